What follows belongs to an exercise in optimizing a design on an open flow for small area; a production flow would make more cautious choices. Where RTL was checked, it was by simulation tests only, not by an equivalence proof against the original. Runs are listed by start time; runs that overlapped did not see each other's results, and the first one shown may already differ from the original design. Some runs may be left out. An edit can pass the tests and still lose a function that they never use. Function not checked in runs 6, 9 and 17: the RTL went through the layout flow alone. No driver is modelled on the clock port, so clocking that relies on it looks cheaper here than on a real chip. Power is estimated from default activity; no workload was simulated.

==> flow/design.v <==
package sha1_stream_pkg;
  localparam int IN_BYTES  = 4;
  localparam int OUT_BYTES = 64;
  localparam int WORDS     = OUT_BYTES / IN_BYTES;
  localparam int IDX_W     = $clog2(WORDS);
  localparam int IN_W      = 8 * IN_BYTES;
  localparam int OUT_W     = 8 * OUT_BYTES;
  typedef struct packed {
    logic [OUT_W-1:0]     data;
    logic [OUT_BYTES-1:0] keep;
    logic                 last;
  } beat_t;
endpackage
module sha1_beat_slot
(
  input  logic  clk,
  input  logic  reset,
  input  logic  i_load,
  input  sha1_stream_pkg::beat_t i_beat,
  input  logic  i_ready,
  output logic  o_valid,
  output sha1_stream_pkg::beat_t o_beat
);
  logic  r_valid;
  sha1_stream_pkg::beat_t r_beat;
  always_ff @(posedge clk or posedge reset) begin
    if (reset) begin
      r_valid <= 1'b0;
      r_beat  <= '0;
    end else if (i_load) begin
      r_valid <= 1'b1;
      r_beat  <= i_beat;
    end else if (r_valid && i_ready) begin
      r_valid <= 1'b0;
    end
  end
  assign o_valid = r_valid;
  assign o_beat  = r_beat;
endmodule
module sha1_stream_packer
(
  input  logic                 clk,
  input  logic                 reset,
  output logic                 o_tready_in,
  input  logic                 i_tvalid_in,
  input  logic [sha1_stream_pkg::IN_W-1:0]      i_tdata_in,
  input  logic [sha1_stream_pkg::IN_BYTES-1:0]  i_tkeep_in,
  input  logic                 i_tlast_in,
  input  logic                 i_tready_out,
  output logic                 o_tvalid_out,
  output logic [sha1_stream_pkg::OUT_W-1:0]     o_tdata_out,
  output logic [sha1_stream_pkg::OUT_BYTES-1:0] o_tkeep_out,
  output logic                 o_tlast_out
);
  logic [sha1_stream_pkg::OUT_W-1:0]     r_data,  w_data_nxt;
  logic [sha1_stream_pkg::OUT_BYTES-1:0] r_keep,  w_keep_nxt;
  logic [sha1_stream_pkg::IDX_W-1:0]     r_idx,   w_idx_nxt, w_base_idx;
  logic                 r_acc_done, w_done_nxt;
  logic                 r_acc_last, w_last_nxt;
  logic                 w_slot_valid, w_slot_free, w_xfer, w_accept, w_tready_in;
  logic [sha1_stream_pkg::IN_BYTES-1:0]  w_wkeep;
  logic [sha1_stream_pkg::IN_W-1:0]      w_wdata;
  sha1_stream_pkg::beat_t                w_acc_beat, w_slot_beat;
  assign w_slot_free = !w_slot_valid || i_tready_out;
  assign w_xfer      = r_acc_done && w_slot_free;
  assign w_tready_in = !reset && (!r_acc_done || w_slot_free);
  assign w_accept    = i_tvalid_in && w_tready_in;
  assign w_base_idx  = w_xfer ? '0 : r_idx;
  assign w_wkeep     = i_tlast_in ? i_tkeep_in : '1;
  always_comb begin
    w_wdata = '0;
    for (int b = 0; b < sha1_stream_pkg::IN_BYTES; b++) begin
      if (w_wkeep[b]) w_wdata[8*b +: 8] = i_tdata_in[8*b +: 8];
    end
  end
  always_comb begin
    w_data_nxt = w_xfer ? '0 : r_data;
    w_keep_nxt = w_xfer ? '0 : r_keep;
    w_idx_nxt  = w_base_idx;
    w_done_nxt = w_xfer ? 1'b0 : r_acc_done;
    w_last_nxt = w_xfer ? 1'b0 : r_acc_last;
    if (w_accept) begin
      w_data_nxt[sha1_stream_pkg::IN_W*w_base_idx +: sha1_stream_pkg::IN_W]         = w_wdata;
      w_keep_nxt[sha1_stream_pkg::IN_BYTES*w_base_idx +: sha1_stream_pkg::IN_BYTES] = w_wkeep;
      w_idx_nxt = w_base_idx + 1'b1;
      if (i_tlast_in) begin
        w_done_nxt = 1'b1;
        w_last_nxt = 1'b1;
      end else if (w_base_idx == (sha1_stream_pkg::WORDS-1)) begin
        w_done_nxt = 1'b1;
      end
    end
  end
  always_ff @(posedge clk or posedge reset) begin
    if (reset) begin
      r_data     <= '0;
      r_keep     <= '0;
      r_idx      <= '0;
      r_acc_done <= 1'b0;
      r_acc_last <= 1'b0;
    end else begin
      r_data     <= w_data_nxt;
      r_keep     <= w_keep_nxt;
      r_idx      <= w_idx_nxt;
      r_acc_done <= w_done_nxt;
      r_acc_last <= w_last_nxt;
    end
  end
  assign w_acc_beat = {r_data, r_keep, r_acc_last};
  sha1_beat_slot u_slot (
    .clk     (clk),
    .reset   (reset),
    .i_load  (w_xfer),
    .i_beat  (w_acc_beat),
    .i_ready (i_tready_out),
    .o_valid (w_slot_valid),
    .o_beat  (w_slot_beat)
  );
  assign o_tready_in  = w_tready_in;
  assign o_tvalid_out = w_slot_valid;
  assign o_tdata_out  = w_slot_beat.data;
  assign o_tkeep_out  = w_slot_beat.keep;
  assign o_tlast_out  = w_slot_beat.last;
endmodule
==> flow/run.sh <==
#!/bin/bash
# synth_recipe.tcl (not shown) runs the flow's synth.tcl, then flattens the netlist and writes it again
# the make line also repeats each setting of config.mk as NAME=value (left out here)
make -C /OpenROAD-flow-scripts/flow DESIGN_CONFIG=/design/flow/config.mk WORK_HOME=/design/flow/orfs CLKGATE_MAP_FILE= SYNTH_SCRIPT=/design/flow/synth_recipe.tcl finish
==> flow/config.mk <==
export PLATFORM = sky130hd
export DESIGN_NAME = sha1_stream_packer
export DESIGN_NICKNAME = sha1_stream_packer
export VERILOG_FILES = /design/flow/design.v
export SDC_FILE = /design/flow/constraint.sdc
export NUM_CORES = 4
export LEC_CHECK = 0
export CAP_MARGIN = 20
export CORE_MARGIN = 2
export CORE_UTILIZATION = 40
export SLEW_MARGIN = 20
==> flow/constraint.sdc <==
create_clock -name core_clock -period 5.0 [get_ports {clk}]
set_input_delay 1.0000 -clock core_clock [delete_from_list [all_inputs] [get_ports {clk}]]
set_output_delay 1.0000 -clock core_clock [all_outputs]
set_load 0.01 [all_outputs]
==> results of run 1 <==
[logic make-up after synthesis]
group / count (synthesis) / synth area share [%]
AND/OR/NAND/NOR: 2426 / 21.4
flip-flops: 1160 / 63.7
multiplexers: 468 / 10.3
buffers and inverters: 290 / 2.92
AO/OA/AOI/OAI: 121 / 1.51
XOR/XNOR: 4 / 0.0934
adder cells (fa/ha/maj): 3 / 0.0824
[synth_stat cells, types with 3 or more instances]
cell                          n
sky130_fd_sc_hd__inv_1        5
sky130_fd_sc_hd__o21ai_1     22
sky130_fd_sc_hd__mux2i_1    468
sky130_fd_sc_hd__ha_1         3
sky130_fd_sc_hd__nor2b_1      5
sky130_fd_sc_hd__o21ai_0     87
sky130_fd_sc_hd__clkbuf_1   179
sky130_fd_sc_hd__nor2_1       4
sky130_fd_sc_hd__buf_1       25
sky130_fd_sc_hd__dfrtp_1   1160
sky130_fd_sc_hd__buf_2       48
sky130_fd_sc_hd__nand3_4     26
sky130_fd_sc_hd__nand2_1   2238
sky130_fd_sc_hd__nand4_1      5
sky130_fd_sc_hd__nand3_1    119
sky130_fd_sc_hd__buf_6       15
sky130_fd_sc_hd__nand2_2      5
sky130_fd_sc_hd__buf_4       18
sky130_fd_sc_hd__nand2b_1     7
[worst register-to-register path, cell delays in order, from the launching register on]
cell and delay (ns):
sky130_fd_sc_hd__dfrtp_1 0.60, sky130_fd_sc_hd__a21oi_2 0.24, sky130_fd_sc_hd__inv_1 0.06, sky130_fd_sc_hd__ha_1 0.51, sky130_fd_sc_hd__or3b_1 0.44, sky130_fd_sc_hd__a21oi_2 0.24, sky130_fd_sc_hd__nand3_4 0.39, sky130_fd_sc_hd__buf_12 0.34
sky130_fd_sc_hd__mux2i_1 0.18
[layout make-up]
cell class,instances,area (µm²)
antenna,6,15.0
multi-input combinational,3022,15300
inverter,5,22.5
timing repair buffer,699,7140
clock inverter,51,594
clock buffer,163,3360
sequential,1160,29000
tap,1500,1880
fill,10299,55500
[sequential cells by signal, summed over array words and instances (netlist names)]
name,cells
r_idx,4
r_keep,64
u_slot.r_beat,577
r_acc_done,1
r_acc_last,1
r_data,512
u_slot.r_valid,1
[layer usage]
layer  global-route usage, %  part of all wire (%)  wire length (µm)
met1                    33.5                    44             63100
met3                    5.16                   5.9              8440
met4                    7.12                   2.5              3620
met2                    38.3                    47             66800
met5                       0                  0.20               282
[cells in the final DEF (no fill, tap or decap), types with 3 or more instances in the layout]
master / synthesis / final
sky130_fd_sc_hd__buf_12: 0 / 27
sky130_fd_sc_hd__buf_4: 18 / 51
sky130_fd_sc_hd__bufinv_16: 0 / 11
sky130_fd_sc_hd__clkbuf_1: 179 / 20
sky130_fd_sc_hd__clkbuf_16: 0 / 117
sky130_fd_sc_hd__clkbuf_8: 0 / 26
sky130_fd_sc_hd__clkdlybuf4s50_1: 0 / 619
sky130_fd_sc_hd__clkinv_2: 0 / 25
sky130_fd_sc_hd__clkinvlp_4: 0 / 7
sky130_fd_sc_hd__dfrtp_1: 1160 / 1160
sky130_fd_sc_hd__diode_2: 0 / 6
sky130_fd_sc_hd__ha_1: 3 / 3
sky130_fd_sc_hd__inv_1: 5 / 4
sky130_fd_sc_hd__inv_6: 0 / 5
sky130_fd_sc_hd__mux2i_1: 468 / 468
sky130_fd_sc_hd__nand2_1: 2238 / 2237
sky130_fd_sc_hd__nand2_2: 5 / 5
sky130_fd_sc_hd__nand2b_1: 7 / 6
sky130_fd_sc_hd__nand3_1: 119 / 115
sky130_fd_sc_hd__nand3_4: 26 / 30
sky130_fd_sc_hd__nand4_1: 5 / 5
sky130_fd_sc_hd__nor2_1: 4 / 4
sky130_fd_sc_hd__nor2b_1: 5 / 5
sky130_fd_sc_hd__o21ai_0: 87 / 87
sky130_fd_sc_hd__o21ai_1: 22 / 22
[report_power, final]
part           total (µW)  internal (µW)  switching (µW)
registers           10500          10000             488
logic                3300           1250            2050
clock network        9020           5250            3770
total               22800          16500            6310
[per-stage QoR]
stage               setup WS, ns  std cells  utilization, %  hold WS (ns)  instance area, µm²
detailed placement         0.740       6386            47.3         0.448               53300
CTS                         1.49       6600            50.8         0.449               57300
global placement           0.762       6386            47.3         0.446               53300
floorplan                 -12.02       4472               -         0.438               45600
finish                      1.43       6606            50.8         0.457               57300
global route                1.33       6600            50.8         0.479               57300
[worst paths after layout]
check	endpoint	depth (start not counted)
hold reg to reg	u_slot.r_beat[284]	2
setup / recovery	r_data[85]	10
max in group asynchronous	u_slot.r_beat[17]	4
setup reg to reg	r_data[85]	8
hold / removal	u_slot.r_beat[284]	2
min in group asynchronous	r_acc_done	2
==> qor.log, run 1 <==
qor: run_status.status complete, no violations
qor: finish.final_net_count 5048
qor: clock_network.worst_setup_hold_path_clk_slew 0.07 ns
qor: logic_synthesis.synth-seq-cells 1160
qor: floorplan.design.portCount 620
qor: drt.drt-total-wl 142000 µm
qor: placement.place.gp.congestion 0.795
qor: logic_synthesis.biggest_area_contributors_in_the_synthesized_netlist sky130_fd_sc_hd__dfrtp_1, sky130_fd_sc_hd__nand2_1, sky130_fd_sc_hd__mux2i_1
qor: setup_path.critPathLaunchType primary input
qor: sta.fin_skew 0.0228 ns
qor: finish.area.growth.synth_to_final 25.8%
qor: setup_path.cpMaxStageDelayCell sky130_fd_sc_hd__ha_1
qor: sta.layout_worst_path_cycle_share 71.5%
qor: setup_path.critical_path.max_fanout 19
qor: clock_network.tritoncts done
qor: sta.maxClockFrequency 280 MHz
qor: min_path.worstHoldPathType reg -> reg
qor: sta.timing.slew.headroom 18.7%
qor: global_route.wire_length_of_the_first_global_routing_pass 213000 µm
qor: global_route.globalRouteTotalUtil 24.2%
qor: global_route.grt_overflow 0
qor: setup_path.timing.rr.start r_acc_done
qor: logic_synthesis.yosysTopAreaCellShare 63.7%
qor: clock_network.cts_post_setup_buffers_inserted 0
qor: floorplan.die_w 341 µm
qor: sta.worstMarginPinSlew 1.22 ns
qor: sta.finalHoldViolCount 0
qor: floorplan.floorplan.die_area 117000 µm²
qor: placement.place.port_buffers 619
qor: setup_path.timing.setup.critical_path_class in -> reg
qor: setup_path.timing.critical_path.to_type register
qor: setup_path.critical_path.n_buffers_inverters 3
qor: power_and_ir_drop.vdd.ir_drop.worst 275 µV
qor: logic_synthesis.synth_async_sr_flop_share 100%
qor: setup_path.setup_crit_start i_tready_out
qor: sta.finalSetupViolCount 0
qor: sta.min_period 3.57 ns
qor: drt.drtIter0Drc 2592
qor: floorplan.initial_core_util 40.4%
qor: logic_synthesis.synth_fp_nets 4516
qor: logic_synthesis.post_synth_instance_area 45600 µm²
qor: floorplan.die_height 341 µm
qor: drt.drt_first_pass_iters 7
qor: logic_synthesis.syn_inst 4472
qor: clock_network.clk_root_buffer_cell sky130_fd_sc_hd__clkbuf_16
qor: clock_network.tritoncts_num_sinks 1160
qor: global_route.vias_in_the_first_global_route 32783
qor: clock_network.clock_path_buffers 3
qor: logic_synthesis.synth_cell_type_count 47
qor: global_route.number_of_antenna_violations_at_the_first_check_in_global_routing 30
qor: drt.route.detailed.wl_per_inst 21.5 µm
qor: setup_path.crit_path_cells clkdlybuf4s50_1 -> nand2b_1 -> a21oi_2 -> inv_1 -> ha_1 -> or3b_1 -> a21oi_2 -> nand3_4 -> buf_12 -> mux2i_1
qor: clock_network.h-tree-depth 3
qor: floorplan.coreArea 113000 µm²
qor: power_and_ir_drop.p_leak 0.0303 µW
qor: sta.slew_viol_final 0
qor: setup_path.critical_path.top_delay_family simple AND/OR/NAND/NOR gates
qor: setup_path.critical-path-max-stage-delay 0.51 ns
qor: power_and_ir_drop.power.density 399 nW/µm²
qor: setup_path.cp.arrival 4.12 ns
qor: drt.antenna_violating_nets_post_route 0
qor: finish.layout-drive-gt1-share 6.41%
qor: logic_synthesis.synth_edf_count 0
qor: clock_network.clkLatencyLatePin 0.72 ns
qor: placement.dpl.hpwl 93000 µm
qor: sta.fin_setup_tns 0 ns
qor: global_route.pin_count_of_the_biggest_net_entering_global_routing 249
qor: logic_synthesis.post_synth.cell_area_avg 10.2 µm²
qor: min_path.min_from r_data[219]
qor: setup_path.cp_common_cell sky130_fd_sc_hd__a21oi_2
qor: setup_path.timing.reg2reg.setup_slack 1.85 ns
qor: logic_synthesis.yosysSeqAreaShare 63.7%
qor: clock_network.postCtsHoldBufs 0
qor: drt.via_per_inst 4.97
qor: logic_synthesis.ys.warnings.count 2
qor: clock_network.cts-resized-gates 0
qor: power_and_ir_drop.design_power_total 22800 µW
qor: sta.setup_repair_after_global_routing_missed_its_margin false
qor: floorplan.rows 123
qor: drt.route.vias.total 32828
qor: logic_synthesis.ys.flop_type sky130_fd_sc_hd__dfrtp_1
qor: run.max_cap_viol_count 0
qor: drt.number_of_drc_violations_after_detailed_routing 0
qor: logic_synthesis.synth_largest_area_cell sky130_fd_sc_hd__dfrtp_1
qor: setup_path.worstPathRequired 5.55 ns
qor: clock_network.cts_inserted_buffers 116
==> run 2: changes to the inputs <==
==> flow/design.v (replaced) <==
package sha1_stream_pkg;
  localparam int IN_BYTES  = 4;
  localparam int OUT_BYTES = 64;
  localparam int WORDS     = OUT_BYTES / IN_BYTES;
  localparam int IDX_W     = $clog2(WORDS);
  localparam int IN_W      = 8 * IN_BYTES;
  localparam int OUT_W     = 8 * OUT_BYTES;
endpackage
module sha1_beat_slot
(
  input  logic          clk,
  input  logic          reset,
  input  logic          i_load,
  input  logic [511:0]  i_data,
  input  logic [3:0]    i_lane,     
  input  logic [3:0]    i_lkeep,    
  input  logic          i_last,
  input  logic          i_ready,
  output logic          o_valid,
  output logic [511:0]  o_data,
  output logic [63:0]   o_keep,
  output logic          o_last
);
  logic         r_valid;
  logic [511:0] r_data;
  logic [3:0]   r_lane;
  logic [3:0]   r_lkeep;
  logic         r_last;
  always_ff @(posedge clk or posedge reset) begin
    if (reset)            r_valid <= 1'b0;
    else if (i_load)      r_valid <= 1'b1;
    else if (i_ready)     r_valid <= 1'b0;
  end
  always_ff @(posedge clk) begin
    if (i_load) begin
      r_data  <= i_data;
      r_lane  <= i_lane;
      r_lkeep <= i_lkeep;
      r_last  <= i_last;
    end
  end
  always_comb begin
    for (int j = 0; j < 16; j++) begin
      for (int b = 0; b < 4; b++) begin
        o_keep[4*j+b] = (j < r_lane) || ((j == r_lane) && r_lkeep[b]);
      end
    end
  end
  assign o_valid = r_valid;
  assign o_data  = r_data;
  assign o_last  = r_last;
endmodule
module sha1_stream_packer
(
  input  logic                 clk,
  input  logic                 reset,
  output logic                 o_tready_in,
  input  logic                 i_tvalid_in,
  input  logic [sha1_stream_pkg::IN_W-1:0]      i_tdata_in,
  input  logic [sha1_stream_pkg::IN_BYTES-1:0]  i_tkeep_in,
  input  logic                 i_tlast_in,
  input  logic                 i_tready_out,
  output logic                 o_tvalid_out,
  output logic [sha1_stream_pkg::OUT_W-1:0]     o_tdata_out,
  output logic [sha1_stream_pkg::OUT_BYTES-1:0] o_tkeep_out,
  output logic                 o_tlast_out
);
  logic [3:0]   r_idx;
  logic         r_done;
  logic         r_clean;       
  logic [511:0] r_data;
  logic [3:0]   r_lkeep;       
  logic         r_last;        
  logic         w_slot_valid, w_slot_free, w_xfer, w_accept, w_tready_in;
  logic [3:0]   w_base_idx;
  logic [3:0]   w_wkeep;
  logic [31:0]  w_wdata;
  logic [15:0]  w_we;
  assign w_slot_free = !w_slot_valid || i_tready_out;
  assign w_xfer      = r_done && w_slot_free;
  assign w_tready_in = !reset && (!r_done || w_slot_free);
  assign w_accept    = i_tvalid_in && w_tready_in;
  assign w_base_idx  = w_xfer ? 4'd0 : r_idx;
  assign w_wkeep     = i_tlast_in ? i_tkeep_in : 4'hF;
  always_comb begin
    for (int b = 0; b < 4; b++) w_wdata[8*b +: 8] = i_tdata_in[8*b +: 8] & {8{w_wkeep[b]}};
  end
  logic        w_clr;
  logic [31:0] w_wdata_hi;
  assign w_clr      = w_xfer || !r_clean;
  assign w_wdata_hi = w_wdata & {32{!w_clr}};
  always_comb begin
    for (int k = 0; k < 16; k++) w_we[k] = w_accept && (w_base_idx == k);
  end
  always_ff @(posedge clk) begin
    if (w_we[0]) r_data[31:0] <= w_wdata;
    for (int k = 1; k < 16; k++)
      if (w_we[k] || w_clr) r_data[32*k +: 32] <= w_wdata_hi;
    if (w_accept) begin
      r_lkeep <= w_wkeep;
      r_last  <= i_tlast_in;
    end
  end
  always_ff @(posedge clk or posedge reset) begin
    if (reset) begin
      r_idx   <= 4'd0;
      r_done  <= 1'b0;
      r_clean <= 1'b0;
    end else begin
      r_clean <= 1'b1;
      if (w_accept) begin
        r_idx  <= w_base_idx + 4'd1;
        r_done <= i_tlast_in || (w_base_idx == 4'd15);
      end else begin
        r_idx  <= w_base_idx;
        r_done <= r_done && !w_xfer;
      end
    end
  end
  sha1_beat_slot u_slot (
    .clk     (clk),
    .reset   (reset),
    .i_load  (w_xfer),
    .i_data  (r_data),
    .i_lane  (r_idx - 4'd1),
    .i_lkeep (r_lkeep),
    .i_last  (r_last),
    .i_ready (i_tready_out),
    .o_valid (w_slot_valid),
    .o_data  (o_tdata_out),
    .o_keep  (o_tkeep_out),
    .o_last  (o_tlast_out)
  );
  assign o_tready_in  = w_tready_in;
  assign o_tvalid_out = w_slot_valid;
endmodule
==> run 2 against run 1 <==
Against the previous run:
- clock-buffer cell count fell by 52
- combinational power is 58% lower
- largest power group unchanged
- wire length is 39% lower
==> qor.log, run 2 <==
qor: power_and_ir_drop.design_power_total 19600 µW [-14%]
qor: run_status.status complete, no violations
qor: min_path.worstHoldPathType reg -> reg
qor: floorplan.floorplan.die_area 84300 µm² [-28%]
qor: sta.fin_skew 0.0237 ns [+0.000851 ns]
qor: setup_path.ff2ff_path_depth 4 [-4]
qor: min_path.hold-path-cell-count 0 [-2]
qor: setup_path.critical-path-max-stage-delay 0.93 ns [+0.42 ns]
qor: sta.worstMarginPinSlew 0.990 ns [-0.230 ns]
qor: drt.drt-total-wl 87300 µm [-39%]
qor: setup_path.crit_path_cells nand2_1 -> nor2_1 -> clkdlybuf4s50_1
qor: logic_synthesis.post_synth.cell_area_avg 25.1 µm² [+150%]
qor: sta.min_period 3.97 ns [+0.401 ns]
qor: sta.timing.slew.headroom 33.7% [+15 points]
qor: global_route.globalRouteTotalUtil 20.4% [-3.8 points]
qor: global_route.wire_length_of_the_first_global_routing_pass 119000 µm [-44%]
qor: setup_path.worstPathRequired 4.00 ns [-1.55 ns]
qor: drt.route.detailed.wl_per_inst 27.5 µm [+28%]
qor: logic_synthesis.synth_fp_nets 1349 [-70%]
qor: power_and_ir_drop.vdd.ir_drop.worst 290 µV [+5.3%]
qor: clock_network.clkLatencyLatePin 0.64 ns [-0.08 ns]
qor: global_route.number_of_antenna_violations_at_the_first_check_in_global_routing 2 [-93%]
qor: placement.placed_cell_area 40800 µm² [-23%]
qor: logic_synthesis.syn_inst 1307 [-71%]
qor: finish.area.growth.synth_to_final 34.3%
qor: setup_path.cp.arrival 2.97 ns [-1.15 ns]
qor: drt.via_per_inst 4.88 [-1.8%]
qor: logic_synthesis.netlist_top_cells_count sky130_fd_sc_hd__edfxtp_1, sky130_fd_sc_hd__and2_1, sky130_fd_sc_hd__nand2_1
qor: logic_synthesis.yosysSeqAreaShare 95.6% [+32 points]
qor: drt.drt_first_pass_iters 7 [unchanged]
qor: setup_path.timing.setup.critical_path_class reg -> out
qor: finish.filler_cell_count 6133 [-40%]
qor: setup_path.critical_path.max_fanout 34 [+15]
qor: floorplan.die_height 290 µm [-15%]
qor: finish.layout.cells.most_common_list sky130_fd_sc_hd__edfxtp_1, sky130_fd_sc_hd__clkdlybuf4s50_1, sky130_fd_sc_hd__clkbuf_16, sky130_fd_sc_hd__and2_1, sky130_fd_sc_hd__nand2_1
qor: setup_path.timing.rr.start r_done
qor: finish.final_net_count 2072 [-59%]
qor: power_and_ir_drop.pwr-share-clk 37.4% [-2.1 points]
qor: power_and_ir_drop.power.density 445 nW/µm² [+12%]
qor: setup_path.setup_crit_start u_slot.r_lane[3]
qor: sta.slew_viol_final 0 [unchanged]
qor: floorplan.coreArea 81600 µm² [-28%]
qor: finish.final_cells 3179 [-52%]
qor: logic_synthesis.synth_async_sr_flop_share 0.670% [-99 points]
qor: sta.layout_worst_path_cycle_share 79.5% [+8.0 points]
qor: run.max_cap_viol_count 0 [unchanged]
qor: logic_synthesis.synth_largest_area_cell sky130_fd_sc_hd__edfxtp_1
qor: placement.dp.cells 3000 [-53%]
qor: setup_path.timing.critical_path.to_type output pin
qor: sta.maxClockFrequency 252 MHz [-10%]
qor: logic_synthesis.ys.flop_type sky130_fd_sc_hd__edfxtp_1
qor: clock_network.h-tree-depth 3 [unchanged]
qor: placement.dpl.hpwl 60200 µm [-35%]
qor: clock_network.clk_root_buffer_cell sky130_fd_sc_hd__clkbuf_16
qor: clock_network.cts_post_setup_buffers_inserted 0 [unchanged]
qor: placement.post-place-ws 0.991 ns [+0.251 ns]
qor: logic_synthesis.post_synth_instance_area 32800 µm² [-28%]
qor: finish.reg_top3 r_data: 512 flops, u_slot.r_data: 512 flops
qor: power_and_ir_drop.p_leak 0.0150 µW [-50%]
qor: global_route.vias_in_the_first_global_route 15163 [-54%]
qor: power_and_ir_drop.p_switching 4290 µW [-32%]
qor: finish.stdcell_area 44000 µm² [-23%]
qor: sta.setup_repair_after_global_routing_missed_its_margin false
qor: clock_network.tritoncts_num_sinks 1045 [-9.9%]
qor: clock_network.worst_setup_hold_path_clk_slew 0.06 ns [about the same]
qor: sta.layout_setup_ws 1.03 ns [-0.401 ns]
qor: clock_network.postCtsHoldBufs 0 [unchanged]
qor: setup_path.timing.reg2reg.setup_slack 2.12 ns [+0.27 ns]
qor: setup_path.cpMaxStageDelayCell sky130_fd_sc_hd__edfxtp_1
qor: global_route.pin_count_of_the_biggest_net_entering_global_routing 108 [-57%]
qor: floorplan.rows 105 [-15%]
qor: finish.final_common_cell sky130_fd_sc_hd__edfxtp_1
qor: drt.route.vias.total 15512 [-53%]
qor: placement.place.gp.congestion 0.859 [+8.1%]
qor: floorplan.design.portCount 620 [unchanged]
qor: placement.place.port_buffers 619 [unchanged]
qor: floorplan.die_w 290 µm [-15%]
qor: logic_synthesis.synth_edf_count 1038 [+1038]
qor: logic_synthesis.synth-seq-cells 1045 [-9.9%]
qor: clock_network.cts-resized-gates 0 [unchanged]
qor: setup_path.worstReg2RegEnd r_data[42]
qor: setup_path.critPathLaunchType register
qor: min_path.min_from r_data[385]
qor: logic_synthesis.synth_cell_type_count 36 [-23%]
qor: clock_network.cts_inserted_buffers 98 [-16%]
qor: logic_synthesis.yosysTopAreaCellShare 95.1% [+31 points]
qor: clock_network.tritoncts done
qor: drt.antenna_violating_nets_post_route 0 [unchanged]
qor: logic_synthesis.ys.warnings.count 2 [unchanged]
qor: drt.drtIter0Drc 1994 [-23%]
qor: global_route.grt_overflow 0 [unchanged]
qor: power_and_ir_drop.power.combinational.fraction 7.2% [-7.3 points]
qor: power_and_ir_drop.p_int 15300 µW [-7.6%]
qor: logic_synthesis.yosysMostFrequentCell sky130_fd_sc_hd__edfxtp_1
qor: power_and_ir_drop.sw_ratio 21.9% [-5.7 points]
qor: clock_network.clock_path_buffers 3 [unchanged]
qor: setup_path.crit_end o_tkeep_out[60]
qor: sta.finalSetupViolCount 0 [unchanged]
qor: floorplan.initial_core_util 40.2% [-0.19 points]
qor: logic_synthesis.biggest_area_contributors_in_the_synthesized_netlist sky130_fd_sc_hd__edfxtp_1, sky130_fd_sc_hd__and2_1, sky130_fd_sc_hd__dfrtp_1
qor: sta.finalHoldViolCount 0 [unchanged]
qor: drt.number_of_drc_violations_after_detailed_routing 0 [unchanged]
qor: finish.layout-drive-gt1-share 9.25% [+2.8 points]
qor: power_and_ir_drop.power.sequential.fraction 55.5% [+9.4 points]
-- run 2: changes by cell type in the layout (fill, tap and decap cells not counted), moves of 30 or more --
| cell | change |
|---|---|
| sky130_fd_sc_hd__nand2_1 | -2210 |
| sky130_fd_sc_hd__dfrtp_1 | -1153 |
| sky130_fd_sc_hd__edfxtp_1 | +1038 |
| sky130_fd_sc_hd__mux2i_1 | -468 |
| sky130_fd_sc_hd__nand3_1 | -106 |
| sky130_fd_sc_hd__o21ai_0 | -83 |
| sky130_fd_sc_hd__and2_1 | +64 |
| sky130_fd_sc_hd__nand3_4 | -30 |
-- run 2: critical path: cells and delay by family, from the launching register on --
family / cells / cell delay, ns
buf+inv: 1 / 0.57
simple gates: 2 / 0.83
flops: 1 / 0.93
-- run 2: how the worst min path moves through the flow --
stage / end
after global placement: u_slot.r_data[46]
after global routing: u_slot.r_data[42]
final: u_slot.r_data[385]
after floorplan: u_slot.r_data[0]
after CTS: u_slot.r_data[255]
after detailed placement: u_slot.r_data[103]
-- run 2: routing by layer --
metal	track usage, %	up-vias	share of wire (%)
li1	-	6616	-
met1	27.1	7908	40
met2	34.3	901	50
met3	4.09	87	8.0
met4	5.51	0	2.0
met5	0	-	0
-- run 2: cells by family (layout without fill, tap and decap cells) --
family                   count (synthesis)  after routing  share of synthesized area [%]
other                                    1              2                         0.0114
buffers and inverters                   38            839                          0.454
AO/OA/AOI/OAI                           66             66                           1.33
flip-flops                            1045           1045                           95.6
adder cells (fa/ha/maj)                  1              1                         0.0382
AND/OR/NAND/NOR                        153            153                           2.50
XOR/XNOR                                 3              3                         0.0801
-- run 2: through the flow --
step                      utilization (%)  TNS, ns  hold WS, ns
after floorplan                         -  -156.38        0.400
after global placement               50.0        0        0.401
after detailed placement             50.0        0        0.405
after CTS                            54.0        0        0.412
after global routing                 54.0        0        0.416
final                                54.0        0        0.408
-- run 2: layout make-up --
type / instances / area, µm² / area share (%)
Antenna cell: 1 / 2.50 / 0.00568
Clock buffer: 111 / 2540 / 5.78
Clock inverter: 67 / 671 / 1.52
Inverter: 7 / 26.3 / 0.0597
Multi-Input combinational cell: 224 / 1490 / 3.39
Sequential cell: 1045 / 31300 / 71.2
Tap cell: 1070 / 1340 / 3.04
Timing Repair Buffer: 654 / 6610 / 15.0
-- run 2: power groups by stage --
stage               logic, µW  clock network [µW]  registers [µW]
global route             1490                7820           10900
global placement         1390                   0           11100
CTS                      1430                7450           10900
detailed placement       1430                   0           11000
finish                   1400                7310           10900
floorplan                 475                   0           10900
==> run 3: changes to the inputs <==
==> flow/flow/run.sh (new file) <==
#!/bin/bash
# Standard layout, with the port buffers made from the smallest buffer and CTS without dummy loads.
set -euo pipefail
cat >> config.mk <<'EOC'
export BUFFER_PORTS_ARGS = -buffer_cell sky130_fd_sc_hd__buf_1
export CTS_ARGS = -sink_clustering_enable -repair_clock_nets -dont_use_dummy_load
EOC
bash standard.sh > flow_make.log 2>&1
==> flow/standard.sh (new file) <==
#!/bin/bash
# synth_recipe.tcl (not shown) runs the flow's synth.tcl, then flattens the netlist and writes it again
# the make line also repeats each setting of config.mk as NAME=value (left out here)
make -C /OpenROAD-flow-scripts/flow DESIGN_CONFIG=/design/flow/config.mk WORK_HOME=/design/flow/orfs CLKGATE_MAP_FILE= SYNTH_SCRIPT=/design/flow/synth_recipe.tcl "${@:-finish}"
--- a/flow/config.mk
+++ b/flow/config.mk
@@ -7,5 +7,7 @@
 export LEC_CHECK = 0
 export CAP_MARGIN = 20
 export CORE_MARGIN = 2
-export CORE_UTILIZATION = 40
+export CORE_UTILIZATION = 60
 export SLEW_MARGIN = 20
+export BUFFER_PORTS_ARGS = -buffer_cell sky130_fd_sc_hd__buf_1
+export CTS_ARGS = -sink_clustering_enable -repair_clock_nets -dont_use_dummy_load
removed: flow/run.sh
==> run 3 against run 2 <==
Against the previous run:
- synthesized cell count unchanged
- sequential share of layout area increased by 9.6 points
- clock-buffer cell count decreased by 15
- final area decreased by 12%
- area after synthesis unchanged
- setup slack improved by 0.37 ns
- hold slack got worse by 0.037 ns
- core utilization increased by 18 points
- global-route usage increased by 8.4 points
- critical path depth unchanged
- flip-flop and latch count unchanged
- clock skew increased by 0.034 ns
- largest power group unchanged
==> qor.log, run 3 <==
qor: sta.maxClockFrequency 277 MHz [+10%]
qor: finish.layout.cells.most_common_list sky130_fd_sc_hd__edfxtp_1, sky130_fd_sc_hd__buf_1, sky130_fd_sc_hd__clkbuf_16, sky130_fd_sc_hd__and2_1, sky130_fd_sc_hd__nand2_1
qor: finish.stdcell_area 38800 µm² [-12%]
qor: clock_network.clk_root_buffer_cell sky130_fd_sc_hd__clkbuf_16
qor: global_route.most_crowded_layer_after_global_routing met2
qor: sta.slew_viol_final 0 [unchanged]
qor: clock_network.tritoncts done
qor: drt.route.detailed.wl_per_inst 30.2 µm [+10%]
qor: logic_synthesis.ys.warnings.count 2 [unchanged]
qor: run.max_cap_viol_count 0 [unchanged]
qor: logic_synthesis.synth_largest_area_cell sky130_fd_sc_hd__edfxtp_1
qor: drt.number_of_drc_violations_after_detailed_routing 0 [unchanged]
qor: floorplan.design.portCount 620 [unchanged]
qor: floorplan.die_height 238 µm [-18%]
qor: setup_path.timing.rr.start r_done
qor: global_route.vias_in_the_first_global_route 14711 [-3.0%]
qor: drt.antenna_violating_nets_post_route 0 [unchanged]
qor: finish.final_cells 2715 [-15%]
qor: placement.place.port_buffers 619 [unchanged]
qor: global_route.grt_use_met3 7.15% [+3.1 points]
qor: drt.via_per_inst 5.70 [+17%]
qor: setup_path.timing.setup.critical_path_class reg -> out
qor: setup_path.critical_path.max_fanout 34 [unchanged]
qor: clock_network.clock_path_buffers 3 [unchanged]
qor: logic_synthesis.yosysMostFrequentCell sky130_fd_sc_hd__edfxtp_1
qor: global_route.number_of_antenna_violations_at_the_first_check_in_global_routing 4 [+2]
qor: logic_synthesis.synth_edf_count 1038 [unchanged]
qor: finish.final_net_count 2060 [-0.58%]
qor: drt.route.vias.total 15482 [-0.19%]
qor: sta.worstMarginPinSlew 1.03 ns [+0.0416 ns]
qor: global_route.use_met2 44.6% [+10 points]
qor: clock_network.cts_inserted_buffers 96 [-2.0%]
qor: power_and_ir_drop.p_int 14100 µW [-7.9%]
qor: clock_network.cts-resized-gates 0 [unchanged]
qor: finish.area.growth.synth_to_final 18.3%
qor: logic_synthesis.syn_inst 1307 [unchanged]
qor: setup_path.timing.reg2reg.setup_slack 2.16 ns [+0.04 ns]
qor: placement.post-place-ws 1.55 ns [+0.559 ns]
qor: floorplan.die_w 238 µm [-18%]
qor: setup_path.worstPathRequired 4.00 ns [about the same]
qor: logic_synthesis.synth_cell_type_count 36 [unchanged]
qor: power_and_ir_drop.power.density 463 nW/µm² [+4.2%]
qor: placement.dpl.hpwl 54200 µm [-10%]
qor: sta.fin_skew 0.0581 ns [+0.0344 ns]
qor: setup_path.cp.arrival 2.61 ns [-0.36 ns]
qor: sta.setup_repair_after_global_routing_missed_its_margin false
qor: logic_synthesis.synth_fp_nets 1349 [unchanged]
qor: logic_synthesis.biggest_area_contributors_in_the_synthesized_netlist sky130_fd_sc_hd__edfxtp_1, sky130_fd_sc_hd__and2_1, sky130_fd_sc_hd__dfrtp_1
qor: clock_network.cts_post_setup_buffers_inserted 0 [unchanged]
qor: setup_path.critPathLaunchType register
qor: setup_path.critical_path.top_delay_family flip-flops
qor: clock_network.tritoncts_num_sinks 1045 [unchanged]
qor: sta.timing.slew.headroom 30.9% [-2.8 points]
qor: floorplan.initial_core_util 60.8% [+21 points]
qor: global_route.wire_length_of_the_first_global_routing_pass 110000 µm [-7.8%]
qor: sta.layout_setup_ws 1.39 ns [+0.367 ns]
qor: sta.finalHoldViolCount 0 [unchanged]
qor: drt.drt-total-wl 82100 µm [-6.0%]
qor: logic_synthesis.yosysSeqAreaShare 95.6% [unchanged]
qor: floorplan.coreArea 53900 µm² [-34%]
qor: sta.finalSetupViolCount 0 [unchanged]
qor: finish.reg_top3 r_data: 512 flops, u_slot.r_data: 512 flops
qor: setup_path.cpMaxStageDelayCell sky130_fd_sc_hd__edfxtp_1
qor: min_path.worstHoldPathType reg -> reg
qor: logic_synthesis.ys.flop_type sky130_fd_sc_hd__edfxtp_1
qor: clock_network.h-tree-depth 3 [unchanged]
qor: setup_path.critical-path-max-stage-delay 0.91 ns [-0.02 ns]
qor: clock_network.clkLatencyLatePin 0.64 ns [about the same]
qor: setup_path.timing.critical_path.to_type output pin
qor: placement.place.gp.congestion 0.953 [+11%]
qor: setup_path.crit_path_cells nand2_1 -> nor2_1 -> buf_1
qor: logic_synthesis.post_synth_instance_area 32800 µm² [unchanged]
qor: global_route.globalRouteTotalUtil 28.8% [+8.4 points]
qor: min_path.min_from r_data[217]
qor: clock_network.postCtsHoldBufs 0 [unchanged]
qor: global_route.pin_count_of_the_biggest_net_entering_global_routing 139 [+29%]
qor: floorplan.rows 85 [-19%]
qor: power_and_ir_drop.pwr-share-clk 33.8% [-3.6 points]
qor: drt.drtIter0Drc 1697 [-15%]
qor: sta.min_period 3.61 ns [-0.367 ns]
qor: min_path.hold-path-cell-count 0 [unchanged]
qor: power_and_ir_drop.power.combinational.fraction 6.1% [-1.1 points]
qor: power_and_ir_drop.p_leak 0.0129 µW [-14%]
qor: power_and_ir_drop.power.sequential.fraction 60.1% [+4.6 points]
qor: min_path.min_to u_slot.r_data[217]
qor: global_route.grt_overflow 0 [unchanged]
qor: logic_synthesis.yosysTopAreaCellShare 95.1% [unchanged]
qor: run_status.status complete, no violations
qor: power_and_ir_drop.p_switching 3900 µW [-9.0%]
qor: power_and_ir_drop.vdd.ir_drop.worst 270 µV [-6.7%]
qor: logic_synthesis.post_synth.cell_area_avg 25.1 µm² [unchanged]
qor: power_and_ir_drop.sw_ratio 21.7% [-0.21 points]
qor: finish.layout-drive-gt1-share 6.94% [-2.3 points]
qor: finish.final_common_cell sky130_fd_sc_hd__edfxtp_1
qor: sta.layout_worst_path_cycle_share 72.1% [-7.3 points]
qor: global_route.grt_use_met1 40.7% [+14 points]
qor: placement.dp.cells 2616 [-13%]
qor: clock_network.worst_setup_hold_path_clk_slew 0.06 ns [about the same]
qor: floorplan.floorplan.die_area 56500 µm² [-33%]
qor: setup_path.ff2ff_path_depth 4 [unchanged]
qor: setup_path.critical_path.n_buffers_inverters 1 [unchanged]
qor: drt.drt_first_pass_iters 6 [-1]
qor: logic_synthesis.netlist_top_cells_count sky130_fd_sc_hd__edfxtp_1, sky130_fd_sc_hd__and2_1, sky130_fd_sc_hd__nand2_1
qor: finish.layout.core_utilization 71.9% [+18 points]
qor: setup_path.worstReg2RegEnd r_data[87]
qor: logic_synthesis.synth-seq-cells 1045 [unchanged]
qor: placement.placed_cell_area 36400 µm² [-11%]
qor: logic_synthesis.synth_async_sr_flop_share 0.670% [unchanged]
[run 3: cell counts after synthesis]
Identical to the previous run, type by type.
[run 3: final cells by class]
cell class / instances / area [µm²]
Timing Repair Buffer: 644 / 2640
Multi-Input combinational cell: 224 / 1490
Fill cell: 3254 / 15100
Antenna cell: 3 / 7.51
Inverter: 7 / 26.3
Tap cell: 696 / 871
Sequential cell: 1045 / 31300
Clock buffer: 96 / 2400
[run 3: cell families (layout without fill, tap and decap cells)]
| family | after synthesis | after routing | share of synthesized area [%] |
|---|---|---|---|
| fa+ha+maj | 1 | 1 | 0.0382 |
| xor+xnor | 3 | 3 | 0.0801 |
| buf+inv | 38 | 747 | 0.454 |
| other cells | 1 | 4 | 0.0114 |
| flops | 1045 | 1045 | 95.6 |
| simple gates | 153 | 153 | 2.50 |
| compound gates | 66 | 66 | 1.33 |
[run 3: routing by layer]
layer  wire length, µm  share of wire (%)
met5                13              0.016
met4              2520                3.1
met3              7650                9.3
met2             39500                 48
met1             32300                 39
[run 3: worst reg2reg max path, stage by stage, from the launching register on]
cell                      delay (ns)
sky130_fd_sc_hd__dfrtp_1        0.54
sky130_fd_sc_hd__and3b_1        0.34
sky130_fd_sc_hd__or4_4          0.57
sky130_fd_sc_hd__o21ai_4        0.67
sky130_fd_sc_hd__buf_4          0.38
[run 3: per-stage QoR]
stage          power, µW  setup TNS (ns)  hold WS, ns
4_1_cts            18100               0        0.373
6_report           18000               0        0.371
2_1_floorplan      11400         -156.38        0.400
3_5_place_dp       12100               0        0.405
5_1_grt            18500               0        0.384
3_3_place_gp       12100               0        0.400
[run 3: worst max-delay path by stage]
| stage | startpoint | depth (start not counted) | end | slack, ns |
|---|---|---|---|---|
| final | u_slot.r_lane[3] | 3 | o_tkeep_out[53] | 1.39 |
| after detailed placement | i_tvalid_in | 5 | r_data[179] | 1.55 |
| after global routing | u_slot.r_lane[3] | 3 | o_tkeep_out[53] | 1.25 |
| after global placement | i_tvalid_in | 5 | r_data[389] | 1.61 |
| after CTS | u_slot.r_lane[3] | 3 | o_tkeep_out[53] | 1.47 |
| after floorplan | i_tready_out | 3 | u_slot.r_data[0] | -0.30 |
[run 3: power groups by stage]
| stage | sequential, µW | combinational [µW] | clock, µW |
|---|---|---|---|
| 6_report | 10800 | 1090 | 6080 |
| 5_1_grt | 10800 | 1160 | 6490 |
| 4_1_cts | 10800 | 1100 | 6160 |
| 3_5_place_dp | 11000 | 1090 | 0 |
| 3_3_place_gp | 11000 | 1080 | 0 |
| 2_1_floorplan | 10900 | 475 | 0 |
==> run 4: changes to the inputs <==
==> flow/flow/run.sh (replaced) <==
#!/bin/bash
# Standard layout, with the port buffers made from the smallest buffer and a leaner clock tree.
set -euo pipefail
cat >> config.mk <<'EOC'
export BUFFER_PORTS_ARGS = -buffer_cell sky130_fd_sc_hd__buf_1
export CTS_ARGS = -sink_clustering_enable -repair_clock_nets -dont_use_dummy_load -buf_list {sky130_fd_sc_hd__clkbuf_8 sky130_fd_sc_hd__clkbuf_16} -root_buf sky130_fd_sc_hd__clkbuf_16 -sink_clustering_size 20 -sink_clustering_max_diameter 50
EOC
bash standard.sh > flow_make.log 2>&1
--- a/flow/config.mk
+++ b/flow/config.mk
@@ -10,4 +10,4 @@
 export CORE_UTILIZATION = 60
 export SLEW_MARGIN = 20
 export BUFFER_PORTS_ARGS = -buffer_cell sky130_fd_sc_hd__buf_1
-export CTS_ARGS = -sink_clustering_enable -repair_clock_nets -dont_use_dummy_load
+export CTS_ARGS = -sink_clustering_enable -repair_clock_nets -dont_use_dummy_load -buf_list {sky130_fd_sc_hd__clkbuf_8 sky130_fd_sc_hd__clkbuf_16} -root_buf sky130_fd_sc_hd__clkbuf_16 -sink_clustering_size 20 -sink_clustering_max_diameter 50
==> run 4 against run 3 <==
Against the previous run:
- still clean
- die area unchanged
- flip-flop and latch count unchanged
- area after synthesis is the same
- combinational power hardly changed
- global-route usage is 0.18 points lower
- first-iteration DRC count is 5.2% higher
- final area down 1.2%
- non-clock buffer count unchanged
==> qor.log, run 4 <==
qor: setup_path.worstPathRequired 4.00 ns [about the same]
qor: global_route.vias_in_the_first_global_route 14594 [-0.80%]
qor: logic_synthesis.synth_largest_area_cell sky130_fd_sc_hd__edfxtp_1
qor: drt.route.detailed.wl_per_inst 30.3 µm [+0.38%]
qor: clock_network.postCtsHoldBufs 0 [unchanged]
qor: finish.stdcell_area 38300 µm² [-1.2%]
qor: logic_synthesis.synth_fp_nets 1349 [unchanged]
qor: drt.drt-total-wl 81700 µm [-0.39%]
qor: logic_synthesis.ys.flop_type sky130_fd_sc_hd__edfxtp_1
qor: logic_synthesis.yosysMostFrequentCell sky130_fd_sc_hd__edfxtp_1
qor: setup_path.cp.arrival 2.56 ns [-0.05 ns]
qor: drt.via_per_inst 5.74 [+0.62%]
qor: finish.layout.core_utilization 71.0% [-0.89 points]
qor: drt.drtIter0Drc 1786 [+5.2%]
qor: clock_network.tritoncts done
qor: clock_network.cts_post_setup_buffers_inserted 0 [unchanged]
qor: sta.timing.slew.headroom 29.8% [-1.1 points]
qor: power_and_ir_drop.p_leak 0.0127 µW [-1.8%]
qor: clock_network.clkLatencyLatePin 0.63 ns [about the same]
qor: floorplan.rows 85 [unchanged]
qor: sta.finalHoldViolCount 0 [unchanged]
qor: finish.area.growth.synth_to_final 16.8%
qor: global_route.pin_count_of_the_biggest_net_entering_global_routing 139 [unchanged]
qor: placement.place.gp.congestion 0.953 [unchanged]
qor: logic_synthesis.synth_cell_type_count 36 [unchanged]
qor: setup_path.crit_end o_tkeep_out[2]
qor: floorplan.initial_core_util 60.8% [unchanged]
qor: logic_synthesis.synth-seq-cells 1045 [unchanged]
qor: floorplan.floorplan.die_area 56500 µm² [unchanged]
qor: min_path.worstHoldPathType reg -> reg
qor: min_path.min_from r_data[369]
qor: placement.dpl.hpwl 54200 µm [unchanged]
qor: sta.setup_repair_after_global_routing_missed_its_margin false
qor: sta.layout_worst_path_cycle_share 71.3% [-0.83 points]
qor: logic_synthesis.synth_async_sr_flop_share 0.670% [unchanged]
qor: clock_network.clock_path_buffers 3 [unchanged]
qor: setup_path.timing.critical_path.to_type output pin
qor: logic_synthesis.yosys-mux-area-fraction 0% [unchanged]
qor: clock_network.tritoncts_num_sinks 1045 [unchanged]
qor: drt.route.vias.total 15458 [-0.16%]
qor: floorplan.die_w 238 µm [unchanged]
qor: global_route.grt_overflow 0 [unchanged]
qor: logic_synthesis.synth_edf_count 1038 [unchanged]
qor: run_status.status complete, no violations
qor: setup_path.worstReg2RegEnd r_data[68]
qor: sta.slew_viol_final 0 [unchanged]
qor: floorplan.coreArea 53900 µm² [unchanged]
qor: logic_synthesis.biggest_area_contributors_in_the_synthesized_netlist sky130_fd_sc_hd__edfxtp_1, sky130_fd_sc_hd__and2_1, sky130_fd_sc_hd__dfrtp_1
qor: power_and_ir_drop.power.density 449 nW/µm² [-3.1%]
qor: setup_path.critPathLaunchType register
qor: finish.final_common_cell sky130_fd_sc_hd__edfxtp_1
qor: logic_synthesis.yosysTopAreaCellShare 95.1% [unchanged]
qor: sta.finalSetupViolCount 0 [unchanged]
qor: logic_synthesis.synth_comb_area_leader simple AND/OR/NAND/NOR gates
qor: setup_path.critical_path.max_fanout 34 [unchanged]
qor: logic_synthesis.post_synth_instance_area 32800 µm² [unchanged]
qor: setup_path.setup_crit_start u_slot.r_lane[3]
qor: global_route.globalRouteTotalUtil 28.6% [-0.18 points]
qor: drt.drt_first_pass_iters 5 [-1]
qor: finish.layout.cells.most_common_list sky130_fd_sc_hd__edfxtp_1, sky130_fd_sc_hd__buf_1, sky130_fd_sc_hd__clkbuf_16, sky130_fd_sc_hd__and2_1, sky130_fd_sc_hd__nand2_1
qor: logic_synthesis.post_synth_and_or_nand_nor_area_fraction 2.50% [unchanged]
qor: logic_synthesis.synth-adder-area-share 0.0382% [unchanged]
qor: drt.number_of_drc_violations_after_detailed_routing 0 [unchanged]
qor: clock_network.worst_setup_hold_path_clk_slew 0.07 ns [about the same]
qor: floorplan.design.portCount 620 [unchanged]
qor: logic_synthesis.syn_inst 1307 [unchanged]
qor: clock_network.clk_root_buffer_cell sky130_fd_sc_hd__clkbuf_16
qor: setup_path.ff2ff_path_depth 4 [unchanged]
qor: global_route.wire_length_of_the_first_global_routing_pass 110000 µm [about the same]
qor: finish.layout-drive-gt1-share 6.06% [-0.89 points]
qor: drt.antenna_violating_nets_post_route 0 [unchanged]
qor: sta.min_period 3.56 ns [-0.0414 ns]
qor: setup_path.timing.reg2reg.setup_slack 2.18 ns [+0.02 ns]
qor: logic_synthesis.yosysSeqAreaShare 95.6% [unchanged]
qor: placement.placed_cell_area 36400 µm² [unchanged]
qor: setup_path.timing.setup.critical_path_class reg -> out
qor: finish.final_net_count 2041 [-0.92%]
qor: power_and_ir_drop.vdd.ir_drop.worst 385 µV [+42%]
qor: sta.worstMarginPinSlew 1.05 ns [+0.0170 ns]
qor: logic_synthesis.ys.warnings.count 2 [unchanged]
qor: clock_network.h-tree-depth 3 [unchanged]
qor: logic_synthesis.netlist_top_cells_count sky130_fd_sc_hd__edfxtp_1, sky130_fd_sc_hd__and2_1, sky130_fd_sc_hd__nand2_1
qor: floorplan.die_height 238 µm [unchanged]
qor: clock_network.cts-resized-gates 0 [unchanged]
qor: setup_path.timing.rr.start r_done
qor: placement.place.port_buffers 619 [unchanged]
qor: sta.maxClockFrequency 281 MHz [+1.2%]
qor: logic_synthesis.post_synth.cell_area_avg 25.1 µm² [unchanged]
qor: global_route.number_of_antenna_violations_at_the_first_check_in_global_routing 2 [-2]
qor: clock_network.cts_inserted_buffers 77 [-20%]
qor: run.max_cap_viol_count 0 [unchanged]
qor: logic_synthesis.synth_compound_area_share 1.33% [unchanged]
qor: finish.reg_top3 r_data: 512 flops, u_slot.r_data: 512 flops
qor: logic_synthesis.post_synth_xor_area_fraction 0.0801% [unchanged]
qor: sta.fin_skew 0.0623 ns [+0.00416 ns]
qor: sta.fin_setup_tns 0 ns [unchanged]
## run 4: cell counts after synthesis
No cell type changed its count.
## run 4: layout make-up
type / instances / area [µm²]
sequential: 1045 / 31300
fill: 3303 / 15600
timing repair buffer: 644 / 2640
clock buffer: 77 / 1930
multi-input combinational: 224 / 1490
tap: 696 / 871
inverter: 7 / 26.3
antenna: 1 / 2.50
## run 4: cells by family (layout without fill, tap and decap cells)
kind of cell / count (synthesis) / count (layout)
fa+ha+maj: 1 / 1
flops: 1045 / 1045
xor+xnor: 3 / 3
simple gates: 153 / 153
compound gates: 66 / 66
buf+inv: 38 / 728
other cells: 1 / 2
## run 4: how the worst min path moves through the flow
stage	endpoint	slack (ns)	cells past startpoint
2_1_floorplan	u_slot.r_data[0]	0.40	0
5_1_grt	u_slot.r_data[305]	0.37	0
3_5_place_dp	u_slot.r_data[145]	0.40	0
3_3_place_gp	u_slot.r_data[23]	0.40	0
4_1_cts	u_slot.r_data[305]	0.38	0
6_report	u_slot.r_data[369]	0.37	0
## run 4: worst max-delay path, stage by stage, from the launching register on
cell                       delay [ns]
sky130_fd_sc_hd__edfxtp_1        0.73
sky130_fd_sc_hd__nor2_1          0.94
sky130_fd_sc_hd__nand2_1         0.13
sky130_fd_sc_hd__buf_1           0.18
## run 4: power breakdown
| part | internal [µW] | total, µW | leakage, µW | switching, µW |
|---|---|---|---|---|
| Sequential | 10500 | 10800 | 0.0103 | 336 |
| Combinational | 242 | 1090 | 0.00146 | 848 |
| Clock | 2720 | 5310 | 0.000949 | 2590 |
## run 4: per-stage QoR
step           power (µW)  worst slack, ns  instances  hold slack, ns
5_1_grt             17700             1.30       2694           0.371
2_1_floorplan       11400           -0.300       1307           0.400
3_3_place_gp        12100             1.61       2616           0.400
6_report            17200             1.44       2694           0.367
3_5_place_dp        12100             1.55       2616           0.405
4_1_cts             17300             1.50       2693           0.379
## run 4: layer usage
layer / vias to the layer above / track usage (%) / routed length, µm
met3: 102 / 6.55 / 7140
met1: 8049 / 41.2 / 32800
met5: - / 0 / 13
met2: 855 / 44.7 / 39600
met4: 2 / 8.92 / 2210
li1: 6450 / - / -
==> run 5: changes to the inputs <==
==> flow/flow/run.sh (replaced) <==
#!/bin/bash
# Standard layout, with the port buffers made from the smallest buffer and a leaner clock tree.
set -euo pipefail
cat >> config.mk <<'EOC'
export BUFFER_PORTS_ARGS = -buffer_cell sky130_fd_sc_hd__buf_1
export CTS_ARGS = -sink_clustering_enable -repair_clock_nets -dont_use_dummy_load -buf_list {sky130_fd_sc_hd__clkbuf_4 sky130_fd_sc_hd__clkbuf_8 sky130_fd_sc_hd__clkbuf_16} -root_buf sky130_fd_sc_hd__clkbuf_16
EOC
bash standard.sh > flow_make.log 2>&1
==> flow/config.mk (replaced) <==
export PLATFORM = sky130hd
export DESIGN_NAME = sha1_stream_packer
export DESIGN_NICKNAME = sha1_stream_packer
export VERILOG_FILES = /design/flow/design.v
export SDC_FILE = /design/flow/constraint.sdc
export NUM_CORES = 4
export LEC_CHECK = 0
export CAP_MARGIN = 20
export CORE_MARGIN = 2
export CORE_UTILIZATION = 60
export SLEW_MARGIN = 20
export BUFFER_PORTS_ARGS = -buffer_cell sky130_fd_sc_hd__buf_1
export CTS_ARGS = -sink_clustering_enable -repair_clock_nets -dont_use_dummy_load -buf_list {sky130_fd_sc_hd__clkbuf_4 sky130_fd_sc_hd__clkbuf_8 sky130_fd_sc_hd__clkbuf_16} -root_buf sky130_fd_sc_hd__clkbuf_16
==> run 5 against run 4 <==
Against the previous run:
- combinational power hardly changed
- final area rose by 1.3%
- global-route usage is 0.18 points higher
- register-to-register slack got worse by 0.02 ns
- critical path type unchanged
==> qor.log, run 5 <==
qor: power_and_ir_drop.design_power_total 18000 µW [+4.5%]
qor: sta.timing.slew.headroom 30.9% [+1.1 points]
qor: sta.slew_viol_final 0 [unchanged]
qor: logic_synthesis.yosysSeqAreaShare 95.6% [unchanged]
qor: finish.seqCellArea 31300 µm² [unchanged]
qor: finish.multi_input_combinational_cell_area 1490 µm² [unchanged]
qor: placement.placed_cell_area 36400 µm² [unchanged]
qor: floorplan.coreArea 53900 µm² [unchanged]
qor: finish.reg_top3 r_data: 512 flops, u_slot.r_data: 512 flops
qor: global_route.number_of_antenna_violations_at_the_first_check_in_global_routing 4 [+2]
qor: clock_network.h-tree-depth 3 [unchanged]
qor: clock_network.clkLatencyLatePin 0.64 ns [about the same]
qor: global_route.vias_in_the_first_global_route 14711 [+0.80%]
qor: sta.finalSetupViolCount 0 [unchanged]
qor: drt.drt-total-wl 82100 µm [+0.40%]
qor: placement.post-place-ws 1.55 ns [unchanged]
qor: clock_network.worst_setup_hold_path_clk_slew 0.06 ns [about the same]
qor: drt.drt_first_pass_iters 6 [+1]
qor: sta.setup_repair_after_global_routing_missed_its_margin false
qor: finish.layout.core_utilization 71.9% [+0.89 points]
qor: sta.maxClockFrequency 277 MHz [-1.1%]
qor: run_status.status complete, no violations
qor: run.max_cap_viol_count 0 [unchanged]
qor: logic_synthesis.synth_comb_area_leader simple AND/OR/NAND/NOR gates
qor: logic_synthesis.synth_largest_area_cell sky130_fd_sc_hd__edfxtp_1
qor: logic_synthesis.synth_fp_nets 1349 [unchanged]
qor: logic_synthesis.synth_compound_area_share 1.33% [unchanged]
qor: clock_network.tritoncts_num_sinks 1045 [unchanged]
qor: global_route.use_met2 44.6% [-0.062 points]
qor: global_route.globalRouteTotalUtil 28.8% [+0.18 points]
qor: drt.drtIter0Drc 1697 [-5.0%]
qor: sta.finalHoldViolCount 0 [unchanged]
qor: logic_synthesis.synth-adder-area-share 0.0382% [unchanged]
qor: drt.route.detailed.wl_per_inst 30.2 µm [-0.38%]
qor: clock_network.tritoncts done
qor: setup_path.ff2ff_path_depth 4 [unchanged]
qor: logic_synthesis.post_synth_and_or_nand_nor_area_fraction 2.50% [unchanged]
qor: floorplan.floorplan.die_area 56500 µm² [unchanged]
qor: clock_network.cts_post_setup_buffers_inserted 0 [unchanged]
qor: min_path.worstHoldPathType reg -> reg
qor: logic_synthesis.synth-seq-cells 1045 [unchanged]
qor: logic_synthesis.post_synth.cell_area_avg 25.1 µm² [unchanged]
qor: finish.stdcell_area 38800 µm² [+1.3%]
qor: global_route.pin_count_of_the_biggest_net_entering_global_routing 139 [unchanged]
qor: finish.layout-drive-gt1-share 6.94% [+0.89 points]
qor: sta.fin_setup_tns 0 ns [unchanged]
qor: min_path.hold-path-cell-count 0 [unchanged]
qor: drt.via_per_inst 5.70 [-0.62%]
qor: drt.number_of_drc_violations_after_detailed_routing 0 [unchanged]
qor: global_route.most_crowded_layer_after_global_routing met2
qor: global_route.grt_use_met1 40.7% [-0.42 points]
qor: logic_synthesis.post_synth_instance_area 32800 µm² [unchanged]
qor: finish.final_net_count 2060 [+0.93%]
qor: setup_path.timing.critical_path.to_type output pin
qor: power_and_ir_drop.power.density 463 nW/µm² [+3.2%]
qor: clock_network.clk_root_buffer_cell sky130_fd_sc_hd__clkbuf_16
qor: logic_synthesis.synth_edf_count 1038 [unchanged]
qor: finish.area.growth.synth_to_final 18.3%
qor: logic_synthesis.biggest_area_contributors_in_the_synthesized_netlist sky130_fd_sc_hd__edfxtp_1, sky130_fd_sc_hd__and2_1, sky130_fd_sc_hd__dfrtp_1
qor: clock_network.clock_path_buffers 3 [unchanged]
qor: clock_network.postCtsHoldBufs 0 [unchanged]
qor: logic_synthesis.yosysTopAreaCellShare 95.1% [unchanged]
qor: finish.layout.cells.most_common_list sky130_fd_sc_hd__edfxtp_1, sky130_fd_sc_hd__buf_1, sky130_fd_sc_hd__clkbuf_16, sky130_fd_sc_hd__and2_1, sky130_fd_sc_hd__nand2_1
qor: placement.dpl.hpwl 54200 µm [unchanged]
qor: sta.layout_setup_ws 1.39 ns [-0.0414 ns]
qor: setup_path.critical_path.max_fanout 34 [unchanged]
qor: floorplan.initial_core_util 60.8% [unchanged]
qor: logic_synthesis.yosysMostFrequentCell sky130_fd_sc_hd__edfxtp_1
qor: setup_path.critPathLaunchType register
qor: placement.place.port_buffers 619 [unchanged]
qor: floorplan.rows 85 [unchanged]
qor: floorplan.die_height 238 µm [unchanged]
qor: logic_synthesis.netlist_top_cells_count sky130_fd_sc_hd__edfxtp_1, sky130_fd_sc_hd__and2_1, sky130_fd_sc_hd__nand2_1
qor: floorplan.die_w 238 µm [unchanged]
qor: logic_synthesis.synth_cell_type_count 36 [unchanged]
qor: power_and_ir_drop.vdd.ir_drop.worst 270 µV [-30%]
qor: finish.final_common_cell sky130_fd_sc_hd__edfxtp_1
qor: clock_network.cts_inserted_buffers 96 [+25%]
qor: sta.worstMarginPinSlew 1.03 ns [-0.0170 ns]
qor: sta.fin_skew 0.0581 ns [-0.00416 ns]
qor: logic_synthesis.post_synth_xor_area_fraction 0.0801% [unchanged]
qor: setup_path.timing.setup.critical_path_class reg -> out
qor: drt.route.vias.total 15482 [+0.16%]
qor: drt.antenna_violating_nets_post_route 0 [unchanged]
qor: global_route.wire_length_of_the_first_global_routing_pass 110000 µm [about the same]
qor: setup_path.cp.arrival 2.61 ns [+0.05 ns]
qor: global_route.grt_overflow 0 [unchanged]
qor: floorplan.design.portCount 620 [unchanged]
qor: logic_synthesis.syn_inst 1307 [unchanged]
qor: finish.filler_cell_count 3254 [-1.5%]
qor: placement.place.gp.congestion 0.953 [unchanged]
qor: power_and_ir_drop.p_leak 0.0129 µW [+1.8%]
qor: logic_synthesis.synth_async_sr_flop_share 0.670% [unchanged]
qor: setup_path.worstPathRequired 4.00 ns [about the same]
qor: logic_synthesis.ys.warnings.count 2 [unchanged]
qor: logic_synthesis.yosys-mux-area-fraction 0% [unchanged]
qor: logic_synthesis.ys.flop_type sky130_fd_sc_hd__edfxtp_1
qor: sta.layout_worst_path_cycle_share 72.1% [+0.83 points]
qor: clock_network.cts-resized-gates 0 [unchanged]
qor: global_route.grt_use_met3 7.15% [+0.60 points]
qor: sta.min_period 3.61 ns [+0.0414 ns]
run 5: per-layer routing:
metal / vias to the layer above / share of wire, %
li1: 6501 / -
met1: 7927 / 39
met2: 931 / 48
met3: 121 / 9.3
met4: 2 / 3.1
met5: - / 0.016
run 5: cell families (layout without fill, tap and decap cells):
logic type               Yosys count  count (layout)
AND/OR/NAND/NOR                  153             153
XOR/XNOR                           3               3
other                              1               4
adder cells (fa/ha/maj)            1               1
buffers and inverters             38             747
flip-flops                      1045            1045
AO/OA/AOI/OAI                     66              66
run 5: critical path, cell delays in order (launching register included):
cell and delay [ns]:
sky130_fd_sc_hd__edfxtp_1 0.91, sky130_fd_sc_hd__nand2_1 0.60, sky130_fd_sc_hd__nor2_1 0.30, sky130_fd_sc_hd__buf_1 0.19
run 5: stage by stage:
stage,cells,hold WS (ns)
global placement,2616,0.400
floorplan,1307,0.400
global route,2714,0.384
CTS,2712,0.373
finish,2715,0.371
detailed placement,2616,0.405
run 5: final cells by class:
| class | instances | share of cell area [%] |
|---|---|---|
| timing repair buffer | 644 | 6.80 |
| tap | 696 | 2.25 |
| clock buffer | 96 | 6.19 |
| antenna | 3 | 0.0194 |
| inverter | 7 | 0.0678 |
| multi-input combinational | 224 | 3.85 |
| sequential | 1045 | 80.8 |
run 5: worst paths after layout:
path                                   from                  to  slack (ns)
hold / removal                  r_data[217]  u_slot.r_data[217]        0.37
setup / recovery           u_slot.r_lane[3]     o_tkeep_out[53]        1.39
min in group asynchronous             reset              r_done        0.40
setup reg to reg                     r_done          r_data[87]        2.16
hold reg to reg                 r_data[217]  u_slot.r_data[217]        0.37
max in group asynchronous             reset             r_clean        4.36
run 5: where the power goes:
part,internal [µW],switching [µW],leakage (µW)
Sequential,10500,337,0.0103
Clock,3360,2720,0.00118
Combinational,242,847,0.00146
Total,14100,3900,0.0129
==> run 6: changes to the inputs <==
--- a/flow/design.v
+++ b/flow/design.v
@@ -31,9 +31,11 @@
     else if (i_load)      r_valid <= 1'b1;
     else if (i_ready)     r_valid <= 1'b0;
   end
+  logic w_hold;
+  assign w_hold = !(i_load || (r_valid && i_ready));
   always_ff @(posedge clk) begin
+    r_data <= (r_data & {512{w_hold}}) | (i_data & {512{i_load}});
     if (i_load) begin
-      r_data  <= i_data;
       r_lane  <= i_lane;
       r_lkeep <= i_lkeep;
       r_last  <= i_last;
==> flow/flow/run.sh (replaced) <==
#!/bin/bash
# Standard layout, with the port buffers made from the smallest buffer and a leaner clock tree.
set -euo pipefail
cat >> config.mk <<'EOC'
export BUFFER_PORTS_ARGS = -buffer_cell sky130_fd_sc_hd__buf_1
export CTS_ARGS = -sink_clustering_enable -repair_clock_nets -dont_use_dummy_load -buf_list {sky130_fd_sc_hd__clkbuf_8 sky130_fd_sc_hd__clkbuf_16} -root_buf sky130_fd_sc_hd__clkbuf_16 -sink_clustering_size 20 -sink_clustering_max_diameter 50
EOC
bash standard.sh > flow_make.log 2>&1
--- a/flow/config.mk
+++ b/flow/config.mk
@@ -10,4 +10,4 @@
 export CORE_UTILIZATION = 60
 export SLEW_MARGIN = 20
 export BUFFER_PORTS_ARGS = -buffer_cell sky130_fd_sc_hd__buf_1
-export CTS_ARGS = -sink_clustering_enable -repair_clock_nets -dont_use_dummy_load -buf_list {sky130_fd_sc_hd__clkbuf_4 sky130_fd_sc_hd__clkbuf_8 sky130_fd_sc_hd__clkbuf_16} -root_buf sky130_fd_sc_hd__clkbuf_16
+export CTS_ARGS = -sink_clustering_enable -repair_clock_nets -dont_use_dummy_load -buf_list {sky130_fd_sc_hd__clkbuf_8 sky130_fd_sc_hd__clkbuf_16} -root_buf sky130_fd_sc_hd__clkbuf_16 -sink_clustering_size 20 -sink_clustering_max_diameter 50
==> run 6 against run 5 <==
Against the previous run:
- clock-buffer cell count fell by 22
- clock power fell by 13%
- synthesized cell count rose by 47%
- total power rose by 4.7%
- still clean
- fmax fell by 6.7%
- die area rose by 0.48%
- cell count rose by 18%
- final area fell by 3.0%
- wire length rose by 21%
==> qor.log, run 6 <==
qor: clock_network.tritoncts done
qor: sta.fin_skew 0.0462 ns [-0.0119 ns]
qor: setup_path.worstReg2RegEnd r_data[187]
qor: sta.timing.slew.headroom 20.7% [-10 points]
qor: sta.layout_worst_path_cycle_share 77.3% [+5.2 points]
qor: global_route.number_of_antenna_violations_at_the_first_check_in_global_routing 11 [+7]
qor: power_and_ir_drop.power.density 500 nW/µm² [+8.0%]
qor: placement.dp.cells 3131 [+20%]
qor: logic_synthesis.biggest_area_contributors_in_the_synthesized_netlist sky130_fd_sc_hd__edfxtp_1, sky130_fd_sc_hd__dfxtp_1, sky130_fd_sc_hd__a22o_1
qor: floorplan.coreArea 54000 µm² [+0.20%]
qor: logic_synthesis.yosysTopAreaCellShare 47.9% [-47 points]
qor: clock_network.cts-resized-gates 0 [unchanged]
qor: logic_synthesis.synth_largest_area_cell sky130_fd_sc_hd__edfxtp_1
qor: logic_synthesis.yosysMostFrequentCell sky130_fd_sc_hd__edfxtp_1
qor: sta.fin_setup_tns 0 ns [unchanged]
qor: logic_synthesis.synth-adder-area-share 0.0380% [-0.00019 points]
qor: sta.maxClockFrequency 259 MHz [-6.7%]
qor: logic_synthesis.synth_edf_count 526 [-49%]
qor: finish.filler_cell_count 3689 [+13%]
qor: setup_path.critical_path.max_fanout 34 [unchanged]
qor: power_and_ir_drop.vdd.ir_drop.worst 270 µV [-0.23%]
qor: floorplan.initial_core_util 61.0% [+0.18 points]
qor: finish.layout.cells.most_common_list sky130_fd_sc_hd__buf_1, sky130_fd_sc_hd__edfxtp_1, sky130_fd_sc_hd__a22o_1, sky130_fd_sc_hd__dfxtp_1, sky130_fd_sc_hd__clkbuf_16
qor: min_path.hold-path-cell-count 0 [unchanged]
qor: logic_synthesis.yosys-mux-area-fraction 0.0683% [+0.068 points]
qor: floorplan.design.portCount 620 [unchanged]
qor: placement.place.gp.congestion 0.893 [-6.2%]
qor: clock_network.tritoncts_num_sinks 1045 [unchanged]
qor: logic_synthesis.synth-seq-cells 1045 [unchanged]
qor: setup_path.timing.reg2reg.setup_slack 2.05 ns [-0.11 ns]
qor: floorplan.die_height 238 µm [+0.24%]
qor: clock_network.cts_post_setup_buffers_inserted 0 [unchanged]
qor: placement.place.port_buffers 619 [unchanged]
qor: clock_network.worst_setup_hold_path_clk_slew 0.07 ns [about the same]
qor: global_route.vias_in_the_first_global_route 18729 [+27%]
qor: drt.drtIter0Drc 2465 [+45%]
qor: setup_path.timing.rr.start u_slot.r_valid
qor: setup_path.worstPathRequired 4.00 ns [about the same]
qor: clock_network.clk_root_buffer_cell sky130_fd_sc_hd__clkbuf_16
qor: setup_path.cpMaxStageDelayCell sky130_fd_sc_hd__edfxtp_1
qor: logic_synthesis.synth_fp_nets 1965 [+46%]
qor: finish.final_common_cell sky130_fd_sc_hd__buf_1
qor: clock_network.h-tree-depth 3 [unchanged]
qor: setup_path.critPathLaunchType register
qor: drt.drt_first_pass_iters 5 [-1]
qor: setup_path.critical_path.n_buffers_inverters 1 [unchanged]
qor: sta.worstMarginPinSlew 1.19 ns [+0.158 ns]
qor: logic_synthesis.synth_comb_area_leader compound AO/OA/AOI/OAI gates
qor: drt.number_of_drc_violations_after_detailed_routing 0 [unchanged]
qor: floorplan.die_w 238 µm [+0.24%]
qor: logic_synthesis.syn_inst 1923 [+47%]
qor: finish.reg_top3 r_data: 512 flops, u_slot.r_data: 512 flops
qor: clock_network.clkLatencyLatePin 0.63 ns [about the same]
qor: sta.setup_repair_after_global_routing_missed_its_margin false
qor: drt.drt-total-wl 99500 µm [+21%]
qor: logic_synthesis.post_synth_instance_area 33000 µm² [+0.50%]
qor: logic_synthesis.synth_cell_type_count 37 [+2.8%]
qor: logic_synthesis.post_synth.cell_area_avg 17.1 µm² [-32%]
qor: logic_synthesis.netlist_top_cells_count sky130_fd_sc_hd__edfxtp_1, sky130_fd_sc_hd__a22o_1, sky130_fd_sc_hd__dfxtp_1
qor: setup_path.ff2ff_path_depth 4 [unchanged]
qor: clock_network.cts_inserted_buffers 74 [-23%]
qor: global_route.globalRouteTotalUtil 34.3% [+5.6 points]
qor: power_and_ir_drop.p_leak 0.0141 µW [+9.5%]
qor: clock_network.clock_path_buffers 3 [unchanged]
qor: placement.post-place-ws 1.22 ns [-0.335 ns]
qor: sta.min_period 3.87 ns [+0.261 ns]
qor: finish.area.growth.synth_to_final 14.2%
qor: setup_path.cp.arrival 2.87 ns [+0.26 ns]
qor: clock_network.postCtsHoldBufs 0 [unchanged]
qor: global_route.grt_overflow 0 [unchanged]
qor: logic_synthesis.ys.flop_type sky130_fd_sc_hd__edfxtp_1
qor: min_path.worstHoldPathType reg -> reg
qor: min_path.min_from r_last
qor: drt.route.detailed.wl_per_inst 31.0 µm [+2.7%]
qor: finish.layout-drive-gt1-share 5.69% [-1.2 points]
qor: min_path.min_to u_slot.r_last
qor: logic_synthesis.post_synth_and_or_nand_nor_area_fraction 2.37% [-0.13 points]
qor: floorplan.rows 85 [unchanged]
qor: run.max_cap_viol_count 0 [unchanged]
qor: sta.slew_viol_final 0 [unchanged]
qor: setup_path.critical-path-max-stage-delay 0.92 ns [about the same]
qor: run_status.status complete, no violations
qor: logic_synthesis.synth_async_sr_flop_share 0.670% [unchanged]
qor: finish.final_net_count 2555 [+24%]
qor: drt.route.vias.total 20349 [+31%]
qor: drt.via_per_inst 6.34 [+11%]
qor: global_route.pin_count_of_the_biggest_net_entering_global_routing 227 [+63%]
qor: logic_synthesis.yosysSeqAreaShare 79.6% [-16 points]
qor: sta.finalSetupViolCount 0 [unchanged]
qor: drt.antenna_violating_nets_post_route 0 [unchanged]
qor: global_route.wire_length_of_the_first_global_routing_pass 137000 µm [+25%]
qor: logic_synthesis.ys.warnings.count 2 [unchanged]
qor: sta.layout_setup_ws 1.13 ns [-0.261 ns]
qor: logic_synthesis.post_synth_xor_area_fraction 0.106% [+0.026 points]
qor: placement.dpl.hpwl 65700 µm [+21%]
qor: floorplan.floorplan.die_area 56800 µm² [+0.48%]
qor: logic_synthesis.synth_compound_area_share 14.9% [+14 points]
qor: setup_path.critical_path.top_delay_family simple AND/OR/NAND/NOR gates
qor: setup_path.timing.critical_path.to_type output pin
qor: setup_path.crit_path_cells nand2_1 -> nor2_1 -> buf_1
qor: setup_path.timing.setup.critical_path_class reg -> out
qor: sta.finalHoldViolCount 0 [unchanged]
qor: finish.final_cells 3208 [+18%]
run 6: cell families after synthesis:
| group | count (synthesis) |
|---|---|
| compound gates | 577 |
| fa+ha+maj | 1 |
| flops | 1045 |
| mux | 1 |
| other cells | 1 |
| simple gates | 146 |
| xor+xnor | 4 |
| buf+inv | 148 |
run 6: per-stage QoR:
| stage | total power (µW) | utilization (%) | cell area (µm²) | hold WS (ns) |
|---|---|---|---|---|
| floorplan | 12300 | - | 33000 | 0.400 |
| global placement | 13600 | 66.0 | 35700 | 0.401 |
| detailed placement | 13700 | 66.1 | 35700 | 0.421 |
| CTS | 18800 | 69.5 | 37600 | 0.403 |
| global route | 19400 | 69.6 | 37600 | 0.402 |
| finish | 18800 | 69.6 | 37600 | 0.410 |
run 6: power by group:
group | switching, µW | internal [µW]
sequential | 867 | 10200
clock | 2660 | 2620
combinational | 1570 | 897
run 6: routing by layer:
layer  vias up  part of all wire (%)  track usage (%)
met4         0                   3.8             12.9
li1       8561                     -                -
met5         -                     0                0
met3       151                    11             6.72
met1     10325                    39             49.2
met2      1312                    46             52.7
run 6: worst max-delay path by stage:
| stage | end | startpoint | slack (ns) | cells past startpoint |
|---|---|---|---|---|
| finish | o_tkeep_out[57] | u_slot.r_lane[3] | 1.13 | 3 |
| global route | o_tkeep_out[57] | u_slot.r_lane[3] | 0.98 | 3 |
| CTS | o_tkeep_out[57] | u_slot.r_lane[3] | 1.19 | 3 |
| detailed placement | r_data[156] | i_tready_out | 1.22 | 5 |
| global placement | r_data[278] | i_tready_out | 1.01 | 5 |
| floorplan | r_data[32] | i_tready_out | 0.52 | 3 |
run 6: final cells by class:
class	count	area (µm²)	area share, %
Sequential cell	1045	26200	69.7
Multi-Input combinational cell	730	5960	15.8
Timing Repair Buffer	655	2690	7.15
Clock buffer	74	1850	4.92
Tap cell	696	871	2.31
Inverter	7	26.3	0.0698
Antenna cell	1	2.50	0.00665
==> run 7: changes to the inputs <==
--- a/flow/design.v
+++ b/flow/design.v
@@ -31,11 +31,9 @@
     else if (i_load)      r_valid <= 1'b1;
     else if (i_ready)     r_valid <= 1'b0;
   end
-  logic w_hold;
-  assign w_hold = !(i_load || (r_valid && i_ready));
   always_ff @(posedge clk) begin
-    r_data <= (r_data & {512{w_hold}}) | (i_data & {512{i_load}});
     if (i_load) begin
+      r_data  <= i_data;
       r_lane  <= i_lane;
       r_lkeep <= i_lkeep;
       r_last  <= i_last;
==> flow/flow/run.sh (replaced) <==
#!/bin/bash
# Standard layout, with the port buffers made from the smallest buffer and a leaner clock tree.
set -euo pipefail
cat >> config.mk <<'EOC'
export BUFFER_PORTS_ARGS = -buffer_cell sky130_fd_sc_hd__buf_1
export CTS_ARGS = -sink_clustering_enable -repair_clock_nets -dont_use_dummy_load -buf_list {sky130_fd_sc_hd__clkbuf_16} -root_buf sky130_fd_sc_hd__clkbuf_16 -sink_clustering_size 25 -sink_clustering_max_diameter 70
EOC
bash standard.sh > flow_make.log 2>&1
==> flow/config.mk (replaced) <==
export PLATFORM = sky130hd
export DESIGN_NAME = sha1_stream_packer
export DESIGN_NICKNAME = sha1_stream_packer
export VERILOG_FILES = /design/flow/design.v
export SDC_FILE = /design/flow/constraint.sdc
export NUM_CORES = 4
export LEC_CHECK = 0
export CAP_MARGIN = 20
export CORE_MARGIN = 2
export CORE_UTILIZATION = 60
export SLEW_MARGIN = 20
export BUFFER_PORTS_ARGS = -buffer_cell sky130_fd_sc_hd__buf_1
export CTS_ARGS = -sink_clustering_enable -repair_clock_nets -dont_use_dummy_load -buf_list {sky130_fd_sc_hd__clkbuf_16} -root_buf sky130_fd_sc_hd__clkbuf_16 -sink_clustering_size 25 -sink_clustering_max_diameter 70
==> run 7 against run 6 <==
Against the previous run:
- largest cell class unchanged
- global-route usage down 6.1 points
- clock-buffer cell count down 26
- sequential share of layout area grew 14 points
- flip-flop and latch count unchanged
- die area fell by 0.48%
- hold slack lost 0.014 ns
- wire length decreased by 19%
- non-clock buffer count fell by 11
- final area is 0.12% lower
==> qor.log, run 7 <==
qor: drt.via_per_inst 5.71 [-9.9%]
qor: setup_path.critical_path.top_delay_family flip-flops
qor: drt.drt_first_pass_iters 5 [unchanged]
qor: sta.setup_repair_after_global_routing_missed_its_margin false
qor: floorplan.floorplan.die_area 56500 µm² [-0.48%]
qor: setup_path.cp.arrival 2.59 ns [-0.28 ns]
qor: floorplan.coreArea 53900 µm² [-0.20%]
qor: power_and_ir_drop.vdd.ir_drop.worst 283 µV [+5.0%]
qor: logic_synthesis.biggest_area_contributors_in_the_synthesized_netlist sky130_fd_sc_hd__edfxtp_1, sky130_fd_sc_hd__and2_1, sky130_fd_sc_hd__dfrtp_1
qor: drt.drtIter0Drc 1661 [-33%]
qor: placement.place.gp.congestion 0.953 [+6.7%]
qor: floorplan.initial_core_util 60.8% [-0.18 points]
qor: drt.route.vias.total 15221 [-25%]
qor: setup_path.worstPathRequired 4.00 ns [about the same]
qor: power_and_ir_drop.power.combinational.fraction 6.8% [-6.3 points]
qor: sta.worstMarginPinSlew 1.05 ns [-0.142 ns]
qor: finish.layout-drive-gt1-share 4.67% [-1.0 points]
qor: setup_path.timing.setup.critical_path_class reg -> out
qor: floorplan.die_height 238 µm [-0.24%]
qor: sta.slew_viol_final 0 [unchanged]
qor: logic_synthesis.synth_cell_type_count 36 [-2.7%]
qor: clock_network.clkLatencyLatePin 0.61 ns [-0.02 ns]
qor: placement.placed_cell_area 36400 µm² [+1.8%]
qor: logic_synthesis.synth_edf_count 1038 [+97%]
qor: logic_synthesis.ys.flop_type sky130_fd_sc_hd__edfxtp_1
qor: finish.layout.core_utilization 69.7% [about the same]
qor: clock_network.postCtsHoldBufs 0 [unchanged]
qor: finish.filler_cell_count 3383 [-8.3%]
qor: finish.area.growth.synth_to_final 14.6%
qor: setup_path.critical_path.max_fanout 34 [unchanged]
qor: power_and_ir_drop.sw_ratio 22.3% [-4.8 points]
qor: logic_synthesis.synth_largest_area_cell sky130_fd_sc_hd__edfxtp_1
qor: power_and_ir_drop.pwr-share-clk 25.7% [-2.4 points]
qor: power_and_ir_drop.power.sequential.fraction 67.5% [+8.7 points]
qor: logic_synthesis.yosysMostFrequentCell sky130_fd_sc_hd__edfxtp_1
qor: setup_path.critical_path.n_buffers_inverters 1 [unchanged]
qor: setup_path.critPathLaunchType register
qor: global_route.globalRouteTotalUtil 28.2% [-6.1 points]
qor: floorplan.design.portCount 620 [unchanged]
qor: min_path.worstHoldPathType in -> async
qor: power_and_ir_drop.power.density 425 nW/µm² [-15%]
qor: run_status.status complete, no violations
qor: floorplan.die_w 238 µm [-0.24%]
qor: power_and_ir_drop.p_leak 0.0123 µW [-13%]
qor: logic_synthesis.yosysSeqAreaShare 95.6% [+16 points]
qor: clock_network.worst_setup_hold_path_clk_slew 0.09 ns [+0.02 ns]
qor: setup_path.critical-path-max-stage-delay 0.91 ns [about the same]
qor: finish.diodes 0 [-1]
qor: finish.layout.cells.most_common_list sky130_fd_sc_hd__edfxtp_1, sky130_fd_sc_hd__buf_1, sky130_fd_sc_hd__and2_1, sky130_fd_sc_hd__clkbuf_16, sky130_fd_sc_hd__nand2_1
qor: logic_synthesis.netlist_top_cells_count sky130_fd_sc_hd__edfxtp_1, sky130_fd_sc_hd__and2_1, sky130_fd_sc_hd__nand2_1
qor: logic_synthesis.post_synth_instance_area 32800 µm² [-0.49%]
qor: finish.final_net_count 2012 [-21%]
qor: sta.timing.slew.headroom 29.9% [+9.2 points]
qor: clock_network.cts-resized-gates 0 [unchanged]
qor: global_route.number_of_antenna_violations_at_the_first_check_in_global_routing 2 [-9]
qor: logic_synthesis.yosysTopAreaCellShare 95.1% [+47 points]
qor: sta.maxClockFrequency 278 MHz [+7.6%]
qor: logic_synthesis.synth_async_sr_flop_share 0.670% [unchanged]
qor: logic_synthesis.syn_inst 1307 [-32%]
qor: placement.dpl.hpwl 54200 µm [-17%]
qor: drt.antenna_violating_nets_post_route 0 [unchanged]
qor: placement.place.port_buffers 619 [unchanged]
qor: sta.finalSetupViolCount 0 [unchanged]
qor: global_route.grt_overflow 0 [unchanged]
qor: clock_network.h-tree-depth 2 [-1]
qor: clock_network.cts_inserted_buffers 48 [-35%]
qor: logic_synthesis.synth-seq-cells 1045 [unchanged]
qor: clock_network.tritoncts_num_sinks 1045 [unchanged]
qor: global_route.wire_length_of_the_first_global_routing_pass 108000 µm [-21%]
qor: global_route.vias_in_the_first_global_route 14193 [-24%]
qor: sta.finalHoldViolCount 0 [unchanged]
qor: drt.number_of_drc_violations_after_detailed_routing 0 [unchanged]
qor: global_route.pin_count_of_the_biggest_net_entering_global_routing 139 [-39%]
qor: sta.fin_skew 0.0320 ns [-0.0142 ns]
qor: finish.reg_top3 r_data: 512 flops, u_slot.r_data: 512 flops
qor: power_and_ir_drop.p_int 12400 µW [-9.5%]
qor: setup_path.timing.critical_path.to_type output pin
qor: drt.route.detailed.wl_per_inst 30.4 µm [-2.1%]
qor: power_and_ir_drop.p_switching 3570 µW [-30%]
qor: clock_network.tritoncts done
qor: run.max_cap_viol_count 0 [unchanged]
qor: logic_synthesis.ys.warnings.count 2 [unchanged]
qor: sta.fin_setup_tns 0 ns [unchanged]
qor: clock_network.clock_path_buffers 3 [unchanged]
qor: sta.layout_setup_ws 1.41 ns [+0.274 ns]
qor: setup_path.crit_path_cells nand2_1 -> nor2_1 -> buf_1
qor: finish.final_common_cell sky130_fd_sc_hd__edfxtp_1
qor: finish.stdcell_area 37600 µm² [-0.12%]
qor: drt.drt-total-wl 80900 µm [-19%]
qor: sta.layout_worst_path_cycle_share 71.9% [-5.5 points]
qor: floorplan.rows 85 [unchanged]
qor: logic_synthesis.post_synth.cell_area_avg 25.1 µm² [+46%]
qor: placement.post-place-ws 1.55 ns [+0.335 ns]
qor: sta.min_period 3.59 ns [-0.274 ns]
qor: clock_network.clk_root_buffer_cell sky130_fd_sc_hd__clkbuf_16
qor: logic_synthesis.synth_fp_nets 1349 [-31%]
qor: setup_path.cpMaxStageDelayCell sky130_fd_sc_hd__edfxtp_1
qor: clock_network.cts_post_setup_buffers_inserted 0 [unchanged]
[run 7: worst register-to-register path: stages, from the launching register on]
cell and delay, ns:
sky130_fd_sc_hd__dfrtp_1 0.54, sky130_fd_sc_hd__and3b_1 0.34, sky130_fd_sc_hd__or4_4 0.57, sky130_fd_sc_hd__o21ai_4 0.68
sky130_fd_sc_hd__buf_4 0.39
[run 7: final timing paths]
kind                                        from                 end  slack (ns)  cells after the start
min in group core_clock              r_data[187]  u_slot.r_data[187]        0.41                      0
worst min register to register       r_data[187]  u_slot.r_data[187]        0.41                      0
max in group asynchronous                  reset            r_idx[3]        4.37                      2
worst max-delay path            u_slot.r_lane[3]     o_tkeep_out[53]        1.41                      3
worst max register to register            r_done          r_data[76]        2.17                      4
worst min-delay path                       reset            r_idx[0]        0.40                      2
[run 7: logic make-up (layout without fill, tap and decap cells)]
kind of cell / Yosys count / count (layout) / synth area share [%]
other: 1 / 1 / 0.0114
AO/OA/AOI/OAI: 66 / 66 / 1.33
XOR/XNOR: 3 / 3 / 0.0801
flip-flops: 1045 / 1045 / 95.6
buffers and inverters: 38 / 699 / 0.454
adder cells (fa/ha/maj): 1 / 1 / 0.0382
AND/OR/NAND/NOR: 153 / 153 / 2.50
[run 7: area by class of cell]
class	instances	area, µm²	share of cell area (%)
Multi-Input combinational cell	224	1490	3.97
Sequential cell	1045	31300	83.4
Tap cell	696	871	2.32
Inverter	7	26.3	0.0699
Clock buffer	48	1200	3.20
Timing Repair Buffer	644	2640	7.02
[run 7: metrics by stage]
step	hold slack, ns	cells	total power [µW]
finish	0.396	2664	16000
global route	0.398	2664	16500
CTS	0.375	2664	16100
detailed placement	0.405	2616	12100
global placement	0.400	2616	12100
floorplan	0.400	1307	11400
[run 7: per-layer routing]
metal | vias up | wire [µm] | global-route usage (%)
met5 | - | 23 | 0
met4 | 4 | 2420 | 8.12
met3 | 112 | 7180 | 6.91
met2 | 828 | 38800 | 44.0
met1 | 7884 | 32400 | 40.7
li1 | 6393 | - | -
[run 7: power groups by stage]
stage                     registers, µW  clock network, µW  logic (µW)
after global routing              10800               4470        1160
after floorplan                   10900                  0         475
after CTS                         10800               4180        1100
after global placement            11000                  0        1080
final                             10800               4100        1090
after detailed placement          11000                  0        1090
==> run 8: changes to the inputs <==
==> flow/flow/run.sh (replaced) <==
#!/bin/bash
# Standard layout, with the port buffers made from the smallest buffer and a leaner clock tree.
set -euo pipefail
cat >> config.mk <<'EOC'
export BUFFER_PORTS_ARGS = -buffer_cell sky130_fd_sc_hd__buf_1
export CTS_ARGS = -sink_clustering_enable -repair_clock_nets -dont_use_dummy_load -buf_list {sky130_fd_sc_hd__clkbuf_16} -root_buf sky130_fd_sc_hd__clkbuf_16 -sink_clustering_size 32 -sink_clustering_max_diameter 90
EOC
bash standard.sh > flow_make.log 2>&1
--- a/flow/config.mk
+++ b/flow/config.mk
@@ -10,4 +10,4 @@
 export CORE_UTILIZATION = 60
 export SLEW_MARGIN = 20
 export BUFFER_PORTS_ARGS = -buffer_cell sky130_fd_sc_hd__buf_1
-export CTS_ARGS = -sink_clustering_enable -repair_clock_nets -dont_use_dummy_load -buf_list {sky130_fd_sc_hd__clkbuf_16} -root_buf sky130_fd_sc_hd__clkbuf_16 -sink_clustering_size 25 -sink_clustering_max_diameter 70
+export CTS_ARGS = -sink_clustering_enable -repair_clock_nets -dont_use_dummy_load -buf_list {sky130_fd_sc_hd__clkbuf_16} -root_buf sky130_fd_sc_hd__clkbuf_16 -sink_clustering_size 32 -sink_clustering_max_diameter 90
==> run 8 against run 7 <==
Against the previous run:
- critical path depth is the same
- global-route usage shrank 0.19 points
- fmax grew 0.22%
- clock power shrank 9.8%
- synthesized cell count is the same
- flip-flop and latch count is the same
- first-iteration DRC count shrank 1.3%
- combinational power is essentially flat
- setup slack gained 0.0080 ns
- sequential share of layout area grew 0.55 points
==> qor.log, run 8 <==
qor: run_status.status complete, no violations
qor: sta.maxClockFrequency 279 MHz [+0.22%]
qor: clock_network.cts_post_setup_buffers_inserted 0 [unchanged]
qor: clock_network.cts_inserted_buffers 38 [-21%]
qor: finish.filler_cell_count 3413 [+0.89%]
qor: clock_network.cts-resized-gates 0 [unchanged]
qor: finish.final_net_count 2002 [-0.50%]
qor: floorplan.initial_core_util 60.8% [unchanged]
qor: logic_synthesis.synth_fp_nets 1349 [unchanged]
qor: floorplan.floorplan.die_area 56500 µm² [unchanged]
qor: floorplan.design.portCount 620 [unchanged]
qor: logic_synthesis.post_synth_instance_area 32800 µm² [unchanged]
qor: logic_synthesis.netlist_top_cells_count sky130_fd_sc_hd__edfxtp_1, sky130_fd_sc_hd__and2_1, sky130_fd_sc_hd__nand2_1
qor: global_route.pin_count_of_the_biggest_net_entering_global_routing 139 [unchanged]
qor: setup_path.timing.setup.critical_path_class reg -> out
qor: sta.fin_skew 0.0341 ns [+0.00206 ns]
qor: run.max_cap_viol_count 0 [unchanged]
qor: global_route.wire_length_of_the_first_global_routing_pass 107000 µm [-0.79%]
qor: sta.timing.slew.headroom 30.6% [+0.68 points]
qor: logic_synthesis.yosysSeqAreaShare 95.6% [unchanged]
qor: sta.hold-worst-slack 0.406 ns [+0.0108 ns]
qor: drt.drtIter0Drc 1640 [-1.3%]
qor: power_and_ir_drop.p_leak 0.0122 µW [-1.0%]
qor: finish.layout-drive-gt1-share 4.19% [-0.49 points]
qor: power_and_ir_drop.vdd.ir_drop.worst 297 µV [+4.9%]
qor: finish.reg_top3 r_data: 512 flops, u_slot.r_data: 512 flops
qor: drt.drt-total-wl 80700 µm [-0.24%]
qor: finish.layout.core_utilization 69.2% [-0.45 points]
qor: setup_path.cp.arrival 2.59 ns [about the same]
qor: clock_network.tritoncts done
qor: setup_path.critical-path-max-stage-delay 0.93 ns [+0.02 ns]
qor: clock_network.tritoncts_num_sinks 1045 [unchanged]
qor: logic_synthesis.synth_edf_count 1038 [unchanged]
qor: floorplan.rows 85 [unchanged]
qor: setup_path.critical_path.max_fanout 34 [unchanged]
qor: setup_path.crit_path_cells nor2_1 -> nand2_1 -> buf_1
qor: drt.route.detailed.wl_per_inst 30.4 µm [about the same]
qor: drt.number_of_drc_violations_after_detailed_routing 0 [unchanged]
qor: logic_synthesis.yosysTopAreaCellShare 95.1% [unchanged]
qor: sta.min_period 3.59 ns [-0.00798 ns]
qor: sta.finalHoldViolCount 0 [unchanged]
qor: placement.dpl.hpwl 54200 µm [unchanged]
qor: logic_synthesis.ys.flop_type sky130_fd_sc_hd__edfxtp_1
qor: clock_network.h-tree-depth 2 [unchanged]
qor: setup_path.critical_path.n_buffers_inverters 1 [unchanged]
qor: global_route.globalRouteTotalUtil 28.0% [-0.19 points]
qor: drt.via_per_inst 5.68 [-0.61%]
qor: logic_synthesis.yosysMostFrequentCell sky130_fd_sc_hd__edfxtp_1
qor: finish.layout.cells.most_common_list sky130_fd_sc_hd__edfxtp_1, sky130_fd_sc_hd__buf_1, sky130_fd_sc_hd__and2_1, sky130_fd_sc_hd__clkbuf_16, sky130_fd_sc_hd__nand2_1
qor: setup_path.critPathLaunchType register
qor: clock_network.clkLatencyLatePin 0.61 ns [about the same]
qor: drt.drt_first_pass_iters 5 [unchanged]
qor: floorplan.die_w 238 µm [unchanged]
qor: sta.slew_viol_final 0 [unchanged]
qor: placement.placed_cell_area 36400 µm² [unchanged]
qor: clock_network.clock_path_buffers 3 [unchanged]
qor: min_path.worstHoldPathType in -> async
qor: logic_synthesis.biggest_area_contributors_in_the_synthesized_netlist sky130_fd_sc_hd__edfxtp_1, sky130_fd_sc_hd__and2_1, sky130_fd_sc_hd__dfrtp_1
qor: setup_path.worstPathRequired 4.00 ns [about the same]
qor: logic_synthesis.synth_cell_type_count 36 [unchanged]
qor: logic_synthesis.synth_largest_area_cell sky130_fd_sc_hd__edfxtp_1
qor: logic_synthesis.ys.warnings.count 2 [unchanged]
qor: setup_path.cpMaxStageDelayCell sky130_fd_sc_hd__nor2_1
qor: setup_path.critical_path.top_delay_family simple AND/OR/NAND/NOR gates
qor: logic_synthesis.synth_async_sr_flop_share 0.670% [unchanged]
qor: clock_network.worst_setup_hold_path_clk_slew 0.12 ns [+0.03 ns]
qor: global_route.vias_in_the_first_global_route 14089 [-0.73%]
qor: global_route.grt_overflow 0 [unchanged]
qor: power_and_ir_drop.power.density 417 nW/µm² [-1.9%]
qor: floorplan.coreArea 53900 µm² [unchanged]
qor: logic_synthesis.syn_inst 1307 [unchanged]
qor: finish.stdcell_area 37300 µm² [-0.65%]
qor: clock_network.clk_root_buffer_cell sky130_fd_sc_hd__clkbuf_16
qor: finish.final_common_cell sky130_fd_sc_hd__edfxtp_1
qor: setup_path.timing.critical_path.to_type output pin
qor: drt.antenna_violating_nets_post_route 0 [unchanged]
qor: placement.place.port_buffers 619 [unchanged]
qor: sta.setup_repair_after_global_routing_missed_its_margin false
qor: finish.area.growth.synth_to_final 13.8%
qor: placement.place.gp.congestion 0.953 [unchanged]
qor: logic_synthesis.post_synth.cell_area_avg 25.1 µm² [unchanged]
qor: sta.layout_worst_path_cycle_share 71.7% [-0.16 points]
qor: global_route.number_of_antenna_violations_at_the_first_check_in_global_routing 3 [+1]
qor: logic_synthesis.synth-seq-cells 1045 [unchanged]
qor: drt.route.vias.total 15083 [-0.91%]
qor: floorplan.die_height 238 µm [unchanged]
qor: sta.worstMarginPinSlew 1.04 ns [-0.0102 ns]
qor: sta.finalSetupViolCount 0 [unchanged]
qor: clock_network.postCtsHoldBufs 0 [unchanged]
## run 8: worst reg2reg max path, cell delays in order, from the launching register on
cell	delay [ns]
sky130_fd_sc_hd__dfrtp_1	0.55
sky130_fd_sc_hd__and3b_1	0.34
sky130_fd_sc_hd__or4_4	0.57
sky130_fd_sc_hd__o21ai_4	0.66
sky130_fd_sc_hd__buf_4	0.39
## run 8: area by class of cell
type | instances | area, µm² | area share [%]
clock buffer | 38 | 951 | 2.55
multi-input combinational | 224 | 1490 | 4.00
antenna | 2 | 5.00 | 0.0134
timing repair buffer | 644 | 2640 | 7.06
inverter | 7 | 26.3 | 0.0704
sequential | 1045 | 31300 | 84.0
tap | 696 | 871 | 2.33
## run 8: path summary, 6_finish.rpt
path | startpoint | end | slack, ns | depth (start not counted)
hold reg to reg | r_data[409] | u_slot.r_data[409] | 0.41 | 0
max in group asynchronous | reset | r_clean | 4.37 | 2
min in group core_clock | r_data[409] | u_slot.r_data[409] | 0.41 | 0
setup reg to reg | r_done | r_data[68] | 2.18 | 4
setup / recovery | u_slot.r_lane[3] | o_tkeep_out[0] | 1.41 | 3
hold / removal | reset | r_idx[2] | 0.41 | 2
## run 8: stage by stage
stage               power, µW  std cells  setup slack (ns)  TNS (ns)
finish                  15600       2656              1.41         0
global route            16000       2654              1.25         0
CTS                     15600       2654              1.46         0
detailed placement      12100       2616              1.55         0
global placement        12100       2616              1.61         0
floorplan               11400       1307            -0.300   -156.38
## run 8: routing by layer
layer / up-vias / global-route usage, % / wire length (µm)
li1: 6374 / - / -
met2: 822 / 44.1 / 38800
met5: - / 0 / 13
met4: 2 / 8.56 / 2310
met3: 83 / 6.50 / 7230
met1: 7802 / 40.1 / 32300
## run 8: power by group
| part | total, µW | switching [µW] | leakage [µW] | internal [µW] |
|---|---|---|---|---|
| clock | 3700 | 2320 | 0.000468 | 1390 |
| sequential | 10800 | 335 | 0.0103 | 10400 |
| combinational | 1090 | 843 | 0.00146 | 242 |
| total | 15600 | 3490 | 0.0122 | 12100 |
## run 8: logic make-up after synthesis
family / after synthesis / synth area share, %
buffers and inverters: 38 / 0.454
AOI/OAI and AO/OA: 66 / 1.33
and+or+nand+nor: 153 / 2.50
DFF: 1045 / 95.6
adders and majority gates: 1 / 0.0382
xor gates and xnor gates: 3 / 0.0801
other: 1 / 0.0114
==> run 9: changes to the inputs <==
--- a/flow/design.v
+++ b/flow/design.v
@@ -31,9 +31,11 @@
     else if (i_load)      r_valid <= 1'b1;
     else if (i_ready)     r_valid <= 1'b0;
   end
+  logic w_hold;
+  assign w_hold = !(i_load || (r_valid && i_ready));
   always_ff @(posedge clk) begin
+    r_data <= (r_data & {512{w_hold}}) | (i_data & {512{i_load}});
     if (i_load) begin
-      r_data  <= i_data;
       r_lane  <= i_lane;
       r_lkeep <= i_lkeep;
       r_last  <= i_last;
==> run 9 against run 8 <==
Against the previous run:
- critical endpoint is now o_tkeep_out[57]
- critical path type unchanged
- total power increased by 11%
- final area decreased by 1.5%
- sequential power about the same
- die area increased by 0.48%
==> qor.log, run 9 <==
qor: finish.layout.cells.most_common_list sky130_fd_sc_hd__buf_1, sky130_fd_sc_hd__edfxtp_1, sky130_fd_sc_hd__a22o_1, sky130_fd_sc_hd__dfxtp_1, sky130_fd_sc_hd__and2_1
qor: finish.final_common_cell sky130_fd_sc_hd__buf_1
qor: logic_synthesis.yosysTopAreaCellShare 47.9% [-47 points]
qor: finish.area.growth.synth_to_final 11.5%
qor: sta.fin_skew 0.0779 ns [+0.0438 ns]
qor: clock_network.cts_post_setup_buffers_inserted 0 [unchanged]
qor: logic_synthesis.synth_largest_area_cell sky130_fd_sc_hd__edfxtp_1
qor: sta.slew_viol_final 0 [unchanged]
qor: logic_synthesis.post_synth.cell_area_avg 17.1 µm² [-32%]
qor: min_path.worstHoldPathType reg -> reg
qor: setup_path.critPathLaunchType register
qor: floorplan.floorplan.die_area 56800 µm² [+0.48%]
qor: sta.timing.slew.headroom 15.2% [-15 points]
qor: power_and_ir_drop.p_int 12500 µW [+3.6%]
qor: logic_synthesis.netlist_top_cells_count sky130_fd_sc_hd__edfxtp_1, sky130_fd_sc_hd__a22o_1, sky130_fd_sc_hd__dfxtp_1
qor: setup_path.timing.rr.start u_slot.r_valid
qor: drt.drtIter0Drc 2503 [+53%]
qor: floorplan.coreArea 54000 µm² [+0.20%]
qor: logic_synthesis.synth-seq-cells 1045 [unchanged]
qor: logic_synthesis.ys.flop_type sky130_fd_sc_hd__edfxtp_1
qor: global_route.pin_count_of_the_biggest_net_entering_global_routing 227 [+63%]
qor: drt.number_of_drc_violations_after_detailed_routing 0 [unchanged]
qor: finish.reg_top3 r_data: 512 flops, u_slot.r_data: 512 flops
qor: drt.drt-total-wl 98900 µm [+23%]
qor: clock_network.worst_setup_hold_path_clk_slew 0.11 ns [about the same]
qor: sta.maxClockFrequency 254 MHz [-9.0%]
qor: logic_synthesis.yosysSeqAreaShare 79.6% [-16 points]
qor: logic_synthesis.post_synth_instance_area 33000 µm² [+0.50%]
qor: floorplan.initial_core_util 61.0% [+0.18 points]
qor: finish.layout-drive-gt1-share 4.32% [+0.13 points]
qor: sta.hold-worst-slack 0.400 ns [-0.00653 ns]
qor: global_route.grt_overflow 0 [unchanged]
qor: clock_network.cts-resized-gates 0 [unchanged]
qor: finish.stdcell_area 36700 µm² [-1.5%]
qor: logic_synthesis.synth_fp_nets 1965 [+46%]
qor: placement.dpl.hpwl 65700 µm [+21%]
qor: run.max_cap_viol_count 0 [unchanged]
qor: placement.placed_cell_area 35700 µm² [-1.8%]
qor: global_route.vias_in_the_first_global_route 18387 [+31%]
qor: power_and_ir_drop.sw_ratio 27.9% [+5.4 points]
qor: finish.layout.core_utilization 68.0% [-1.2 points]
qor: clock_network.clk_root_buffer_cell sky130_fd_sc_hd__clkbuf_16
qor: sta.setup_repair_after_global_routing_missed_its_margin false
qor: power_and_ir_drop.vdd.ir_drop.worst 284 µV [-4.3%]
qor: setup_path.critical_path.max_fanout 34 [unchanged]
qor: setup_path.timing.setup.critical_path_class reg -> out
qor: sta.min_period 3.94 ns [+0.353 ns]
qor: global_route.number_of_antenna_violations_at_the_first_check_in_global_routing 9 [+6]
qor: drt.via_per_inst 6.36 [+12%]
qor: logic_synthesis.synth_edf_count 526 [-49%]
qor: floorplan.design.portCount 620 [unchanged]
qor: floorplan.die_height 238 µm [+0.24%]
qor: global_route.globalRouteTotalUtil 33.9% [+5.8 points]
qor: floorplan.die_w 238 µm [+0.24%]
qor: sta.fin_setup_tns 0 ns [unchanged]
qor: placement.place.port_buffers 619 [unchanged]
qor: logic_synthesis.synth_cell_type_count 37 [+2.8%]
qor: clock_network.cts_inserted_buffers 39 [+2.6%]
qor: drt.route.vias.total 20215 [+34%]
qor: power_and_ir_drop.power.sequential.fraction 63.7% [-5.6 points]
qor: logic_synthesis.ys.warnings.count 2 [unchanged]
qor: clock_network.tritoncts_num_sinks 1045 [unchanged]
qor: power_and_ir_drop.power.combinational.fraction 14.2% [+7.2 points]
qor: logic_synthesis.synth_async_sr_flop_share 0.670% [unchanged]
qor: sta.finalSetupViolCount 0 [unchanged]
qor: min_path.min_from r_data[483]
qor: power_and_ir_drop.power.density 472 nW/µm² [+13%]
qor: clock_network.clkLatencyLatePin 0.61 ns [about the same]
qor: power_and_ir_drop.pwr-share-clk 22.0% [-1.8 points]
qor: run_status.status complete, no violations
qor: logic_synthesis.biggest_area_contributors_in_the_synthesized_netlist sky130_fd_sc_hd__edfxtp_1, sky130_fd_sc_hd__dfxtp_1, sky130_fd_sc_hd__a22o_1
qor: floorplan.rows 85 [unchanged]
qor: setup_path.worstPathRequired 4.00 ns [about the same]
qor: global_route.wire_length_of_the_first_global_routing_pass 136000 µm [+27%]
qor: drt.antenna_violating_nets_post_route 0 [unchanged]
qor: clock_network.h-tree-depth 2 [unchanged]
qor: finish.final_net_count 2520 [+26%]
qor: setup_path.cp.arrival 2.94 ns [+0.35 ns]
qor: sta.worstMarginPinSlew 1.27 ns [+0.235 ns]
qor: drt.route.detailed.wl_per_inst 31.1 µm [+2.5%]
qor: drt.drt_first_pass_iters 5 [unchanged]
qor: power_and_ir_drop.p_switching 4840 µW [+38%]
qor: setup_path.setup_crit_start u_slot.r_lane[3]
qor: finish.filler_cell_count 3793 [+11%]
qor: placement.place.gp.congestion 0.893 [-6.2%]
qor: sta.layout_worst_path_cycle_share 78.8% [+7.1 points]
qor: clock_network.postCtsHoldBufs 0 [unchanged]
qor: logic_synthesis.syn_inst 1923 [+47%]
qor: logic_synthesis.yosysMostFrequentCell sky130_fd_sc_hd__edfxtp_1
qor: sta.finalHoldViolCount 0 [unchanged]
qor: clock_network.clock_path_buffers 3 [unchanged]
qor: clock_network.tritoncts done
qor: setup_path.timing.critical_path.to_type output pin
qor: power_and_ir_drop.p_leak 0.0137 µW [+12%]
-- run 9: cell types whose count changed after synthesis, moves of 3 or more --
| cell | delta |
|---|---|
| sky130_fd_sc_hd__a22o_1 | +512 |
| sky130_fd_sc_hd__dfxtp_1 | +512 |
| sky130_fd_sc_hd__clkbuf_1 | +24 |
| sky130_fd_sc_hd__buf_6 | +52 |
| sky130_fd_sc_hd__o21ai_1 | -3 |
| sky130_fd_sc_hd__buf_1 | +21 |
| sky130_fd_sc_hd__edfxtp_1 | -512 |
| sky130_fd_sc_hd__buf_2 | +13 |
| sky130_fd_sc_hd__nand3_1 | -3 |
| sky130_fd_sc_hd__a22oi_1 | -3 |
-- run 9: area by class of cell --
| cell class | count | area [µm²] | share of cell area (%) |
|---|---|---|---|
| Sequential cell | 1045 | 26200 | 71.3 |
| Antenna cell | 4 | 10.0 | 0.0272 |
| Tap cell | 696 | 871 | 2.37 |
| Multi-Input combinational cell | 730 | 5950 | 16.2 |
| Timing Repair Buffer | 655 | 2690 | 7.32 |
| Clock buffer | 39 | 976 | 2.66 |
| Inverter | 7 | 26.3 | 0.0715 |
-- run 9: metal layers --
metal	up-vias	track usage, %	wire length, µm
met5	-	0	0
met4	0	11.1	3650
met2	1140	52.8	46300
met1	10445	48.9	39400
li1	8484	-	-
met3	146	5.91	9510
-- run 9: cell families after synthesis --
group	share of synthesized area, %
AO/OA/AOI/OAI	14.9
XOR/XNOR	0.106
adder cells (fa/ha/maj)	0.0380
buffers and inverters	2.94
flip-flops	79.6
multiplexers	0.0683
other	0.0114
AND/OR/NAND/NOR	2.37
-- run 9: per-stage QoR --
| stage | instances | power, µW | worst slack (ns) |
|---|---|---|---|
| floorplan | 1923 | 12300 | 0.517 |
| global placement | 3130 | 13600 | 1.01 |
| detailed placement | 3131 | 13700 | 1.22 |
| CTS | 3170 | 17400 | 1.16 |
| global route | 3173 | 17900 | 0.944 |
| finish | 3176 | 17400 | 1.06 |
-- run 9: path summary, 6_finish.rpt --
check,to,slack [ns],cells past startpoint
max in group asynchronous,r_clean,4.35,2
hold / removal,u_slot.r_data[483],0.40,1
min in group asynchronous,u_slot.r_valid,0.43,2
setup reg to reg,r_data[469],1.95,4
hold reg to reg,u_slot.r_data[483],0.40,1
setup / recovery,o_tkeep_out[57],1.06,3
-- run 9: critical path, stage by stage, from the launching register on --
cell,delay (ns)
sky130_fd_sc_hd__edfxtp_1,0.94
sky130_fd_sc_hd__nand2_1,0.56
sky130_fd_sc_hd__nor2_1,0.63
sky130_fd_sc_hd__buf_1,0.21
-- run 9: power by group through the flow --
stage,sequential (µW),clock [µW],combinational [µW]
after floorplan,11100,0,1150
after global placement,11200,0,2420
after detailed placement,11200,0,2440
after CTS,11000,3850,2460
after global routing,11100,4120,2640
final,11100,3820,2470
==> run 10: changes to the inputs <==
--- a/flow/design.v
+++ b/flow/design.v
@@ -76,28 +76,27 @@
   logic         w_slot_valid, w_slot_free, w_xfer, w_accept, w_tready_in;
   logic [3:0]   w_base_idx;
   logic [3:0]   w_wkeep;
-  logic [31:0]  w_wdata;
-  logic [15:0]  w_we;
   assign w_slot_free = !w_slot_valid || i_tready_out;
   assign w_xfer      = r_done && w_slot_free;
   assign w_tready_in = !reset && (!r_done || w_slot_free);
   assign w_accept    = i_tvalid_in && w_tready_in;
   assign w_base_idx  = w_xfer ? 4'd0 : r_idx;
   assign w_wkeep     = i_tlast_in ? i_tkeep_in : 4'hF;
+  logic w_clr;
+  assign w_clr = w_xfer || !r_clean;
+  logic [15:0] w_we;
+  logic [63:0] w_take;
   always_comb begin
-    for (int b = 0; b < 4; b++) w_wdata[8*b +: 8] = i_tdata_in[8*b +: 8] & {8{w_wkeep[b]}};
-  end
-  logic        w_clr;
-  logic [31:0] w_wdata_hi;
-  assign w_clr      = w_xfer || !r_clean;
-  assign w_wdata_hi = w_wdata & {32{!w_clr}};
-  always_comb begin
-    for (int k = 0; k < 16; k++) w_we[k] = w_accept && (w_base_idx == k);
+    for (int k = 0; k < 16; k++) begin
+      w_we[k] = w_accept && (w_base_idx == k);
+      for (int b = 0; b < 4; b++) w_take[4*k+b] = w_we[k] && w_wkeep[b];
+    end
   end
   always_ff @(posedge clk) begin
-    if (w_we[0]) r_data[31:0] <= w_wdata;
-    for (int k = 1; k < 16; k++)
-      if (w_we[k] || w_clr) r_data[32*k +: 32] <= w_wdata_hi;
+    for (int k = 0; k < 16; k++)
+      for (int b = 0; b < 4; b++)
+        r_data[32*k+8*b +: 8] <= (r_data[32*k+8*b +: 8] & {8{(k == 0) ? !w_we[0] : !w_clr}})
+                               | (i_tdata_in[8*b +: 8] & {8{w_take[4*k+b]}});
     if (w_accept) begin
       r_lkeep <= w_wkeep;
       r_last  <= i_tlast_in;
==> run 10 against run 9 <==
Against the previous run:
- cell count rose by 18%
- total power fell by 15%
- sequential share of layout area fell by 13 points
- register-to-register slack got worse by 0.07 ns
- critical path type unchanged
- critical path depth did not move
- via count rose by 20%
- area after synthesis rose by 0.71%
- largest power group unchanged
- hold slack barely moved
- clock power barely moved
==> qor.log, run 10 <==
qor: drt.drt_first_pass_iters 7 [+2]
qor: sta.finalSetupViolCount 0 [unchanged]
qor: logic_synthesis.synth_async_sr_flop_share 0.670% [unchanged]
qor: setup_path.timing.critical_path.to_type output pin
qor: placement.post-place-ws 1.37 ns [+0.158 ns]
qor: clock_network.clock_path_buffers 3 [unchanged]
qor: run.max_cap_viol_count 0 [unchanged]
qor: clock_network.clkLatencyLatePin 0.62 ns [about the same]
qor: floorplan.die_w 239 µm [+0.35%]
qor: clock_network.worst_setup_hold_path_clk_slew 0.12 ns [about the same]
qor: finish.layout.cells.most_common_list sky130_fd_sc_hd__dfxtp_1, sky130_fd_sc_hd__a22o_1, sky130_fd_sc_hd__buf_1, sky130_fd_sc_hd__o2bb2ai_1, sky130_fd_sc_hd__a32o_1
qor: finish.filler_cell_count 4355 [+15%]
qor: clock_network.clk_root_buffer_cell sky130_fd_sc_hd__clkbuf_16
qor: global_route.pin_count_of_the_biggest_net_entering_global_routing 268 [+18%]
qor: power_and_ir_drop.p_leak 0.0132 µW [-3.8%]
qor: logic_synthesis.post_synth_xor_area_fraction 0.106% [-0.00075 points]
qor: sta.min_period 3.93 ns [-0.00452 ns]
qor: drt.number_of_drc_violations_after_detailed_routing 0 [unchanged]
qor: setup_path.timing.setup.critical_path_class reg -> out
qor: placement.dp.cells 3694 [+18%]
qor: drt.route.detailed.wl_per_inst 27.9 µm [-10%]
qor: sta.slew_viol_final 0 [unchanged]
qor: finish.area.growth.synth_to_final 9.54%
qor: finish.final_net_count 3076 [+22%]
qor: sta.layout_worst_path_cycle_share 78.7% [-0.090 points]
qor: clock_network.cts-resized-gates 0 [unchanged]
qor: drt.via_per_inst 6.50 [+2.1%]
qor: logic_synthesis.netlist_top_cells_count sky130_fd_sc_hd__dfxtp_1, sky130_fd_sc_hd__a22o_1, sky130_fd_sc_hd__o2bb2ai_1
qor: logic_synthesis.ys.flop_type sky130_fd_sc_hd__dfxtp_1
qor: logic_synthesis.synth_edf_count 14 [-97%]
qor: power_and_ir_drop.p_switching 4010 µW [-17%]
qor: power_and_ir_drop.power.combinational.fraction 12.6% [-1.6 points]
qor: placement.place.gp.congestion 0.854 [-4.4%]
qor: logic_synthesis.yosysSeqAreaShare 63.6% [-16 points]
qor: sta.finalHoldViolCount 0 [unchanged]
qor: global_route.grt_overflow 0 [unchanged]
qor: floorplan.coreArea 54900 µm² [+1.6%]
qor: logic_synthesis.post_synth_and_or_nand_nor_area_fraction 3.00% [+0.63 points]
qor: logic_synthesis.yosys-mux-area-fraction 1.15% [+1.1 points]
qor: min_path.worstHoldPathType in -> async
qor: placement.place.port_buffers 619 [unchanged]
qor: sta.layout_setup_ws 1.07 ns [+0.00452 ns]
qor: logic_synthesis.synth_cell_type_count 44 [+19%]
qor: setup_path.crit_path_cells nor2_1 -> nand2_1 -> buf_1
qor: logic_synthesis.synth_largest_area_cell sky130_fd_sc_hd__dfxtp_1
qor: finish.final_cells 3739 [+18%]
qor: logic_synthesis.synth_comb_area_leader compound AO/OA/AOI/OAI gates
qor: logic_synthesis.yosysMostFrequentCell sky130_fd_sc_hd__dfxtp_1
qor: power_and_ir_drop.power.sequential.fraction 61.6% [-2.1 points]
qor: global_route.number_of_antenna_violations_at_the_first_check_in_global_routing 10 [+1]
qor: sta.worstMarginPinSlew 1.10 ns [-0.170 ns]
qor: global_route.vias_in_the_first_global_route 22437 [+22%]
qor: finish.reg_top3 r_data: 512 flops, u_slot.r_data: 512 flops
qor: logic_synthesis.synth-seq-cells 1045 [unchanged]
qor: drt.antenna_violating_nets_post_route 0 [unchanged]
qor: floorplan.floorplan.die_area 57200 µm² [+0.70%]
qor: logic_synthesis.biggest_area_contributors_in_the_synthesized_netlist sky130_fd_sc_hd__dfxtp_1, sky130_fd_sc_hd__a22o_1, sky130_fd_sc_hd__o2bb2ai_1
qor: power_and_ir_drop.design_power_total 14700 µW [-15%]
qor: clock_network.tritoncts_num_sinks 1045 [unchanged]
qor: setup_path.cp.arrival 2.93 ns [about the same]
qor: clock_network.tritoncts done
qor: sta.maxClockFrequency 254 MHz [+0.12%]
qor: logic_synthesis.yosysTopAreaCellShare 61.8% [+14 points]
qor: sta.setup_repair_after_global_routing_missed_its_margin false
qor: logic_synthesis.post_synth_instance_area 33200 µm² [+0.71%]
qor: floorplan.initial_core_util 60.5% [-0.52 points]
qor: power_and_ir_drop.power.density 404 nW/µm² [-14%]
qor: logic_synthesis.synth-adder-area-share 0.0377% [-0.00027 points]
qor: power_and_ir_drop.pwr-share-clk 25.8% [+3.8 points]
qor: finish.layout.core_utilization 66.2% [-1.8 points]
qor: finish.layout-drive-gt1-share 3.69% [-0.63 points]
qor: setup_path.critPathLaunchType register
qor: logic_synthesis.post_synth.cell_area_avg 12.6 µm² [-27%]
qor: drt.drtIter0Drc 2593 [+3.6%]
qor: global_route.wire_length_of_the_first_global_routing_pass 150000 µm [+10%]
qor: clock_network.cts_inserted_buffers 38 [-2.6%]
qor: sta.fin_setup_tns 0 ns [unchanged]
qor: global_route.globalRouteTotalUtil 34.8% [+0.98 points]
qor: floorplan.rows 86 [+1.2%]
qor: clock_network.h-tree-depth 2 [unchanged]
qor: finish.final_common_cell sky130_fd_sc_hd__dfxtp_1
qor: power_and_ir_drop.p_int 10700 µW [-15%]
qor: sta.timing.slew.headroom 26.5% [+11 points]
qor: setup_path.critical-path-max-stage-delay 0.98 ns [+0.04 ns]
qor: floorplan.die_height 239 µm [+0.35%]
qor: power_and_ir_drop.vdd.ir_drop.worst 289 µV [+1.5%]
qor: setup_path.worstPathRequired 4.00 ns [about the same]
qor: placement.dpl.hpwl 69300 µm [+5.5%]
qor: logic_synthesis.synth_fp_nets 2685 [+37%]
qor: sta.fin_skew 0.0295 ns [-0.0484 ns]
qor: logic_synthesis.syn_inst 2643 [+37%]
qor: logic_synthesis.ys.warnings.count 2 [unchanged]
qor: clock_network.postCtsHoldBufs 0 [unchanged]
qor: floorplan.design.portCount 620 [unchanged]
qor: power_and_ir_drop.sw_ratio 27.3% [-0.57 points]
qor: clock_network.cts_post_setup_buffers_inserted 0 [unchanged]
qor: setup_path.critical_path.max_fanout 34 [unchanged]
qor: run_status.status complete, no violations
qor: drt.route.vias.total 24303 [+20%]
qor: logic_synthesis.synth_compound_area_share 27.7% [+13 points]
qor: drt.drt-total-wl 104000 µm [+5.5%]
qor: setup_path.cpMaxStageDelayCell sky130_fd_sc_hd__nor2_1
==> run 10: final cells by class <==
class                   instances  area, µm²  share of cell area (%)
well taps                     704        881                    2.42
clock buffers                  38        951                    2.62
flip-flops and latches       1045      21100                    58.0
multi-input cells            1296      10700                    29.4
repair buffers                647       2710                    7.44
inverters                       6       30.0                  0.0826
diodes                          3       7.51                  0.0206
==> run 10: stage by stage <==
stage	hold WS, ns	area, µm²
after floorplan	0.400	33200
after detailed placement	0.409	35300
after global routing	0.390	36400
final	0.400	36400
after global placement	0.403	35300
after CTS	0.366	36200
==> run 10: logic make-up (layout without fill, tap and decap cells) <==
logic type               after synthesis  after routing
flip-flops                          1045           1045
other                                  1              4
multiplexers                          34             34
AO/OA/AOI/OAI                       1038           1038
AND/OR/NAND/NOR                      218            218
adder cells (fa/ha/maj)                1              1
XOR/XNOR                               4              4
buffers and inverters                302            691
==> run 10: power by group through the flow <==
| stage | Clock [µW] | Combinational (µW) | Sequential, µW |
|---|---|---|---|
| after floorplan | 0 | 1150 | 9170 |
| after global routing | 4100 | 1950 | 9090 |
| after global placement | 0 | 1780 | 9220 |
| after detailed placement | 0 | 1800 | 9230 |
| final | 3800 | 1840 | 9050 |
| after CTS | 3830 | 1810 | 9040 |
==> run 10: worst paths after layout <==
| check | start | end | slack [ns] | depth (start not counted) |
|---|---|---|---|---|
| worst max-delay path | u_slot.r_lane[3] | o_tkeep_out[8] | 1.07 | 3 |
| worst min-delay path | reset | r_clean | 0.40 | 2 |
| worst max register to register | r_done | u_slot.r_lane[0] | 1.88 | 4 |
| worst min register to register | r_last | u_slot.r_last | 0.43 | 0 |
| max in group asynchronous | reset | u_slot.r_valid | 4.35 | 2 |
| min in group core_clock | r_last | u_slot.r_last | 0.43 | 0 |
==> run 10: per-layer routing <==
layer  wire length [µm]  vias to the layer above  GRT usage (%)
li1                   -                    10798              -
met1              42600                    12273           46.1
met2              47500                     1028           54.2
met3               8640                      196           7.86
met4               5480                        8           16.8
met5                 55                        -              0
==> run 10: critical path, delay by kind of cell (launching register included) <==
family                 cells  cell delay (ns)
buffers and inverters      1             0.22
DFF                        1             0.77
and+or+nand+nor            2             1.33
==> run 11: changes to the inputs <==
--- a/flow/design.v
+++ b/flow/design.v
@@ -95,7 +95,7 @@
   always_ff @(posedge clk) begin
     for (int k = 0; k < 16; k++)
       for (int b = 0; b < 4; b++)
-        r_data[32*k+8*b +: 8] <= (r_data[32*k+8*b +: 8] & {8{(k == 0) ? !w_we[0] : !w_clr}})
+        r_data[32*k+8*b +: 8] <= (r_data[32*k+8*b +: 8] & {8{(k == 0) ? !(w_we[0] || w_clr) : !w_clr}})
                                | (i_tdata_in[8*b +: 8] & {8{w_take[4*k+b]}});
     if (w_accept) begin
       r_lkeep <= w_wkeep;
--- a/flow/config.mk
+++ b/flow/config.mk
@@ -7,7 +7,7 @@
 export LEC_CHECK = 0
 export CAP_MARGIN = 20
 export CORE_MARGIN = 2
-export CORE_UTILIZATION = 60
+export CORE_UTILIZATION = 75
 export SLEW_MARGIN = 20
 export BUFFER_PORTS_ARGS = -buffer_cell sky130_fd_sc_hd__buf_1
 export CTS_ARGS = -sink_clustering_enable -repair_clock_nets -dont_use_dummy_load -buf_list {sky130_fd_sc_hd__clkbuf_16} -root_buf sky130_fd_sc_hd__clkbuf_16 -sink_clustering_size 32 -sink_clustering_max_diameter 90
==> run 11 against run 10 <==
Against the previous run:
- clock skew grew 0.010 ns
- critical path type unchanged
- sequential share of layout area grew 0.92 points
- largest power group unchanged
- synthesized cell count shrank 3.5%
- global-route usage grew 5.3 points
- area after synthesis shrank 2.5%
- sequential power shrank 2.5%
==> qor.log, run 11 <==
qor: drt.route.detailed.wl_per_inst 26.4 µm [-5.2%]
qor: logic_synthesis.yosys-mux-area-fraction 0.0309% [-1.1 points]
qor: run.max_cap_viol_count 0 [unchanged]
qor: floorplan.rows 76 [-12%]
qor: logic_synthesis.synth-seq-cells 1045 [unchanged]
qor: setup_path.timing.setup.critical_path_class reg -> out
qor: min_path.worstHoldPathType in -> async
qor: setup_path.critical_path.max_fanout 34 [unchanged]
qor: finish.reg_top3 r_data: 512 flops, u_slot.r_data: 512 flops
qor: power_and_ir_drop.power.density 388 nW/µm² [-4.0%]
qor: setup_path.cp.arrival 2.75 ns [-0.18 ns]
qor: sta.maxClockFrequency 267 MHz [+4.9%]
qor: placement.place.gp.congestion 0.934 [+9.4%]
qor: drt.via_per_inst 6.87 [+5.7%]
qor: drt.drt_first_pass_iters 5 [-2]
qor: logic_synthesis.synth_cell_type_count 46 [+4.5%]
qor: setup_path.timing.critical_path.to_type output pin
qor: clock_network.cts_inserted_buffers 38 [unchanged]
qor: finish.filler_cell_count 2469 [-43%]
qor: floorplan.floorplan.die_area 44800 µm² [-22%]
qor: clock_network.cts-resized-gates 0 [unchanged]
qor: floorplan.coreArea 42800 µm² [-22%]
qor: sta.layout_worst_path_cycle_share 75.0% [-3.7 points]
qor: finish.stdcell_area 35800 µm² [-1.6%]
qor: sta.finalSetupViolCount 0 [unchanged]
qor: sta.setup_repair_after_global_routing_missed_its_margin false
qor: setup_path.critPathLaunchType register
qor: logic_synthesis.yosysSeqAreaShare 65.2% [+1.7 points]
qor: placement.post-place-ws 1.44 ns [+0.0627 ns]
qor: global_route.grt_use_met1 53.9% [+7.7 points]
qor: global_route.most_crowded_layer_after_global_routing met2
qor: logic_synthesis.post_synth.cell_area_avg 12.7 µm² [+0.97%]
qor: setup_path.setup_crit_start u_slot.r_lane[3]
qor: drt.route.vias.total 24381 [+0.32%]
qor: setup_path.critical_path.n_buffers_inverters 1 [unchanged]
qor: power_and_ir_drop.vdd.ir_drop.worst 332 µV [+15%]
qor: clock_network.tritoncts_num_sinks 1045 [unchanged]
qor: logic_synthesis.synth-adder-area-share 0.0387% [+0.00098 points]
qor: finish.layout.cells.most_common_list sky130_fd_sc_hd__dfxtp_1, sky130_fd_sc_hd__a22o_1, sky130_fd_sc_hd__buf_1, sky130_fd_sc_hd__o2bb2ai_1, sky130_fd_sc_hd__nand2_1
qor: finish.layout-drive-gt1-share 3.47% [-0.23 points]
qor: clock_network.clkLatencyLatePin 0.62 ns [about the same]
qor: logic_synthesis.yosysMostFrequentCell sky130_fd_sc_hd__dfxtp_1
qor: drt.drtIter0Drc 3003 [+16%]
qor: setup_path.critical_path.top_delay_family flip-flops
qor: logic_synthesis.yosysTopAreaCellShare 63.4% [+1.6 points]
qor: global_route.number_of_antenna_violations_at_the_first_check_in_global_routing 5 [-5]
qor: logic_synthesis.netlist_top_cells_count sky130_fd_sc_hd__dfxtp_1, sky130_fd_sc_hd__a22o_1, sky130_fd_sc_hd__o2bb2ai_1
qor: clock_network.clock_path_buffers 3 [unchanged]
qor: logic_synthesis.ys.warnings.count 2 [unchanged]
qor: drt.drt-total-wl 93900 µm [-10%]
qor: logic_synthesis.synth_largest_area_cell sky130_fd_sc_hd__dfxtp_1
qor: drt.antenna_violating_nets_post_route 0 [unchanged]
qor: placement.dpl.hpwl 62800 µm [-9.3%]
qor: sta.timing.slew.headroom 26.3% [-0.15 points]
qor: clock_network.tritoncts done
qor: logic_synthesis.post_synth_xor_area_fraction 0.108% [+0.0028 points]
qor: finish.final_net_count 3043 [-1.1%]
qor: logic_synthesis.synth_compound_area_share 28.7% [+1.1 points]
qor: global_route.pin_count_of_the_biggest_net_entering_global_routing 180 [-33%]
qor: setup_path.crit_path_cells nand2_1 -> nor2_1 -> buf_1
qor: logic_synthesis.post_synth_instance_area 32300 µm² [-2.5%]
qor: global_route.globalRouteTotalUtil 40.2% [+5.3 points]
qor: logic_synthesis.syn_inst 2551 [-3.5%]
qor: setup_path.critical-path-max-stage-delay 0.97 ns [about the same]
qor: drt.number_of_drc_violations_after_detailed_routing 0 [unchanged]
qor: placement.placed_cell_area 34800 µm² [-1.5%]
qor: floorplan.die_height 212 µm [-12%]
qor: sta.min_period 3.75 ns [-0.183 ns]
qor: logic_synthesis.post_synth_and_or_nand_nor_area_fraction 2.69% [-0.30 points]
qor: sta.worstMarginPinSlew 1.11 ns [+0.00229 ns]
qor: power_and_ir_drop.p_leak 0.0133 µW [+0.68%]
qor: floorplan.die_w 212 µm [-12%]
qor: logic_synthesis.synth_fp_nets 2593 [-3.4%]
qor: global_route.grt_use_met3 10.9% [+3.1 points]
qor: sta.slew_viol_final 0 [unchanged]
qor: clock_network.cts_post_setup_buffers_inserted 0 [unchanged]
qor: logic_synthesis.ys.flop_type sky130_fd_sc_hd__dfxtp_1
qor: sta.fin_setup_tns 0 ns [unchanged]
qor: clock_network.clk_root_buffer_cell sky130_fd_sc_hd__clkbuf_16
qor: logic_synthesis.synth_edf_count 14 [unchanged]
qor: logic_synthesis.synth_async_sr_flop_share 0.670% [unchanged]
qor: sta.finalHoldViolCount 0 [unchanged]
qor: global_route.vias_in_the_first_global_route 23027 [+2.6%]
qor: global_route.use_met2 59.6% [+5.4 points]
qor: clock_network.h-tree-depth 2 [unchanged]
qor: setup_path.timing.rr.start r_done
qor: placement.dp.cells 3505 [-5.1%]
qor: floorplan.initial_core_util 75.6% [+15 points]
qor: clock_network.worst_setup_hold_path_clk_slew 0.11 ns [about the same]
qor: sta.layout_setup_ws 1.25 ns [+0.183 ns]
qor: logic_synthesis.biggest_area_contributors_in_the_synthesized_netlist sky130_fd_sc_hd__dfxtp_1, sky130_fd_sc_hd__a22o_1, sky130_fd_sc_hd__o2bb2ai_1
qor: finish.final_cells 3550 [-5.1%]
qor: placement.place.port_buffers 619 [unchanged]
qor: run_status.status complete, no violations
qor: setup_path.worstPathRequired 4.00 ns [about the same]
qor: floorplan.design.portCount 620 [unchanged]
qor: finish.area.growth.synth_to_final 10.6%
qor: setup_path.cpMaxStageDelayCell sky130_fd_sc_hd__edfxtp_1
qor: finish.final_common_cell sky130_fd_sc_hd__dfxtp_1
qor: logic_synthesis.synth_comb_area_leader compound AO/OA/AOI/OAI gates
qor: clock_network.postCtsHoldBufs 0 [unchanged]
qor: sta.fin_skew 0.0397 ns [+0.0102 ns]
qor: global_route.grt_overflow 0 [unchanged]
qor: global_route.wire_length_of_the_first_global_routing_pass 139000 µm [-7.0%]
-- run 11: cell count changes in the layout (fill, tap and decap cells not counted), moves of 11 or more --
cell / previous run / this run
sky130_fd_sc_hd__nor3_2: 0 / 11
sky130_fd_sc_hd__nor2_1: 56 / 45
sky130_fd_sc_hd__a32o_1: 128 / 0
sky130_fd_sc_hd__nand2_1: 92 / 68
sky130_fd_sc_hd__mux2_2: 30 / 0
sky130_fd_sc_hd__and2_1: 32 / 0
sky130_fd_sc_hd__a22o_1: 640 / 800
sky130_fd_sc_hd__buf_4: 16 / 27
-- run 11: metrics by stage --
stage / power [µW] / hold slack (ns) / utilization, %
floorplan: 9770 / 0.400 / -
global placement: 10200 / 0.406 / 81.3
detailed placement: 10200 / 0.406 / 81.3
CTS: 13800 / 0.339 / 83.5
global route: 14200 / 0.382 / 83.6
finish: 13900 / 0.352 / 83.6
-- run 11: kinds of logic after synthesis --
group | count (synthesis)
XOR/XNOR | 4
buffers and inverters | 258
flip-flops | 1045
multiplexers | 1
adder cells (fa/ha/maj) | 1
AO/OA/AOI/OAI | 1072
AND/OR/NAND/NOR | 169
other | 1
-- run 11: path summary, 6_finish.rpt --
kind,slack [ns],endpoint,cells after the start
max,1.25,o_tkeep_out[61],3
min,0.35,r_done,2
max reg2reg,2.08,r_data[442],4
min reg2reg,0.43,u_slot.r_last,0
max in group asynchronous,4.40,u_slot.r_valid,2
min in group core_clock,0.43,u_slot.r_last,0
-- run 11: metal layers --
layer | routed length, µm | part of all wire (%) | vias up
li1 | - | - | 10577
met1 | 37400 | 40 | 12099
met2 | 41400 | 44 | 1414
met3 | 9470 | 10 | 287
met4 | 5550 | 5.9 | 4
met5 | 23 | 0.025 | -
-- run 11: worst reg2reg max path, cell delays in order, from the launching register on --
cell and delay, ns:
sky130_fd_sc_hd__dfrtp_1 0.49, sky130_fd_sc_hd__nor3b_2 0.81, sky130_fd_sc_hd__and3_1 0.37, sky130_fd_sc_hd__nand3_2 0.69, sky130_fd_sc_hd__o2bb2ai_1 0.47
-- run 11: final cells by class --
cell class | count | area, µm² | area share [%]
clock buffer | 38 | 951 | 2.66
tap | 546 | 683 | 1.91
antenna | 5 | 12.5 | 0.0350
sequential | 1045 | 21100 | 58.9
inverter | 13 | 56.3 | 0.157
multi-input combinational | 1248 | 10300 | 28.7
timing repair buffer | 655 | 2720 | 7.60
-- run 11: report_power, final --
| group | leakage [µW] | switching (µW) | internal [µW] | total (µW) |
|---|---|---|---|---|
| combinational | 0.00433 | 930 | 365 | 1300 |
| sequential | 0.00847 | 225 | 8600 | 8820 |
| clock | 0.000468 | 2370 | 1390 | 3760 |
==> run 12: changes to the inputs <==
--- a/flow/config.mk
+++ b/flow/config.mk
@@ -7,7 +7,9 @@
 export LEC_CHECK = 0
 export CAP_MARGIN = 20
 export CORE_MARGIN = 2
-export CORE_UTILIZATION = 75
+export CORE_UTILIZATION = 60
+export GPL_ROUTABILITY_DRIVEN = 0
+export GPL_TIMING_DRIVEN = 0
 export SLEW_MARGIN = 20
 export BUFFER_PORTS_ARGS = -buffer_cell sky130_fd_sc_hd__buf_1
 export CTS_ARGS = -sink_clustering_enable -repair_clock_nets -dont_use_dummy_load -buf_list {sky130_fd_sc_hd__clkbuf_16} -root_buf sky130_fd_sc_hd__clkbuf_16 -sink_clustering_size 32 -sink_clustering_max_diameter 90
==> run 12 against run 11 <==
Against the previous run:
- wire length increased by 14%
- non-clock buffer count increased by 177
- cell count increased by 9.1%
- largest power group unchanged
- clock power increased by 1%
- clock skew decreased by 0.011 ns
- setup slack improved by 0.32 ns
- hold slack about the same
==> qor.log, run 12 <==
qor: setup_path.critical_path.max_fanout 10 [-71%]
qor: power_and_ir_drop.p_switching 3680 µW [+4.3%]
qor: floorplan.coreArea 53600 µm² [+25%]
qor: drt.route.vias.total 24641 [+1.1%]
qor: global_route.grt_overflow 0 [unchanged]
qor: clock_network.tritoncts_num_sinks 1045 [unchanged]
qor: drt.number_of_drc_violations_after_detailed_routing 0 [unchanged]
qor: power_and_ir_drop.p_int 10400 µW [+0.14%]
qor: clock_network.worst_setup_hold_path_clk_slew 0.12 ns [about the same]
qor: setup_path.worstPathRequired 4.00 ns [about the same]
qor: drt.wl_met3 8550 µm [-9.7%]
qor: drt.met1Wirelength 41400 µm [+11%]
qor: drt.drt-total-wl 107000 µm [+14%]
qor: min_path.worstHoldPathType in -> async
qor: clock_network.cts_post_setup_buffers_inserted 0 [unchanged]
qor: logic_synthesis.ys.flop_type sky130_fd_sc_hd__dfxtp_1
qor: setup_path.cp.arrival 2.43 ns [-0.32 ns]
qor: drt.route.detailed.wl_per_inst 27.7 µm [+4.8%]
qor: finish.layout.cells.most_common_list sky130_fd_sc_hd__dfxtp_1, sky130_fd_sc_hd__a22o_1, sky130_fd_sc_hd__buf_1, sky130_fd_sc_hd__o2bb2ai_1, sky130_fd_sc_hd__clkbuf_1
qor: sta.finalSetupViolCount 0 [unchanged]
qor: logic_synthesis.synth_largest_area_cell sky130_fd_sc_hd__dfxtp_1
qor: power_and_ir_drop.p_leak 0.0134 µW [+1.1%]
qor: drt.via_per_inst 6.36 [-7.4%]
qor: power_and_ir_drop.power.density 386 nW/µm² [-0.43%]
qor: sta.setup_repair_after_global_routing_missed_its_margin false
qor: sta.timing.slew.headroom 23.2% [-3.1 points]
qor: logic_synthesis.synth_async_sr_flop_share 0.670% [unchanged]
qor: run.max_cap_viol_count 0 [unchanged]
qor: floorplan.die_height 236 µm [+12%]
qor: finish.final_common_cell sky130_fd_sc_hd__dfxtp_1
qor: drt.route.met2.wl 51800 µm [+25%]
qor: global_route.wire_length_of_the_first_global_routing_pass 156000 µm [+12%]
qor: floorplan.initial_core_util 60.3% [-15 points]
qor: logic_synthesis.yosysTopAreaCellShare 63.4% [unchanged]
qor: clock_network.clk_root_buffer_cell sky130_fd_sc_hd__clkbuf_16
qor: run_status.status complete, no violations
qor: finish.reg_top3 r_data: 512 flops, u_slot.r_data: 512 flops
qor: placement.placed_cell_area 35400 µm² [+1.9%]
qor: logic_synthesis.post_synth.cell_area_avg 12.7 µm² [unchanged]
qor: floorplan.die_w 236 µm [+12%]
qor: clock_network.postCtsHoldBufs 0 [unchanged]
qor: placement.dpl.hpwl 80900 µm [+29%]
qor: global_route.globalRouteTotalUtil 37.2% [-3.0 points]
qor: logic_synthesis.yosysMostFrequentCell sky130_fd_sc_hd__dfxtp_1
qor: power_and_ir_drop.power.sequential.fraction 62.3% [-1.3 points]
qor: logic_synthesis.synth_fp_nets 2593 [unchanged]
qor: power_and_ir_drop.pwr-share-clk 27.1% [about the same]
qor: power_and_ir_drop.power.combinational.fraction 10.6% [+1.3 points]
qor: logic_synthesis.post_synth_instance_area 32300 µm² [unchanged]
qor: sta.slew_viol_final 0 [unchanged]
qor: drt.drtIter0Drc 2055 [-32%]
qor: logic_synthesis.yosysSeqAreaShare 65.2% [unchanged]
qor: global_route.number_of_antenna_violations_at_the_first_check_in_global_routing 2 [-3]
qor: drt.drt_first_pass_iters 8 [+3]
qor: finish.layout.core_utilization 67.9% [-16 points]
qor: sta.worstMarginPinSlew 1.14 ns [+0.0383 ns]
qor: sta.fin_setup_tns 0 ns [unchanged]
qor: sta.fin_skew 0.0287 ns [-0.0109 ns]
qor: logic_synthesis.syn_inst 2551 [unchanged]
qor: setup_path.critPathLaunchType register
qor: clock_network.cts-resized-gates 0 [unchanged]
qor: setup_path.timing.reg2reg.setup_slack 2.10 ns [+0.02 ns]
qor: clock_network.cts_inserted_buffers 38 [unchanged]
qor: logic_synthesis.synth-seq-cells 1045 [unchanged]
qor: clock_network.h-tree-depth 2 [unchanged]
qor: logic_synthesis.netlist_top_cells_count sky130_fd_sc_hd__dfxtp_1, sky130_fd_sc_hd__a22o_1, sky130_fd_sc_hd__o2bb2ai_1
qor: sta.maxClockFrequency 291 MHz [+9.3%]
qor: clock_network.tritoncts done
qor: sta.layout_worst_path_cycle_share 68.6% [-6.4 points]
qor: floorplan.floorplan.die_area 55800 µm² [+24%]
qor: global_route.vias_in_the_first_global_route 23907 [+3.8%]
qor: setup_path.timing.critical_path.to_type output pin
qor: logic_synthesis.synth_edf_count 14 [unchanged]
qor: finish.final_net_count 3220 [+5.8%]
qor: placement.place.port_buffers 587 [-5.2%]
qor: global_route.pin_count_of_the_biggest_net_entering_global_routing 33 [-82%]
qor: finish.stdcell_area 36400 µm² [+1.6%]
qor: logic_synthesis.biggest_area_contributors_in_the_synthesized_netlist sky130_fd_sc_hd__dfxtp_1, sky130_fd_sc_hd__a22o_1, sky130_fd_sc_hd__o2bb2ai_1
qor: sta.min_period 3.43 ns [-0.320 ns]
qor: logic_synthesis.synth_cell_type_count 46 [unchanged]
qor: sta.finalHoldViolCount 0 [unchanged]
qor: power_and_ir_drop.sw_ratio 26.2% [+0.79 points]
qor: setup_path.timing.setup.critical_path_class reg -> out
qor: logic_synthesis.ys.warnings.count 2 [unchanged]
qor: finish.layout-drive-gt1-share 3.31% [-0.16 points]
qor: floorplan.rows 85 [+12%]
qor: power_and_ir_drop.vdd.ir_drop.worst 388 µV [+17%]
qor: clock_network.clock_path_buffers 3 [unchanged]
qor: clock_network.clkLatencyLatePin 0.62 ns [about the same]
qor: drt.route.top_layer_used met4
qor: finish.area.growth.synth_to_final 12.5%
qor: floorplan.design.portCount 620 [unchanged]
qor: drt.antenna_violating_nets_post_route 0 [unchanged]
## run 12: per-layer routing
layer / GRT usage [%] / up-vias
met1: 45.3 / 12431
met5: 0 / -
met3: 8.37 / 257
li1: - / 10932
met2: 62.4 / 1021
met4: 18.1 / 0
## run 12: worst max-delay path, stage by stage (launching register included)
cell	delay [ns]
sky130_fd_sc_hd__edfxtp_1	0.38
sky130_fd_sc_hd__clkbuf_1	0.31
sky130_fd_sc_hd__clkbuf_1	0.37
sky130_fd_sc_hd__nand3_1	0.22
sky130_fd_sc_hd__nor2_1	0.35
sky130_fd_sc_hd__buf_1	0.20
## run 12: final timing paths
check	from	endpoint	cells past startpoint
min in group core_clock	r_lkeep[2]	u_slot.r_lkeep[2]	0
max reg2reg	u_slot.r_valid	r_data[352]	7
max in group asynchronous	reset	u_slot.r_valid	2
max	u_slot.r_lane[1]	o_tkeep_out[61]	5
min reg2reg	r_lkeep[2]	u_slot.r_lkeep[2]	0
min	reset	r_clean	2
## run 12: area by class of cell
class                           instances  area, µm²
Sequential cell                      1045      21100
Fill cell                            4205      17200
Multi-Input combinational cell       1248      10200
Timing Repair Buffer                  587       2200
Buffer                                245        975
Clock buffer                           38        951
Tap cell                              696        871
Inverter                               13       48.8
Antenna cell                            2       5.00
## run 12: power groups by stage
stage / registers (µW) / clock network, µW / logic [µW]
4_1_cts: 8750 / 3830 / 1460
6_report: 8750 / 3810 / 1480
3_5_place_dp: 8930 / 0 / 1460
3_3_place_gp: 8920 / 0 / 1430
2_1_floorplan: 8930 / 0 / 840
5_1_grt: 8780 / 4090 / 1570
## run 12: cell families after synthesis
logic type	synth area share, %
other	0.0116
flip-flops	65.2
buffers and inverters	3.16
multiplexers	0.0309
AO/OA/AOI/OAI	28.7
AND/OR/NAND/NOR	2.69
adder cells (fa/ha/maj)	0.0387
XOR/XNOR	0.108
## run 12: through the flow
step,power (µW),hold WS (ns),worst slack [ns],cells
finish,14000,0.352,1.57,3874
global route,14400,0.375,1.47,3874
detailed placement,10400,0.407,1.42,3834
floorplan,9770,0.400,2.69,2551
CTS,14000,0.341,1.65,3872
global placement,10300,0.406,1.49,3834
==> run 13: changes to the inputs <==
==> flow/config.mk (replaced) <==
export PLATFORM = sky130hd
export DESIGN_NAME = sha1_stream_packer
export DESIGN_NICKNAME = sha1_stream_packer
export VERILOG_FILES = /design/flow/design.v
export SDC_FILE = /design/flow/constraint.sdc
export NUM_CORES = 4
export LEC_CHECK = 0
export CAP_MARGIN = 0
export CORE_MARGIN = 2
export CORE_UTILIZATION = 60
export SLEW_MARGIN = 0
export BUFFER_PORTS_ARGS = -buffer_cell sky130_fd_sc_hd__buf_1
export CTS_ARGS = -sink_clustering_enable -repair_clock_nets -dont_use_dummy_load -buf_list {sky130_fd_sc_hd__clkbuf_16} -root_buf sky130_fd_sc_hd__clkbuf_16 -sink_clustering_size 32 -sink_clustering_max_diameter 90
==> run 13 against run 12 <==
Against the previous run:
- still clean
- area after synthesis is the same
- global-route usage shrank 5.4 points
- critical endpoint is now o_tkeep_out[8]
- fmax shrank 9.5%
- register-to-register slack gained 0.27 ns
- cell count shrank 4.4%
- combinational power shrank 13%
- clock-buffer cell count is the same
- final area shrank 1.0%
- first-iteration DRC count grew 2.4%
- setup slack lost 0.36 ns
- hold slack gained 0.029 ns
- core utilization shrank 0.71 points
==> qor.log, run 13 <==
qor: clock_network.h-tree-depth 2 [unchanged]
qor: sta.worstMarginPinSlew 1.43 ns [+0.288 ns]
qor: logic_synthesis.biggest_area_contributors_in_the_synthesized_netlist sky130_fd_sc_hd__dfxtp_1, sky130_fd_sc_hd__a22o_1, sky130_fd_sc_hd__o2bb2ai_1
qor: logic_synthesis.post_synth_instance_area 32300 µm² [unchanged]
qor: setup_path.critPathLaunchType register
qor: clock_network.tritoncts_num_sinks 1045 [unchanged]
qor: clock_network.tritoncts done
qor: placement.post-place-ws 1.68 ns [+0.266 ns]
qor: power_and_ir_drop.p_int 10300 µW [-0.19%]
qor: drt.route.detailed.wl_per_inst 25.1 µm [-9.4%]
qor: drt.drtIter0Drc 2105 [+2.4%]
qor: logic_synthesis.netlist_top_cells_count sky130_fd_sc_hd__dfxtp_1, sky130_fd_sc_hd__a22o_1, sky130_fd_sc_hd__o2bb2ai_1
qor: placement.place.gp.congestion 0.945
qor: floorplan.rows 85 [unchanged]
qor: logic_synthesis.yosysSeqAreaShare 65.2% [unchanged]
qor: drt.antenna_violating_nets_post_route 0 [unchanged]
qor: sta.layout_setup_ws 1.21 ns [-0.362 ns]
qor: placement.dpl.hpwl 62200 µm [-23%]
qor: clock_network.cts-resized-gates 0 [unchanged]
qor: power_and_ir_drop.p_switching 3550 µW [-3.6%]
qor: clock_network.clk_root_buffer_cell sky130_fd_sc_hd__clkbuf_16
qor: finish.layout-drive-gt1-share 3.63% [+0.32 points]
qor: setup_path.timing.critical_path.to_type output pin
qor: clock_network.clkLatencyLatePin 0.61 ns [about the same]
qor: floorplan.design.portCount 620 [unchanged]
qor: setup_path.timing.reg2reg.setup_slack 2.37 ns [+0.27 ns]
qor: sta.fin_setup_tns 0 ns [unchanged]
qor: logic_synthesis.synth_cell_type_count 46 [unchanged]
qor: drt.via_per_inst 6.31 [-0.86%]
qor: drt.number_of_drc_violations_after_detailed_routing 0 [unchanged]
qor: drt.route.vias.total 23351 [-5.2%]
qor: sta.finalSetupViolCount 0 [unchanged]
qor: sta.min_period 3.79 ns [+0.362 ns]
qor: logic_synthesis.post_synth.cell_area_avg 12.7 µm² [unchanged]
qor: setup_path.critical_path.max_fanout 34 [+24]
qor: sta.fin_skew 0.0269 ns [-0.00186 ns]
qor: power_and_ir_drop.vdd.ir_drop.worst 276 µV [-29%]
qor: power_and_ir_drop.p_leak 0.0133 µW [-0.97%]
qor: global_route.wire_length_of_the_first_global_routing_pass 138000 µm [-11%]
qor: finish.area.growth.synth_to_final 11.3%
qor: setup_path.timing.setup.critical_path_class reg -> out
qor: finish.reg_top3 r_data: 512 flops, u_slot.r_data: 512 flops
qor: sta.layout_worst_path_cycle_share 75.9% [+7.2 points]
qor: logic_synthesis.synth_largest_area_cell sky130_fd_sc_hd__dfxtp_1
qor: floorplan.die_w 236 µm [unchanged]
qor: logic_synthesis.yosysTopAreaCellShare 63.4% [unchanged]
qor: sta.timing.slew.headroom 4.55% [-19 points]
qor: setup_path.cp.arrival 2.79 ns [+0.36 ns]
qor: logic_synthesis.synth-seq-cells 1045 [unchanged]
qor: sta.finalHoldViolCount 0 [unchanged]
qor: global_route.grt_overflow 0 [unchanged]
qor: clock_network.clock_path_buffers 3 [unchanged]
qor: global_route.vias_in_the_first_global_route 21759 [-9.0%]
qor: sta.setup_repair_after_global_routing_missed_its_margin false
qor: setup_path.worstPathRequired 4.00 ns [about the same]
qor: logic_synthesis.ys.flop_type sky130_fd_sc_hd__dfxtp_1
qor: global_route.number_of_antenna_violations_at_the_first_check_in_global_routing 4 [+2]
qor: global_route.pin_count_of_the_biggest_net_entering_global_routing 228 [+590%]
qor: power_and_ir_drop.power.combinational.fraction 9.3% [-1.3 points]
qor: sta.slew_viol_final 0 [unchanged]
qor: floorplan.coreArea 53600 µm² [unchanged]
qor: clock_network.cts_post_setup_buffers_inserted 0 [unchanged]
qor: floorplan.die_height 236 µm [unchanged]
qor: run_status.status complete, no violations
qor: run.max_cap_viol_count 0 [unchanged]
qor: global_route.globalRouteTotalUtil 31.8% [-5.4 points]
qor: finish.multi_input_combinational_cell_area 10300 µm² [+0.46%]
qor: logic_synthesis.synth_edf_count 14 [unchanged]
qor: clock_network.cts_inserted_buffers 38 [unchanged]
qor: clock_network.worst_setup_hold_path_clk_slew 0.12 ns [about the same]
qor: power_and_ir_drop.power.sequential.fraction 63.4% [+1.1 points]
qor: drt.drt_first_pass_iters 5 [-3]
qor: clock_network.postCtsHoldBufs 0 [unchanged]
qor: power_and_ir_drop.sw_ratio 25.6% [-0.67 points]
qor: floorplan.initial_core_util 60.3% [unchanged]
qor: logic_synthesis.syn_inst 2551 [unchanged]
qor: min_path.worstHoldPathType in -> async
qor: finish.layout.cells.most_common_list sky130_fd_sc_hd__dfxtp_1, sky130_fd_sc_hd__a22o_1, sky130_fd_sc_hd__buf_1, sky130_fd_sc_hd__o2bb2ai_1, sky130_fd_sc_hd__nand2_1
qor: power_and_ir_drop.pwr-share-clk 27.3% [+0.2 points]
qor: finish.final_net_count 3047 [-5.4%]
qor: floorplan.floorplan.die_area 55800 µm² [unchanged]
qor: finish.filler_cell_count 4182 [-0.55%]
qor: finish.seqCellArea 21100 µm² [unchanged]
qor: placement.place.port_buffers 619 [+5.5%]
qor: power_and_ir_drop.power.density 386 nW/µm² [about the same]
qor: logic_synthesis.synth_async_sr_flop_share 0.670% [unchanged]
qor: logic_synthesis.ys.warnings.count 2 [unchanged]
qor: finish.final_common_cell sky130_fd_sc_hd__dfxtp_1
qor: drt.drt-total-wl 93000 µm [-13%]
qor: sta.maxClockFrequency 264 MHz [-9.5%]
qor: logic_synthesis.synth_fp_nets 2593 [unchanged]
qor: logic_synthesis.yosysMostFrequentCell sky130_fd_sc_hd__dfxtp_1
run 13: cell types whose count changed in the layout (fill, tap and decap cells not counted), moves of 2 or more:
cell / delta
sky130_fd_sc_hd__buf_1: -8
sky130_fd_sc_hd__buf_12: +9
sky130_fd_sc_hd__buf_2: -41
sky130_fd_sc_hd__buf_4: +30
sky130_fd_sc_hd__clkbuf_1: -163
sky130_fd_sc_hd__diode_2: +2
sky130_fd_sc_hd__nand3_1: -2
sky130_fd_sc_hd__nand3_2: +2
run 13: power groups by stage:
stage / registers, µW / logic (µW) / clock network (µW)
floorplan: 8930 / 840 / 0
global placement: 8980 / 1250 / 0
detailed placement: 8990 / 1280 / 0
CTS: 8810 / 1280 / 3840
global route: 8850 / 1380 / 4100
finish: 8810 / 1290 / 3790
run 13: cells by family (layout without fill, tap and decap cells):
family / count (synthesis) / in the layout / share of synthesized area, %
DFF: 1045 / 1045 / 65.2
AOI/OAI and AO/OA: 1072 / 1072 / 28.7
buffers and inverters: 258 / 710 / 3.16
xor gates and xnor gates: 4 / 4 / 0.108
adders and majority gates: 1 / 1 / 0.0387
other: 1 / 5 / 0.0116
muxes: 1 / 1 / 0.0309
and+or+nand+nor: 169 / 169 / 2.69
run 13: routing by layer:
layer	vias to the layer above	track usage [%]	routed length, µm
li1	10607	-	-
met1	11708	45.4	41100
met2	868	47.3	41300
met3	166	7.22	6970
met4	2	11.9	3590
met5	-	0	10
run 13: area by class of cell:
type                            instances  area share, %
Clock buffer                           38           2.64
Tap cell                              696           2.42
Antenna cell                            4         0.0278
Timing Repair Buffer                  659           7.60
Multi-Input combinational cell       1248           28.5
Sequential cell                      1045           58.6
Inverter                               13          0.156
run 13: final timing paths:
kind,from,to,cells after the start
max,u_slot.r_lane[3],o_tkeep_out[8],3
max reg2reg,u_slot.r_valid,r_data[285],5
min,reset,r_clean,2
min in group core_clock,r_lkeep[0],u_slot.r_lkeep[0],0
max in group asynchronous,reset,r_idx[1],2
min reg2reg,r_lkeep[0],u_slot.r_lkeep[0],0
run 13: through the flow:
step	util [%]	total power, µW	hold slack (ns)	instances	cell area (µm²)
4_1_cts	67.1	13900	0.333	3699	36000
3_3_place_gp	65.4	10200	0.405	3661	35000
6_report	67.1	13900	0.381	3703	36000
2_1_floorplan	-	9770	0.400	2551	32300
3_5_place_dp	65.4	10300	0.407	3661	35000
5_1_grt	67.1	14300	0.398	3702	36000
run 13: worst max-delay path, cell delays in order, from the launching register on:
cell and delay, ns:
sky130_fd_sc_hd__edfxtp_1 0.77, sky130_fd_sc_hd__nor2_1 1.05, sky130_fd_sc_hd__nand2_1 0.17, sky130_fd_sc_hd__buf_1 0.19
==> run 14: changes to the inputs <==
--- a/flow/config.mk
+++ b/flow/config.mk
@@ -5,9 +5,9 @@
 export SDC_FILE = /design/flow/constraint.sdc
 export NUM_CORES = 4
 export LEC_CHECK = 0
-export CAP_MARGIN = 0
+export CAP_MARGIN = 20
 export CORE_MARGIN = 2
 export CORE_UTILIZATION = 60
-export SLEW_MARGIN = 0
+export SLEW_MARGIN = 20
 export BUFFER_PORTS_ARGS = -buffer_cell sky130_fd_sc_hd__buf_1
 export CTS_ARGS = -sink_clustering_enable -repair_clock_nets -dont_use_dummy_load -buf_list {sky130_fd_sc_hd__clkbuf_16} -root_buf sky130_fd_sc_hd__clkbuf_16 -sink_clustering_size 32 -sink_clustering_max_diameter 90
==> run 14 against run 13 <==
Against the previous run:
- clock skew shrank 0.0024 ns
- fmax grew 0.91%
- total power is essentially flat
- first-iteration DRC count is essentially flat
- core utilization is the same
- setup slack gained 0.034 ns
- critical path type unchanged
==> qor.log, run 14 <==
qor: run_status.status complete, no violations
qor: logic_synthesis.ys.flop_type sky130_fd_sc_hd__dfxtp_1
qor: logic_synthesis.synth-seq-cells 1045 [unchanged]
qor: drt.route.met2.wl 41500 µm [+0.68%]
qor: finish.multi_input_combinational_cell_area 10300 µm² [about the same]
qor: drt.met1Wirelength 41000 µm [-0.35%]
qor: clock_network.h-tree-depth 2 [unchanged]
qor: setup_path.timing.critical_path.to_type output pin
qor: global_route.number_of_antenna_violations_at_the_first_check_in_global_routing 4 [unchanged]
qor: logic_synthesis.biggest_area_contributors_in_the_synthesized_netlist sky130_fd_sc_hd__dfxtp_1, sky130_fd_sc_hd__a22o_1, sky130_fd_sc_hd__o2bb2ai_1
qor: logic_synthesis.syn_inst 2551 [unchanged]
qor: sta.layout_worst_path_cycle_share 75.2% [-0.69 points]
qor: setup_path.critPathLaunchType register
qor: drt.number_of_drc_violations_after_detailed_routing 0 [unchanged]
qor: drt.drtIter0Drc 2103 [-0.095%]
qor: finish.layout.cells.most_common_list sky130_fd_sc_hd__dfxtp_1, sky130_fd_sc_hd__a22o_1, sky130_fd_sc_hd__buf_1, sky130_fd_sc_hd__o2bb2ai_1, sky130_fd_sc_hd__nand2_1
qor: global_route.grt_overflow 0 [unchanged]
qor: finish.final_common_cell sky130_fd_sc_hd__dfxtp_1
qor: floorplan.design.portCount 620 [unchanged]
qor: clock_network.clkLatencyLatePin 0.61 ns [about the same]
qor: logic_synthesis.synth_largest_area_cell sky130_fd_sc_hd__dfxtp_1
qor: floorplan.coreArea 53600 µm² [unchanged]
qor: logic_synthesis.synth_cell_type_count 46 [unchanged]
qor: logic_synthesis.yosysMostFrequentCell sky130_fd_sc_hd__dfxtp_1
qor: floorplan.die_height 236 µm [unchanged]
qor: sta.fin_setup_tns 0 ns [unchanged]
qor: clock_network.tritoncts done
qor: clock_network.cts-resized-gates 0 [unchanged]
qor: sta.min_period 3.76 ns [-0.0344 ns]
qor: logic_synthesis.post_synth.cell_area_avg 12.7 µm² [unchanged]
qor: drt.drt-total-wl 93000 µm [about the same]
qor: floorplan.floorplan.die_area 55800 µm² [unchanged]
qor: drt.wl_met3 6970 µm [unchanged]
qor: finish.area.growth.synth_to_final 11.3% [unchanged]
qor: drt.antenna_violating_nets_post_route 0 [unchanged]
qor: logic_synthesis.post_synth_instance_area 32300 µm² [unchanged]
qor: placement.place.port_buffers 619 [unchanged]
qor: finish.filler_cell_count 4180 [-0.048%]
qor: placement.dp.cells 3661 [unchanged]
qor: setup_path.worstPathRequired 4.00 ns [about the same]
qor: floorplan.rows 85 [unchanged]
qor: clock_network.clk_root_buffer_cell sky130_fd_sc_hd__clkbuf_16
qor: global_route.wire_length_of_the_first_global_routing_pass 138000 µm [unchanged]
qor: global_route.vias_in_the_first_global_route 21759 [unchanged]
qor: placement.place.gp.congestion 0.945 [unchanged]
qor: finish.seqCellArea 21100 µm² [unchanged]
qor: sta.maxClockFrequency 266 MHz [+0.91%]
qor: setup_path.cp.arrival 2.76 ns [-0.03 ns]
qor: logic_synthesis.ys.warnings.count 2 [unchanged]
qor: sta.timing.slew.headroom 8.33% [+3.8 points]
qor: finish.layout-drive-gt1-share 3.66% [+0.033 points]
qor: clock_network.postCtsHoldBufs 0 [unchanged]
qor: logic_synthesis.synth_fp_nets 2593 [unchanged]
qor: drt.route.detailed.wl_per_inst 25.1 µm [about the same]
qor: sta.finalSetupViolCount 0 [unchanged]
qor: power_and_ir_drop.design_power_total 13900 µW [about the same]
qor: logic_synthesis.yosysSeqAreaShare 65.2% [unchanged]
qor: drt.drt_first_pass_iters 5 [unchanged]
qor: clock_network.tritoncts_num_sinks 1045 [unchanged]
qor: placement.dpl.hpwl 62200 µm [unchanged]
qor: clock_network.worst_setup_hold_path_clk_slew 0.12 ns [about the same]
qor: placement.post-place-ws 1.68 ns [unchanged]
qor: setup_path.ff2ff_path_depth 5 [unchanged]
qor: run.max_cap_viol_count 0 [unchanged]
qor: floorplan.die_w 236 µm [unchanged]
qor: logic_synthesis.yosysTopAreaCellShare 63.4% [unchanged]
qor: logic_synthesis.synth_edf_count 14 [unchanged]
qor: power_and_ir_drop.power.density 386 nW/µm² [about the same]
qor: finish.final_net_count 3047 [unchanged]
qor: logic_synthesis.synth_async_sr_flop_share 0.670% [unchanged]
qor: drt.route.vias.total 23465 [+0.49%]
qor: sta.layout_setup_ws 1.24 ns [+0.0344 ns]
qor: min_path.worstHoldPathType in -> async
qor: finish.final_cells 3702 [-0.027%]
qor: power_and_ir_drop.vdd.ir_drop.worst 277 µV [+0.47%]
qor: power_and_ir_drop.p_leak 0.0133 µW [unchanged]
qor: floorplan.initial_core_util 60.3% [unchanged]
qor: sta.worstMarginPinSlew 1.38 ns [-0.0567 ns]
qor: logic_synthesis.netlist_top_cells_count sky130_fd_sc_hd__dfxtp_1, sky130_fd_sc_hd__a22o_1, sky130_fd_sc_hd__o2bb2ai_1
qor: global_route.globalRouteTotalUtil 31.8% [unchanged]
qor: sta.finalHoldViolCount 0 [unchanged]
qor: sta.fin_skew 0.0245 ns [-0.00240 ns]
qor: sta.slew_viol_final 0 [unchanged]
qor: drt.route.top_layer_used met5
qor: drt.via_per_inst 6.34 [+0.52%]
qor: clock_network.cts_inserted_buffers 38 [unchanged]
qor: setup_path.timing.setup.critical_path_class reg -> out
qor: global_route.pin_count_of_the_biggest_net_entering_global_routing 228 [unchanged]
qor: clock_network.clock_path_buffers 3 [unchanged]
qor: setup_path.critical_path.max_fanout 34 [unchanged]
qor: sta.setup_repair_after_global_routing_missed_its_margin false
qor: clock_network.cts_post_setup_buffers_inserted 0 [unchanged]
qor: finish.reg_top3 r_data: 512 flops, u_slot.r_data: 512 flops
run 14: cell types whose count changed in the layout (fill, tap and decap cells not counted):
cell                      before  now
sky130_fd_sc_hd__nor2_2        0    1
sky130_fd_sc_hd__nor2_1       45   44
sky130_fd_sc_hd__diode_2       4    3
run 14: worst paths after layout:
check	to	startpoint	slack, ns
worst max-delay path	o_tkeep_out[60]	u_slot.r_lane[3]	1.24
worst min-delay path	r_clean	reset	0.38
worst max register to register	r_data[420]	r_done	2.39
worst min register to register	u_slot.r_lkeep[0]	r_lkeep[0]	0.44
max in group asynchronous	r_idx[1]	reset	4.40
min in group core_clock	u_slot.r_lkeep[0]	r_lkeep[0]	0.44
run 14: through the flow:
step                      utilization [%]  instance area (µm²)  hold WS, ns
final                                67.1                36000        0.382
after global routing                 67.1                36000        0.398
after floorplan                         -                32300        0.400
after detailed placement             65.4                35000        0.407
after global placement               65.4                35000        0.405
after CTS                            67.1                36000        0.333
run 14: area by class of cell:
type	count	area share [%]
multi-input cells	1248	28.6
clock buffers	38	2.64
well taps	696	2.42
inverters	13	0.156
flip-flops and latches	1045	58.6
diodes	3	0.0209
repair buffers	659	7.60
run 14: per-layer routing:
layer	global-route usage, %	vias up
met5	0	-
met4	11.9	2
met3	7.22	162
met2	47.3	859
met1	45.4	11820
li1	-	10622
run 14: critical path: stages, from the launching register on:
cell	delay (ns)
sky130_fd_sc_hd__edfxtp_1	0.97
sky130_fd_sc_hd__nand2_1	0.64
sky130_fd_sc_hd__nor2_1	0.29
sky130_fd_sc_hd__buf_1	0.26
run 14: cell families after synthesis:
family / after synthesis / share of synthesized area (%)
multiplexers: 1 / 0.0309
other: 1 / 0.0116
AO/OA/AOI/OAI: 1072 / 28.7
adder cells (fa/ha/maj): 1 / 0.0387
AND/OR/NAND/NOR: 169 / 2.69
XOR/XNOR: 4 / 0.108
flip-flops: 1045 / 65.2
buffers and inverters: 258 / 3.16
run 14: where the power goes:
part | internal, µW | switching, µW
registers | 8600 | 215
logic | 358 | 935
clock network | 1390 | 2410
total | 10300 | 3560
==> run 15: changes to the inputs <==
==> flow/flow/run.sh (replaced) <==
#!/bin/bash
# Standard layout, with the port buffers made from the smallest buffer and a leaner clock tree.
set -euo pipefail
cat >> config.mk <<'EOC'
export BUFFER_PORTS_ARGS = -buffer_cell sky130_fd_sc_hd__buf_1
export CTS_ARGS = -sink_clustering_enable -repair_clock_nets -dont_use_dummy_load -buf_list {sky130_fd_sc_hd__clkbuf_16} -root_buf sky130_fd_sc_hd__clkbuf_16 -sink_clustering_size 28 -sink_clustering_max_diameter 80
EOC
bash standard.sh > flow_make.log 2>&1
--- a/flow/config.mk
+++ b/flow/config.mk
@@ -10,4 +10,4 @@
 export CORE_UTILIZATION = 60
 export SLEW_MARGIN = 20
 export BUFFER_PORTS_ARGS = -buffer_cell sky130_fd_sc_hd__buf_1
-export CTS_ARGS = -sink_clustering_enable -repair_clock_nets -dont_use_dummy_load -buf_list {sky130_fd_sc_hd__clkbuf_16} -root_buf sky130_fd_sc_hd__clkbuf_16 -sink_clustering_size 32 -sink_clustering_max_diameter 90
+export CTS_ARGS = -sink_clustering_enable -repair_clock_nets -dont_use_dummy_load -buf_list {sky130_fd_sc_hd__clkbuf_16} -root_buf sky130_fd_sc_hd__clkbuf_16 -sink_clustering_size 28 -sink_clustering_max_diameter 80
==> run 15 against run 14 <==
Against the previous run:
- flip-flop and latch count did not move
- global-route usage barely moved
- setup slack improved by 0.031 ns
- largest power group unchanged
- critical path type unchanged
- register-to-register slack got worse by 0.06 ns
- area after synthesis did not move
- synthesized cell count did not move
- hold slack got worse by 0.030 ns
- largest cell class unchanged
- still clean on timing, DRC and antenna
==> qor.log, run 15 <==
qor: run_status.status complete, no violations
qor: logic_synthesis.ys.warnings.count 2 [unchanged]
qor: floorplan.die_w 236 µm [unchanged]
qor: logic_synthesis.yosysSeqAreaShare 65.2% [unchanged]
qor: sta.worstMarginPinSlew 1.33 ns [-0.0406 ns]
qor: setup_path.worstReg2RegEnd r_data[422]
qor: finish.reg_top3 r_data: 512 flops, u_slot.r_data: 512 flops
qor: sta.maxClockFrequency 268 MHz [+0.84%]
qor: setup_path.timing.setup.critical_path_class reg -> out
qor: logic_synthesis.synth_edf_count 14 [unchanged]
qor: logic_synthesis.biggest_area_contributors_in_the_synthesized_netlist sky130_fd_sc_hd__dfxtp_1, sky130_fd_sc_hd__a22o_1, sky130_fd_sc_hd__o2bb2ai_1
qor: drt.route.detailed.wl_per_inst 25.1 µm [-0.12%]
qor: setup_path.ff2ff_path_depth 5 [unchanged]
qor: drt.number_of_drc_violations_after_detailed_routing 0 [unchanged]
qor: clock_network.worst_setup_hold_path_clk_slew 0.11 ns [about the same]
qor: power_and_ir_drop.power.density 390 nW/µm² [+0.94%]
qor: sta.fin_skew 0.0683 ns [+0.0438 ns]
qor: logic_synthesis.synth_fp_nets 2593 [unchanged]
qor: logic_synthesis.synth_async_sr_flop_share 0.670% [unchanged]
qor: clock_network.postCtsHoldBufs 0 [unchanged]
qor: clock_network.clock_path_buffers 3 [unchanged]
qor: sta.layout_worst_path_cycle_share 74.6% [-0.63 points]
qor: drt.wl_met3 7320 µm [+4.9%]
qor: global_route.number_of_antenna_violations_at_the_first_check_in_global_routing 5 [+1]
qor: sta.finalSetupViolCount 0 [unchanged]
qor: power_and_ir_drop.p_leak 0.0133 µW [+0.46%]
qor: drt.route.top_layer_used met5
qor: setup_path.worstPathRequired 4.00 ns [about the same]
qor: clock_network.cts-resized-gates 0 [unchanged]
qor: setup_path.cp.arrival 2.73 ns [-0.03 ns]
qor: finish.final_common_cell sky130_fd_sc_hd__dfxtp_1
qor: floorplan.rows 85 [unchanged]
qor: logic_synthesis.yosysMostFrequentCell sky130_fd_sc_hd__dfxtp_1
qor: finish.final_net_count 3052 [+0.16%]
qor: global_route.globalRouteTotalUtil 31.8% [+0.037 points]
qor: sta.fin_setup_tns 0 ns [unchanged]
qor: run.max_cap_viol_count 0 [unchanged]
qor: logic_synthesis.syn_inst 2551 [unchanged]
qor: placement.place.gp.congestion 0.945 [unchanged]
qor: logic_synthesis.post_synth_instance_area 32300 µm² [unchanged]
qor: clock_network.h-tree-depth 2 [unchanged]
qor: clock_network.tritoncts_num_sinks 1045 [unchanged]
qor: sta.timing.slew.headroom 11.0% [+2.7 points]
qor: global_route.wire_length_of_the_first_global_routing_pass 139000 µm [about the same]
qor: setup_path.timing.reg2reg.setup_slack 2.33 ns [-0.06 ns]
qor: logic_synthesis.netlist_top_cells_count sky130_fd_sc_hd__dfxtp_1, sky130_fd_sc_hd__a22o_1, sky130_fd_sc_hd__o2bb2ai_1
qor: placement.place.port_buffers 619 [unchanged]
qor: floorplan.die_height 236 µm [unchanged]
qor: sta.finalHoldViolCount 0 [unchanged]
qor: floorplan.floorplan.die_area 55800 µm² [unchanged]
qor: placement.dpl.hpwl 62200 µm [unchanged]
qor: drt.drt_first_pass_iters 5 [unchanged]
qor: setup_path.timing.rr.start r_done
qor: clock_network.cts_post_setup_buffers_inserted 0 [unchanged]
qor: clock_network.cts_inserted_buffers 43 [+13%]
qor: drt.met1Wirelength 40700 µm [-0.80%]
qor: power_and_ir_drop.vdd.ir_drop.worst 303 µV [+9.0%]
qor: setup_path.critical_path.max_fanout 34 [unchanged]
qor: floorplan.coreArea 53600 µm² [unchanged]
qor: min_path.worstHoldPathType in -> async
qor: sta.min_period 3.73 ns [-0.0313 ns]
qor: logic_synthesis.ys.flop_type sky130_fd_sc_hd__dfxtp_1
qor: sta.slew_viol_final 0 [unchanged]
qor: logic_synthesis.yosysTopAreaCellShare 63.4% [unchanged]
qor: global_route.pin_count_of_the_biggest_net_entering_global_routing 228 [unchanged]
qor: setup_path.setup_crit_start u_slot.r_lane[3]
qor: finish.area.growth.synth_to_final 11.7%
qor: clock_network.clkLatencyLatePin 0.63 ns [+0.02 ns]
qor: finish.layout.cells.most_common_list sky130_fd_sc_hd__dfxtp_1, sky130_fd_sc_hd__a22o_1, sky130_fd_sc_hd__buf_1, sky130_fd_sc_hd__o2bb2ai_1, sky130_fd_sc_hd__nand2_1
qor: finish.layout-drive-gt1-share 3.82% [+0.16 points]
qor: drt.antenna_violating_nets_post_route 0 [unchanged]
qor: setup_path.timing.critical_path.to_type output pin
qor: drt.route.met2.wl 41700 µm [+0.31%]
qor: clock_network.tritoncts done
qor: logic_synthesis.post_synth.cell_area_avg 12.7 µm² [unchanged]
qor: logic_synthesis.synth-seq-cells 1045 [unchanged]
qor: drt.route.vias.total 23624 [+0.68%]
qor: drt.via_per_inst 6.37 [+0.54%]
qor: setup_path.critPathLaunchType register
qor: logic_synthesis.synth_cell_type_count 46 [unchanged]
qor: floorplan.design.portCount 620 [unchanged]
qor: drt.drtIter0Drc 2178 [+3.6%]
qor: floorplan.initial_core_util 60.3% [unchanged]
qor: logic_synthesis.synth_largest_area_cell sky130_fd_sc_hd__dfxtp_1
qor: global_route.grt_overflow 0 [unchanged]
qor: sta.hold-worst-slack 0.352 ns [-0.0295 ns]
qor: drt.drt-total-wl 93100 µm [about the same]
qor: sta.setup_repair_after_global_routing_missed_its_margin false
qor: global_route.vias_in_the_first_global_route 21853 [+0.43%]
qor: clock_network.clk_root_buffer_cell sky130_fd_sc_hd__clkbuf_16
qor: finish.layout.core_utilization 67.4% [+0.23 points]
[run 15: critical path: stages (launching register included)]
cell	delay [ns]
sky130_fd_sc_hd__edfxtp_1	0.97
sky130_fd_sc_hd__nand2_1	0.64
sky130_fd_sc_hd__nor2_1	0.29
sky130_fd_sc_hd__buf_1	0.25
[run 15: cells by family after synthesis]
| family | share of synthesized area [%] |
|---|---|
| AOI/OAI and AO/OA | 28.7 |
| muxes | 0.0309 |
| and+or+nand+nor | 2.69 |
| other | 0.0116 |
| xor gates and xnor gates | 0.108 |
| buffers and inverters | 3.16 |
| adders and majority gates | 0.0387 |
| DFF | 65.2 |
[run 15: through the flow]
stage | power, µW | std cells | cell area, µm² | worst slack [ns]
floorplan | 9770 | 2551 | 32300 | 2.69
global placement | 10200 | 3661 | 35000 | 1.77
detailed placement | 10300 | 3661 | 35000 | 1.68
CTS | 14100 | 3704 | 36100 | 1.34
global route | 14500 | 3706 | 36100 | 1.12
finish | 14100 | 3707 | 36100 | 1.27
[run 15: power by group]
part / switching, µW / internal, µW / total [µW]
clock: 2420 / 1550 / 3980
sequential: 216 / 8600 / 8810
combinational: 935 / 358 / 1290
total: 3570 / 10500 / 14100
[run 15: area by class of cell]
class,instances,area (µm²)
diodes,3,7.51
clock buffers,43,1080
fillers,4172,17500
inverters,13,56.3
multi-input cells,1248,10300
flip-flops and latches,1045,21100
well taps,696,871
repair buffers,659,2740
[run 15: how the worst max path moves through the flow]
stage,slack [ns],depth (start not counted),endpoint
4_1_cts,1.34,3,o_tkeep_out[8]
3_5_place_dp,1.68,6,u_slot.r_data[269]
3_3_place_gp,1.77,6,u_slot.r_data[36]
6_report,1.27,3,o_tkeep_out[60]
5_1_grt,1.12,3,o_tkeep_out[61]
2_1_floorplan,2.69,4,o_tkeep_out[44]
[run 15: routing by layer]
metal / track usage (%) / vias to the layer above
met5: 0 / -
met4: 11.7 / 4
met3: 7.48 / 154
met2: 47.5 / 886
met1: 45.2 / 11946
li1: - / 10634
==> run 16: changes to the inputs <==
==> flow/flow/run.sh (replaced) <==
#!/bin/bash
# Standard layout, with the port buffers made from the smallest buffer and a leaner clock tree.
set -euo pipefail
cat >> config.mk <<'EOC'
export BUFFER_PORTS_ARGS = -buffer_cell sky130_fd_sc_hd__buf_1
export CTS_ARGS = -sink_clustering_enable -repair_clock_nets -dont_use_dummy_load -buf_list {sky130_fd_sc_hd__clkbuf_16} -root_buf sky130_fd_sc_hd__clkbuf_16 -sink_clustering_size 32 -sink_clustering_max_diameter 90
EOC
echo "export POST_CTS_TCL = $PWD/flow/recover.tcl" >> config.mk
bash standard.sh > flow_make.log 2>&1
==> flow/flow/recover.tcl (new file) <==
# After CTS: downsize cells that have slack to spare (area recovery)
estimate_parasitics -placement
repair_timing -recover_power 100 -verbose
detailed_placement
--- a/flow/config.mk
+++ b/flow/config.mk
@@ -10,4 +10,5 @@
 export CORE_UTILIZATION = 60
 export SLEW_MARGIN = 20
 export BUFFER_PORTS_ARGS = -buffer_cell sky130_fd_sc_hd__buf_1
-export CTS_ARGS = -sink_clustering_enable -repair_clock_nets -dont_use_dummy_load -buf_list {sky130_fd_sc_hd__clkbuf_16} -root_buf sky130_fd_sc_hd__clkbuf_16 -sink_clustering_size 28 -sink_clustering_max_diameter 80
+export CTS_ARGS = -sink_clustering_enable -repair_clock_nets -dont_use_dummy_load -buf_list {sky130_fd_sc_hd__clkbuf_16} -root_buf sky130_fd_sc_hd__clkbuf_16 -sink_clustering_size 32 -sink_clustering_max_diameter 90
+export POST_CTS_TCL = /design/flow/flow/recover.tcl
==> run 16 against run 15 <==
Against the previous run:
- final area down 0.33%
- critical endpoint unchanged
- critical path type unchanged
- sequential power about the same
- hold slack worse by 0.0087 ns
- still clean on timing, DRC and antenna
- non-clock buffer count up 9
==> qor.log, run 16 <==
qor: sta.worstMarginPinSlew 1.25 ns [-0.0849 ns]
qor: power_and_ir_drop.power.density 386 nW/µm² [-1.1%]
qor: sta.maxClockFrequency 266 MHz [-0.92%]
qor: logic_synthesis.post_synth.cell_area_avg 12.7 µm² [unchanged]
qor: setup_path.timing.setup.critical_path_class reg -> out
qor: sta.layout_worst_path_cycle_share 75.2% [+0.69 points]
qor: logic_synthesis.biggest_area_contributors_in_the_synthesized_netlist sky130_fd_sc_hd__dfxtp_1, sky130_fd_sc_hd__a22o_1, sky130_fd_sc_hd__o2bb2ai_1
qor: clock_network.clkLatencyLatePin 0.59 ns [-0.04 ns]
qor: global_route.globalRouteTotalUtil 31.8% [-0.044 points]
qor: drt.drtIter0Drc 2263 [+3.9%]
qor: floorplan.floorplan.die_area 55800 µm² [unchanged]
qor: finish.final_common_cell sky130_fd_sc_hd__dfxtp_1
qor: global_route.grt_overflow 0 [unchanged]
qor: run.max_cap_viol_count 0 [unchanged]
qor: logic_synthesis.synth_edf_count 14 [unchanged]
qor: floorplan.die_height 236 µm [unchanged]
qor: global_route.vias_in_the_first_global_route 21754 [-0.45%]
qor: sta.slew_viol_final 0 [unchanged]
qor: placement.post-place-ws 1.68 ns [unchanged]
qor: logic_synthesis.synth_async_sr_flop_share 0.670% [unchanged]
qor: run_status.status complete, no violations
qor: drt.drt-total-wl 92900 µm [-0.16%]
qor: drt.via_per_inst 6.30 [-1.1%]
qor: logic_synthesis.ys.flop_type sky130_fd_sc_hd__dfxtp_1
qor: global_route.wire_length_of_the_first_global_routing_pass 138000 µm [-0.13%]
qor: placement.place.port_buffers 619 [unchanged]
qor: floorplan.rows 85 [unchanged]
qor: logic_synthesis.yosysSeqAreaShare 65.2% [unchanged]
qor: sta.min_period 3.76 ns [+0.0347 ns]
qor: setup_path.critical_path.max_fanout 34 [unchanged]
qor: sta.timing.slew.headroom 16.7% [+5.7 points]
qor: min_path.worstHoldPathType in -> async
qor: setup_path.cp.arrival 2.76 ns [+0.03 ns]
qor: logic_synthesis.synth_fp_nets 2593 [unchanged]
qor: drt.drt_first_pass_iters 7 [+2]
qor: logic_synthesis.yosysMostFrequentCell sky130_fd_sc_hd__dfxtp_1
qor: floorplan.design.portCount 620 [unchanged]
qor: sta.finalSetupViolCount 0 [unchanged]
qor: clock_network.tritoncts done
qor: global_route.number_of_antenna_violations_at_the_first_check_in_global_routing 3 [-2]
qor: placement.dpl.hpwl 62200 µm [unchanged]
qor: logic_synthesis.synth_cell_type_count 46 [unchanged]
qor: drt.antenna_violating_nets_post_route 0 [unchanged]
qor: logic_synthesis.ys.warnings.count 2 [unchanged]
qor: logic_synthesis.syn_inst 2551 [unchanged]
qor: sta.layout_setup_ws 1.24 ns [-0.0347 ns]
qor: drt.number_of_drc_violations_after_detailed_routing 0 [unchanged]
qor: finish.area.growth.synth_to_final 11.3%
qor: clock_network.worst_setup_hold_path_clk_slew 0.12 ns [about the same]
qor: global_route.pin_count_of_the_biggest_net_entering_global_routing 228 [unchanged]
qor: floorplan.coreArea 53600 µm² [unchanged]
qor: logic_synthesis.synth_largest_area_cell sky130_fd_sc_hd__dfxtp_1
qor: power_and_ir_drop.p_leak 0.0133 µW [-0.27%]
qor: setup_path.critPathLaunchType register
qor: drt.route.detailed.wl_per_inst 25.0 µm [-0.25%]
qor: setup_path.worstPathRequired 4.00 ns [about the same]
qor: finish.layout-drive-gt1-share 3.35% [-0.47 points]
qor: placement.place.gp.congestion 0.945 [unchanged]
qor: finish.reg_top3 r_data: 512 flops, u_slot.r_data: 512 flops
qor: sta.fin_skew 0.0259 ns [-0.0423 ns]
qor: floorplan.die_w 236 µm [unchanged]
qor: drt.route.vias.total 23385 [-1.0%]
qor: finish.final_net_count 3056 [+0.13%]
qor: sta.finalHoldViolCount 0 [unchanged]
qor: power_and_ir_drop.vdd.ir_drop.worst 278 µV [-8.0%]
qor: clock_network.tritoncts_num_sinks 1045 [unchanged]
qor: logic_synthesis.synth-seq-cells 1045 [unchanged]
qor: floorplan.initial_core_util 60.3% [unchanged]
qor: finish.layout.cells.most_common_list sky130_fd_sc_hd__dfxtp_1, sky130_fd_sc_hd__a22o_1, sky130_fd_sc_hd__buf_1, sky130_fd_sc_hd__o2bb2ai_1, sky130_fd_sc_hd__nand2_1
qor: logic_synthesis.netlist_top_cells_count sky130_fd_sc_hd__dfxtp_1, sky130_fd_sc_hd__a22o_1, sky130_fd_sc_hd__o2bb2ai_1
qor: setup_path.timing.critical_path.to_type output pin
qor: logic_synthesis.yosysTopAreaCellShare 63.4% [unchanged]
qor: sta.fin_setup_tns 0 ns [unchanged]
qor: sta.setup_repair_after_global_routing_missed_its_margin false
qor: logic_synthesis.post_synth_instance_area 32300 µm² [unchanged]
==> run 16: cell counts after synthesis <==
No cell type changed its count.
==> run 16: through the flow <==
| step | power [µW] | util, % | instances | instance area, µm² | hold slack [ns] |
|---|---|---|---|---|---|
| floorplan | 9770 | - | 2551 | 32300 | 0.400 |
| global placement | 10200 | 65.4 | 3661 | 35000 | 0.405 |
| detailed placement | 10300 | 65.4 | 3661 | 35000 | 0.407 |
| global route | 14300 | 67.2 | 3710 | 36000 | 0.371 |
| finish | 13900 | 67.2 | 3710 | 36000 | 0.343 |
==> run 16: logic make-up (layout without fill, tap and decap cells) <==
kind of cell	Yosys count	after routing	share of synthesized area, %
AO/OA/AOI/OAI	1072	1072	28.7
XOR/XNOR	4	4	0.108
adder cells (fa/ha/maj)	1	1	0.0387
buffers and inverters	258	719	3.16
flip-flops	1045	1045	65.2
multiplexers	1	1	0.0309
other	1	3	0.0116
AND/OR/NAND/NOR	169	169	2.69
==> run 16: cell type report <==
class / count / area [µm²]
fill: 4190 / 17600
tap: 696 / 871
sequential: 1045 / 21100
multi-input combinational: 1248 / 10200
antenna: 2 / 5.00
inverter: 13 / 56.3
timing repair buffer: 668 / 2820
clock buffer: 38 / 951
==> run 16: critical path: stages (launching register included) <==
cell	delay [ns]
sky130_fd_sc_hd__edfxtp_1	0.98
sky130_fd_sc_hd__nand2_1	0.63
sky130_fd_sc_hd__nor2_1	0.29
sky130_fd_sc_hd__buf_1	0.26
==> run 16: path summary, 6_finish.rpt <==
| kind | start | to | slack, ns | depth (start not counted) |
|---|---|---|---|---|
| max | u_slot.r_lane[3] | o_tkeep_out[60] | 1.24 | 3 |
| max in group asynchronous | reset | r_idx[1] | 4.44 | 2 |
| min | reset | r_done | 0.34 | 2 |
| min in group core_clock | r_lkeep[2] | u_slot.r_lkeep[2] | 0.44 | 0 |
| max reg2reg | u_slot.r_valid | r_data[314] | 2.04 | 5 |
| min reg2reg | r_lkeep[2] | u_slot.r_lkeep[2] | 0.44 | 0 |
==> run 16: layer usage <==
layer / wire length [µm] / up-vias / global-route usage, %
met4: 3390 / 2 / 11.7
li1: - / 10617 / -
met5: 10 / - / 0
met3: 6950 / 153 / 7.12
met2: 41600 / 834 / 47.4
met1: 40900 / 11779 / 45.4
==> run 16: power by group <==
| group | internal (µW) | switching (µW) |
|---|---|---|
| Clock | 1390 | 2400 |
| Sequential | 8600 | 209 |
| Combinational | 359 | 926 |
==> run 17: changes to the inputs <==
--- a/flow/design.v
+++ b/flow/design.v
@@ -12,7 +12,7 @@
   input  logic          reset,
   input  logic          i_load,
   input  logic [511:0]  i_data,
-  input  logic [3:0]    i_lane,     
+  input  logic [3:0]    i_cnt,      
   input  logic [3:0]    i_lkeep,    
   input  logic          i_last,
   input  logic          i_ready,
@@ -23,7 +23,7 @@
 );
   logic         r_valid;
   logic [511:0] r_data;
-  logic [3:0]   r_lane;
+  logic [3:0]   r_cnt;
   logic [3:0]   r_lkeep;
   logic         r_last;
   always_ff @(posedge clk or posedge reset) begin
@@ -34,17 +34,17 @@
   logic w_hold;
   assign w_hold = !(i_load || (r_valid && i_ready));
   always_ff @(posedge clk) begin
-    r_data <= (r_data & {512{w_hold}}) | (i_data & {512{i_load}});
-    if (i_load) begin
-      r_lane  <= i_lane;
-      r_lkeep <= i_lkeep;
-      r_last  <= i_last;
-    end
+    r_data  <= (r_data  & {512{w_hold}}) | (i_data  & {512{i_load}});
+    r_cnt   <= (r_cnt   & {4{w_hold}})   | (i_cnt   & {4{i_load}});
+    r_lkeep <= (r_lkeep & {4{w_hold}})   | (i_lkeep & {4{i_load}});
+    r_last  <= (r_last  & w_hold)        | (i_last  & i_load);
   end
+  logic [3:0] w_lane;
+  assign w_lane = r_cnt - 4'd1;
   always_comb begin
     for (int j = 0; j < 16; j++) begin
       for (int b = 0; b < 4; b++) begin
-        o_keep[4*j+b] = (j < r_lane) || ((j == r_lane) && r_lkeep[b]);
+        o_keep[4*j+b] = (j < w_lane) || ((j == w_lane) && r_lkeep[b]);
       end
     end
   end
@@ -97,10 +97,8 @@
       for (int b = 0; b < 4; b++)
         r_data[32*k+8*b +: 8] <= (r_data[32*k+8*b +: 8] & {8{(k == 0) ? !(w_we[0] || w_clr) : !w_clr}})
                                | (i_tdata_in[8*b +: 8] & {8{w_take[4*k+b]}});
-    if (w_accept) begin
-      r_lkeep <= w_wkeep;
-      r_last  <= i_tlast_in;
-    end
+    r_lkeep <= (r_lkeep & {4{!(w_accept || w_clr)}}) | (w_wkeep & {4{w_accept}});
+    r_last  <= (r_last & !(w_accept || w_clr)) | (i_tlast_in & w_accept);
   end
   always_ff @(posedge clk or posedge reset) begin
     if (reset) begin
@@ -123,7 +121,7 @@
     .reset   (reset),
     .i_load  (w_xfer),
     .i_data  (r_data),
-    .i_lane  (r_idx - 4'd1),
+    .i_cnt   (r_idx),
     .i_lkeep (r_lkeep),
     .i_last  (r_last),
     .i_ready (i_tready_out),
--- a/flow/flow/run.sh
+++ b/flow/flow/run.sh
@@ -5,5 +5,4 @@
 export BUFFER_PORTS_ARGS = -buffer_cell sky130_fd_sc_hd__buf_1
 export CTS_ARGS = -sink_clustering_enable -repair_clock_nets -dont_use_dummy_load -buf_list {sky130_fd_sc_hd__clkbuf_16} -root_buf sky130_fd_sc_hd__clkbuf_16 -sink_clustering_size 32 -sink_clustering_max_diameter 90
 EOC
-echo "export POST_CTS_TCL = $PWD/flow/recover.tcl" >> config.mk
 bash standard.sh > flow_make.log 2>&1
--- a/flow/config.mk
+++ b/flow/config.mk
@@ -11,4 +11,3 @@
 export SLEW_MARGIN = 20
 export BUFFER_PORTS_ARGS = -buffer_cell sky130_fd_sc_hd__buf_1
 export CTS_ARGS = -sink_clustering_enable -repair_clock_nets -dont_use_dummy_load -buf_list {sky130_fd_sc_hd__clkbuf_16} -root_buf sky130_fd_sc_hd__clkbuf_16 -sink_clustering_size 32 -sink_clustering_max_diameter 90
-export POST_CTS_TCL = /design/flow/flow/recover.tcl
removed: flow/flow/recover.tcl
==> run 17 against run 16 <==
Against the previous run:
- hold slack worse by 0.0038 ns
- sequential share of layout area decreased by 0.80 points
- critical endpoint is now o_tkeep_out[14]
- setup slack got worse by 0.26 ns
- critical path type unchanged
- die area is 0.89% higher
- via count is 5.6% higher
- sequential power about the same
- critical path depth increased by 3
- wire length grew 12%
==> qor.log, run 17 <==
qor: setup_path.timing.critical_path.to_type output pin
qor: logic_synthesis.post_synth_instance_area 32600 µm² [+0.90%]
qor: logic_synthesis.synth_async_sr_flop_share 0.670% [unchanged]
qor: run_status.status complete, no violations
qor: sta.finalSetupViolCount 0 [unchanged]
qor: setup_path.timing.reg2reg.setup_slack 2.25 ns [+0.21 ns]
qor: sta.layout_worst_path_cycle_share 80.4% [+5.1 points]
qor: logic_synthesis.yosysSeqAreaShare 64.2% [-1.0 points]
qor: run.max_cap_viol_count 0 [unchanged]
qor: setup_path.crit_path_cells inv_1 -> ha_1 -> xnor2_1 -> and2_1 -> nand2_1 -> buf_1
qor: logic_synthesis.synth-seq-cells 1045 [unchanged]
qor: finish.final_cells 3951 [+6.5%]
qor: floorplan.initial_core_util 60.6% [+0.30 points]
qor: logic_synthesis.post_synth.cell_area_avg 11.7 µm² [-7.7%]
qor: setup_path.worstPathRequired 4.00 ns [about the same]
qor: clock_network.tritoncts done
qor: sta.fin_setup_tns 0 ns [unchanged]
qor: drt.route.vias.total 24700 [+5.6%]
qor: logic_synthesis.syn_inst 2789 [+9.3%]
qor: clock_network.cts_post_setup_buffers_inserted 0
qor: logic_synthesis.synth_edf_count 0 [-14]
qor: drt.drtIter0Drc 2481 [+9.6%]
qor: power_and_ir_drop.power.combinational.fraction 14.3% [+5.0 points]
qor: setup_path.critPathLaunchType register
qor: logic_synthesis.synth_fp_nets 2834 [+9.3%]
qor: clock_network.tritoncts_num_sinks 1045 [unchanged]
qor: setup_path.timing.setup.critical_path_class reg -> out
qor: clock_network.cts_inserted_buffers 38
qor: logic_synthesis.yosysMostFrequentCell sky130_fd_sc_hd__dfxtp_1
qor: power_and_ir_drop.power.sequential.fraction 60.0% [-3.4 points]
qor: global_route.vias_in_the_first_global_route 22724 [+4.5%]
qor: sta.slew_viol_final 0 [unchanged]
qor: global_route.pin_count_of_the_biggest_net_entering_global_routing 180 [-21%]
qor: floorplan.floorplan.die_area 56300 µm² [+0.89%]
qor: clock_network.clkLatencyLatePin 0.61 ns [+0.02 ns]
qor: setup_path.worstReg2RegEnd u_slot.r_data[356]
qor: power_and_ir_drop.power.density 406 nW/µm² [+5.2%]
qor: finish.final_common_cell sky130_fd_sc_hd__dfxtp_1
qor: placement.place.port_buffers 619 [unchanged]
qor: clock_network.postCtsHoldBufs 0
qor: sta.fin_skew 0.0413 ns [+0.0153 ns]
qor: finish.layout-drive-gt1-share 4.55% [+1.2 points]
qor: logic_synthesis.ys.flop_type sky130_fd_sc_hd__dfxtp_1
qor: placement.dpl.hpwl 69600 µm [+12%]
qor: setup_path.critical_path.top_delay_family XOR/XNOR gates
qor: logic_synthesis.biggest_area_contributors_in_the_synthesized_netlist sky130_fd_sc_hd__dfxtp_1, sky130_fd_sc_hd__a22o_1, sky130_fd_sc_hd__o21ai_0
qor: setup_path.ff2ff_path_depth 5 [unchanged]
qor: clock_network.cts-resized-gates 0
qor: finish.layout.cells.most_common_list sky130_fd_sc_hd__dfxtp_1, sky130_fd_sc_hd__a22o_1, sky130_fd_sc_hd__buf_1, sky130_fd_sc_hd__nand2_1, sky130_fd_sc_hd__o21ai_0
qor: sta.min_period 4.02 ns [+0.257 ns]
qor: clock_network.clk_root_buffer_cell sky130_fd_sc_hd__clkbuf_16
qor: sta.finalHoldViolCount 0 [unchanged]
qor: power_and_ir_drop.vdd.ir_drop.worst 311 µV [+12%]
qor: min_path.worstHoldPathType in -> async
qor: sta.maxClockFrequency 249 MHz [-6.4%]
qor: setup_path.cpMaxStageDelayCell sky130_fd_sc_hd__xnor2_1
qor: power_and_ir_drop.p_leak 0.0135 µW [+1.6%]
qor: clock_network.clock_path_buffers 3
qor: sta.setup_repair_after_global_routing_missed_its_margin false
qor: finish.area.growth.synth_to_final 11.1%
qor: floorplan.rows 85 [unchanged]
qor: logic_synthesis.synth_cell_type_count 50 [+8.7%]
qor: global_route.number_of_antenna_violations_at_the_first_check_in_global_routing 9 [+6]
qor: clock_network.h-tree-depth 2
qor: global_route.grt_overflow 0 [unchanged]
qor: setup_path.timing.rr.start r_done
qor: drt.antenna_violating_nets_post_route 0 [unchanged]
qor: power_and_ir_drop.pwr-share-clk 25.7% [-1.6 points]
qor: logic_synthesis.synth_largest_area_cell sky130_fd_sc_hd__dfxtp_1
qor: logic_synthesis.ys.warnings.count 2 [unchanged]
qor: placement.dp.cells 3910 [+6.8%]
qor: logic_synthesis.yosysTopAreaCellShare 63.7% [+0.29 points]
qor: setup_path.critical-path-max-stage-delay 0.72 ns [-0.26 ns]
qor: floorplan.die_height 237 µm [+0.44%]
qor: sta.timing.slew.headroom 25.2% [+8.5 points]
qor: floorplan.coreArea 53800 µm² [+0.40%]
qor: drt.via_per_inst 6.25 [-0.82%]
qor: floorplan.die_w 237 µm [+0.44%]
qor: placement.place.gp.congestion 0.877 [-7.3%]
qor: setup_path.critical_path.max_fanout 14 [-59%]
qor: finish.reg_top3 r_data: 512 flops, u_slot.r_data: 512 flops
qor: floorplan.design.portCount 620 [unchanged]
qor: drt.route.detailed.wl_per_inst 26.2 µm [+4.7%]
qor: drt.drt-total-wl 104000 µm [+12%]
qor: power_and_ir_drop.sw_ratio 28.3% [+2.8 points]
qor: drt.drt_first_pass_iters 5 [-2]
qor: power_and_ir_drop.p_switching 4160 µW [+18%]
qor: global_route.globalRouteTotalUtil 35.4% [+3.6 points]
qor: clock_network.worst_setup_hold_path_clk_slew 0.12 ns [about the same]
qor: setup_path.critical_path.n_buffers_inverters 2 [+1]
qor: power_and_ir_drop.p_int 10500 µW [+1.9%]
qor: drt.number_of_drc_violations_after_detailed_routing 0 [unchanged]
qor: setup_path.cp.arrival 3.02 ns [+0.26 ns]
qor: sta.worstMarginPinSlew 1.12 ns [-0.127 ns]
qor: finish.final_net_count 3299 [+8.0%]
qor: logic_synthesis.netlist_top_cells_count sky130_fd_sc_hd__dfxtp_1, sky130_fd_sc_hd__a22o_1, sky130_fd_sc_hd__nand2_1
qor: setup_path.path_depth 6 [+3]
qor: global_route.wire_length_of_the_first_global_routing_pass 151000 µm [+8.8%]
-- run 17: changes by cell type in the layout (fill, tap and decap cells not counted), sizes merged, moves of 6 or more --
| cell | delta |
|---|---|
| nand2 | +228 |
| o21ai | +228 |
| o2bb2ai | -220 |
| buf | +37 |
| clkbuf | -35 |
| a21oi | +16 |
| dfxtp | +14 |
| edfxtp | -14 |
| o21bai | -12 |
| a22o | +9 |
| inv | -8 |
| a21boi | -6 |
| nor3 | -6 |
-- run 17: metrics by stage --
step                      power, µW  hold WS, ns  cell area [µm²]  util, %  worst slack, ns
after floorplan               10300        0.425            32600        -             2.42
after global placement        11000        0.434            35300     65.6             1.73
after global routing          15200        0.348            36200     67.4            0.778
after detailed placement      11100        0.443            35300     65.6             1.63
final                         14700        0.340            36300     67.4            0.981
after CTS                     14700        0.320            36200     67.4            0.982
-- run 17: per-layer routing --
| layer | vias to the layer above | GRT usage [%] | part of all wire [%] |
|---|---|---|---|
| met5 | - | 0 | 0.067 |
| met3 | 189 | 8.80 | 8.5 |
| met2 | 1038 | 56.3 | 47 |
| met4 | 12 | 12.4 | 3.8 |
| li1 | 11118 | - | - |
| met1 | 12343 | 47.2 | 41 |
-- run 17: worst max path at each step --
stage                          from               to  slack, ns
floorplan           u_slot.r_cnt[0]   o_tkeep_out[0]       2.42
global placement       i_tready_out       r_data[11]       1.73
detailed placement     i_tready_out       r_data[11]       1.63
CTS                 u_slot.r_cnt[0]  o_tkeep_out[14]       0.98
global route        u_slot.r_cnt[0]  o_tkeep_out[14]       0.78
finish              u_slot.r_cnt[0]  o_tkeep_out[14]       0.98
-- run 17: kinds of logic (layout without fill, tap and decap cells) --
logic type	Yosys count	after routing	share of synthesized area [%]
AOI/OAI and AO/OA	1080	1080	26.1
xor gates and xnor gates	6	6	0.161
adders and majority gates	4	4	0.153
buffers and inverters	250	713	3.38
DFF	1045	1045	64.2
muxes	1	1	0.0307
other	1	4	0.0115
and+or+nand+nor	402	402	5.95
-- run 17: layout make-up --
type / instances / area (µm²)
clock buffers: 38 / 951
inverters: 5 / 18.8
multi-input cells: 1494 / 10600
diodes: 3 / 7.51
flip-flops and latches: 1045 / 21000
repair buffers: 670 / 2820
fillers: 4276 / 17600
well taps: 696 / 871
-- run 17: power groups by stage --
stage | logic [µW] | registers (µW) | clock network, µW
after floorplan | 1350 | 8920 | 0
after CTS | 2090 | 8810 | 3810
final | 2110 | 8820 | 3780
after global routing | 2250 | 8850 | 4100
after detailed placement | 2080 | 9000 | 0
after global placement | 2050 | 8980 | 0
==> run 18: changes to the inputs <==
--- a/flow/design.v
+++ b/flow/design.v
@@ -12,7 +12,7 @@
   input  logic          reset,
   input  logic          i_load,
   input  logic [511:0]  i_data,
-  input  logic [3:0]    i_cnt,      
+  input  logic [3:0]    i_lane,     
   input  logic [3:0]    i_lkeep,    
   input  logic          i_last,
   input  logic          i_ready,
@@ -23,7 +23,7 @@
 );
   logic         r_valid;
   logic [511:0] r_data;
-  logic [3:0]   r_cnt;
+  logic [3:0]   r_lane;
   logic [3:0]   r_lkeep;
   logic         r_last;
   always_ff @(posedge clk or posedge reset) begin
@@ -34,17 +34,17 @@
   logic w_hold;
   assign w_hold = !(i_load || (r_valid && i_ready));
   always_ff @(posedge clk) begin
-    r_data  <= (r_data  & {512{w_hold}}) | (i_data  & {512{i_load}});
-    r_cnt   <= (r_cnt   & {4{w_hold}})   | (i_cnt   & {4{i_load}});
-    r_lkeep <= (r_lkeep & {4{w_hold}})   | (i_lkeep & {4{i_load}});
-    r_last  <= (r_last  & w_hold)        | (i_last  & i_load);
+    r_data <= (r_data & {512{w_hold}}) | (i_data & {512{i_load}});
+    if (i_load) begin
+      r_lane  <= i_lane;
+      r_lkeep <= i_lkeep;
+      r_last  <= i_last;
+    end
   end
-  logic [3:0] w_lane;
-  assign w_lane = r_cnt - 4'd1;
   always_comb begin
     for (int j = 0; j < 16; j++) begin
       for (int b = 0; b < 4; b++) begin
-        o_keep[4*j+b] = (j < w_lane) || ((j == w_lane) && r_lkeep[b]);
+        o_keep[4*j+b] = (j < r_lane) || ((j == r_lane) && r_lkeep[b]);
       end
     end
   end
@@ -97,8 +97,10 @@
       for (int b = 0; b < 4; b++)
         r_data[32*k+8*b +: 8] <= (r_data[32*k+8*b +: 8] & {8{(k == 0) ? !(w_we[0] || w_clr) : !w_clr}})
                                | (i_tdata_in[8*b +: 8] & {8{w_take[4*k+b]}});
-    r_lkeep <= (r_lkeep & {4{!(w_accept || w_clr)}}) | (w_wkeep & {4{w_accept}});
-    r_last  <= (r_last & !(w_accept || w_clr)) | (i_tlast_in & w_accept);
+    if (w_accept) begin
+      r_lkeep <= w_wkeep;
+      r_last  <= i_tlast_in;
+    end
   end
   always_ff @(posedge clk or posedge reset) begin
     if (reset) begin
@@ -121,7 +123,7 @@
     .reset   (reset),
     .i_load  (w_xfer),
     .i_data  (r_data),
-    .i_cnt   (r_idx),
+    .i_lane  (r_idx - 4'd1),
     .i_lkeep (r_lkeep),
     .i_last  (r_last),
     .i_ready (i_tready_out),
--- a/flow/flow/run.sh
+++ b/flow/flow/run.sh
@@ -5,4 +5,5 @@
 export BUFFER_PORTS_ARGS = -buffer_cell sky130_fd_sc_hd__buf_1
 export CTS_ARGS = -sink_clustering_enable -repair_clock_nets -dont_use_dummy_load -buf_list {sky130_fd_sc_hd__clkbuf_16} -root_buf sky130_fd_sc_hd__clkbuf_16 -sink_clustering_size 32 -sink_clustering_max_diameter 90
 EOC
+echo "export PRE_GLOBAL_PLACE_TCL = $PWD/flow/pre_gpl.tcl" >> config.mk
 bash standard.sh > flow_make.log 2>&1
==> flow/flow/pre_gpl.tcl (new file) <==
# Before global placement: drop the buffers synthesis inserted (as timing-driven placement
# would), so repair_design rebuilds only the buffering the layout needs.
remove_buffers
--- a/flow/config.mk
+++ b/flow/config.mk
@@ -8,6 +8,8 @@
 export CAP_MARGIN = 20
 export CORE_MARGIN = 2
 export CORE_UTILIZATION = 60
+export GPL_TIMING_DRIVEN = 0
 export SLEW_MARGIN = 20
 export BUFFER_PORTS_ARGS = -buffer_cell sky130_fd_sc_hd__buf_1
 export CTS_ARGS = -sink_clustering_enable -repair_clock_nets -dont_use_dummy_load -buf_list {sky130_fd_sc_hd__clkbuf_16} -root_buf sky130_fd_sc_hd__clkbuf_16 -sink_clustering_size 32 -sink_clustering_max_diameter 90
+export PRE_GLOBAL_PLACE_TCL = /design/flow/flow/pre_gpl.tcl
==> run 18 against run 17 <==
Against the previous run:
- area after synthesis down 0.89%
- combinational power down 32%
- critical endpoint is now o_tkeep_out[50]
- clock power about the same
- clock-buffer cell count unchanged
- highest routed layer unchanged
- first-iteration DRC count down 22%
- critical path type unchanged
- still clean on timing, DRC and antenna
==> qor.log, run 18 <==
qor: power_and_ir_drop.vdd.ir_drop.worst 340 µV [+9.1%]
qor: finish.reg_top3 r_data: 512 flops, u_slot.r_data: 512 flops
qor: finish.final_cells 3707 [-6.2%]
qor: finish.layout.core_utilization 68.5% [+1.1 points]
qor: finish.final_common_cell sky130_fd_sc_hd__dfxtp_1
qor: clock_network.clkLatencyLatePin 0.61 ns [about the same]
qor: floorplan.die_w 236 µm [-0.44%]
qor: setup_path.critical_path.max_fanout 34 [+20]
qor: run.max_cap_viol_count 0 [unchanged]
qor: drt.antenna_violating_nets_post_route 0 [unchanged]
qor: setup_path.critPathLaunchType register
qor: logic_synthesis.synth_cell_type_count 46 [-8.0%]
qor: placement.placed_cell_area 35700 µm² [+1.2%]
qor: setup_path.timing.setup.critical_path_class reg -> out
qor: global_route.vias_in_the_first_global_route 21903 [-3.6%]
qor: drt.route.detailed.wl_per_inst 25.5 µm [-2.9%]
qor: clock_network.tritoncts done
qor: setup_path.cp.arrival 2.84 ns [-0.18 ns]
qor: global_route.pin_count_of_the_biggest_net_entering_global_routing 131 [-27%]
qor: clock_network.h-tree-depth 2 [unchanged]
qor: finish.final_net_count 3050 [-7.5%]
qor: setup_path.worstPathRequired 4.00 ns [about the same]
qor: floorplan.rows 85 [unchanged]
qor: setup_path.timing.rr.start r_done
qor: power_and_ir_drop.p_leak 0.0136 µW [+0.47%]
qor: global_route.globalRouteTotalUtil 32.5% [-2.9 points]
qor: setup_path.timing.reg2reg.setup_slack 2.11 ns [-0.14 ns]
qor: sta.maxClockFrequency 261 MHz [+4.7%]
qor: power_and_ir_drop.p_switching 3570 µW [-14%]
qor: power_and_ir_drop.power.sequential.fraction 62.9% [+2.9 points]
qor: power_and_ir_drop.pwr-share-clk 26.9% [+1.2 points]
qor: floorplan.initial_core_util 60.3% [-0.30 points]
qor: logic_synthesis.biggest_area_contributors_in_the_synthesized_netlist sky130_fd_sc_hd__dfxtp_1, sky130_fd_sc_hd__a22o_1, sky130_fd_sc_hd__o2bb2ai_1
qor: power_and_ir_drop.power.combinational.fraction 10.2% [-4.1 points]
qor: sta.fin_skew 0.0369 ns [-0.00434 ns]
qor: logic_synthesis.ys.warnings.count 2 [unchanged]
qor: min_path.worstHoldPathType in -> async
qor: drt.number_of_drc_violations_after_detailed_routing 0 [unchanged]
qor: sta.layout_setup_ws 1.16 ns [+0.181 ns]
qor: sta.finalHoldViolCount 0 [unchanged]
qor: logic_synthesis.synth_async_sr_flop_share 0.670% [unchanged]
qor: drt.route.vias.total 23681 [-4.1%]
qor: placement.dpl.hpwl 65500 µm [-6.0%]
qor: sta.slew_viol_final 0 [unchanged]
qor: sta.min_period 3.84 ns [-0.181 ns]
qor: floorplan.die_height 236 µm [-0.44%]
qor: finish.stdcell_area 36700 µm² [+1.2%]
qor: finish.layout.cells.most_common_list sky130_fd_sc_hd__dfxtp_1, sky130_fd_sc_hd__a22o_1, sky130_fd_sc_hd__buf_1, sky130_fd_sc_hd__o2bb2ai_1, sky130_fd_sc_hd__nand2_1
qor: logic_synthesis.yosysTopAreaCellShare 63.4% [-0.29 points]
qor: floorplan.floorplan.die_area 55800 µm² [-0.88%]
qor: logic_synthesis.syn_inst 2551 [-8.5%]
qor: global_route.number_of_antenna_violations_at_the_first_check_in_global_routing 5 [-4]
qor: logic_synthesis.synth-seq-cells 1045 [unchanged]
qor: placement.place.gp.congestion 0.955 [+9.0%]
qor: drt.drt-total-wl 94400 µm [-8.9%]
qor: finish.area.growth.synth_to_final 13.4%
qor: power_and_ir_drop.p_int 10500 µW [-0.89%]
qor: drt.drt_first_pass_iters 8 [+3]
qor: clock_network.clk_root_buffer_cell sky130_fd_sc_hd__clkbuf_16
qor: floorplan.coreArea 53600 µm² [-0.40%]
qor: logic_synthesis.post_synth.cell_area_avg 12.7 µm² [+8.4%]
qor: sta.worstMarginPinSlew 1.02 ns [-0.105 ns]
qor: setup_path.worstReg2RegEnd r_data[132]
qor: sta.fin_setup_tns 0 ns [unchanged]
qor: clock_network.worst_setup_hold_path_clk_slew 0.12 ns [about the same]
qor: placement.dp.cells 3664 [-6.3%]
qor: power_and_ir_drop.sw_ratio 25.4% [-2.9 points]
qor: sta.setup_repair_after_global_routing_missed_its_margin false
qor: clock_network.cts_inserted_buffers 38 [unchanged]
qor: placement.place.port_buffers 619 [unchanged]
qor: setup_path.ff2ff_path_depth 4 [-1]
qor: clock_network.clock_path_buffers 3 [unchanged]
qor: logic_synthesis.synth_fp_nets 2593 [-8.5%]
qor: sta.timing.slew.headroom 31.9% [+6.7 points]
qor: drt.via_per_inst 6.39 [+2.2%]
qor: clock_network.cts-resized-gates 0 [unchanged]
qor: clock_network.cts_post_setup_buffers_inserted 0 [unchanged]
qor: finish.layout-drive-gt1-share 3.89% [-0.66 points]
qor: logic_synthesis.ys.flop_type sky130_fd_sc_hd__dfxtp_1
qor: logic_synthesis.yosysSeqAreaShare 65.2% [+1.0 points]
qor: clock_network.tritoncts_num_sinks 1045 [unchanged]
qor: logic_synthesis.post_synth_instance_area 32300 µm² [-0.89%]
qor: logic_synthesis.yosysMostFrequentCell sky130_fd_sc_hd__dfxtp_1
qor: run_status.status complete, no violations
qor: logic_synthesis.netlist_top_cells_count sky130_fd_sc_hd__dfxtp_1, sky130_fd_sc_hd__a22o_1, sky130_fd_sc_hd__o2bb2ai_1
qor: drt.drtIter0Drc 1937 [-22%]
qor: power_and_ir_drop.power.density 382 nW/µm² [-5.8%]
qor: sta.layout_worst_path_cycle_share 76.8% [-3.6 points]
qor: sta.finalSetupViolCount 0 [unchanged]
qor: logic_synthesis.synth_edf_count 14 [+14]
qor: global_route.wire_length_of_the_first_global_routing_pass 141000 µm [-6.6%]
qor: logic_synthesis.synth_largest_area_cell sky130_fd_sc_hd__dfxtp_1
qor: setup_path.timing.critical_path.to_type output pin
qor: clock_network.postCtsHoldBufs 0 [unchanged]
qor: placement.post-place-ws 1.55 ns [-0.0839 ns]
qor: global_route.grt_overflow 0 [unchanged]
qor: floorplan.design.portCount 620 [unchanged]
run 18: changes by cell type after synthesis, sizes merged, moves of 6 or more:
cell     before   now
o21ai       235     7
inv           5    13
a21boi        6    12
nor3         15    21
o2bb2ai       4   224
edfxtp        0    14
buf         170    82
clkbuf       75   163
nand2       296    68
dfxtp      1038  1024
o21bai        0    12
a22o        809   800
a21oi        23     7
run 18: worst max-delay path by stage:
stage	startpoint	to	slack, ns	depth (start not counted)
global route	u_slot.r_lane[3]	o_tkeep_out[50]	0.97	3
detailed placement	reset	r_data[132]	1.55	5
CTS	u_slot.r_lane[3]	o_tkeep_out[50]	1.21	3
finish	u_slot.r_lane[3]	o_tkeep_out[50]	1.16	3
global placement	i_tready_out	u_slot.r_data[293]	-28.44	3
floorplan	u_slot.r_lane[1]	o_tkeep_out[44]	2.69	4
run 18: metal layers:
layer	vias to the layer above	wire (µm)	part of all wire [%]	global-route usage, %
met5	-	10	0.011	0
met4	2	4280	4.5	14.4
met3	168	6950	7.4	7.16
met2	858	42200	45	48.7
met1	12042	40900	43	45.2
li1	10611	-	-	-
run 18: power by group through the flow:
| stage | clock network, µW | logic, µW | registers [µW] |
|---|---|---|---|
| after floorplan | 0 | 840 | 8930 |
| after global placement | 0 | 1230 | 8970 |
| after detailed placement | 0 | 1420 | 8990 |
| after CTS | 3810 | 1420 | 8810 |
| after global routing | 4090 | 1520 | 8850 |
| final | 3770 | 1430 | 8810 |
run 18: worst max-delay path, stage by stage, from the launching register on:
cell	delay, ns
sky130_fd_sc_hd__edfxtp_1	0.99
sky130_fd_sc_hd__nand2_1	0.67
sky130_fd_sc_hd__nor2_1	0.37
sky130_fd_sc_hd__buf_1	0.20
run 18: logic make-up (layout without fill, tap and decap cells):
kind of cell / Yosys count / after routing / share of synthesized area [%]
other: 1 / 6 / 0.0116
XOR/XNOR: 4 / 4 / 0.108
adder cells (fa/ha/maj): 1 / 1 / 0.0387
AND/OR/NAND/NOR: 169 / 169 / 2.69
AO/OA/AOI/OAI: 1072 / 1072 / 28.7
multiplexers: 1 / 1 / 0.0309
flip-flops: 1045 / 1045 / 65.2
buffers and inverters: 258 / 713 / 3.16
run 18: cell type report:
type | count | area (µm²)
well taps | 696 | 871
inverters | 13 | 56.3
repair buffers | 662 | 3420
diodes | 5 | 12.5
clock buffers | 38 | 951
fillers | 4063 | 16900
multi-input cells | 1248 | 10300
flip-flops and latches | 1045 | 21100
run 18: per-stage QoR:
| step | total power [µW] | hold slack, ns |
|---|---|---|
| after floorplan | 9770 | 0.400 |
| after global placement | 10200 | 0.402 |
| after detailed placement | 10400 | 0.418 |
| after CTS | 14000 | 0.323 |
| after global routing | 14500 | 0.352 |
| final | 14000 | 0.352 |
==> run 19: changes to the inputs <==
--- a/flow/flow/run.sh
+++ b/flow/flow/run.sh
@@ -5,5 +5,8 @@
 export BUFFER_PORTS_ARGS = -buffer_cell sky130_fd_sc_hd__buf_1
 export CTS_ARGS = -sink_clustering_enable -repair_clock_nets -dont_use_dummy_load -buf_list {sky130_fd_sc_hd__clkbuf_16} -root_buf sky130_fd_sc_hd__clkbuf_16 -sink_clustering_size 32 -sink_clustering_max_diameter 90
 EOC
-echo "export PRE_GLOBAL_PLACE_TCL = $PWD/flow/pre_gpl.tcl" >> config.mk
+echo "export PRE_GLOBAL_PLACE_TCL = $PWD/flow/small_bufs.tcl" >> config.mk
+echo "export PRE_RESIZE_TCL = $PWD/flow/small_bufs.tcl" >> config.mk
+echo "export PRE_CTS_TCL = $PWD/flow/small_bufs.tcl" >> config.mk
+echo "export PRE_GLOBAL_ROUTE_TCL = $PWD/flow/small_bufs.tcl" >> config.mk
 bash standard.sh > flow_make.log 2>&1
==> flow/flow/small_bufs.tcl (new file) <==
# Keep repair to small buffers: high-fanout nets get trees of buf_4/buf_6 instead of buf_12/16.
set_dont_use {sky130_fd_sc_hd__buf_8 sky130_fd_sc_hd__buf_12 sky130_fd_sc_hd__buf_16 sky130_fd_sc_hd__bufbuf_8 sky130_fd_sc_hd__bufbuf_16 sky130_fd_sc_hd__bufinv_8 sky130_fd_sc_hd__bufinv_16}
--- a/flow/config.mk
+++ b/flow/config.mk
@@ -8,8 +8,10 @@
 export CAP_MARGIN = 20
 export CORE_MARGIN = 2
 export CORE_UTILIZATION = 60
-export GPL_TIMING_DRIVEN = 0
 export SLEW_MARGIN = 20
 export BUFFER_PORTS_ARGS = -buffer_cell sky130_fd_sc_hd__buf_1
 export CTS_ARGS = -sink_clustering_enable -repair_clock_nets -dont_use_dummy_load -buf_list {sky130_fd_sc_hd__clkbuf_16} -root_buf sky130_fd_sc_hd__clkbuf_16 -sink_clustering_size 32 -sink_clustering_max_diameter 90
-export PRE_GLOBAL_PLACE_TCL = /design/flow/flow/pre_gpl.tcl
+export PRE_GLOBAL_PLACE_TCL = /design/flow/flow/small_bufs.tcl
+export PRE_RESIZE_TCL = /design/flow/flow/small_bufs.tcl
+export PRE_CTS_TCL = /design/flow/flow/small_bufs.tcl
+export PRE_GLOBAL_ROUTE_TCL = /design/flow/flow/small_bufs.tcl
removed: flow/flow/pre_gpl.tcl
==> run 19 against run 18 <==
Against the previous run:
- die area stayed put
- clock power hardly changed
- largest cell class unchanged
- final area down 2.1%
- clock-buffer cell count unchanged
- area after synthesis is the same
- via count down 0.17%
- sequential share of layout area increased by 1.2 points
==> qor.log, run 19 <==
qor: logic_synthesis.synth_async_sr_flop_share 0.670% [unchanged]
qor: drt.drt_first_pass_iters 5 [-3]
qor: min_path.worstHoldPathType in -> async
qor: global_route.pin_count_of_the_biggest_net_entering_global_routing 160 [+22%]
qor: logic_synthesis.synth_largest_area_cell sky130_fd_sc_hd__dfxtp_1
qor: floorplan.floorplan.die_area 55800 µm² [unchanged]
qor: clock_network.cts-resized-gates 0 [unchanged]
qor: sta.setup_repair_after_global_routing_missed_its_margin false
qor: setup_path.critPathLaunchType register
qor: drt.route.detailed.wl_per_inst 25.4 µm [-0.30%]
qor: logic_synthesis.post_synth_instance_area 32300 µm² [unchanged]
qor: power_and_ir_drop.design_power_total 13900 µW [-1.0%]
qor: logic_synthesis.synth_edf_count 14 [unchanged]
qor: floorplan.design.portCount 620 [unchanged]
qor: logic_synthesis.synth_cell_type_count 46 [unchanged]
qor: drt.number_of_drc_violations_after_detailed_routing 0 [unchanged]
qor: placement.place.gp.congestion 0.933 [-2.3%]
qor: global_route.wire_length_of_the_first_global_routing_pass 140000 µm [-0.26%]
qor: clock_network.worst_setup_hold_path_clk_slew 0.12 ns [about the same]
qor: floorplan.coreArea 53600 µm² [unchanged]
qor: setup_path.worstPathRequired 4.00 ns [about the same]
qor: floorplan.die_w 236 µm [unchanged]
qor: logic_synthesis.yosysSeqAreaShare 65.2% [unchanged]
qor: logic_synthesis.netlist_top_cells_count sky130_fd_sc_hd__dfxtp_1, sky130_fd_sc_hd__a22o_1, sky130_fd_sc_hd__o2bb2ai_1
qor: finish.reg_top3 r_data: 512 flops, u_slot.r_data: 512 flops
qor: clock_network.cts_inserted_buffers 38 [unchanged]
qor: clock_network.tritoncts done
qor: sta.timing.slew.headroom 30.5% [-1.4 points]
qor: setup_path.timing.setup.critical_path_class reg -> out
qor: sta.hold-worst-slack 0.349 ns [-0.00363 ns]
qor: logic_synthesis.yosysMostFrequentCell sky130_fd_sc_hd__dfxtp_1
qor: power_and_ir_drop.vdd.ir_drop.worst 312 µV [-8.1%]
qor: sta.finalSetupViolCount 0 [unchanged]
qor: finish.final_net_count 3066 [+0.52%]
qor: setup_path.crit_path_cells nor2_1 -> nand2_1 -> buf_1
qor: sta.fin_skew 0.0393 ns [+0.00238 ns]
qor: setup_path.timing.critical_path.to_type output pin
qor: finish.seqCellArea 21100 µm² [unchanged]
qor: setup_path.critical_path.max_fanout 34 [unchanged]
qor: sta.maxClockFrequency 265 MHz [+1.8%]
qor: sta.min_period 3.77 ns [-0.0676 ns]
qor: setup_path.cpMaxStageDelayCell sky130_fd_sc_hd__nor2_1
qor: setup_path.critical_path.n_buffers_inverters 1 [unchanged]
qor: drt.route.vias.total 23640 [-0.17%]
qor: clock_network.postCtsHoldBufs 0 [unchanged]
qor: logic_synthesis.ys.flop_type sky130_fd_sc_hd__dfxtp_1
qor: setup_path.cp.arrival 2.77 ns [-0.07 ns]
qor: logic_synthesis.yosysTopAreaCellShare 63.4% [unchanged]
qor: drt.antenna_violating_nets_post_route 0 [unchanged]
qor: floorplan.die_height 236 µm [unchanged]
qor: placement.place.port_buffers 619 [unchanged]
qor: placement.dpl.hpwl 64700 µm [-1.2%]
qor: floorplan.rows 85 [unchanged]
qor: run_status.status complete, no violations
qor: drt.drtIter0Drc 2116 [+9.2%]
qor: clock_network.clkLatencyLatePin 0.61 ns [about the same]
qor: finish.layout.cells.most_common_list sky130_fd_sc_hd__dfxtp_1, sky130_fd_sc_hd__a22o_1, sky130_fd_sc_hd__buf_1, sky130_fd_sc_hd__o2bb2ai_1, sky130_fd_sc_hd__nand2_1
qor: sta.layout_worst_path_cycle_share 75.4% [-1.4 points]
qor: finish.layout.core_utilization 67.0% [-1.4 points]
qor: floorplan.initial_core_util 60.3% [unchanged]
qor: finish.multi_input_combinational_cell_area 10300 µm² [about the same]
qor: drt.via_per_inst 6.35 [-0.52%]
qor: finish.filler_cell_count 4095 [+0.79%]
qor: global_route.grt_overflow 0 [unchanged]
qor: global_route.globalRouteTotalUtil 32.3% [-0.18 points]
qor: setup_path.critical-path-max-stage-delay 0.96 ns [-0.03 ns]
qor: sta.slew_viol_final 0 [unchanged]
qor: logic_synthesis.ys.warnings.count 2 [unchanged]
qor: power_and_ir_drop.p_leak 0.0133 µW [-2.0%]
qor: global_route.vias_in_the_first_global_route 22056 [+0.70%]
qor: clock_network.cts_post_setup_buffers_inserted 0 [unchanged]
qor: setup_path.critical_path.top_delay_family simple AND/OR/NAND/NOR gates
qor: finish.layout-drive-gt1-share 4.27% [+0.38 points]
qor: sta.finalHoldViolCount 0 [unchanged]
qor: logic_synthesis.biggest_area_contributors_in_the_synthesized_netlist sky130_fd_sc_hd__dfxtp_1, sky130_fd_sc_hd__a22o_1, sky130_fd_sc_hd__o2bb2ai_1
qor: sta.fin_setup_tns 0 ns [unchanged]
qor: global_route.number_of_antenna_violations_at_the_first_check_in_global_routing 2 [-3]
qor: setup_path.timing.reg2reg.setup_slack 2.22 ns [+0.11 ns]
qor: run.max_cap_viol_count 0 [unchanged]
qor: sta.worstMarginPinSlew 1.04 ns [+0.0215 ns]
qor: logic_synthesis.synth_fp_nets 2593 [unchanged]
qor: finish.area.growth.synth_to_final 11.1%
qor: clock_network.tritoncts_num_sinks 1045 [unchanged]
qor: finish.final_common_cell sky130_fd_sc_hd__dfxtp_1
qor: logic_synthesis.post_synth.cell_area_avg 12.7 µm² [unchanged]
qor: power_and_ir_drop.power.density 386 nW/µm² [+1.1%]
qor: drt.drt-total-wl 94500 µm [about the same]
qor: logic_synthesis.synth-seq-cells 1045 [unchanged]
qor: logic_synthesis.syn_inst 2551 [unchanged]
[run 19: cell counts after synthesis]
No cell type changed its count.
[run 19: layout make-up]
cell class,instances,share of cell area (%)
inverter,13,0.157
sequential,1045,58.7
multi-input combinational,1248,28.6
clock buffer,38,2.65
antenna,2,0.0139
tap,696,2.42
timing repair buffer,678,7.44
[run 19: cell families after synthesis]
kind of cell,count (synthesis),share of synthesized area (%)
AO/OA/AOI/OAI,1072,28.7
XOR/XNOR,4,0.108
adder cells (fa/ha/maj),1,0.0387
buffers and inverters,258,3.16
flip-flops,1045,65.2
multiplexers,1,0.0309
other,1,0.0116
AND/OR/NAND/NOR,169,2.69
[run 19: path summary, 6_finish.rpt]
kind | cells past startpoint | end | from
max | 3 | o_tkeep_out[0] | u_slot.r_lane[3]
min | 2 | r_idx[1] | reset
max reg2reg | 4 | r_data[295] | r_idx[2]
min reg2reg | 0 | u_slot.r_lkeep[3] | r_lkeep[3]
max in group asynchronous | 2 | u_slot.r_valid | reset
min in group core_clock | 0 | u_slot.r_lkeep[3] | r_lkeep[3]
[run 19: per-stage QoR]
stage | cell area, µm² | std cells | setup slack (ns)
after global routing | 35900 | 3719 | 1.10
after global placement | 35000 | 3679 | 1.59
after CTS | 35900 | 3718 | 1.32
after floorplan | 32300 | 2551 | 2.69
final | 35900 | 3720 | 1.23
after detailed placement | 35000 | 3680 | 1.51
[run 19: power breakdown]
part	switching (µW)	internal, µW
registers	223	8600
logic	935	349
clock network	2380	1390
total	3540	10300
[run 19: routing by layer]
metal	GRT usage (%)	vias up	wire length (µm)
li1	-	10627	-
met3	6.75	133	7110
met5	0	-	0
met4	11.9	0	3510
met1	45.9	11958	41200
met2	48.8	922	42600
==> run 20: changes to the inputs <==
==> flow/flow/small_bufs.tcl (replaced) <==
# Keep repair to small buffers: high-fanout nets get trees of buf_2/buf_4 instead of buf_12/16.
set_dont_use {sky130_fd_sc_hd__buf_6 sky130_fd_sc_hd__buf_8 sky130_fd_sc_hd__buf_12 sky130_fd_sc_hd__buf_16 sky130_fd_sc_hd__bufbuf_8 sky130_fd_sc_hd__bufbuf_16 sky130_fd_sc_hd__bufinv_8 sky130_fd_sc_hd__bufinv_16}
==> run 20 against run 19 <==
Against the previous run:
- combinational power about the same
- die area unchanged
- total power is 0.45% higher
- sequential share of layout area is essentially flat
- critical path type unchanged
- critical endpoint is now o_tkeep_out[60]
- largest cell class unchanged
==> qor.log, run 20 <==
qor: logic_synthesis.synth_largest_area_cell sky130_fd_sc_hd__dfxtp_1
qor: placement.place.gp.congestion 0.960 [+2.9%]
qor: logic_synthesis.post_synth.cell_area_avg 12.7 µm² [unchanged]
qor: global_route.wire_length_of_the_first_global_routing_pass 142000 µm [+0.87%]
qor: sta.finalHoldViolCount 0 [unchanged]
qor: floorplan.design.portCount 620 [unchanged]
qor: floorplan.initial_core_util 60.3% [unchanged]
qor: finish.multi_input_combinational_cell_area 10300 µm² [about the same]
qor: logic_synthesis.netlist_top_cells_count sky130_fd_sc_hd__dfxtp_1, sky130_fd_sc_hd__a22o_1, sky130_fd_sc_hd__o2bb2ai_1
qor: run.max_cap_viol_count 0 [unchanged]
qor: sta.setup_repair_after_global_routing_missed_its_margin false
qor: power_and_ir_drop.p_leak 0.0132 µW [-0.48%]
qor: logic_synthesis.synth_fp_nets 2593 [unchanged]
qor: clock_network.tritoncts done
qor: placement.place.port_buffers 619 [unchanged]
qor: drt.drtIter0Drc 2368 [+12%]
qor: logic_synthesis.syn_inst 2551 [unchanged]
qor: finish.layout.cells.most_common_list sky130_fd_sc_hd__dfxtp_1, sky130_fd_sc_hd__a22o_1, sky130_fd_sc_hd__buf_1, sky130_fd_sc_hd__o2bb2ai_1, sky130_fd_sc_hd__nand2_1
qor: setup_path.timing.rr.start r_done
qor: min_path.worstHoldPathType in -> async
qor: logic_synthesis.ys.warnings.count 2 [unchanged]
qor: global_route.vias_in_the_first_global_route 21852 [-0.92%]
qor: logic_synthesis.yosysTopAreaCellShare 63.4% [unchanged]
qor: sta.fin_skew 0.0512 ns [+0.0119 ns]
qor: global_route.pin_count_of_the_biggest_net_entering_global_routing 102 [-36%]
qor: floorplan.rows 85 [unchanged]
qor: clock_network.cts_post_setup_buffers_inserted 0 [unchanged]
qor: global_route.number_of_antenna_violations_at_the_first_check_in_global_routing 5 [+3]
qor: clock_network.worst_setup_hold_path_clk_slew 0.11 ns [about the same]
qor: clock_network.postCtsHoldBufs 0 [unchanged]
qor: clock_network.cts-resized-gates 0 [unchanged]
qor: sta.worstMarginPinSlew 1.11 ns [+0.0744 ns]
qor: power_and_ir_drop.vdd.ir_drop.worst 362 µV [+16%]
qor: clock_network.cts_inserted_buffers 39 [+2.6%]
qor: clock_network.clkLatencyLatePin 0.60 ns [about the same]
qor: global_route.grt_overflow 0 [unchanged]
qor: setup_path.critPathLaunchType register
qor: setup_path.cp.arrival 2.86 ns [+0.09 ns]
qor: drt.route.detailed.wl_per_inst 25.9 µm [+2.1%]
qor: drt.route.vias.total 23862 [+0.94%]
qor: sta.min_period 3.86 ns [+0.0844 ns]
qor: drt.number_of_drc_violations_after_detailed_routing 0 [unchanged]
qor: placement.dpl.hpwl 66800 µm [+3.3%]
qor: finish.area.growth.synth_to_final 11.0% [about the same]
qor: logic_synthesis.post_synth_instance_area 32300 µm² [unchanged]
qor: drt.drt_first_pass_iters 5 [unchanged]
qor: setup_path.worstReg2RegEnd r_data[294]
qor: floorplan.die_height 236 µm [unchanged]
qor: power_and_ir_drop.power.density 388 nW/µm² [+0.52%]
qor: floorplan.die_w 236 µm [unchanged]
qor: run_status.status complete, no violations
qor: logic_synthesis.biggest_area_contributors_in_the_synthesized_netlist sky130_fd_sc_hd__dfxtp_1, sky130_fd_sc_hd__a22o_1, sky130_fd_sc_hd__o2bb2ai_1
qor: finish.reg_top3 r_data: 512 flops, u_slot.r_data: 512 flops
qor: sta.layout_setup_ws 1.14 ns [-0.0844 ns]
qor: sta.timing.slew.headroom 25.8% [-4.7 points]
qor: drt.antenna_violating_nets_post_route 0 [unchanged]
qor: floorplan.floorplan.die_area 55800 µm² [unchanged]
qor: clock_network.tritoncts_num_sinks 1045 [unchanged]
qor: logic_synthesis.yosysMostFrequentCell sky130_fd_sc_hd__dfxtp_1
qor: power_and_ir_drop.design_power_total 13900 µW [+0.45%]
qor: placement.post-place-ws 1.45 ns [-0.0665 ns]
qor: logic_synthesis.ys.flop_type sky130_fd_sc_hd__dfxtp_1
qor: sta.finalSetupViolCount 0 [unchanged]
qor: global_route.globalRouteTotalUtil 33.0% [+0.71 points]
qor: setup_path.timing.setup.critical_path_class reg -> out
qor: finish.final_common_cell sky130_fd_sc_hd__dfxtp_1
qor: logic_synthesis.synth_edf_count 14 [unchanged]
qor: finish.layout-drive-gt1-share 3.51% [-0.76 points]
qor: floorplan.coreArea 53600 µm² [unchanged]
qor: sta.fin_setup_tns 0 ns [unchanged]
qor: finish.final_net_count 3068 [+0.065%]
qor: logic_synthesis.synth_async_sr_flop_share 0.670% [unchanged]
qor: sta.slew_viol_final 0 [unchanged]
qor: setup_path.timing.critical_path.to_type output pin
qor: setup_path.ff2ff_path_depth 5 [+1]
qor: finish.layout.core_utilization 67.0% [about the same]
qor: setup_path.timing.reg2reg.setup_slack 2.03 ns [-0.19 ns]
qor: logic_synthesis.yosysSeqAreaShare 65.2% [unchanged]
qor: logic_synthesis.synth-seq-cells 1045 [unchanged]
qor: drt.drt-total-wl 96500 µm [+2.2%]
qor: sta.maxClockFrequency 259 MHz [-2.2%]
qor: setup_path.worstPathRequired 4.00 ns [about the same]
qor: drt.via_per_inst 6.41 [+0.83%]
qor: finish.seqCellArea 21100 µm² [unchanged]
qor: logic_synthesis.synth_cell_type_count 46 [unchanged]
qor: sta.layout_worst_path_cycle_share 77.1% [+1.7 points]
qor: setup_path.critical_path.max_fanout 34 [unchanged]
qor: finish.filler_cell_count 4110 [+0.37%]
==> run 20: cell types whose count changed in the layout (fill, tap and decap cells not counted) <==
| cell | before | now |
|---|---|---|
| sky130_fd_sc_hd__buf_2 | 38 | 21 |
| sky130_fd_sc_hd__buf_4 | 20 | 13 |
| sky130_fd_sc_hd__clkbuf_2 | 0 | 1 |
| sky130_fd_sc_hd__buf_1 | 619 | 644 |
| sky130_fd_sc_hd__diode_2 | 2 | 4 |
| sky130_fd_sc_hd__nor3_2 | 12 | 11 |
| sky130_fd_sc_hd__buf_6 | 1 | 0 |
| sky130_fd_sc_hd__clkbuf_16 | 38 | 39 |
| sky130_fd_sc_hd__nor3_1 | 5 | 6 |
| sky130_fd_sc_hd__nor2_1 | 45 | 44 |
| sky130_fd_sc_hd__nor2_2 | 0 | 1 |
==> run 20: worst max-delay path: stages (launching register included) <==
cell                       delay, ns
sky130_fd_sc_hd__edfxtp_1       1.03
sky130_fd_sc_hd__nand2_1        0.67
sky130_fd_sc_hd__nor2_1         0.26
sky130_fd_sc_hd__buf_1          0.28
==> run 20: kinds of logic after synthesis <==
group / after synthesis / synth area share, %
and+or+nand+nor: 169 / 2.69
xor gates and xnor gates: 4 / 0.108
AOI/OAI and AO/OA: 1072 / 28.7
adders and majority gates: 1 / 0.0387
buffers and inverters: 258 / 3.16
DFF: 1045 / 65.2
other: 1 / 0.0116
muxes: 1 / 0.0309
==> run 20: worst max path at each step <==
stage                startpoint              end  slack [ns]  cells past startpoint
3_5_place_dp              reset      r_data[432]        1.45                      5
2_1_floorplan  u_slot.r_lane[1]  o_tkeep_out[44]        2.69                      4
3_3_place_gp              reset      r_data[289]        1.56                      6
4_1_cts        u_slot.r_lane[3]   o_tkeep_out[9]        1.21                      3
5_1_grt        u_slot.r_lane[3]  o_tkeep_out[58]        0.98                      3
6_report       u_slot.r_lane[3]  o_tkeep_out[60]        1.14                      3
==> run 20: final cells by class <==
cell class                      instances  share of cell area, %
Clock buffer                           39                   2.72
Inverter                               13                  0.157
Tap cell                              696                   2.43
Multi-Input combinational cell       1248                   28.6
Timing Repair Buffer                  679                   7.31
Antenna cell                            4                 0.0279
Sequential cell                      1045                   58.7
==> run 20: metrics by stage <==
step	std cells	instance area, µm²	hold WS, ns
final	3724	35900	0.380
after global routing	3723	35900	0.390
after CTS	3720	35900	0.357
after detailed placement	3681	34900	0.408
after global placement	3681	34900	0.400
after floorplan	2551	32300	0.400
==> run 20: routing by layer <==
layer | GRT usage, % | routed length [µm] | vias to the layer above
met1 | 46.5 | 41300 | 11976
met2 | 47.8 | 41800 | 1073
li1 | - | - | 10637
met5 | 0 | 8 | -
met4 | 14.9 | 4500 | 2
met3 | 8.53 | 8940 | 174
==> run 20: report_power, final <==
part	switching, µW	total (µW)	internal (µW)
Combinational	944	1290	342
Sequential	223	8820	8600
Clock	2410	3830	1420
Total	3570	13900	10400
==> run 21: changes to the inputs <==
--- a/flow/flow/run.sh
+++ b/flow/flow/run.sh
@@ -9,4 +9,5 @@
 echo "export PRE_RESIZE_TCL = $PWD/flow/small_bufs.tcl" >> config.mk
 echo "export PRE_CTS_TCL = $PWD/flow/small_bufs.tcl" >> config.mk
 echo "export PRE_GLOBAL_ROUTE_TCL = $PWD/flow/small_bufs.tcl" >> config.mk
+echo "export POST_FLOORPLAN_TCL = $PWD/flow/downsize.tcl" >> config.mk
 bash standard.sh > flow_make.log 2>&1
==> flow/flow/downsize.tcl (new file) <==
# After floorplan: put every combinational gate synthesis sized up back at its smallest drive;
# the later repair steps buffer any net that then needs it.
set n 0
foreach inst [get_cells *] {
  set master [get_property [get_lib_cells -of_objects $inst] name]
  if { [regexp {^sky130_fd_sc_hd__([a-z0-9]+)_([0-9]+)$} $master -> base drive] } {
    if { $drive > 1 && ![regexp {^(df|edf|sdf|dl|clk|buf|conb|tap|fill|decap)} $base] } {
      foreach d {1 0} {
        set lc [get_lib_cells -quiet sky130_fd_sc_hd__${base}_$d]
        if { $lc != "" } {
          replace_cell $inst $lc
          incr n
          break
        }
      }
    }
  }
}
puts "downsize: replaced $n cells"
--- a/flow/config.mk
+++ b/flow/config.mk
@@ -15,3 +15,4 @@
 export PRE_RESIZE_TCL = /design/flow/flow/small_bufs.tcl
 export PRE_CTS_TCL = /design/flow/flow/small_bufs.tcl
 export PRE_GLOBAL_ROUTE_TCL = /design/flow/flow/small_bufs.tcl
+export POST_FLOORPLAN_TCL = /design/flow/flow/downsize.tcl
==> run 21 against run 20 <==
Against the previous run:
- sequential share of layout area up 0.20 points
- synthesized cell count unchanged
- critical path type unchanged
- global-route usage about the same
- critical path depth unchanged
- largest power group unchanged
- first-iteration DRC count down 17%
- clock skew down 0.015 ns
- critical endpoint is now o_tkeep_out[5]
- clock-buffer cell count down 1
==> qor.log, run 21 <==
qor: clock_network.clkLatencyLatePin 0.62 ns [+0.02 ns]
qor: sta.slew_viol_final 0 [unchanged]
qor: finish.final_net_count 3064 [-0.13%]
qor: sta.worstMarginPinSlew 1.14 ns [+0.0302 ns]
qor: clock_network.tritoncts_num_sinks 1045 [unchanged]
qor: floorplan.floorplan.die_area 55800 µm² [unchanged]
qor: drt.wl_met3 7490 µm [-16%]
qor: clock_network.worst_setup_hold_path_clk_slew 0.12 ns [about the same]
qor: logic_synthesis.ys.warnings.count 2 [unchanged]
qor: logic_synthesis.post_synth.cell_area_avg 12.7 µm² [unchanged]
qor: drt.route.top_layer_used met5
qor: setup_path.worstPathRequired 4.00 ns [about the same]
qor: clock_network.cts-resized-gates 0 [unchanged]
qor: drt.drt-total-wl 96300 µm [-0.24%]
qor: finish.layout.cells.most_common_list sky130_fd_sc_hd__dfxtp_1, sky130_fd_sc_hd__a22o_1, sky130_fd_sc_hd__buf_1, sky130_fd_sc_hd__o2bb2ai_1, sky130_fd_sc_hd__nand2_1
qor: run.max_cap_viol_count 0 [unchanged]
qor: finish.reg_top3 r_data: 512 flops, u_slot.r_data: 512 flops
qor: drt.drt_first_pass_iters 5 [unchanged]
qor: drt.route.met2.wl 42700 µm [+2.2%]
qor: sta.hold-worst-slack 0.393 ns [+0.0133 ns]
qor: sta.finalHoldViolCount 0 [unchanged]
qor: logic_synthesis.yosysMostFrequentCell sky130_fd_sc_hd__dfxtp_1
qor: logic_synthesis.post_synth_instance_area 32300 µm² [unchanged]
qor: sta.fin_setup_tns 0 ns [unchanged]
qor: finish.final_cells 3718 [-0.16%]
qor: sta.maxClockFrequency 261 MHz [+0.71%]
qor: finish.final_common_cell sky130_fd_sc_hd__dfxtp_1
qor: floorplan.die_height 236 µm [unchanged]
qor: clock_network.cts_post_setup_buffers_inserted 0 [unchanged]
qor: global_route.globalRouteTotalUtil 33.0% [about the same]
qor: power_and_ir_drop.p_leak 0.0132 µW [-0.22%]
qor: drt.antenna_violating_nets_post_route 0 [unchanged]
qor: drt.met1Wirelength 42000 µm [+1.7%]
qor: power_and_ir_drop.power.density 388 nW/µm² [-0.12%]
qor: global_route.pin_count_of_the_biggest_net_entering_global_routing 91 [-11%]
qor: logic_synthesis.yosysSeqAreaShare 65.2% [unchanged]
qor: drt.number_of_drc_violations_after_detailed_routing 0 [unchanged]
qor: sta.timing.slew.headroom 23.5% [-2.3 points]
qor: placement.place.gp.congestion 0.981 [+2.2%]
qor: clock_network.postCtsHoldBufs 0 [unchanged]
qor: global_route.vias_in_the_first_global_route 22176 [+1.5%]
qor: sta.layout_worst_path_cycle_share 76.6% [-0.54 points]
qor: global_route.number_of_antenna_violations_at_the_first_check_in_global_routing 3 [-2]
qor: logic_synthesis.synth_edf_count 14 [unchanged]
qor: logic_synthesis.synth_fp_nets 2593 [unchanged]
qor: run_status.status complete, no violations
qor: clock_network.tritoncts done
qor: finish.layout.core_utilization 66.8% [-0.23 points]
qor: setup_path.ff2ff_path_depth 5 [unchanged]
qor: setup_path.timing.critical_path.to_type output pin
qor: floorplan.rows 85 [unchanged]
qor: floorplan.coreArea 53600 µm² [unchanged]
qor: logic_synthesis.synth_largest_area_cell sky130_fd_sc_hd__dfxtp_1
qor: power_and_ir_drop.vdd.ir_drop.worst 292 µV [-19%]
qor: setup_path.cp.arrival 2.83 ns [-0.03 ns]
qor: drt.route.vias.total 23789 [-0.31%]
qor: logic_synthesis.synth-seq-cells 1045 [unchanged]
qor: setup_path.timing.setup.critical_path_class reg -> out
qor: finish.area.growth.synth_to_final 10.6%
qor: drt.via_per_inst 6.40 [-0.15%]
qor: drt.route.detailed.wl_per_inst 25.9 µm [about the same]
qor: sta.setup_repair_after_global_routing_missed_its_margin false
qor: sta.finalSetupViolCount 0 [unchanged]
qor: logic_synthesis.biggest_area_contributors_in_the_synthesized_netlist sky130_fd_sc_hd__dfxtp_1, sky130_fd_sc_hd__a22o_1, sky130_fd_sc_hd__o2bb2ai_1
qor: min_path.worstHoldPathType in -> async
qor: setup_path.critPathLaunchType register
qor: placement.place.port_buffers 619 [unchanged]
qor: clock_network.cts_inserted_buffers 38 [-2.6%]
qor: global_route.grt_overflow 0 [unchanged]
qor: logic_synthesis.synth_cell_type_count 46 [unchanged]
qor: logic_synthesis.synth_async_sr_flop_share 0.670% [unchanged]
qor: logic_synthesis.netlist_top_cells_count sky130_fd_sc_hd__dfxtp_1, sky130_fd_sc_hd__a22o_1, sky130_fd_sc_hd__o2bb2ai_1
qor: sta.fin_skew 0.0361 ns [-0.0151 ns]
qor: logic_synthesis.ys.flop_type sky130_fd_sc_hd__dfxtp_1
qor: floorplan.initial_core_util 60.3% [unchanged]
qor: floorplan.design.portCount 620 [unchanged]
qor: setup_path.critical_path.max_fanout 34 [unchanged]
qor: logic_synthesis.syn_inst 2551 [unchanged]
qor: sta.min_period 3.83 ns [-0.0270 ns]
qor: global_route.wire_length_of_the_first_global_routing_pass 142000 µm [+0.66%]
qor: drt.drtIter0Drc 1973 [-17%]
qor: placement.dp.cells 3677 [-0.11%]
qor: floorplan.die_w 236 µm [unchanged]
qor: finish.layout-drive-gt1-share 2.95% [-0.56 points]
qor: placement.dpl.hpwl 66200 µm [-0.91%]
qor: logic_synthesis.yosysTopAreaCellShare 63.4% [unchanged]
## run 21: area by class of cell
| cell class | count | area, µm² |
|---|---|---|
| inverters | 13 | 56.3 |
| repair buffers | 676 | 2640 |
| fillers | 4194 | 17800 |
| multi-input cells | 1248 | 10200 |
| flip-flops and latches | 1045 | 21100 |
| diodes | 2 | 5.00 |
| clock buffers | 38 | 951 |
| well taps | 696 | 871 |
## run 21: cell families (layout without fill, tap and decap cells)
logic type,Yosys count,in the layout,share of synthesized area [%]
AO/OA/AOI/OAI,1072,1072,28.7
other,1,3,0.0116
AND/OR/NAND/NOR,169,169,2.69
XOR/XNOR,4,4,0.108
multiplexers,1,1,0.0309
flip-flops,1045,1045,65.2
buffers and inverters,258,727,3.16
adder cells (fa/ha/maj),1,1,0.0387
## run 21: final timing paths
check,from,endpoint,slack (ns)
min in group core_clock,r_lkeep[2],u_slot.r_lkeep[2],0.43
hold / removal,reset,r_idx[3],0.39
hold reg to reg,r_lkeep[2],u_slot.r_lkeep[2],0.43
max in group asynchronous,reset,r_done,4.31
setup reg to reg,r_done,r_data[315],1.90
setup / recovery,u_slot.r_lane[3],o_tkeep_out[5],1.17
## run 21: metrics by stage
| stage | cell area [µm²] | setup WS, ns | power (µW) |
|---|---|---|---|
| floorplan | 32300 | 2.69 | 9770 |
| global placement | 34800 | 1.51 | 10200 |
| detailed placement | 34800 | 1.37 | 10200 |
| CTS | 35800 | 1.25 | 13900 |
| global route | 35800 | 1.08 | 14300 |
| finish | 35800 | 1.17 | 13900 |
## run 21: power breakdown
group / leakage [µW] / total, µW / switching [µW] / internal, µW
registers: 0.00847 / 8810 / 215 / 8600
clock network: 0.000468 / 3790 / 2410 / 1390
logic: 0.00427 / 1270 / 922 / 344
total: 0.0132 / 13900 / 3540 / 10300
## run 21: routing by layer
metal	up-vias	global-route usage [%]
met1	12007	47.1
met2	978	49.1
met4	2	13.4
met3	178	6.75
met5	-	0
li1	10624	-
## run 21: critical path, stage by stage (launching register included)
cell and delay (ns):
sky130_fd_sc_hd__edfxtp_1 0.77, sky130_fd_sc_hd__nor2_1 1.02, sky130_fd_sc_hd__nand2_1 0.22, sky130_fd_sc_hd__buf_1 0.20

-- separate check: timing with driven ports --
The results above use ideal ports. As a check the final layouts listed here were re-extracted and re-timed, cells and wires unchanged. Step 1 (the two cells are an assumption about what drives the block):
set clk [get_ports {clk}]
set_driving_cell -lib_cell sky130_fd_sc_hd__clkbuf_16 $clk
set_driving_cell -lib_cell sky130_fd_sc_hd__buf_2 [delete_from_list [all_inputs] $clk]
Step 2 times the ports against the registers' clock, not the clock port: input delays grow and output delays shrink by t, the midpoint of the rising clock arrivals with the driver on. Slacks: no drivers / after step 1 / after step 2; pairs: no drivers / after step 1.
| run | shift t [ns] | setup WS [ns] | clock arrival spread, ns |
|---|---|---|---|
| run 1 | 0.774 | 1.427 / 1.370 / 0.649 | 0.029 / 0.029 |
| run 2 | 0.689 | 1.026 / 0.965 / 1.036 | 0.027 / 0.027 |
| run 3 | 0.671 | 1.394 / 1.330 / 1.557 | 0.063 / 0.063 |
| run 4 | 0.651 | 1.435 / 1.375 / 1.555 | 0.068 / 0.069 |
| run 5 | 0.671 | 1.394 / 1.330 / 1.557 | 0.063 / 0.063 |
| run 6 | 0.665 | 1.133 / 1.068 / 1.173 | 0.053 / 0.054 |
| run 7 | 0.660 | 1.406 / 1.345 / 1.572 | 0.032 / 0.032 |
| run 8 | 0.649 | 1.414 / 1.355 / 1.577 | 0.041 / 0.041 |
| run 9 | 0.633 | 1.061 / 0.997 / 1.154 | 0.083 / 0.083 |
| run 10 | 0.665 | 1.066 / 1.002 / 1.127 | 0.032 / 0.033 |
| run 11 | 0.661 | 1.249 / 1.186 / 1.343 | 0.043 / 0.043 |
| run 12 | 0.667 | 1.568 / 1.505 / 1.286 | 0.039 / 0.039 |
| run 13 | 0.653 | 1.207 / 1.142 / 1.572 | 0.043 / 0.043 |
| run 14 | 0.653 | 1.241 / 1.176 / 1.584 | 0.042 / 0.041 |
| run 15 | 0.659 | 1.272 / 1.209 / 1.567 | 0.070 / 0.070 |
| run 16 | 0.650 | 1.238 / 1.176 / 1.237 | 0.041 / 0.042 |
| run 17 | 0.659 | 0.981 / 0.918 / 1.576 | 0.047 / 0.047 |
| run 18 | 0.663 | 1.162 / 1.097 / 1.453 | 0.048 / 0.048 |
| run 19 | 0.655 | 1.229 / 1.164 / 1.361 | 0.043 / 0.043 |
| run 20 | 0.642 | 1.145 / 1.085 / 1.399 | 0.066 / 0.066 |
| run 21 | 0.663 | 1.172 / 1.109 / 1.342 | 0.037 / 0.037 |
After both steps setup and hold are still met in every run listed. For run 1, which loses most, drivers alone change the setup slack by -0.057 ns; drivers and shift together by -0.778 ns.
